Background: an optimization exercise with open tools, aiming at small area and a short achievable clock period. Do not read the settings as production practice. Function was checked by simulation only, so behaviour that the tests miss may differ from the original. Order is by start time. A run may have started before the one above it ended, and the first run may already hold edits. Some runs may be left out. An edit can pass the tests and still lose a function that they never use. No activity file was given, so power comes from the tool's default toggle rates.

## design.v

```verilog
package dla_pkg;
    localparam int DIM_WID   = 6;
    localparam int DEPTH_WID = 4;
    localparam int SHIFT_WID = 5;
    localparam int ADDR_WID  = 16;
    typedef struct packed {
        logic [DIM_WID-1:0]   tile_length;
        logic [DIM_WID-1:0]   tile_height;
        logic [DEPTH_WID-1:0] valid_num;
        logic [SHIFT_WID-1:0] qtf_shift;
    } tile_cfg_t;
    typedef struct packed {
        logic [DIM_WID-1:0] row;
        logic [DIM_WID-1:0] col;
        logic               tile_last;
        logic [SHIFT_WID-1:0] qtf_shift;
    } pixel_pos_t;
    typedef struct packed {
        logic       valid;
        logic       first;
        logic       last;
        pixel_pos_t pos;
    } mac_cmd_t;
endpackage
`timescale 1ns/100ps
import dla_pkg::*;
module tile_sequencer #(
    parameter int SIZE     = 8,
    parameter int DATA_WID = 16
) (
    input  logic                          clock,
    input  logic                          rst,
    input  logic                          tile_start,
    input  logic [DIM_WID-1:0]            tile_length,
    input  logic [DIM_WID-1:0]            tile_height,
    input  logic [DEPTH_WID-1:0]          valid_num,
    input  logic [SHIFT_WID-1:0]          qtf_shift,
    input  logic                          beat_valid,
    input  logic signed [DATA_WID-1:0]    ifm_pixel,
    input  logic [SIZE-1:0][DATA_WID-1:0] wgt_vec,
    output logic                          busy,
    output dla_pkg::tile_cfg_t                     cfg,
    output dla_pkg::mac_cmd_t                      cmd,
    output logic signed [DATA_WID-1:0]    cmd_pixel,
    output logic [SIZE-1:0][DATA_WID-1:0] cmd_wgt
);
    logic [DEPTH_WID-1:0] beat_cnt;
    logic [DIM_WID-1:0]   col_cnt;
    logic [DIM_WID-1:0]   row_cnt;
    logic accept;
    logic beat_first;
    logic beat_last;
    logic col_last;
    logic row_last;
    assign accept     = busy && beat_valid;
    assign beat_first = (beat_cnt == '0);
    assign beat_last  = (beat_cnt == cfg.valid_num - DEPTH_WID'(1));
    assign col_last   = (col_cnt == cfg.tile_length - DIM_WID'(1));
    assign row_last   = (row_cnt == cfg.tile_height - DIM_WID'(1));
    always_ff @(posedge clock) begin
        if (rst) begin
            busy     <= 1'b0;
            cfg      <= '0;
            beat_cnt <= '0;
            col_cnt  <= '0;
            row_cnt  <= '0;
        end else if (!busy) begin
            if (tile_start) begin
                busy            <= 1'b1;
                cfg.tile_length <= tile_length;
                cfg.tile_height <= tile_height;
                cfg.valid_num   <= valid_num;
                cfg.qtf_shift   <= qtf_shift;
                beat_cnt        <= '0;
                col_cnt         <= '0;
                row_cnt         <= '0;
            end
        end else if (accept) begin
            if (!beat_last) begin
                beat_cnt <= beat_cnt + DEPTH_WID'(1);
            end else begin
                beat_cnt <= '0;
                if (!col_last) begin
                    col_cnt <= col_cnt + DIM_WID'(1);
                end else begin
                    col_cnt <= '0;
                    if (!row_last) begin
                        row_cnt <= row_cnt + DIM_WID'(1);
                    end else begin
                        row_cnt <= '0;
                        busy    <= 1'b0;
                    end
                end
            end
        end
    end
    always_ff @(posedge clock) begin
        if (rst) begin
            cmd <= '0;
        end else begin
            cmd.valid <= accept;
            if (accept) begin
                cmd.first         <= beat_first;
                cmd.last          <= beat_last;
                cmd.pos.row       <= row_cnt;
                cmd.pos.col       <= col_cnt;
                cmd.pos.tile_last <= col_last && row_last;
                cmd.pos.qtf_shift <= cfg.qtf_shift;
            end
        end
    end
    always_ff @(posedge clock) begin
        if (accept) begin
            cmd_pixel <= ifm_pixel;
            cmd_wgt   <= wgt_vec;
        end
    end
endmodule
`timescale 1ns/100ps
import dla_pkg::*;
module mac_row #(
    parameter int SIZE     = 8,
    parameter int DATA_WID = 16,
    parameter int ACC_WID  = 40
) (
    input  logic                          clock,
    input  logic                          rst,
    input  dla_pkg::mac_cmd_t                      cmd,
    input  logic signed [DATA_WID-1:0]    cmd_pixel,
    input  logic [SIZE-1:0][DATA_WID-1:0] cmd_wgt,
    output logic                          psum_valid,
    output logic [SIZE-1:0][ACC_WID-1:0]  psum_vec,
    output dla_pkg::pixel_pos_t                    psum_pos
);
    dla_pkg::mac_cmd_t                          prod_cmd;
    logic [SIZE-1:0][2*DATA_WID-1:0]   prod;
    always_ff @(posedge clock) begin
        if (rst) begin
            prod_cmd <= '0;
        end else begin
            prod_cmd <= cmd;
        end
    end
    always_ff @(posedge clock) begin
        if (cmd.valid) begin
            for (int i = 0; i < SIZE; i++) begin
                prod[i] <= cmd_pixel * $signed(cmd_wgt[i]);
            end
        end
    end
    always_ff @(posedge clock) begin
        if (rst) begin
            psum_valid <= 1'b0;
        end else begin
            psum_valid <= prod_cmd.valid && prod_cmd.last;
        end
    end
    always_ff @(posedge clock) begin
        if (prod_cmd.valid) begin
            for (int i = 0; i < SIZE; i++) begin
                if (prod_cmd.first) begin
                    psum_vec[i] <= ACC_WID'($signed(prod[i]));
                end else begin
                    psum_vec[i] <= psum_vec[i] + ACC_WID'($signed(prod[i]));
                end
            end
            psum_pos <= prod_cmd.pos;
        end
    end
endmodule
`timescale 1ns/100ps
import dla_pkg::*;
module qtf_unit #(
    parameter int SIZE     = 8,
    parameter int DATA_WID = 16,
    parameter int ACC_WID  = 40
) (
    input  logic                          clock,
    input  logic                          rst,
    input  logic [SIZE-1:0][DATA_WID-1:0] bias,
    input  logic                          psum_valid,
    input  logic [SIZE-1:0][ACC_WID-1:0]  psum_vec,
    input  dla_pkg::pixel_pos_t                    psum_pos,
    output logic                          q_valid,
    output logic [SIZE-1:0][DATA_WID-1:0] q_vec,
    output dla_pkg::pixel_pos_t                    q_pos
);
    function automatic logic [DATA_WID-1:0] quantize(
        input logic [ACC_WID-1:0]   psum,
        input logic [DATA_WID-1:0]  b,
        input logic [SHIFT_WID-1:0] sh
    );
        logic signed [ACC_WID:0]      sum;
        logic signed [ACC_WID:0]      shifted;
        logic [ACC_WID-DATA_WID+1:0]  upper;
        sum     = (ACC_WID+1)'($signed(psum)) + (ACC_WID+1)'($signed(b));
        shifted = sum >>> sh;
        upper   = shifted[ACC_WID:DATA_WID-1];
        if (&upper || ~|upper) begin
            quantize = shifted[DATA_WID-1:0];
        end else if (shifted[ACC_WID]) begin
            quantize = {1'b1, {(DATA_WID-1){1'b0}}};
        end else begin
            quantize = {1'b0, {(DATA_WID-1){1'b1}}};
        end
    endfunction
    always_ff @(posedge clock) begin
        if (rst) begin
            q_valid <= 1'b0;
        end else begin
            q_valid <= psum_valid;
        end
    end
    always_ff @(posedge clock) begin
        if (psum_valid) begin
            for (int i = 0; i < SIZE; i++) begin
                q_vec[i] <= quantize(psum_vec[i], bias[i], psum_pos.qtf_shift);
            end
            q_pos <= psum_pos;
        end
    end
endmodule
`timescale 1ns/100ps
import dla_pkg::*;
module glb_writer #(
    parameter int SIZE     = 8,
    parameter int DATA_WID = 16
) (
    input  logic                          clock,
    input  logic                          rst,
    input  logic [ADDR_WID-1:0]           of_base_addr,
    input  logic [ADDR_WID-1:0]           of_page_length,
    input  logic                          q_valid,
    input  logic [SIZE-1:0][DATA_WID-1:0] q_vec,
    input  dla_pkg::pixel_pos_t                    q_pos,
    output logic                          of_wr_en,
    output logic [ADDR_WID-1:0]           of_wr_addr,
    output logic [SIZE-1:0][DATA_WID-1:0] of_wr_data,
    output logic                          tile_done
);
    logic [ADDR_WID-1:0] row_offset;
    logic [ADDR_WID-1:0] pixel_addr;
    assign row_offset = ADDR_WID'(q_pos.row) * of_page_length;
    assign pixel_addr = of_base_addr + row_offset + ADDR_WID'(q_pos.col);
    always_ff @(posedge clock) begin
        if (rst) begin
            of_wr_en  <= 1'b0;
            tile_done <= 1'b0;
        end else begin
            of_wr_en  <= q_valid;
            tile_done <= q_valid && q_pos.tile_last;
        end
    end
    always_ff @(posedge clock) begin
        if (q_valid) begin
            of_wr_addr <= pixel_addr;
            of_wr_data <= q_vec;
        end
    end
endmodule
`timescale 1ns/100ps
import dla_pkg::*;
module dla_core #(
    parameter int SIZE     = 8,
    parameter int DATA_WID = 16,
    parameter int ACC_WID  = 40
) (
    input  logic                          clock,
    input  logic                          rst,
    input  logic                          tile_start,
    input  logic [DIM_WID-1:0]            tile_length,
    input  logic [DIM_WID-1:0]            tile_height,
    input  logic [DEPTH_WID-1:0]          valid_num,
    input  logic [SHIFT_WID-1:0]          qtf_shift,
    input  logic [SIZE*DATA_WID-1:0]      bias,
    output logic                          busy,
    input  logic                          beat_valid,
    input  logic signed [DATA_WID-1:0]    ifm_pixel,
    input  logic [SIZE*DATA_WID-1:0]      wgt_vec,
    input  logic [ADDR_WID-1:0]           of_base_addr,
    input  logic [ADDR_WID-1:0]           of_page_length,
    output logic                          of_wr_en,
    output logic [ADDR_WID-1:0]           of_wr_addr,
    output logic [SIZE*DATA_WID-1:0]      of_wr_data,
    output logic                          tile_done
);
    dla_pkg::tile_cfg_t                     cfg;
    dla_pkg::mac_cmd_t                      cmd;
    logic signed [DATA_WID-1:0]    cmd_pixel;
    logic [SIZE-1:0][DATA_WID-1:0] cmd_wgt;
    logic                          psum_valid;
    logic [SIZE-1:0][ACC_WID-1:0]  psum_vec;
    dla_pkg::pixel_pos_t                    psum_pos;
    logic                          q_valid;
    logic [SIZE-1:0][DATA_WID-1:0] q_vec;
    dla_pkg::pixel_pos_t                    q_pos;
    tile_sequencer #(.SIZE(SIZE), .DATA_WID(DATA_WID)) u_tile_sequencer (
        .clock       (clock),
        .rst         (rst),
        .tile_start  (tile_start),
        .tile_length (tile_length),
        .tile_height (tile_height),
        .valid_num   (valid_num),
        .qtf_shift   (qtf_shift),
        .beat_valid  (beat_valid),
        .ifm_pixel   (ifm_pixel),
        .wgt_vec     (wgt_vec),
        .busy        (busy),
        .cfg         (cfg),
        .cmd         (cmd),
        .cmd_pixel   (cmd_pixel),
        .cmd_wgt     (cmd_wgt)
    );
    mac_row #(.SIZE(SIZE), .DATA_WID(DATA_WID), .ACC_WID(ACC_WID)) u_mac_row (
        .clock       (clock),
        .rst         (rst),
        .cmd         (cmd),
        .cmd_pixel   (cmd_pixel),
        .cmd_wgt     (cmd_wgt),
        .psum_valid  (psum_valid),
        .psum_vec    (psum_vec),
        .psum_pos    (psum_pos)
    );
    qtf_unit #(.SIZE(SIZE), .DATA_WID(DATA_WID), .ACC_WID(ACC_WID)) u_qtf_unit (
        .clock       (clock),
        .rst         (rst),
        .bias        (bias),
        .psum_valid  (psum_valid),
        .psum_vec    (psum_vec),
        .psum_pos    (psum_pos),
        .q_valid     (q_valid),
        .q_vec       (q_vec),
        .q_pos       (q_pos)
    );
    glb_writer #(.SIZE(SIZE), .DATA_WID(DATA_WID)) u_glb_writer (
        .clock          (clock),
        .rst            (rst),
        .of_base_addr   (of_base_addr),
        .of_page_length (of_page_length),
        .q_valid        (q_valid),
        .q_vec          (q_vec),
        .q_pos          (q_pos),
        .of_wr_en       (of_wr_en),
        .of_wr_addr     (of_wr_addr),
        .of_wr_data     (of_wr_data),
        .tile_done      (tile_done)
    );
endmodule
```

## run.sh

```bash
#!/bin/bash
# synth_recipe.tcl (not shown) runs the flow's synth.tcl, then flattens the netlist and writes it again
# the make line also repeats each setting of config.mk as NAME=value (left out here)
make -C /OpenROAD-flow-scripts/flow DESIGN_CONFIG=/design/flow/config.mk WORK_HOME=/design/flow/orfs CLKGATE_MAP_FILE= SYNTH_SCRIPT=/design/flow/synth_recipe.tcl finish
```

## config.mk

```make
export PLATFORM = sky130hd
export DESIGN_NAME = dla_core
export DESIGN_NICKNAME = dla_core
export VERILOG_FILES = /design/flow/design.v
export SDC_FILE = /design/flow/constraint.sdc
export NUM_CORES = 4
export LEC_CHECK = 0
export CAP_MARGIN = 20
export CORE_MARGIN = 2
export CORE_UTILIZATION = 40
export SLEW_MARGIN = 20
```

## constraint.sdc

```tcl
create_clock -name core_clock -period 9.0 [get_ports {clock}]
set_input_delay 1.8000 -clock core_clock [delete_from_list [all_inputs] [get_ports {clock}]]
set_output_delay 1.8000 -clock core_clock [all_outputs]
set_load 0.01 [all_outputs]
```

==> results.yml, run 1 <==
status:
  outcome: "timing/DRC/antenna clean"
sta:
  skew_ps: 61.7
  setup_viol: 0
  fmax_ghz: 0.124
  final_max_slew_viol_count: 0
  rsz0062_at_grt: "false"
  tns_ps: 0
  holdWs_ps: 397
  maxSlewHeadroom: 0.147
  period_share: 0.893
  period_minus_slack_ps: 8030
  hold_viol_final: 0
  worst_pin_slew_ps: 1270
drt:
  drc: 0
  vias_per_cell: 5.60
  route.vias.total: 139000
  route.antenna.remaining_nets: 0
  routed_wl_um: 566000
  firstDrtPassIters: 6
  wl_per_cell_um: 22.8
  drtIter0Drc: 12600
floorplanning:
  die_h_um: 662
  core_mm2: 0.431
  fp.dieW_um: 662
  die-area_mm2: 0.438
  pin_count: 476
  std_cell_rows: 241
  start_util: 0.402
logic_synthesis:
  ys_seq_area_frac: 0.187
  ys_types: 125
  synth_ff_type: "edfxtp_1"
  yosysMostFrequentCell: "inv_1"
  netlist_area_mm2: 0.173
  synth-edff-count: 1023
  synth_top_area_frac: 0.251
  synth.ff_latch_count: 1107
  synth_area_per_cell_um2: 9.12
  synth_area_leader_cell: "fa_1"
  ys_top_cells_by_count: "inv_1 (2597), fa_1 (2175), nand2_1 (1965)"
  yosys_warnings: 4
  ys_async_sr_fraction: 0
  synth_nets: 22800
  ys_top_cells_by_area: "fa_1 (25%), edfxtp_1 (18%), ha_1 (9.6%), inv_1 (5.6%), nand2_1 (4.3%)"
  postSynthCellCount: 19000
power:
  irDropWorstVdd_v: 0.000784
  powerDensity_mw_per_mm2: 331
  leakage_uw: 0.0834
  total_power_uw: 62500
global_routing:
  first_global_vias: 136000
  grt-ovfl-total: 0
  track_usage: 0.256
  grt_start_max_net_pins: 199
  antenna_found_initial: 64
  grt_pass1_wl_um: 862000
critical_path:
  path_max_fanout: 16
  reg2reg_from: "u_tile_sequencer.cmd_wgt[4]$_DFFE_PP_"
  path_class: "reg2reg"
  critPathCaptureType: "register"
  required_ps: 9550
  r2r-end: "u_mac_row.prod[29]$_DFFE_PP_"
  crit_start: "u_tile_sequencer.cmd_wgt[4]$_DFFE_PP_"
  ff2ff_path_depth: 24
  rrSetupSlack_ps: 970
  cp.arrival_ps: 8590
  critPathLaunchType: "register"
layout:
  fin_util: 0.439
  drive_above_1_share: 0.0449
  syn2layout_area_growth_pct: 9.17
  nFillCells: 41800
  nNetsFinal: 22800
clock_network:
  clkSinkCount: 1107
  clkTransAtPathRegs_ps: 60
  cts_root_buf: "clkbuf_16"
  cts_hold_buf: 0
  clock_latency_ps: 920
  post_cts_buffers: 0
  cts_resized: 0
  cts_tree: "done"
  cts-htree-levels: 4
  cts_buffers: 153
  clockBufferDepth: 4
run:
  maxCapViolations: 0
min_path:
  hold_start: "u_qtf_unit.q_vec[105]$_DFFE_PP_"
  whs_endpoint: "u_glb_writer.of_wr_data[105]$_DFFE_PP_"
  holdPathStages: 0
  hold_path.class: "reg2reg"
place:
  portBuffers: 475
  dp.final_hpwl_um: 450000
  finalWeightedCongestion: 0.962
-- sequential cells by signal, indices dropped and copies added, names as in the netlist, 4 cells and up --
register,cells
u_glb_writer.of_wr_addr,16
u_glb_writer.of_wr_data,128
u_mac_row.prod,256
u_mac_row.prod_cmd,21
u_mac_row.psum_pos,18
u_mac_row.psum_vec,320
u_qtf_unit.q_pos,13
u_qtf_unit.q_vec,128
u_tile_sequencer.beat_cnt,4
u_tile_sequencer.cfg,21
u_tile_sequencer.cmd,21
u_tile_sequencer.cmd_pixel,16
u_tile_sequencer.cmd_wgt,128
u_tile_sequencer.col_cnt,6
u_tile_sequencer.row_cnt,6
-- worst max path at each step --
stage / endpoint / slack, ps / cells after the start
after floorplan: u_mac_row.psum_pos[0]$_DFFE_PP_ / 560 / 0
after global placement: u_qtf_unit.q_vec[93]$_DFFE_PP_ / 660 / 22
after detailed placement: u_qtf_unit.q_vec[34]$_DFFE_PP_ / 540 / 21
after CTS: u_mac_row.prod[95]$_DFFE_PP_ / 1020 / 22
after global routing: u_mac_row.prod[222]$_DFFE_PP_ / 460 / 25
final: u_mac_row.prod[29]$_DFFE_PP_ / 970 / 24
-- worst max-delay path: stages, from the launching register on --
cell and delay (ps):
edfxtp_1 700, and2_1 330, fa_1 570, fa_1 420
ha_1 200, fa_1 470, inv_1 50, fa_1 480
fa_1 490, inv_1 40, ha_1 310, a21oi_1 240
o21bai_1 90, a21oi_1 220, nor2b_1 100, o31ai_1 420
a21oi_1 190, nand4_1 130, nand3_1 150, o41ai_1 710
o211a_1 320, a21oi_1 110, a41oi_1 280, nor2b_1 190
xnor2_1 420
-- area by class of cell --
cell class / instances / area (µm²) / area share
clock buffer: 179 / 3990 / 0.0211
timing repair buffer: 719 / 7070 / 0.0374
sequential: 1107 / 32400 / 0.172
inverter: 2602 / 9800 / 0.0519
clock inverter: 92 / 1070 / 0.00567
antenna: 17 / 42.5 / 0.000225
multi-input combinational: 14300 / 127000 / 0.674
tap: 5710 / 7140 / 0.0378
-- logic make-up (layout without fill, tap and decap cells) --
family,Yosys count,after routing,share of synthesized area
adder cells (fa/ha/maj),3502,3502,0.347
other,0,17,0
buffers and inverters,3531,3592,0.0770
AO/OA/AOI/OAI,3739,3739,0.141
AND/OR/NAND/NOR,5594,5594,0.158
XOR/XNOR,822,822,0.0416
multiplexers,690,690,0.0474
flip-flops,1107,1107,0.187
-- report_power, final --
group          total (µW)  switching [µW]  internal (µW)  leakage, µW
Clock                6360            2640           3710      0.00245
Sequential           9140             701           8440      0.00993
Combinational       47000           28900          18100       0.0710
-- cells in the final DEF, fill, tap and decap left out, types with 204 or more instances in the layout --
cell	count
and2_1	1177
a21o_1	342
nor3_1	298
clkdlybuf4s50_1	474
fa_1	2175
xnor2_1	553
nor2_1	955
a21oi_1	984
edfxtp_1	1023
mux2i_1	484
nand2_1	1961
buf_4	204
ha_1	1327
o21ai_0	797
xor2_1	269
nand3_1	275
a211oi_1	241
inv_1	2594
-- metrics by stage --
stage / instance area (µm²) / setup WS (ps) / std cells
final: 189000 / 966 / 24800
after global routing: 189000 / 462 / 24800
after CTS: 189000 / 1020 / 24800
after detailed placement: 184000 / 537 / 24500
after global placement: 184000 / 658 / 24500
after floorplan: 173000 / 564 / 19000
-- per-layer routing --
layer | GRT usage | vias up | wire length (µm)
met3 | 0.0399 | 772 | 42600
met2 | 0.374 | 4888 | 235000
met1 | 0.383 | 69100 | 266000
met4 | 0.0882 | 40 | 22000
li1 | - | 64100 | -
met5 | 0 | - | 237
==> run 2, diff against run 1 <==
==> design.v (replaced) <==
package dla_pkg;
    localparam int DIM_WID   = 6;
    localparam int DEPTH_WID = 4;
    localparam int SHIFT_WID = 5;
    localparam int ADDR_WID  = 16;
    localparam int SUM_WID   = 36;
endpackage
`timescale 1ns/100ps
import dla_pkg::*;
module tile_sequencer (
    input  logic                 clock,
    input  logic                 rst,
    input  logic                 tile_start,
    input  logic [DIM_WID-1:0]   tile_length,
    input  logic [DIM_WID-1:0]   tile_height,
    input  logic [DEPTH_WID-1:0] valid_num,
    input  logic [SHIFT_WID-1:0] qtf_shift,
    input  logic                 beat_valid,
    input  logic [15:0]          ifm_pixel,
    input  logic [127:0]         wgt_vec,
    output logic                 busy,
    output logic                 v1,
    output logic                 f1,
    output logic                 l1,
    output logic                 e1,
    output logic                 t1,
    output logic [7:0]           neg1,
    output logic [7:0]           one1,
    output logic [7:0]           two1,
    output logic [127:0]         w1,
    output logic [SHIFT_WID-1:0] sh1
);
    logic [DIM_WID-1:0]   len_m1;
    logic [DEPTH_WID-1:0] vn_m1;
    logic [SHIFT_WID-1:0] sh_cfg;
    logic [DEPTH_WID-1:0] beat_left;
    logic [DIM_WID-1:0]   col_left;
    logic [DIM_WID-1:0]   row_left;
    logic                 first_f;
    logic accept, beat_last, col_last, row_last;
    logic [7:0] neg0, one0, two0;
    assign accept    = busy && beat_valid;
    assign beat_last = (beat_left == '0);
    assign col_last  = (col_left == '0);
    assign row_last  = (row_left == '0);
    always_ff @(posedge clock) begin
        if (rst) begin
            busy <= 1'b0;
        end else if (!busy) begin
            busy <= tile_start;
        end else if (accept && beat_last && col_last && row_last) begin
            busy <= 1'b0;
        end
    end
    always_ff @(posedge clock) begin
        if (!busy) begin
            if (tile_start) begin
                len_m1    <= tile_length - DIM_WID'(1);
                vn_m1     <= valid_num - DEPTH_WID'(1);
                sh_cfg    <= qtf_shift;
                beat_left <= valid_num - DEPTH_WID'(1);
                col_left  <= tile_length - DIM_WID'(1);
                row_left  <= tile_height - DIM_WID'(1);
                first_f   <= 1'b1;
            end
        end else if (accept) begin
            first_f <= beat_last;
            if (!beat_last) begin
                beat_left <= beat_left - DEPTH_WID'(1);
            end else begin
                beat_left <= vn_m1;
                if (!col_last) begin
                    col_left <= col_left - DIM_WID'(1);
                end else begin
                    col_left <= len_m1;
                    row_left <= row_left - DIM_WID'(1);
                end
            end
        end
    end
    always_ff @(posedge clock) begin
        if (rst) begin
            v1 <= 1'b0;
        end else begin
            v1 <= accept;
        end
    end
    booth_enc u_enc (.x(ifm_pixel), .neg(neg0), .one(one0), .two(two0));
    always_ff @(posedge clock) begin
        f1   <= first_f;
        l1   <= beat_last;
        e1   <= col_last;
        t1   <= col_last && row_last;
        neg1 <= neg0;
        one1 <= one0;
        two1 <= two0;
        w1   <= wgt_vec;
        sh1  <= sh_cfg;
    end
endmodule
`timescale 1ns/100ps
import dla_pkg::*;
module mac_row (
    input  logic                            clock,
    input  logic                            rst,
    input  logic                            v1,
    input  logic                            f1,
    input  logic                            l1,
    input  logic [7:0]                      neg1,
    input  logic [7:0]                      one1,
    input  logic [7:0]                      two1,
    input  logic [127:0]                    w1,
    input  logic [127:0]                    bias,
    output logic                            pv3,
    output logic [7:0][SUM_WID-1:0]         acc
);
    logic                          v2, f2, l2;
    logic [7:0][SUM_WID-1:0]       ps, pc, ps2, pc2;
    for (genvar i = 0; i < 8; i++) begin : g_lane
        booth_mul u_mul (
            .neg (neg1),
            .one (one1),
            .two (two1),
            .w   (w1[16*i +: 16]),
            .ps  (ps[i]),
            .pc  (pc[i])
        );
    end
    always_ff @(posedge clock) begin
        if (rst) begin
            v2 <= 1'b0;
        end else begin
            v2 <= v1;
        end
    end
    always_ff @(posedge clock) begin
        f2  <= f1;
        l2  <= l1;
        ps2 <= ps;
        pc2 <= pc;
    end
    always_ff @(posedge clock) begin
        if (rst) begin
            pv3 <= 1'b0;
        end else begin
            pv3 <= v2 && l2;
        end
    end
    for (genvar i = 0; i < 8; i++) begin : g_acc
        logic [SUM_WID-1:0] base, xs, xc;
        assign base = f2 ? SUM_WID'($signed(bias[16*i +: 16])) : acc[i];
        assign xs   = base ^ ps2[i] ^ pc2[i];
        assign xc   = ((base & ps2[i]) | (pc2[i] & (base ^ ps2[i]))) << 1;
        always_ff @(posedge clock) begin
            if (v2) begin
                acc[i] <= xs + xc;
            end
        end
    end
endmodule
module booth_enc (
    input  logic [15:0] x,
    output logic [7:0] neg,
    output logic [7:0] one,
    output logic [7:0] two
);
    wire [16:0] xe = {x, 1'b0};
    genvar j;
    for (j = 0; j < 8; j++) begin : g_dig
        assign neg[j] = xe[2*j+2];
        assign one[j] = xe[2*j+1] ^ xe[2*j];
        assign two[j] = (xe[2*j+2] & ~xe[2*j+1] & ~xe[2*j]) | (~xe[2*j+2] & xe[2*j+1] & xe[2*j]);
    end
endmodule
module booth_mul (
    input  logic [7:0] neg,
    input  logic [7:0] one,
    input  logic [7:0] two,
    input  logic [15:0] w,
    output logic [35:0] ps,
    output logic [35:0] pc
);
    wire [16:0] we = {w[15], w};
    wire [16:0] we2 = {w, 1'b0};
    wire [16:0] pp0 = (({17{one[0]}} & we) | ({17{two[0]}} & we2)) ^ {17{neg[0]}};
    wire [16:0] pp1 = (({17{one[1]}} & we) | ({17{two[1]}} & we2)) ^ {17{neg[1]}};
    wire [16:0] pp2 = (({17{one[2]}} & we) | ({17{two[2]}} & we2)) ^ {17{neg[2]}};
    wire [16:0] pp3 = (({17{one[3]}} & we) | ({17{two[3]}} & we2)) ^ {17{neg[3]}};
    wire [16:0] pp4 = (({17{one[4]}} & we) | ({17{two[4]}} & we2)) ^ {17{neg[4]}};
    wire [16:0] pp5 = (({17{one[5]}} & we) | ({17{two[5]}} & we2)) ^ {17{neg[5]}};
    wire [16:0] pp6 = (({17{one[6]}} & we) | ({17{two[6]}} & we2)) ^ {17{neg[6]}};
    wire [16:0] pp7 = (({17{one[7]}} & we) | ({17{two[7]}} & we2)) ^ {17{neg[7]}};
    wire hs0 = pp0[10] ^ pp1[8];
    wire hc0 = pp0[10] & pp1[8];
    wire hs1 = pp0[11] ^ pp1[9];
    wire hc1 = pp0[11] & pp1[9];
    wire fs2 = pp0[12] ^ pp1[10] ^ pp2[8];
    wire fc2 = (pp0[12] & pp1[10]) | (pp2[8] & (pp0[12] ^ pp1[10]));
    wire hs3 = pp3[6] ^ pp4[4];
    wire hc3 = pp3[6] & pp4[4];
    wire fs4 = pp0[13] ^ pp1[11] ^ pp2[9];
    wire fc4 = (pp0[13] & pp1[11]) | (pp2[9] & (pp0[13] ^ pp1[11]));
    wire hs5 = pp3[7] ^ pp4[5];
    wire hc5 = pp3[7] & pp4[5];
    wire fs6 = pp0[14] ^ pp1[12] ^ pp2[10];
    wire fc6 = (pp0[14] & pp1[12]) | (pp2[10] & (pp0[14] ^ pp1[12]));
    wire fs7 = pp3[8] ^ pp4[6] ^ pp5[4];
    wire fc7 = (pp3[8] & pp4[6]) | (pp5[4] & (pp3[8] ^ pp4[6]));
    wire hs8 = pp6[2] ^ pp7[0];
    wire hc8 = pp6[2] & pp7[0];
    wire fs9 = pp0[15] ^ pp1[13] ^ pp2[11];
    wire fc9 = (pp0[15] & pp1[13]) | (pp2[11] & (pp0[15] ^ pp1[13]));
    wire fs10 = pp3[9] ^ pp4[7] ^ pp5[5];
    wire fc10 = (pp3[9] & pp4[7]) | (pp5[5] & (pp3[9] ^ pp4[7]));
    wire hs11 = pp6[3] ^ pp7[1];
    wire hc11 = pp6[3] & pp7[1];
    wire fs12 = ~pp0[16] ^ pp1[14] ^ pp2[12];
    wire fc12 = (~pp0[16] & pp1[14]) | (pp2[12] & (~pp0[16] ^ pp1[14]));
    wire fs13 = pp3[10] ^ pp4[8] ^ pp5[6];
    wire fc13 = (pp3[10] & pp4[8]) | (pp5[6] & (pp3[10] ^ pp4[8]));
    wire fs14 = pp6[4] ^ pp7[2] ^ 1'b1;
    wire fc14 = (pp6[4] & pp7[2]) | (1'b1 & (pp6[4] ^ pp7[2]));
    wire fs15 = pp1[15] ^ pp2[13] ^ pp3[11];
    wire fc15 = (pp1[15] & pp2[13]) | (pp3[11] & (pp1[15] ^ pp2[13]));
    wire fs16 = pp4[9] ^ pp5[7] ^ pp6[5];
    wire fc16 = (pp4[9] & pp5[7]) | (pp6[5] & (pp4[9] ^ pp5[7]));
    wire hs17 = pp7[3] ^ 1'b1;
    wire hc17 = pp7[3] & 1'b1;
    wire fs18 = ~pp1[16] ^ pp2[14] ^ pp3[12];
    wire fc18 = (~pp1[16] & pp2[14]) | (pp3[12] & (~pp1[16] ^ pp2[14]));
    wire fs19 = pp4[10] ^ pp5[8] ^ pp6[6];
    wire fc19 = (pp4[10] & pp5[8]) | (pp6[6] & (pp4[10] ^ pp5[8]));
    wire fs20 = pp2[15] ^ pp3[13] ^ pp4[11];
    wire fc20 = (pp2[15] & pp3[13]) | (pp4[11] & (pp2[15] ^ pp3[13]));
    wire hs21 = pp5[9] ^ pp6[7];
    wire hc21 = pp5[9] & pp6[7];
    wire fs22 = ~pp2[16] ^ pp3[14] ^ pp4[12];
    wire fc22 = (~pp2[16] & pp3[14]) | (pp4[12] & (~pp2[16] ^ pp3[14]));
    wire hs23 = pp3[15] ^ pp4[13];
    wire hc23 = pp3[15] & pp4[13];
    wire hs24 = pp0[6] ^ pp1[4];
    wire hc24 = pp0[6] & pp1[4];
    wire hs25 = pp0[7] ^ pp1[5];
    wire hc25 = pp0[7] & pp1[5];
    wire fs26 = pp0[8] ^ pp1[6] ^ pp2[4];
    wire fc26 = (pp0[8] & pp1[6]) | (pp2[4] & (pp0[8] ^ pp1[6]));
    wire hs27 = pp3[2] ^ pp4[0];
    wire hc27 = pp3[2] & pp4[0];
    wire fs28 = pp0[9] ^ pp1[7] ^ pp2[5];
    wire fc28 = (pp0[9] & pp1[7]) | (pp2[5] & (pp0[9] ^ pp1[7]));
    wire hs29 = pp3[3] ^ pp4[1];
    wire hc29 = pp3[3] & pp4[1];
    wire fs30 = hs0 ^ pp2[6] ^ pp3[4];
    wire fc30 = (hs0 & pp2[6]) | (pp3[4] & (hs0 ^ pp2[6]));
    wire fs31 = pp4[2] ^ pp5[0] ^ neg[5];
    wire fc31 = (pp4[2] & pp5[0]) | (neg[5] & (pp4[2] ^ pp5[0]));
    wire fs32 = hc0 ^ hs1 ^ pp2[7];
    wire fc32 = (hc0 & hs1) | (pp2[7] & (hc0 ^ hs1));
    wire fs33 = pp3[5] ^ pp4[3] ^ pp5[1];
    wire fc33 = (pp3[5] & pp4[3]) | (pp5[1] & (pp3[5] ^ pp4[3]));
    wire fs34 = hc1 ^ fs2 ^ hs3;
    wire fc34 = (hc1 & fs2) | (hs3 & (hc1 ^ fs2));
    wire fs35 = pp5[2] ^ pp6[0] ^ neg[6];
    wire fc35 = (pp5[2] & pp6[0]) | (neg[6] & (pp5[2] ^ pp6[0]));
    wire fs36 = fc2 ^ hc3 ^ fs4;
    wire fc36 = (fc2 & hc3) | (fs4 & (fc2 ^ hc3));
    wire fs37 = hs5 ^ pp5[3] ^ pp6[1];
    wire fc37 = (hs5 & pp5[3]) | (pp6[1] & (hs5 ^ pp5[3]));
    wire fs38 = fc4 ^ hc5 ^ fs6;
    wire fc38 = (fc4 & hc5) | (fs6 & (fc4 ^ hc5));
    wire fs39 = fs7 ^ hs8 ^ neg[7];
    wire fc39 = (fs7 & hs8) | (neg[7] & (fs7 ^ hs8));
    wire fs40 = fc6 ^ fc7 ^ hc8;
    wire fc40 = (fc6 & fc7) | (hc8 & (fc6 ^ fc7));
    wire fs41 = fs9 ^ fs10 ^ hs11;
    wire fc41 = (fs9 & fs10) | (hs11 & (fs9 ^ fs10));
    wire fs42 = fc9 ^ fc10 ^ hc11;
    wire fc42 = (fc9 & fc10) | (hc11 & (fc9 ^ fc10));
    wire fs43 = fs12 ^ fs13 ^ fs14;
    wire fc43 = (fs12 & fs13) | (fs14 & (fs12 ^ fs13));
    wire fs44 = fc12 ^ fc13 ^ fc14;
    wire fc44 = (fc12 & fc13) | (fc14 & (fc12 ^ fc13));
    wire fs45 = fs15 ^ fs16 ^ hs17;
    wire fc45 = (fs15 & fs16) | (hs17 & (fs15 ^ fs16));
    wire fs46 = fc15 ^ fc16 ^ hc17;
    wire fc46 = (fc15 & fc16) | (hc17 & (fc15 ^ fc16));
    wire fs47 = fs18 ^ fs19 ^ pp7[4];
    wire fc47 = (fs18 & fs19) | (pp7[4] & (fs18 ^ fs19));
    wire fs48 = fc18 ^ fc19 ^ fs20;
    wire fc48 = (fc18 & fc19) | (fs20 & (fc18 ^ fc19));
    wire fs49 = hs21 ^ pp7[5] ^ 1'b1;
    wire fc49 = (hs21 & pp7[5]) | (1'b1 & (hs21 ^ pp7[5]));
    wire fs50 = fc20 ^ hc21 ^ fs22;
    wire fc50 = (fc20 & hc21) | (fs22 & (fc20 ^ hc21));
    wire fs51 = pp5[10] ^ pp6[8] ^ pp7[6];
    wire fc51 = (pp5[10] & pp6[8]) | (pp7[6] & (pp5[10] ^ pp6[8]));
    wire fs52 = fc22 ^ hs23 ^ pp5[11];
    wire fc52 = (fc22 & hs23) | (pp5[11] & (fc22 ^ hs23));
    wire fs53 = pp6[9] ^ pp7[7] ^ 1'b1;
    wire fc53 = (pp6[9] & pp7[7]) | (1'b1 & (pp6[9] ^ pp7[7]));
    wire fs54 = hc23 ^ ~pp3[16] ^ pp4[14];
    wire fc54 = (hc23 & ~pp3[16]) | (pp4[14] & (hc23 ^ ~pp3[16]));
    wire fs55 = pp5[12] ^ pp6[10] ^ pp7[8];
    wire fc55 = (pp5[12] & pp6[10]) | (pp7[8] & (pp5[12] ^ pp6[10]));
    wire fs56 = pp4[15] ^ pp5[13] ^ pp6[11];
    wire fc56 = (pp4[15] & pp5[13]) | (pp6[11] & (pp4[15] ^ pp5[13]));
    wire hs57 = pp7[9] ^ 1'b1;
    wire hc57 = pp7[9] & 1'b1;
    wire fs58 = ~pp4[16] ^ pp5[14] ^ pp6[12];
    wire fc58 = (~pp4[16] & pp5[14]) | (pp6[12] & (~pp4[16] ^ pp5[14]));
    wire hs59 = pp5[15] ^ pp6[13];
    wire hc59 = pp5[15] & pp6[13];
    wire hs60 = pp0[4] ^ pp1[2];
    wire hc60 = pp0[4] & pp1[2];
    wire hs61 = pp0[5] ^ pp1[3];
    wire hc61 = pp0[5] & pp1[3];
    wire fs62 = hs24 ^ pp2[2] ^ pp3[0];
    wire fc62 = (hs24 & pp2[2]) | (pp3[0] & (hs24 ^ pp2[2]));
    wire fs63 = hc24 ^ hs25 ^ pp2[3];
    wire fc63 = (hc24 & hs25) | (pp2[3] & (hc24 ^ hs25));
    wire fs64 = hc25 ^ fs26 ^ hs27;
    wire fc64 = (hc25 & fs26) | (hs27 & (hc25 ^ fs26));
    wire fs65 = fc26 ^ hc27 ^ fs28;
    wire fc65 = (fc26 & hc27) | (fs28 & (fc26 ^ hc27));
    wire fs66 = fc28 ^ hc29 ^ fs30;
    wire fc66 = (fc28 & hc29) | (fs30 & (fc28 ^ hc29));
    wire fs67 = fc30 ^ fc31 ^ fs32;
    wire fc67 = (fc30 & fc31) | (fs32 & (fc30 ^ fc31));
    wire fs68 = fc32 ^ fc33 ^ fs34;
    wire fc68 = (fc32 & fc33) | (fs34 & (fc32 ^ fc33));
    wire fs69 = fc34 ^ fc35 ^ fs36;
    wire fc69 = (fc34 & fc35) | (fs36 & (fc34 ^ fc35));
    wire fs70 = fc36 ^ fc37 ^ fs38;
    wire fc70 = (fc36 & fc37) | (fs38 & (fc36 ^ fc37));
    wire fs71 = fc38 ^ fc39 ^ fs40;
    wire fc71 = (fc38 & fc39) | (fs40 & (fc38 ^ fc39));
    wire fs72 = fc40 ^ fc41 ^ fs42;
    wire fc72 = (fc40 & fc41) | (fs42 & (fc40 ^ fc41));
    wire fs73 = fc42 ^ fc43 ^ fs44;
    wire fc73 = (fc42 & fc43) | (fs44 & (fc42 ^ fc43));
    wire fs74 = fc44 ^ fc45 ^ fs46;
    wire fc74 = (fc44 & fc45) | (fs46 & (fc44 ^ fc45));
    wire fs75 = fc46 ^ fc47 ^ fs48;
    wire fc75 = (fc46 & fc47) | (fs48 & (fc46 ^ fc47));
    wire fs76 = fc48 ^ fc49 ^ fs50;
    wire fc76 = (fc48 & fc49) | (fs50 & (fc48 ^ fc49));
    wire fs77 = fc50 ^ fc51 ^ fs52;
    wire fc77 = (fc50 & fc51) | (fs52 & (fc50 ^ fc51));
    wire fs78 = fc52 ^ fc53 ^ fs54;
    wire fc78 = (fc52 & fc53) | (fs54 & (fc52 ^ fc53));
    wire fs79 = fc54 ^ fc55 ^ fs56;
    wire fc79 = (fc54 & fc55) | (fs56 & (fc54 ^ fc55));
    wire fs80 = fc56 ^ hc57 ^ fs58;
    wire fc80 = (fc56 & hc57) | (fs58 & (fc56 ^ hc57));
    wire fs81 = fc58 ^ hs59 ^ pp7[11];
    wire fc81 = (fc58 & hs59) | (pp7[11] & (fc58 ^ hs59));
    wire fs82 = hc59 ^ ~pp5[16] ^ pp6[14];
    wire fc82 = (hc59 & ~pp5[16]) | (pp6[14] & (hc59 ^ ~pp5[16]));
    wire hs83 = pp6[15] ^ pp7[13];
    wire hc83 = pp6[15] & pp7[13];
    wire hs84 = pp0[2] ^ pp1[0];
    wire hc84 = pp0[2] & pp1[0];
    wire hs85 = pp0[3] ^ pp1[1];
    wire hc85 = pp0[3] & pp1[1];
    wire fs86 = hs60 ^ pp2[0] ^ neg[2];
    wire fc86 = (hs60 & pp2[0]) | (neg[2] & (hs60 ^ pp2[0]));
    wire fs87 = hc60 ^ hs61 ^ pp2[1];
    wire fc87 = (hc60 & hs61) | (pp2[1] & (hc60 ^ hs61));
    wire fs88 = hc61 ^ fs62 ^ neg[3];
    wire fc88 = (hc61 & fs62) | (neg[3] & (hc61 ^ fs62));
    wire fs89 = fc62 ^ fs63 ^ pp3[1];
    wire fc89 = (fc62 & fs63) | (pp3[1] & (fc62 ^ fs63));
    wire fs90 = fc63 ^ fs64 ^ neg[4];
    wire fc90 = (fc63 & fs64) | (neg[4] & (fc63 ^ fs64));
    wire fs91 = fc64 ^ fs65 ^ hs29;
    wire fc91 = (fc64 & fs65) | (hs29 & (fc64 ^ fs65));
    wire fs92 = fc65 ^ fs66 ^ fs31;
    wire fc92 = (fc65 & fs66) | (fs31 & (fc65 ^ fs66));
    wire fs93 = fc66 ^ fs67 ^ fs33;
    wire fc93 = (fc66 & fs67) | (fs33 & (fc66 ^ fs67));
    wire fs94 = fc67 ^ fs68 ^ fs35;
    wire fc94 = (fc67 & fs68) | (fs35 & (fc67 ^ fs68));
    wire fs95 = fc68 ^ fs69 ^ fs37;
    wire fc95 = (fc68 & fs69) | (fs37 & (fc68 ^ fs69));
    wire fs96 = fc69 ^ fs70 ^ fs39;
    wire fc96 = (fc69 & fs70) | (fs39 & (fc69 ^ fs70));
    wire fs97 = fc70 ^ fs71 ^ fs41;
    wire fc97 = (fc70 & fs71) | (fs41 & (fc70 ^ fs71));
    wire fs98 = fc71 ^ fs72 ^ fs43;
    wire fc98 = (fc71 & fs72) | (fs43 & (fc71 ^ fs72));
    wire fs99 = fc72 ^ fs73 ^ fs45;
    wire fc99 = (fc72 & fs73) | (fs45 & (fc72 ^ fs73));
    wire fs100 = fc73 ^ fs74 ^ fs47;
    wire fc100 = (fc73 & fs74) | (fs47 & (fc73 ^ fs74));
    wire fs101 = fc74 ^ fs75 ^ fs49;
    wire fc101 = (fc74 & fs75) | (fs49 & (fc74 ^ fs75));
    wire fs102 = fc75 ^ fs76 ^ fs51;
    wire fc102 = (fc75 & fs76) | (fs51 & (fc75 ^ fs76));
    wire fs103 = fc76 ^ fs77 ^ fs53;
    wire fc103 = (fc76 & fs77) | (fs53 & (fc76 ^ fs77));
    wire fs104 = fc77 ^ fs78 ^ fs55;
    wire fc104 = (fc77 & fs78) | (fs55 & (fc77 ^ fs78));
    wire fs105 = fc78 ^ fs79 ^ hs57;
    wire fc105 = (fc78 & fs79) | (hs57 & (fc78 ^ fs79));
    wire fs106 = fc79 ^ fs80 ^ pp7[10];
    wire fc106 = (fc79 & fs80) | (pp7[10] & (fc79 ^ fs80));
    wire fs107 = fc80 ^ fs81 ^ 1'b1;
    wire fc107 = (fc80 & fs81) | (1'b1 & (fc80 ^ fs81));
    wire fs108 = fc81 ^ fs82 ^ pp7[12];
    wire fc108 = (fc81 & fs82) | (pp7[12] & (fc81 ^ fs82));
    wire fs109 = fc82 ^ hs83 ^ 1'b1;
    wire fc109 = (fc82 & hs83) | (1'b1 & (fc82 ^ hs83));
    wire fs110 = hc83 ^ ~pp6[16] ^ pp7[14];
    wire fc110 = (hc83 & ~pp6[16]) | (pp7[14] & (hc83 ^ ~pp6[16]));
    wire hs111 = pp7[15] ^ 1'b1;
    wire hc111 = pp7[15] & 1'b1;
    assign ps = {1'b1, 1'b1, 1'b1, 1'b1, 1'b1, hc111, fc110, fc109, fc108, fc107, fc106, fc105, fc104, fc103, fc102, fc101, fc100, fc99, fc98, fc97, fc96, fc95, fc94, fc93, fc92, fc91, fc90, fc89, fc88, fc87, fc86, hc85, hc84, hs84, pp0[1], pp0[0]};
    assign pc = {1'b0, 1'b0, 1'b0, 1'b0, 1'b0, ~pp7[16], hs111, fs110, fs109, fs108, fs107, fs106, fs105, fs104, fs103, fs102, fs101, fs100, fs99, fs98, fs97, fs96, fs95, fs94, fs93, fs92, fs91, fs90, fs89, fs88, fs87, fs86, hs85, neg[1], 1'b0, neg[0]};
endmodule
`timescale 1ns/100ps
import dla_pkg::*;
module qtf_unit (
    input  logic                     clock,
    input  logic                     rst,
    input  logic                     pv3,
    input  logic [7:0][SUM_WID-1:0]  acc,
    input  logic [SHIFT_WID-1:0]     sh3,
    output logic                     pv4,
    output logic [7:0][15:0]         q4
);
    logic [SUM_WID-17:0] keep;
    always_comb begin
        for (int k = 0; k <= SUM_WID - 17; k++) begin
            keep[k] = (k >= int'(sh3));
        end
    end
    always_ff @(posedge clock) begin
        if (rst) begin
            pv4 <= 1'b0;
        end else begin
            pv4 <= pv3;
        end
    end
    for (genvar i = 0; i < 8; i++) begin : g_lane
        logic signed [SUM_WID-1:0] s, t;
        logic                      sgn, ovf;
        assign s   = $signed(acc[i]);
        assign sgn = s[SUM_WID-1];
        assign t   = s >>> sh3;
        assign ovf = |((s[SUM_WID-2:15] ^ {(SUM_WID-16){sgn}}) & keep);
        always_ff @(posedge clock) begin
            q4[i] <= ovf ? {sgn, {15{~sgn}}} : t[15:0];
        end
    end
endmodule
`timescale 1ns/100ps
import dla_pkg::*;
module glb_writer (
    input  logic                  clock,
    input  logic                  rst,
    input  logic [ADDR_WID-1:0]   of_base_addr,
    input  logic [ADDR_WID-1:0]   of_page_length,
    input  logic                  pv4,
    input  logic                  e4,
    input  logic                  t4,
    input  logic [127:0]          q4,
    output logic                  of_wr_en,
    output logic [ADDR_WID-1:0]   of_wr_addr,
    output logic [127:0]          of_wr_data,
    output logic                  tile_done
);
    logic                nf;         
    logic                peor;       
    logic [ADDR_WID-1:0] row_base;   
    logic [ADDR_WID-1:0] ax, ay, an;
    assign ax = nf ? of_base_addr : (peor ? row_base : of_wr_addr);
    assign ay = nf ? '0 : (peor ? of_page_length : ADDR_WID'(1));
    assign an = ax + ay;
    always_ff @(posedge clock) begin
        if (rst) begin
            of_wr_en  <= 1'b0;
            tile_done <= 1'b0;
            nf        <= 1'b1;
        end else begin
            of_wr_en  <= pv4;
            tile_done <= pv4 && t4;
            if (pv4) begin
                nf <= t4;
            end
        end
    end
    always_ff @(posedge clock) begin
        of_wr_data <= q4;
        if (pv4) begin
            peor       <= e4;
            of_wr_addr <= an;
            if (nf || peor) begin
                row_base <= an;
            end
        end
    end
endmodule
`timescale 1ns/100ps
import dla_pkg::*;
module dla_core #(
    parameter int SIZE     = 8,
    parameter int DATA_WID = 16,
    parameter int ACC_WID  = 40
) (
    input  logic                          clock,
    input  logic                          rst,
    input  logic                          tile_start,
    input  logic [DIM_WID-1:0]            tile_length,
    input  logic [DIM_WID-1:0]            tile_height,
    input  logic [DEPTH_WID-1:0]          valid_num,
    input  logic [SHIFT_WID-1:0]          qtf_shift,
    input  logic [SIZE*DATA_WID-1:0]      bias,
    output logic                          busy,
    input  logic                          beat_valid,
    input  logic signed [DATA_WID-1:0]    ifm_pixel,
    input  logic [SIZE*DATA_WID-1:0]      wgt_vec,
    input  logic [ADDR_WID-1:0]           of_base_addr,
    input  logic [ADDR_WID-1:0]           of_page_length,
    output logic                          of_wr_en,
    output logic [ADDR_WID-1:0]           of_wr_addr,
    output logic [SIZE*DATA_WID-1:0]      of_wr_data,
    output logic                          tile_done
);
    logic                    v1, f1, l1, e1, t1;
    logic [7:0]              neg1, one1, two1;
    logic [127:0]            w1;
    logic [SHIFT_WID-1:0]    sh1, sh2, sh3;
    logic                    e2, t2, e3, t3, e4, t4;
    logic                    pv3, pv4;
    logic [7:0][SUM_WID-1:0] acc;
    logic [7:0][15:0]        q4;
    tile_sequencer u_tile_sequencer (
        .clock       (clock),
        .rst         (rst),
        .tile_start  (tile_start),
        .tile_length (tile_length),
        .tile_height (tile_height),
        .valid_num   (valid_num),
        .qtf_shift   (qtf_shift),
        .beat_valid  (beat_valid),
        .ifm_pixel   (ifm_pixel),
        .wgt_vec     (wgt_vec),
        .busy        (busy),
        .v1          (v1),
        .f1          (f1),
        .l1          (l1),
        .e1          (e1),
        .t1          (t1),
        .neg1        (neg1),
        .one1        (one1),
        .two1        (two1),
        .w1          (w1),
        .sh1         (sh1)
    );
    mac_row u_mac_row (
        .clock (clock),
        .rst   (rst),
        .v1    (v1),
        .f1    (f1),
        .l1    (l1),
        .neg1  (neg1),
        .one1  (one1),
        .two1  (two1),
        .w1    (w1),
        .bias  (bias),
        .pv3   (pv3),
        .acc   (acc)
    );
    always_ff @(posedge clock) begin
        e2  <= e1;
        t2  <= t1;
        e3  <= e2;
        t3  <= t2;
        e4  <= e3;
        t4  <= t3;
        sh2 <= sh1;
        sh3 <= sh2;
    end
    qtf_unit u_qtf_unit (
        .clock (clock),
        .rst   (rst),
        .pv3   (pv3),
        .acc   (acc),
        .sh3   (sh3),
        .pv4   (pv4),
        .q4    (q4)
    );
    glb_writer u_glb_writer (
        .clock          (clock),
        .rst            (rst),
        .of_base_addr   (of_base_addr),
        .of_page_length (of_page_length),
        .pv4            (pv4),
        .e4             (e4),
        .t4             (t4),
        .q4             (q4),
        .of_wr_en       (of_wr_en),
        .of_wr_addr     (of_wr_addr),
        .of_wr_data     (of_wr_data),
        .tile_done      (tile_done)
    );
endmodule
==> run 2 against run 1 <==
Maximum frequency increased by 38%. Largest cell class unchanged. Setup slack improved by 2200 ps. Synthesized cell count decreased by 46%. Power decreased by 31%. Cell count decreased by 44%. Cell area decreased by 37%. Global-route usage increased by 2.6 points. Sequential cell count increased by 163. Routed wire length decreased by 30%. Highest routed layer unchanged. Sequential share of layout area increased by 7.2 points. Critical path depth decreased by 10. Critical path type unchanged. Area after synthesis decreased by 38%.
==> results.yml, run 2 <==
sta:
  period_minus_slack_ps: 5820
  maxSlewHeadroom: 0.193
  skew_ps: 55.5
  tns_ps: 0
  hold_viol_final: 0
  fin_ws_ps: 3180
  worst_pin_slew_ps: 1210
  final_max_slew_viol_count: 0
  period_share: 0.647
  fmax_ghz: 0.172
  setup_viol: 0
  rsz0062_at_grt: "false"
critical_path:
  slowest_stage: "dfxtp_4"
  rrSetupSlack_ps: 3180
  crit_start: "u_mac_row.f2$_DFF_P_"
  ff2ff_path_depth: 14
  cp_num_buf_inv: 1
  critPathCaptureType: "register"
  r2r-end: "u_mac_row.acc[95]$_DFFE_PP_"
  cp.arrival_ps: 6470
  path_class: "reg2reg"
  crit_family: "compound AO/OA/AOI/OAI gates"
  reg2reg_from: "u_mac_row.f2$_DFF_P_"
  cp-endpoint: "u_mac_row.acc[95]$_DFFE_PP_"
  cp_cell_sequence: "buf_4 -> mux2_2 -> ha_1 -> ha_1 -> fa_1 -> a21oi_1 -> nor3b_1 -> o2111ai_1 -> a21oi_1 -> a21oi_1 -> o21bai_1 -> a2111oi_0 -> nor3_1 -> o311ai_1"
  critPathLaunchType: "register"
  critPathMostFrequentCell: "a21oi_1"
  required_ps: 9650
  path_max_fanout: 55
  cp_num_cells: 14
  cpPeakStageDelay_ps: 800
layout:
  largestRegisters: "u_mac_row.acc x288, u_mac_row.ps2 x248, u_mac_row.pc2 x226"
  seq_area_mm2: 0.0291
  nFillCells: 24700
  layout_commonest_cell: "inv_1"
  multi_input_area_mm2: 0.0701
  drive_above_1_share: 0.0932
  regMostFlops: "u_mac_row.acc"
  layout_common_cells: "inv_1 (1151), a22oi_1 (974), xnor2_1 (973)"
  syn2layout_area_growth_pct: 11.7
  largest_reg_flops: 288
  nNetsFinal: 11800
floorplanning:
  start_util: 0.403
  core_mm2: 0.266
  std_cell_rows: 189
  die-area_mm2: 0.272
  pin_count: 476
  die_h_um: 521
  fp.dieW_um: 521
clock_network:
  post_cts_buffers: 0
  clkSinkCount: 1270
  clockBufferDepth: 4
  clkTransAtPathRegs_ps: 70
  cts_root_buf: "clkbuf_16"
  cts-htree-levels: 4
  cts_tree: "done"
  cts_buffers: 166
  cts_resized: 0
  clock_latency_ps: 870
  cts_hold_buf: 0
drt:
  wl_per_cell_um: 28.7
  wl_met2_um: 150000
  top_layer: "met5"
  firstDrtPassIters: 12
  drtIter0Drc: 9932
  route.vias.total: 82000
  routed_wl_um: 395000
  route.antenna.remaining_nets: 0
  vias_per_cell: 5.96
  wl_met1_um: 182000
  wl_met3_um: 48900
  drc: 0
min_path:
  hold_path.class: "reg2reg"
global_routing:
  track_usage: 0.283
  grt-ovfl-total: 0
  grt_pass1_wl_um: 573000
  grt_start_max_net_pins: 130
  first_global_vias: 80600
  antenna_found_initial: 29
run:
  maxCapViolations: 0
logic_synthesis:
  ys_seq_area_frac: 0.271
  synth_top_area_frac: 0.172
  ys_top_cells_by_count: "inv_1 (1152), a22oi_1 (974), xnor2_1 (973)"
  yosysMostFrequentCell: "inv_1"
  netlist_area_mm2: 0.107
  synth_nets: 12000
  synth_ff_type: "dfxtp_1"
  synth.ff_latch_count: 1270
  synth_area_per_cell_um2: 10.5
  synth_area_leader_cell: "dfxtp_1"
  ys_types: 100
  postSynthCellCount: 10200
  synth-edff-count: 353
  ys_async_sr_fraction: 0
  yosys_warnings: 5
  ys_top_cells_by_area: "dfxtp_1 (17%), fa_1 (17%), edfxtp_1 (9.9%), xnor2_1 (8.0%), mux4_2 (7.3%)"
power:
  leakage_uw: 0.0487
  powerDensity_mw_per_mm2: 359
  irDropWorstVdd_v: 0.000255
place:
  dp.final_hpwl_um: 291000
  dp_slack_ps: 2280
  finalWeightedCongestion: 0.960
  portBuffers: 475
status:
  outcome: "timing/DRC/antenna clean"
==> run 2: worst min-delay path by stage <==
stage | startpoint | end | slack (ps) | cells past startpoint
finish | u_qtf_unit.q4[107]$_DFF_P_ | u_glb_writer.of_wr_data[107]$_DFF_P_ | 310 | 0
global route | sh2[1]$_DFF_P_ | sh3[1]$_DFF_P_ | 320 | 0
CTS | sh2[1]$_DFF_P_ | sh3[1]$_DFF_P_ | 310 | 0
detailed placement | sh2[2]$_DFF_P_ | sh3[2]$_DFF_P_ | 310 | 0
global placement | u_qtf_unit.q4[47]$_DFF_P_ | u_glb_writer.of_wr_data[47]$_DFF_P_ | 310 | 0
floorplan | u_tile_sequencer.e1$_DFF_P_ | e2$_DFF_P_ | 310 | 0
==> run 2: power breakdown <==
group	internal (µW)	total, µW	leakage (µW)	switching [µW]
Sequential	8390	10400	0.0109	1980
Combinational	10700	25600	0.0350	14900
Clock	4160	6950	0.00277	2790
Total	23200	42900	0.0487	19700
==> run 2: cell type report <==
type,instances,share of cell area
sequential,1270,0.243
clock inverter,71,0.00665
antenna,5,0.000105
timing repair buffer,594,0.0488
inverter,1156,0.0364
clock buffer,227,0.0406
multi-input combinational,6903,0.587
tap,3533,0.0370
==> run 2: logic make-up (layout without fill, tap and decap cells) <==
family,Yosys count,after routing,share of synthesized area
other cells,0,5,0
xor+xnor,1390,1390,0.114
fa+ha+maj,1398,1398,0.228
flops,1270,1270,0.271
buf+inv,2052,2048,0.0740
compound gates,2291,2291,0.148
mux,876,876,0.124
simple gates,948,948,0.0425
==> run 2: through the flow <==
step / cell area [µm²] / total power, µW / util / hold WS (ps) / instances
floorplan: 107000 / 27300 / - / 310 / 10200
detailed placement: 114000 / 35300 / 0.429 / 312 / 13500
CTS: 119000 / 42400 / 0.450 / 310 / 13800
finish: 119000 / 42900 / 0.450 / 306 / 13800
global route: 119000 / 46100 / 0.450 / 317 / 13800
global placement: 114000 / 34800 / 0.429 / 310 / 13500
==> run 2: layer usage <==
metal | global-route usage | up-vias
li1 | - | 35200
met1 | 0.439 | 41100
met2 | 0.368 | 4986
met3 | 0.0831 | 639
met4 | 0.0859 | 14
met5 | 0 | -
==> run 3, diff against run 2 <==
--- a/design.v
+++ b/design.v
@@ -117,4 +117,5 @@
     logic                          v2, f2, l2;
     logic [7:0][SUM_WID-1:0]       ps, pc, ps2, pc2;
+    logic [127:0]                  bias_r;
     for (genvar i = 0; i < 8; i++) begin : g_lane
         booth_mul u_mul (
@@ -139,4 +140,5 @@
         ps2 <= ps;
         pc2 <= pc;
+        bias_r <= bias;
     end
     always_ff @(posedge clock) begin
@@ -149,5 +151,5 @@
     for (genvar i = 0; i < 8; i++) begin : g_acc
         logic [SUM_WID-1:0] base, xs, xc;
-        assign base = f2 ? SUM_WID'($signed(bias[16*i +: 16])) : acc[i];
+        assign base = f2 ? SUM_WID'($signed(bias_r[16*i +: 16])) : acc[i];
         assign xs   = base ^ ps2[i] ^ pc2[i];
         assign xc   = ((base & ps2[i]) | (pc2[i] & (base ^ ps2[i]))) << 1;
@@ -474,6 +476,11 @@
     logic [ADDR_WID-1:0] row_base;   
     logic [ADDR_WID-1:0] ax, ay, an;
-    assign ax = nf ? of_base_addr : (peor ? row_base : of_wr_addr);
-    assign ay = nf ? '0 : (peor ? of_page_length : ADDR_WID'(1));
+    logic [ADDR_WID-1:0] base_r, page_r;
+    always_ff @(posedge clock) begin
+        base_r <= of_base_addr;
+        page_r <= of_page_length;
+    end
+    assign ax = nf ? base_r : (peor ? row_base : of_wr_addr);
+    assign ay = nf ? '0 : (peor ? page_r : ADDR_WID'(1));
     assign an = ax + ay;
     always_ff @(posedge clock) begin
==> run 3 against run 2 <==
Sequential cell count up 160. Clock power up 7.8%. Maximum frequency up 3.0%. Sequential share of layout area up 1.9 points. Clock skew up 26 ps. Count of clock-buffer cells in the layout up 10. Cell area up 2.8%.
==> results.yml, run 3 <==
layout:
  layout_common_cells: "inv_1 (1139), dfxtp_1 (1043), a22oi_1 (976)"
  drive_above_1_share: 0.0951
  fin_area_mm2: 0.123
  largest_reg_flops: 288
  nNetsFinal: 12000
  syn2layout_area_growth_pct: 12.0
  layout_commonest_cell: "inv_1"
  regMostFlops: "u_mac_row.acc"
  largestRegisters: "u_mac_row.acc x288, u_mac_row.ps2 x248, u_mac_row.pc2 x226"
critical_path:
  critPathLaunchType: "register"
  cp_num_buf_inv: 1
  required_ps: 9630
  crit_start: "u_mac_row.f2$_DFF_P_"
  crit_family: "compound AO/OA/AOI/OAI gates"
  cpPeakStageDelay_ps: 790
  path_class: "reg2reg"
  critPathCaptureType: "register"
  slowest_stage: "buf_4"
  cp_num_cells: 14
  ff2ff_path_depth: 14
  critPathMostFrequentCell: "o21ai_0"
  reg2reg_from: "u_mac_row.f2$_DFF_P_"
  cp_cell_sequence: "buf_4 -> mux2_2 -> fa_1 -> ha_1 -> a21o_1 -> a21oi_1 -> o21ai_0 -> a221oi_2 -> o211ai_1 -> a221oi_1 -> nor3b_1 -> nor2_1 -> o21ai_0 -> xnor2_1"
  cp.arrival_ps: 6290
  path_max_fanout: 64
sta:
  setup_viol: 0
  fmax_ghz: 0.177
  hold_viol_final: 0
  period_share: 0.628
  final_max_slew_viol_count: 0
  maxSlewHeadroom: 0.164
  rsz0062_at_grt: "false"
  skew_ps: 81.1
  tns_ps: 0
  worst_pin_slew_ps: 1250
  period_minus_slack_ps: 5650
status:
  outcome: "timing/DRC/antenna clean"
drt:
  route.antenna.remaining_nets: 0
  routed_wl_um: 396000
  firstDrtPassIters: 8
  vias_per_cell: 5.90
  drtIter0Drc: 9858
  wl_per_cell_um: 28.3
  route.vias.total: 82600
  drc: 0
place:
  placed_cell_area_mm2: 0.117
  portBuffers: 475
  finalWeightedCongestion: 0.981
  dp.final_hpwl_um: 295000
floorplanning:
  die_h_um: 528
  die-area_mm2: 0.278
  core_mm2: 0.273
  std_cell_rows: 192
  start_util: 0.402
  fp.dieW_um: 528
  pin_count: 476
global_routing:
  first_global_vias: 82100
  antenna_found_initial: 25
  grt_util_met2: 0.363
  grt_use_met3: 0.0851
  track_usage: 0.277
  grt_use_met1: 0.425
  grt_start_max_net_pins: 152
  grt-ovfl-total: 0
  grt_pass1_wl_um: 576000
  grt-busiest-layer: "met1"
logic_synthesis:
  ys_seq_area_frac: 0.293
  synthSimpleGateAreaFrac: 0.0413
  yosys_warnings: 5
  synth_area_per_cell_um2: 10.6
  synth-edff-count: 353
  yosys.area_share.adder: 0.222
  synth_nets: 12100
  synth-compound-area-share: 0.146
  synth_area_leader_cell: "dfxtp_1"
  ys_top_cells_by_count: "inv_1 (1143), dfxtp_1 (1077), a22oi_1 (976)"
  synth_top_area_frac: 0.197
  ys_types: 89
  synth_comb_area_leader: "adder cells"
  netlist_area_mm2: 0.110
  ys_top_cells_by_area: "dfxtp_1 (20%), fa_1 (17%), edfxtp_1 (9.7%), xnor2_1 (7.7%), mux4_2 (7.2%)"
  synth.ff_latch_count: 1430
  yosysMostFrequentCell: "inv_1"
  ys_async_sr_fraction: 0
  postSynthCellCount: 10400
  synth_ff_type: "dfxtp_1"
  synth_xor_area_frac: 0.111
  synth.area.mux_share: 0.116
power:
  powerDensity_mw_per_mm2: 354
  p_seq_frac: 0.259
  power.share.combinational: 0.569
  irDropWorstVdd_v: 0.000198
  swShare: 0.447
  total_power_uw: 43400
  power_frac_clock: 0.172
  internal_power_uw: 24000
  switchingPower_uw: 19400
  leakage_uw: 0.0502
clock_network:
  clock_latency_ps: 890
  post_cts_buffers: 0
  cts-htree-levels: 4
  cts_buffers: 177
  clkTransAtPathRegs_ps: 60
  cts_hold_buf: 0
  clockBufferDepth: 4
  cts_resized: 0
  cts_tree: "done"
  cts_root_buf: "clkbuf_16"
  clkSinkCount: 1430
min_path:
  holdPathStages: 0
  hold_start: "u_qtf_unit.q4[74]$_DFF_P_"
  hold_path.class: "reg2reg"
run:
  maxCapViolations: 0
==> run 3: power by group through the flow <==
stage	Clock [µW]	Combinational, µW	Sequential (µW)
4_1_cts	7660	24300	11100
2_1_floorplan	0	17900	9890
5_1_grt	7880	27600	11300
6_report	7490	24700	11200
3_3_place_gp	0	23800	11200
3_5_place_dp	0	24200	11300
==> run 3: worst register-to-register path: cells and delay by family, from the launching register on <==
| kind | cells | cell delay (ps) |
|---|---|---|
| adder cells (fa/ha/maj) | 2 | 770 |
| flip-flops | 1 | 770 |
| buffers and inverters | 1 | 800 |
| multiplexers | 1 | 510 |
| AO/OA/AOI/OAI | 7 | 2040 |
| XOR/XNOR | 1 | 140 |
| AND/OR/NAND/NOR | 2 | 370 |
==> run 3: logic make-up after synthesis <==
| kind of cell | count (synthesis) |
|---|---|
| AOI/OAI and AO/OA | 2345 |
| xor gates and xnor gates | 1390 |
| muxes | 811 |
| and+or+nand+nor | 951 |
| DFF | 1430 |
| buffers and inverters | 2039 |
| adders and majority gates | 1398 |
==> run 3: final cells by class <==
cell class | count | area (µm²)
Antenna cell | 12 | 30.0
Clock buffer | 237 | 5150
Clock inverter | 89 | 963
Fill cell | 25300 | 150000
Inverter | 1145 | 4310
Multi-Input combinational cell | 6895 | 69800
Sequential cell | 1430 | 32300
Tap cell | 3589 | 4490
Timing Repair Buffer | 598 | 5810
==> run 3: metrics by stage <==
step                      cells  setup slack (ps)   util  hold WS (ps)
after floorplan           10400              1720      -           310
after CTS                 14000              3400  0.450           281
after global placement    13700              3490  0.427           312
final                     14000              3350  0.450           286
after detailed placement  13700              3420  0.427           312
after global routing      14000              3040  0.450           303
==> run 3: layer usage <==
layer  vias up  share of wire  wire length [µm]
met5         -       0.000061                24
met4         4          0.035             13700
met3       616           0.12             48400
met2      4697           0.38            151000
met1     41600           0.46            183000
li1      35700              -                 -
==> run 3: path summary, 6_finish.rpt <==
| kind | endpoint | slack (ps) |
|---|---|---|
| max | u_mac_row.acc[138]$_DFFE_PP_ | 3350 |
| min | u_glb_writer.of_wr_data[74]$_DFF_P_ | 290 |
| max reg2reg | u_mac_row.acc[138]$_DFFE_PP_ | 3350 |
| min reg2reg | u_glb_writer.of_wr_data[74]$_DFF_P_ | 290 |
==> run 4, diff against run 3 <==
--- a/config.mk
+++ b/config.mk
@@ -9,3 +9,4 @@
 export CORE_MARGIN = 2
 export CORE_UTILIZATION = 40
+export SETUP_SLACK_MARGIN = 4.5
 export SLEW_MARGIN = 20
==> run 4 against run 3 <==
Synthesized cell count did not move. Hold slack improved by 21 ps. Critical path type unchanged. Area after synthesis did not move. Routed wire length rose by 1.4%. Sequential cell count did not move. Global-route usage rose by 0.28 points. Clock skew fell by 20 ps. Largest power group unchanged. Clock power fell by 2%. Largest cell class unchanged. Non-clock buffer count rose by 44.
==> results.yml, run 4 <==
logic_synthesis:
  yosys_warnings: 5
  synth-compound-area-share: 0.146
  netlist_area_mm2: 0.110
  synth_top_area_frac: 0.197
  ys_seq_area_frac: 0.293
  synth-edff-count: 353
  ys_top_cells_by_count: "inv_1 (1143), dfxtp_1 (1077), a22oi_1 (976)"
  synth_ff_type: "dfxtp_1"
  yosysMostFrequentCell: "inv_1"
  ys_async_sr_fraction: 0
  synth_area_leader_cell: "dfxtp_1"
  postSynthCellCount: 10400
  yosys.area_share.adder: 0.222
  synth_area_per_cell_um2: 10.6
  synth.ff_latch_count: 1430
  synth_comb_area_leader: "adder cells"
  synthSimpleGateAreaFrac: 0.0413
  ys_top_cells_by_area: "dfxtp_1 (20%), fa_1 (17%), edfxtp_1 (9.7%), xnor2_1 (7.7%), mux4_2 (7.2%)"
  synth.area.mux_share: 0.116
  synth_xor_area_frac: 0.111
  ys_types: 89
  synth_nets: 12100
power:
  irDropWorstVdd_v: 0.000198
  total_power_uw: 44700
  leakage_uw: 0.0506
  powerDensity_mw_per_mm2: 360
sta:
  hold_viol_final: 0
  skew_ps: 60.6
  holdWs_ps: 307
  period_minus_slack_ps: 4560
  rsz0062_at_grt: "true"
  fmax_ghz: 0.220
  setup_viol: 0
  final_max_slew_viol_count: 0
  maxSlewHeadroom: 0.189
  worst_pin_slew_ps: 1210
  period_share: 0.506
  tns_ps: 0
clock_network:
  clkSinkCount: 1430
  cts_hold_buf: 0
  clkTransAtPathRegs_ps: 60
  cts_buffers: 175
  cts-htree-levels: 4
  cts_tree: "done"
  cts_root_buf: "clkbuf_16"
  clock_latency_ps: 880
  clockBufferDepth: 4
floorplanning:
  std_cell_rows: 192
  die-area_mm2: 0.278
  start_util: 0.402
  core_mm2: 0.273
  fp.dieW_um: 528
  die_h_um: 528
  pin_count: 476
status:
  outcome: "timing/DRC/antenna clean"
critical_path:
  crit_start: "u_mac_row.acc[233]$_DFFE_PP_"
  critPathLaunchType: "register"
  r2r-end: "u_mac_row.acc[250]$_DFFE_PP_"
  ff2ff_path_depth: 12
  reg2reg_from: "u_mac_row.acc[233]$_DFFE_PP_"
  cp.arrival_ps: 5170
  critPathCaptureType: "register"
  required_ps: 9620
  path_class: "reg2reg"
  path_max_fanout: 7
  rrSetupSlack_ps: 4440
place:
  dp.final_hpwl_um: 294000
  portBuffers: 475
  placed_cells: 13600
  finalWeightedCongestion: 1.02
  placed_cell_area_mm2: 0.117
drt:
  routed_wl_um: 402000
  firstDrtPassIters: 7
  route.vias.total: 83500
  wl_met3_um: 50400
  vias_per_cell: 5.95
  wl_per_cell_um: 28.6
  drc: 0
  route.antenna.remaining_nets: 0
  drtIter0Drc: 11200
  top_layer: "met5"
  wl_met1_um: 183000
  wl_met2_um: 155000
global_routing:
  grt-ovfl-total: 0
  first_global_vias: 82200
  grt_pass1_wl_um: 581000
  grt_start_max_net_pins: 146
  antenna_found_initial: 30
  track_usage: 0.280
layout:
  nFillCells: 25100
  fin_area_mm2: 0.124
  layout_commonest_cell: "inv_1"
  regMostFlops: "u_mac_row.acc"
  largestRegisters: "u_mac_row.acc x288, u_mac_row.ps2 x248, u_mac_row.pc2 x226"
  multi_input_area_mm2: 0.0704
  layout_common_cells: "inv_1 (1139), dfxtp_1 (1045), a22oi_1 (976)"
  nNetsFinal: 12000
  seq_area_mm2: 0.0323
  fin_cells: 14000
  drive_above_1_share: 0.106
  largest_reg_flops: 288
  syn2layout_area_growth_pct: 13.1
min_path:
  hold_path.class: "reg2reg"
  whs_endpoint: "u_glb_writer.of_wr_data[111]$_DFF_P_"
  holdPathStages: 0
  hold_start: "u_qtf_unit.q4[111]$_DFF_P_"
run:
  maxCapViolations: 0
-- run 4: cell type report --
type / instances / share of cell area
Antenna cell: 4 / 0.0000807
Sequential cell: 1430 / 0.260
Timing Repair Buffer: 642 / 0.0530
Clock inverter: 75 / 0.00582
Multi-Input combinational cell: 6895 / 0.568
Tap cell: 3589 / 0.0362
Clock buffer: 249 / 0.0422
Inverter: 1145 / 0.0348
-- run 4: metrics by stage --
step	utilization	setup WS, ps
floorplan	-	4490
global placement	0.427	3690
detailed placement	0.427	3610
CTS	0.451	4370
global route	0.454	4400
finish	0.454	4440
-- run 4: what timing repair did --
| action | CTS | global route |
|---|---|---|
| cloned | 5 | 4 |
| gates resized for setup | 68 | 99 |
| pin swaps | 12 | 27 |
| setup buffers | 22 | 21 |
| setup endpoints to repair | 229 | 122 |
-- run 4: worst max path at each step --
stage,endpoint,slack (ps),depth (start not counted)
global placement,u_mac_row.acc[136]$_DFFE_PP_,3690,14
CTS,u_mac_row.acc[107]$_DFFE_PP_,4370,15
detailed placement,u_mac_row.acc[107]$_DFFE_PP_,3610,15
finish,u_mac_row.acc[250]$_DFFE_PP_,4440,12
floorplan,u_mac_row.acc[35]$_DFFE_PP_,4490,18
global route,u_mac_row.acc[249]$_DFFE_PP_,4400,16
-- run 4: logic make-up (layout without fill, tap and decap cells) --
| kind of cell | count (synthesis) | count (layout) |
|---|---|---|
| xor gates and xnor gates | 1390 | 1390 |
| AOI/OAI and AO/OA | 2345 | 2345 |
| and+or+nand+nor | 951 | 951 |
| DFF | 1430 | 1430 |
| buffers and inverters | 2039 | 2111 |
| muxes | 811 | 811 |
| other | 0 | 4 |
| adders and majority gates | 1398 | 1398 |
-- run 4: where the power goes --
group | leakage, µW | internal (µW) | switching [µW]
clock network | 0.00294 | 4280 | 3070
logic | 0.0354 | 11200 | 15000
registers | 0.0123 | 9120 | 2090
total | 0.0506 | 24600 | 20100
-- run 4: metal layers --
metal | GRT usage | vias up
met2 | 0.372 | 5046
met1 | 0.426 | 41900
met3 | 0.0872 | 746
li1 | - | 35800
met5 | 0.00294 | -
met4 | 0.0834 | 22
-- run 4: worst max-delay path: stages, from the launching register on --
cell and delay [ps]:
edfxtp_1 890, inv_1 510, o21ai_0 420, fa_1 480, ha_1 410, nand4_1 110
o21ai_0 300, a21oi_4 80, a21oi_2 350, a41o_1 320, a311o_1 220, a21oi_1 80
xnor2_1 130
==> run 5, diff against run 4 <==
==> design.v (replaced) <==
package dla_pkg;
    localparam int DIM_WID   = 6;
    localparam int DEPTH_WID = 4;
    localparam int SHIFT_WID = 5;
    localparam int ADDR_WID  = 16;
    localparam int SUM_WID   = 36;
endpackage
`timescale 1ns/100ps
import dla_pkg::*;
module tile_sequencer (
    input  logic                 clock,
    input  logic                 rst,
    input  logic                 tile_start,
    input  logic [DIM_WID-1:0]   tile_length,
    input  logic [DIM_WID-1:0]   tile_height,
    input  logic [DEPTH_WID-1:0] valid_num,
    input  logic [SHIFT_WID-1:0] qtf_shift,
    input  logic                 beat_valid,
    input  logic [15:0]          ifm_pixel,
    input  logic [127:0]         wgt_vec,
    output logic                 busy,
    output logic                 v1,
    output logic                 f1,
    output logic                 l1,
    output logic                 e1,
    output logic                 t1,
    output logic [7:0]           neg1,
    output logic [7:0]           one1,
    output logic [7:0]           two1,
    output logic [127:0]         w1,
    output logic [SHIFT_WID-1:0] sh1
);
    logic [DIM_WID-1:0]   len_m1;
    logic [DEPTH_WID-1:0] vn_m1;
    logic [SHIFT_WID-1:0] sh_cfg;
    logic [DEPTH_WID-1:0] beat_left;
    logic [DIM_WID-1:0]   col_left;
    logic [DIM_WID-1:0]   row_left;
    logic                 first_f;
    logic accept, beat_last, col_last, row_last;
    logic [7:0] neg0, one0, two0;
    assign accept    = busy && beat_valid;
    assign beat_last = (beat_left == '0);
    assign col_last  = (col_left == '0);
    assign row_last  = (row_left == '0);
    always_ff @(posedge clock) begin
        if (rst) begin
            busy <= 1'b0;
        end else if (!busy) begin
            busy <= tile_start;
        end else if (accept && beat_last && col_last && row_last) begin
            busy <= 1'b0;
        end
    end
    always_ff @(posedge clock) begin
        if (!busy) begin
            if (tile_start) begin
                len_m1    <= tile_length - DIM_WID'(1);
                vn_m1     <= valid_num - DEPTH_WID'(1);
                sh_cfg    <= qtf_shift;
                beat_left <= valid_num - DEPTH_WID'(1);
                col_left  <= tile_length - DIM_WID'(1);
                row_left  <= tile_height - DIM_WID'(1);
                first_f   <= 1'b1;
            end
        end else if (accept) begin
            first_f <= beat_last;
            if (!beat_last) begin
                beat_left <= beat_left - DEPTH_WID'(1);
            end else begin
                beat_left <= vn_m1;
                if (!col_last) begin
                    col_left <= col_left - DIM_WID'(1);
                end else begin
                    col_left <= len_m1;
                    row_left <= row_left - DIM_WID'(1);
                end
            end
        end
    end
    always_ff @(posedge clock) begin
        if (rst) begin
            v1 <= 1'b0;
        end else begin
            v1 <= accept;
        end
    end
    booth_enc u_enc (.x(ifm_pixel), .neg(neg0), .one(one0), .two(two0));
    always_ff @(posedge clock) begin
        f1   <= first_f && accept;
        l1   <= beat_last;
        e1   <= col_last;
        t1   <= col_last && row_last;
        neg1 <= neg0 & {8{accept}};
        one1 <= one0 & {8{accept}};
        two1 <= two0 & {8{accept}};
        w1   <= wgt_vec;
        sh1  <= sh_cfg;
    end
endmodule
`timescale 1ns/100ps
import dla_pkg::*;
module mac_row (
    input  logic                            clock,
    input  logic                            rst,
    input  logic                            v1,
    input  logic                            f1,
    input  logic                            l1,
    input  logic [7:0]                      neg1,
    input  logic [7:0]                      one1,
    input  logic [7:0]                      two1,
    input  logic [127:0]                    w1,
    input  logic [127:0]                    bias,
    output logic                            pv3,
    output logic [7:0][SUM_WID-1:0]         acc
);
    logic                          v2, f2, l2;
    logic [7:0][SUM_WID-1:0]       ps, pc, ps2, pc2;
    for (genvar i = 0; i < 8; i++) begin : g_lane
        booth_mul u_mul (
            .neg (neg1),
            .one (one1),
            .two (two1),
            .w   (w1[16*i +: 16]),
            .b   (bias[16*i +: 16]),
            .bf  (f1),
            .ps  (ps[i]),
            .pc  (pc[i])
        );
    end
    always_ff @(posedge clock) begin
        if (rst) begin
            v2 <= 1'b0;
        end else begin
            v2 <= v1;
        end
    end
    always_ff @(posedge clock) begin
        f2  <= f1;
        l2  <= l1;
        ps2 <= ps;
        pc2 <= pc;
    end
    always_ff @(posedge clock) begin
        if (rst) begin
            pv3 <= 1'b0;
        end else begin
            pv3 <= v2 && l2;
        end
    end
    for (genvar i = 0; i < 8; i++) begin : g_acc
        logic [SUM_WID-1:0] base, xs, xc;
        assign base = f2 ? '0 : acc[i];
        assign xs   = base ^ ps2[i] ^ pc2[i];
        assign xc   = ((base & ps2[i]) | (base & pc2[i]) | (ps2[i] & pc2[i])) << 1;
        always_ff @(posedge clock) begin
            acc[i] <= xs + xc;
        end
    end
endmodule
module booth_enc (
    input  logic [15:0] x,
    output logic [7:0] neg,
    output logic [7:0] one,
    output logic [7:0] two
);
    wire [16:0] xe = {x, 1'b0};
    genvar j;
    for (j = 0; j < 8; j++) begin : g_dig
        assign neg[j] = xe[2*j+2];
        assign one[j] = xe[2*j+1] ^ xe[2*j];
        assign two[j] = (xe[2*j+2] & ~xe[2*j+1] & ~xe[2*j]) | (~xe[2*j+2] & xe[2*j+1] & xe[2*j]);
    end
endmodule
module booth_mul (
    input  logic [7:0] neg,
    input  logic [7:0] one,
    input  logic [7:0] two,
    input  logic [15:0] w,
    input  logic [15:0] b,
    input  logic bf,
    output logic [35:0] ps,
    output logic [35:0] pc
);
    wire [16:0] we = {w[15], w};
    wire [16:0] we2 = {w, 1'b0};
    wire [15:0] bb = b & {16{bf}};
    wire [16:0] pp0 = (({17{one[0]}} & we) | ({17{two[0]}} & we2)) ^ {17{neg[0]}};
    wire [16:0] pp1 = (({17{one[1]}} & we) | ({17{two[1]}} & we2)) ^ {17{neg[1]}};
    wire [16:0] pp2 = (({17{one[2]}} & we) | ({17{two[2]}} & we2)) ^ {17{neg[2]}};
    wire [16:0] pp3 = (({17{one[3]}} & we) | ({17{two[3]}} & we2)) ^ {17{neg[3]}};
    wire [16:0] pp4 = (({17{one[4]}} & we) | ({17{two[4]}} & we2)) ^ {17{neg[4]}};
    wire [16:0] pp5 = (({17{one[5]}} & we) | ({17{two[5]}} & we2)) ^ {17{neg[5]}};
    wire [16:0] pp6 = (({17{one[6]}} & we) | ({17{two[6]}} & we2)) ^ {17{neg[6]}};
    wire [16:0] pp7 = (({17{one[7]}} & we) | ({17{two[7]}} & we2)) ^ {17{neg[7]}};
    wire hs0 = neg[7] ^ pp0[14];
    wire hc0 = neg[7] & pp0[14];
    wire fs1 = ~(pp0[15] ^ pp1[13]);
    wire fc1 = pp0[15] | pp1[13];
    wire hs2 = neg[4] ^ pp0[8];
    wire hc2 = neg[4] & pp0[8];
    wire hs3 = pp0[9] ^ pp1[7];
    wire hc3 = pp0[9] & pp1[7];
    wire fs4 = neg[5] ^ pp0[10] ^ pp1[8];
    wire fc4 = (neg[5] & pp0[10]) | (neg[5] & pp1[8]) | (pp0[10] & pp1[8]);
    wire hs5 = pp2[6] ^ pp3[4];
    wire hc5 = pp2[6] & pp3[4];
    wire fs6 = pp0[11] ^ pp1[9] ^ pp2[7];
    wire fc6 = (pp0[11] & pp1[9]) | (pp0[11] & pp2[7]) | (pp1[9] & pp2[7]);
    wire hs7 = pp3[5] ^ pp4[3];
    wire hc7 = pp3[5] & pp4[3];
    wire fs8 = neg[6] ^ pp0[12] ^ pp1[10];
    wire fc8 = (neg[6] & pp0[12]) | (neg[6] & pp1[10]) | (pp0[12] & pp1[10]);
    wire fs9 = pp2[8] ^ pp3[6] ^ pp4[4];
    wire fc9 = (pp2[8] & pp3[6]) | (pp2[8] & pp4[4]) | (pp3[6] & pp4[4]);
    wire hs10 = pp5[2] ^ pp6[0];
    wire hc10 = pp5[2] & pp6[0];
    wire fs11 = pp0[13] ^ pp1[11] ^ pp2[9];
    wire fc11 = (pp0[13] & pp1[11]) | (pp0[13] & pp2[9]) | (pp1[11] & pp2[9]);
    wire fs12 = pp3[7] ^ pp4[5] ^ pp5[3];
    wire fc12 = (pp3[7] & pp4[5]) | (pp3[7] & pp5[3]) | (pp4[5] & pp5[3]);
    wire hs13 = pp6[1] ^ bb[13];
    wire hc13 = pp6[1] & bb[13];
    wire fs14 = pp1[12] ^ pp2[10] ^ pp3[8];
    wire fc14 = (pp1[12] & pp2[10]) | (pp1[12] & pp3[8]) | (pp2[10] & pp3[8]);
    wire fs15 = pp4[6] ^ pp5[4] ^ pp6[2];
    wire fc15 = (pp4[6] & pp5[4]) | (pp4[6] & pp6[2]) | (pp5[4] & pp6[2]);
    wire fs16 = pp7[0] ^ hs0 ^ bb[14];
    wire fc16 = (pp7[0] & hs0) | (pp7[0] & bb[14]) | (hs0 & bb[14]);
    wire fs17 = pp2[11] ^ pp3[9] ^ pp4[7];
    wire fc17 = (pp2[11] & pp3[9]) | (pp2[11] & pp4[7]) | (pp3[9] & pp4[7]);
    wire fs18 = pp5[5] ^ pp6[3] ^ pp7[1];
    wire fc18 = (pp5[5] & pp6[3]) | (pp5[5] & pp7[1]) | (pp6[3] & pp7[1]);
    wire fs19 = hc0 ^ fs1 ^ ~bb[15];
    wire fc19 = (hc0 & fs1) | (hc0 & ~bb[15]) | (fs1 & ~bb[15]);
    wire fs20 = ~pp0[16] ^ pp1[14] ^ pp2[12];
    wire fc20 = (~pp0[16] & pp1[14]) | (~pp0[16] & pp2[12]) | (pp1[14] & pp2[12]);
    wire fs21 = pp3[10] ^ pp4[8] ^ pp5[6];
    wire fc21 = (pp3[10] & pp4[8]) | (pp3[10] & pp5[6]) | (pp4[8] & pp5[6]);
    wire fs22 = pp6[4] ^ pp7[2] ^ fc1;
    wire fc22 = (pp6[4] & pp7[2]) | (pp6[4] & fc1) | (pp7[2] & fc1);
    wire fs23 = ~(pp1[15] ^ pp2[13]);
    wire fc23 = pp1[15] | pp2[13];
    wire fs24 = pp3[11] ^ pp4[9] ^ pp5[7];
    wire fc24 = (pp3[11] & pp4[9]) | (pp3[11] & pp5[7]) | (pp4[9] & pp5[7]);
    wire hs25 = pp6[5] ^ pp7[3];
    wire hc25 = pp6[5] & pp7[3];
    wire fs26 = ~pp1[16] ^ pp2[14] ^ pp3[12];
    wire fc26 = (~pp1[16] & pp2[14]) | (~pp1[16] & pp3[12]) | (pp2[14] & pp3[12]);
    wire fs27 = pp4[10] ^ pp5[8] ^ pp6[6];
    wire fc27 = (pp4[10] & pp5[8]) | (pp4[10] & pp6[6]) | (pp5[8] & pp6[6]);
    wire fs28 = ~(pp2[15] ^ pp3[13]);
    wire fc28 = pp2[15] | pp3[13];
    wire hs29 = pp4[11] ^ pp5[9];
    wire hc29 = pp4[11] & pp5[9];
    wire fs30 = ~pp2[16] ^ pp3[14] ^ pp4[12];
    wire fc30 = (~pp2[16] & pp3[14]) | (~pp2[16] & pp4[12]) | (pp3[14] & pp4[12]);
    wire hs31 = ~pp3[15];
    wire hc31 = pp3[15];
    wire hs32 = neg[2] ^ pp0[4];
    wire hc32 = neg[2] & pp0[4];
    wire hs33 = pp0[5] ^ pp1[3];
    wire hc33 = pp0[5] & pp1[3];
    wire fs34 = neg[3] ^ pp0[6] ^ pp1[4];
    wire fc34 = (neg[3] & pp0[6]) | (neg[3] & pp1[4]) | (pp0[6] & pp1[4]);
    wire hs35 = pp2[2] ^ pp3[0];
    wire hc35 = pp2[2] & pp3[0];
    wire fs36 = pp0[7] ^ pp1[5] ^ pp2[3];
    wire fc36 = (pp0[7] & pp1[5]) | (pp0[7] & pp2[3]) | (pp1[5] & pp2[3]);
    wire hs37 = pp3[1] ^ bb[7];
    wire hc37 = pp3[1] & bb[7];
    wire fs38 = pp1[6] ^ pp2[4] ^ pp3[2];
    wire fc38 = (pp1[6] & pp2[4]) | (pp1[6] & pp3[2]) | (pp2[4] & pp3[2]);
    wire fs39 = pp4[0] ^ hs2 ^ bb[8];
    wire fc39 = (pp4[0] & hs2) | (pp4[0] & bb[8]) | (hs2 & bb[8]);
    wire fs40 = pp2[5] ^ pp3[3] ^ pp4[1];
    wire fc40 = (pp2[5] & pp3[3]) | (pp2[5] & pp4[1]) | (pp3[3] & pp4[1]);
    wire fs41 = hc2 ^ hs3 ^ bb[9];
    wire fc41 = (hc2 & hs3) | (hc2 & bb[9]) | (hs3 & bb[9]);
    wire fs42 = pp4[2] ^ pp5[0] ^ hc3;
    wire fc42 = (pp4[2] & pp5[0]) | (pp4[2] & hc3) | (pp5[0] & hc3);
    wire fs43 = hs5 ^ fs4 ^ bb[10];
    wire fc43 = (hs5 & fs4) | (hs5 & bb[10]) | (fs4 & bb[10]);
    wire fs44 = pp5[1] ^ hc5 ^ hs7;
    wire fc44 = (pp5[1] & hc5) | (pp5[1] & hs7) | (hc5 & hs7);
    wire fs45 = fc4 ^ fs6 ^ bb[11];
    wire fc45 = (fc4 & fs6) | (fc4 & bb[11]) | (fs6 & bb[11]);
    wire fs46 = hc7 ^ hs10 ^ fc6;
    wire fc46 = (hc7 & hs10) | (hc7 & fc6) | (hs10 & fc6);
    wire fs47 = fs8 ^ fs9 ^ bb[12];
    wire fc47 = (fs8 & fs9) | (fs8 & bb[12]) | (fs9 & bb[12]);
    wire fs48 = hc10 ^ fc8 ^ fc9;
    wire fc48 = (hc10 & fc8) | (hc10 & fc9) | (fc8 & fc9);
    wire fs49 = fs11 ^ fs12 ^ hs13;
    wire fc49 = (fs11 & fs12) | (fs11 & hs13) | (fs12 & hs13);
    wire fs50 = fc11 ^ fc12 ^ fs14;
    wire fc50 = (fc11 & fc12) | (fc11 & fs14) | (fc12 & fs14);
    wire fs51 = fs15 ^ hc13 ^ fs16;
    wire fc51 = (fs15 & hc13) | (fs15 & fs16) | (hc13 & fs16);
    wire fs52 = fc14 ^ fc15 ^ fs17;
    wire fc52 = (fc14 & fc15) | (fc14 & fs17) | (fc15 & fs17);
    wire fs53 = fs18 ^ fc16 ^ fs19;
    wire fc53 = (fs18 & fc16) | (fs18 & fs19) | (fc16 & fs19);
    wire fs54 = fc17 ^ fc18 ^ fs20;
    wire fc54 = (fc17 & fc18) | (fc17 & fs20) | (fc18 & fs20);
    wire fs55 = fs21 ^ fs22 ^ fc19;
    wire fc55 = (fs21 & fs22) | (fs21 & fc19) | (fs22 & fc19);
    wire fs56 = hs25 ^ fc20 ^ fc21;
    wire fc56 = (hs25 & fc20) | (hs25 & fc21) | (fc20 & fc21);
    wire fs57 = fs23 ^ fs24 ^ fc22;
    wire fc57 = (fs23 & fs24) | (fs23 & fc22) | (fs24 & fc22);
    wire fs58 = pp7[4] ^ hc25 ^ fc23;
    wire fc58 = (pp7[4] & hc25) | (pp7[4] & fc23) | (hc25 & fc23);
    wire fs59 = fc24 ^ fs26 ^ fs27;
    wire fc59 = (fc24 & fs26) | (fc24 & fs27) | (fs26 & fs27);
    wire fs60 = pp6[7] ^ pp7[5] ^ hs29;
    wire fc60 = (pp6[7] & pp7[5]) | (pp6[7] & hs29) | (pp7[5] & hs29);
    wire fs61 = fc26 ^ fc27 ^ fs28;
    wire fc61 = (fc26 & fc27) | (fc26 & fs28) | (fc27 & fs28);
    wire fs62 = pp5[10] ^ pp6[8] ^ pp7[6];
    wire fc62 = (pp5[10] & pp6[8]) | (pp5[10] & pp7[6]) | (pp6[8] & pp7[6]);
    wire fs63 = hc29 ^ fc28 ^ fs30;
    wire fc63 = (hc29 & fc28) | (hc29 & fs30) | (fc28 & fs30);
    wire fs64 = pp4[13] ^ pp5[11] ^ pp6[9];
    wire fc64 = (pp4[13] & pp5[11]) | (pp4[13] & pp6[9]) | (pp5[11] & pp6[9]);
    wire fs65 = pp7[7] ^ hs31 ^ fc30;
    wire fc65 = (pp7[7] & hs31) | (pp7[7] & fc30) | (hs31 & fc30);
    wire fs66 = ~pp3[16] ^ pp4[14] ^ pp5[12];
    wire fc66 = (~pp3[16] & pp4[14]) | (~pp3[16] & pp5[12]) | (pp4[14] & pp5[12]);
    wire fs67 = pp6[10] ^ pp7[8] ^ hc31;
    wire fc67 = (pp6[10] & pp7[8]) | (pp6[10] & hc31) | (pp7[8] & hc31);
    wire fs68 = ~(pp4[15] ^ pp5[13]);
    wire fc68 = pp4[15] | pp5[13];
    wire hs69 = pp6[11] ^ pp7[9];
    wire hc69 = pp6[11] & pp7[9];
    wire fs70 = ~pp4[16] ^ pp5[14] ^ pp6[12];
    wire fc70 = (~pp4[16] & pp5[14]) | (~pp4[16] & pp6[12]) | (pp5[14] & pp6[12]);
    wire hs71 = ~pp5[15];
    wire hc71 = pp5[15];
    wire hs72 = neg[1] ^ pp0[2];
    wire hc72 = neg[1] & pp0[2];
    wire hs73 = pp0[3] ^ pp1[1];
    wire hc73 = pp0[3] & pp1[1];
    wire fs74 = pp1[2] ^ pp2[0] ^ hs32;
    wire fc74 = (pp1[2] & pp2[0]) | (pp1[2] & hs32) | (pp2[0] & hs32);
    wire fs75 = pp2[1] ^ hc32 ^ hs33;
    wire fc75 = (pp2[1] & hc32) | (pp2[1] & hs33) | (hc32 & hs33);
    wire fs76 = hc33 ^ hs35 ^ fs34;
    wire fc76 = (hc33 & hs35) | (hc33 & fs34) | (hs35 & fs34);
    wire fs77 = hc35 ^ fc34 ^ fs36;
    wire fc77 = (hc35 & fc34) | (hc35 & fs36) | (fc34 & fs36);
    wire fs78 = fc36 ^ fs38 ^ hc37;
    wire fc78 = (fc36 & fs38) | (fc36 & hc37) | (fs38 & hc37);
    wire fs79 = fc38 ^ fs40 ^ fc39;
    wire fc79 = (fc38 & fs40) | (fc38 & fc39) | (fs40 & fc39);
    wire fs80 = fc40 ^ fs42 ^ fc41;
    wire fc80 = (fc40 & fs42) | (fc40 & fc41) | (fs42 & fc41);
    wire fs81 = fc42 ^ fs44 ^ fc43;
    wire fc81 = (fc42 & fs44) | (fc42 & fc43) | (fs44 & fc43);
    wire fs82 = fc44 ^ fs46 ^ fc45;
    wire fc82 = (fc44 & fs46) | (fc44 & fc45) | (fs46 & fc45);
    wire fs83 = fc46 ^ fs48 ^ fc47;
    wire fc83 = (fc46 & fs48) | (fc46 & fc47) | (fs48 & fc47);
    wire fs84 = fc48 ^ fs50 ^ fc49;
    wire fc84 = (fc48 & fs50) | (fc48 & fc49) | (fs50 & fc49);
    wire fs85 = fc50 ^ fs52 ^ fc51;
    wire fc85 = (fc50 & fs52) | (fc50 & fc51) | (fs52 & fc51);
    wire fs86 = fc52 ^ fs54 ^ fc53;
    wire fc86 = (fc52 & fs54) | (fc52 & fc53) | (fs54 & fc53);
    wire fs87 = fc54 ^ fs56 ^ fs57;
    wire fc87 = (fc54 & fs56) | (fc54 & fs57) | (fs56 & fs57);
    wire fs88 = fc56 ^ fs58 ^ fs59;
    wire fc88 = (fc56 & fs58) | (fc56 & fs59) | (fs58 & fs59);
    wire fs89 = fs60 ^ fc58 ^ fc59;
    wire fc89 = (fs60 & fc58) | (fs60 & fc59) | (fc58 & fc59);
    wire fs90 = fs62 ^ fc60 ^ fc61;
    wire fc90 = (fs62 & fc60) | (fs62 & fc61) | (fc60 & fc61);
    wire fs91 = fc62 ^ fs64 ^ fc63;
    wire fc91 = (fc62 & fs64) | (fc62 & fc63) | (fs64 & fc63);
    wire fs92 = fc64 ^ fs66 ^ fs67;
    wire fc92 = (fc64 & fs66) | (fc64 & fs67) | (fs66 & fs67);
    wire fs93 = hs69 ^ fc66 ^ fs68;
    wire fc93 = (hs69 & fc66) | (hs69 & fs68) | (fc66 & fs68);
    wire fs94 = pp7[10] ^ hc69 ^ fc68;
    wire fc94 = (pp7[10] & hc69) | (pp7[10] & fc68) | (hc69 & fc68);
    wire fs95 = pp6[13] ^ pp7[11] ^ hs71;
    wire fc95 = (pp6[13] & pp7[11]) | (pp6[13] & hs71) | (pp7[11] & hs71);
    wire fs96 = ~pp5[16] ^ pp6[14] ^ pp7[12];
    wire fc96 = (~pp5[16] & pp6[14]) | (~pp5[16] & pp7[12]) | (pp6[14] & pp7[12]);
    wire hs97 = ~pp6[15];
    wire hc97 = pp6[15];
    wire hs98 = neg[0] ^ pp0[0];
    wire hc98 = neg[0] & pp0[0];
    wire hs99 = pp0[1] ^ bb[1];
    wire hc99 = pp0[1] & bb[1];
    wire fs100 = pp1[0] ^ hs72 ^ bb[2];
    wire fc100 = (pp1[0] & hs72) | (pp1[0] & bb[2]) | (hs72 & bb[2]);
    wire fs101 = hc72 ^ hs73 ^ bb[3];
    wire fc101 = (hc72 & hs73) | (hc72 & bb[3]) | (hs73 & bb[3]);
    wire fs102 = hc73 ^ fs74 ^ bb[4];
    wire fc102 = (hc73 & fs74) | (hc73 & bb[4]) | (fs74 & bb[4]);
    wire fs103 = fc74 ^ fs75 ^ bb[5];
    wire fc103 = (fc74 & fs75) | (fc74 & bb[5]) | (fs75 & bb[5]);
    wire fs104 = fc75 ^ fs76 ^ bb[6];
    wire fc104 = (fc75 & fs76) | (fc75 & bb[6]) | (fs76 & bb[6]);
    wire fs105 = fc76 ^ fs77 ^ hs37;
    wire fc105 = (fc76 & fs77) | (fc76 & hs37) | (fs77 & hs37);
    wire fs106 = fc77 ^ fs39 ^ fs78;
    wire fc106 = (fc77 & fs39) | (fc77 & fs78) | (fs39 & fs78);
    wire fs107 = fs41 ^ fc78 ^ fs79;
    wire fc107 = (fs41 & fc78) | (fs41 & fs79) | (fc78 & fs79);
    wire fs108 = fs43 ^ fc79 ^ fs80;
    wire fc108 = (fs43 & fc79) | (fs43 & fs80) | (fc79 & fs80);
    wire fs109 = fs45 ^ fc80 ^ fs81;
    wire fc109 = (fs45 & fc80) | (fs45 & fs81) | (fc80 & fs81);
    wire fs110 = fs47 ^ fc81 ^ fs82;
    wire fc110 = (fs47 & fc81) | (fs47 & fs82) | (fc81 & fs82);
    wire fs111 = fs49 ^ fc82 ^ fs83;
    wire fc111 = (fs49 & fc82) | (fs49 & fs83) | (fc82 & fs83);
    wire fs112 = fc83 ^ fs51 ^ fs84;
    wire fc112 = (fc83 & fs51) | (fc83 & fs84) | (fs51 & fs84);
    wire fs113 = fs53 ^ fc84 ^ fs85;
    wire fc113 = (fs53 & fc84) | (fs53 & fs85) | (fc84 & fs85);
    wire fs114 = fs55 ^ fc85 ^ fs86;
    wire fc114 = (fs55 & fc85) | (fs55 & fs86) | (fc85 & fs86);
    wire fs115 = fs87 ^ fc55 ^ fc86;
    wire fc115 = (fs87 & fc55) | (fs87 & fc86) | (fc55 & fc86);
    wire fs116 = fs88 ^ fc57 ^ fc87;
    wire fc116 = (fs88 & fc57) | (fs88 & fc87) | (fc57 & fc87);
    wire fs117 = fs61 ^ fc88 ^ fs89;
    wire fc117 = (fs61 & fc88) | (fs61 & fs89) | (fc88 & fs89);
    wire fs118 = fs63 ^ fc89 ^ fs90;
    wire fc118 = (fs63 & fc89) | (fs63 & fs90) | (fc89 & fs90);
    wire fs119 = fs65 ^ fc90 ^ fs91;
    wire fc119 = (fs65 & fc90) | (fs65 & fs91) | (fc90 & fs91);
    wire fs120 = fc65 ^ fs92 ^ fc91;
    wire fc120 = (fc65 & fs92) | (fc65 & fc91) | (fs92 & fc91);
    wire fs121 = fc67 ^ fs93 ^ fc92;
    wire fc121 = (fc67 & fs93) | (fc67 & fc92) | (fs93 & fc92);
    wire fs122 = fs70 ^ fc93 ^ fs94;
    wire fc122 = (fs70 & fc93) | (fs70 & fs94) | (fc93 & fs94);
    wire fs123 = fc70 ^ fs95 ^ fc94;
    wire fc123 = (fc70 & fs95) | (fc70 & fc94) | (fs95 & fc94);
    wire fs124 = hc71 ^ fs96 ^ fc95;
    wire fc124 = (hc71 & fs96) | (hc71 & fc95) | (fs96 & fc95);
    wire fs125 = pp7[13] ^ hs97 ^ fc96;
    wire fc125 = (pp7[13] & hs97) | (pp7[13] & fc96) | (hs97 & fc96);
    wire fs126 = ~pp6[16] ^ pp7[14] ^ hc97;
    wire fc126 = (~pp6[16] & pp7[14]) | (~pp6[16] & hc97) | (pp7[14] & hc97);
    wire hs127 = ~pp7[15];
    wire hc127 = pp7[15];
    assign ps = {1'b1, 1'b1, 1'b1, 1'b1, 1'b1, hc127, fc126, fc125, fc124, fc123, fc122, fc121, fc120, fc119, fc118, fc117, fc116, fc115, fc114, fc113, fc112, fc111, fc110, fc109, fc108, fc107, fc106, fc105, fc104, fc103, fc102, fc101, fc100, hc99, hc98, hs98};
    assign pc = {1'b0, 1'b0, 1'b0, 1'b0, 1'b0, ~pp7[16], hs127, fs126, fs125, fs124, fs123, fs122, fs121, fs120, fs119, fs118, fs117, fs116, fs115, fs114, fs113, fs112, fs111, fs110, fs109, fs108, fs107, fs106, fs105, fs104, fs103, fs102, fs101, fs100, hs99, bb[0]};
endmodule
`timescale 1ns/100ps
import dla_pkg::*;
module qtf_unit (
    input  logic                     clock,
    input  logic                     rst,
    input  logic                     pv3,
    input  logic [7:0][SUM_WID-1:0]  acc,
    input  logic [SHIFT_WID-1:0]     sh3,
    output logic                     pv4,
    output logic [7:0][15:0]         q4
);
    logic [SUM_WID-17:0] keep;
    always_comb begin
        for (int k = 0; k <= SUM_WID - 17; k++) begin
            keep[k] = (k >= int'(sh3));
        end
    end
    always_ff @(posedge clock) begin
        if (rst) begin
            pv4 <= 1'b0;
        end else begin
            pv4 <= pv3;
        end
    end
    for (genvar i = 0; i < 8; i++) begin : g_lane
        logic signed [SUM_WID-1:0] s, t;
        logic                      sgn, ovf;
        assign s   = $signed(acc[i]);
        assign sgn = s[SUM_WID-1];
        assign t   = s >>> sh3;
        assign ovf = |((s[SUM_WID-2:15] ^ {(SUM_WID-16){sgn}}) & keep);
        always_ff @(posedge clock) begin
            q4[i] <= ovf ? {sgn, {15{~sgn}}} : t[15:0];
        end
    end
endmodule
`timescale 1ns/100ps
import dla_pkg::*;
module glb_writer (
    input  logic                  clock,
    input  logic                  rst,
    input  logic [ADDR_WID-1:0]   of_base_addr,
    input  logic [ADDR_WID-1:0]   of_page_length,
    input  logic                  pv4,
    input  logic                  e4,
    input  logic                  t4,
    input  logic [127:0]          q4,
    output logic                  of_wr_en,
    output logic [ADDR_WID-1:0]   of_wr_addr,
    output logic [127:0]          of_wr_data,
    output logic                  tile_done
);
    logic                nf;         
    logic                peor;       
    logic [ADDR_WID-1:0] row_base;   
    logic [ADDR_WID-1:0] ax, ay, an;
    logic [ADDR_WID-1:0] base_r, page_r;
    always_ff @(posedge clock) begin
        base_r <= of_base_addr;
        page_r <= of_page_length;
    end
    assign ax = nf ? base_r : (peor ? row_base : of_wr_addr);
    assign ay = nf ? '0 : (peor ? page_r : ADDR_WID'(1));
    assign an = ax + ay;
    always_ff @(posedge clock) begin
        if (rst) begin
            of_wr_en  <= 1'b0;
            tile_done <= 1'b0;
            nf        <= 1'b1;
        end else begin
            of_wr_en  <= pv4;
            tile_done <= pv4 && t4;
            if (pv4) begin
                nf <= t4;
            end
        end
    end
    always_ff @(posedge clock) begin
        of_wr_data <= q4;
        if (pv4) begin
            peor       <= e4;
            of_wr_addr <= an;
            if (nf || peor) begin
                row_base <= an;
            end
        end
    end
endmodule
`timescale 1ns/100ps
import dla_pkg::*;
module dla_core #(
    parameter int SIZE     = 8,
    parameter int DATA_WID = 16,
    parameter int ACC_WID  = 40
) (
    input  logic                          clock,
    input  logic                          rst,
    input  logic                          tile_start,
    input  logic [DIM_WID-1:0]            tile_length,
    input  logic [DIM_WID-1:0]            tile_height,
    input  logic [DEPTH_WID-1:0]          valid_num,
    input  logic [SHIFT_WID-1:0]          qtf_shift,
    input  logic [SIZE*DATA_WID-1:0]      bias,
    output logic                          busy,
    input  logic                          beat_valid,
    input  logic signed [DATA_WID-1:0]    ifm_pixel,
    input  logic [SIZE*DATA_WID-1:0]      wgt_vec,
    input  logic [ADDR_WID-1:0]           of_base_addr,
    input  logic [ADDR_WID-1:0]           of_page_length,
    output logic                          of_wr_en,
    output logic [ADDR_WID-1:0]           of_wr_addr,
    output logic [SIZE*DATA_WID-1:0]      of_wr_data,
    output logic                          tile_done
);
    logic                    v1, f1, l1, e1, t1;
    logic [7:0]              neg1, one1, two1;
    logic [127:0]            w1;
    logic [SHIFT_WID-1:0]    sh1, sh2, sh3;
    logic                    e2, t2, e3, t3, e4, t4;
    logic                    pv3, pv4;
    logic [7:0][SUM_WID-1:0] acc;
    logic [7:0][15:0]        q4;
    tile_sequencer u_tile_sequencer (
        .clock       (clock),
        .rst         (rst),
        .tile_start  (tile_start),
        .tile_length (tile_length),
        .tile_height (tile_height),
        .valid_num   (valid_num),
        .qtf_shift   (qtf_shift),
        .beat_valid  (beat_valid),
        .ifm_pixel   (ifm_pixel),
        .wgt_vec     (wgt_vec),
        .busy        (busy),
        .v1          (v1),
        .f1          (f1),
        .l1          (l1),
        .e1          (e1),
        .t1          (t1),
        .neg1        (neg1),
        .one1        (one1),
        .two1        (two1),
        .w1          (w1),
        .sh1         (sh1)
    );
    mac_row u_mac_row (
        .clock (clock),
        .rst   (rst),
        .v1    (v1),
        .f1    (f1),
        .l1    (l1),
        .neg1  (neg1),
        .one1  (one1),
        .two1  (two1),
        .w1    (w1),
        .bias  (bias),
        .pv3   (pv3),
        .acc   (acc)
    );
    always_ff @(posedge clock) begin
        e2  <= e1;
        t2  <= t1;
        e3  <= e2;
        t3  <= t2;
        e4  <= e3;
        t4  <= t3;
        sh2 <= sh1;
        sh3 <= sh2;
    end
    qtf_unit u_qtf_unit (
        .clock (clock),
        .rst   (rst),
        .pv3   (pv3),
        .acc   (acc),
        .sh3   (sh3),
        .pv4   (pv4),
        .q4    (q4)
    );
    glb_writer u_glb_writer (
        .clock          (clock),
        .rst            (rst),
        .of_base_addr   (of_base_addr),
        .of_page_length (of_page_length),
        .pv4            (pv4),
        .e4             (e4),
        .t4             (t4),
        .q4             (q4),
        .of_wr_en       (of_wr_en),
        .of_wr_addr     (of_wr_addr),
        .of_wr_data     (of_wr_data),
        .tile_done      (tile_done)
    );
endmodule
--- a/config.mk
+++ b/config.mk
@@ -9,4 +9,4 @@
 export CORE_MARGIN = 2
 export CORE_UTILIZATION = 40
-export SETUP_SLACK_MARGIN = 4.5
+export SETUP_SLACK_MARGIN = 5
 export SLEW_MARGIN = 20
==> run 5 against run 4 <==
Still clean on timing, DRC and antenna. Maximum frequency rose by 10%. Area after synthesis up 1.1%. First-iteration DRC count fell by 12%. Setup slack improved by 420 ps. Count of clock-buffer cells in the layout decreased by 29. Critical endpoint is now u_mac_row.acc[178]$_DFF_P_. Largest cell class unchanged. Largest power group unchanged.
==> results.yml, run 5 <==
status:
  outcome: "timing/DRC/antenna clean"
critical_path:
  crit_start: "u_mac_row.f2$_DFF_P_"
  rrSetupSlack_ps: 4870
  ff2ff_path_depth: 18
  cp.arrival_ps: 4940
  path_max_fanout: 13
  crit_family: "compound AO/OA/AOI/OAI gates"
  critPathCaptureType: "register"
  cpPeakStageDelay_ps: 490
  reg2reg_from: "u_mac_row.f2$_DFF_P_"
  r2r-end: "u_mac_row.acc[178]$_DFF_P_"
  cp_num_cells: 18
  path_class: "reg2reg"
  cp_cell_sequence: "buf_4 -> buf_8 -> buf_4 -> clkbuf_16 -> nand2b_1 -> fa_1 -> inv_1 -> ha_1 -> a21oi_1 -> o21ai_2 -> a211oi_2 -> o21ai_1 -> a31oi_2 -> nor2_1 -> a41oi_2 -> o221ai_1 -> a21oi_1 -> xnor2_1"
  cp-endpoint: "u_mac_row.acc[178]$_DFF_P_"
  slowest_stage: "fa_1"
  required_ps: 9800
  cp_num_buf_inv: 5
  critPathLaunchType: "register"
clock_network:
  clkTransAtPathRegs_ps: 60
  cts_tree: "done"
  clock_latency_ps: 910
  cts_root_buf: "clkbuf_16"
  clockBufferDepth: 4
  cts_buffers: 168
  clkSinkCount: 1324
  cts-htree-levels: 4
floorplanning:
  pin_count: 476
  die-area_mm2: 0.282
  fp.dieW_um: 531
  core_mm2: 0.276
  start_util: 0.402
  std_cell_rows: 193
  die_h_um: 531
global_routing:
  first_global_vias: 88400
  grt_start_max_net_pins: 131
  grt_use_met3: 0.0882
  grt_pass1_wl_um: 594000
  grt_util_met2: 0.389
  antenna_found_initial: 28
  track_usage: 0.283
  grt-ovfl-total: 0
  grt-busiest-layer: "met1"
  grt_use_met1: 0.408
logic_synthesis:
  ys_top_cells_by_area: "dfxtp_1 (23%), fa_1 (19%), inv_1 (6.6%), a22oi_1 (6.6%), xnor2_1 (6.4%)"
  netlist_area_mm2: 0.111
  synth-edff-count: 65
  ys_seq_area_frac: 0.245
  yosys.area_share.adder: 0.247
  synth.ff_latch_count: 1324
  ys_top_cells_by_count: "inv_1 (1962), dfxtp_1 (1259), fa_1 (1073)"
  synth.area.mux_share: 0.0947
  synth_ff_type: "dfxtp_1"
  yosys_warnings: 5
  synth_comb_area_leader: "adder cells"
  postSynthCellCount: 11600
  ys_async_sr_fraction: 0
  synthSimpleGateAreaFrac: 0.0687
  synth_area_per_cell_um2: 9.54
  synth_area_leader_cell: "dfxtp_1"
  synth_xor_area_frac: 0.109
  synth-compound-area-share: 0.138
  synth_top_area_frac: 0.227
  yosysMostFrequentCell: "inv_1"
  synth_nets: 13500
  ys_types: 87
drt:
  wl_per_cell_um: 26.7
  vias_per_cell: 5.70
  route.vias.total: 88200
  route.antenna.remaining_nets: 0
  firstDrtPassIters: 8
  drc: 0
  drtIter0Drc: 9812
  routed_wl_um: 413000
sta:
  worst_pin_slew_ps: 1260
  fin_ws_ps: 4870
  tns_ps: 0
  maxSlewHeadroom: 0.134
  fmax_ghz: 0.242
  period_share: 0.459
  final_max_slew_viol_count: 0
  period_minus_slack_ps: 4130
  skew_ps: 92.4
  setup_viol: 0
  hold_viol_final: 0
  rsz0062_at_grt: "true"
layout:
  multi_input_area_mm2: 0.0741
  layout_common_cells: "inv_1 (1961), dfxtp_1 (1222), fa_1 (1062)"
  largestRegisters: "u_mac_row.acc x288, u_mac_row.pc2 x248, u_mac_row.ps2 x248"
  largest_reg_flops: 288
  seq_area_mm2: 0.0273
  nFillCells: 25900
  drive_above_1_share: 0.0899
  regMostFlops: "u_mac_row.acc"
  syn2layout_area_growth_pct: 14.6
  nNetsFinal: 13500
  layout_commonest_cell: "inv_1"
power:
  total_power_uw: 45700
  irDropWorstVdd_v: 0.000209
  powerDensity_mw_per_mm2: 359
  leakage_uw: 0.0546
place:
  dp_slack_ps: 3690
  portBuffers: 475
  finalWeightedCongestion: 1.00
  dp.final_hpwl_um: 289000
min_path:
  hold_path.class: "reg2reg"
run:
  maxCapViolations: 0
==> run 5: cell families after synthesis <==
| group | after synthesis |
|---|---|
| flops | 1324 |
| xor+xnor | 1378 |
| simple gates | 1526 |
| buf+inv | 2879 |
| compound gates | 2243 |
| fa+ha+maj | 1543 |
| mux | 741 |
==> run 5: layout make-up <==
cell class / instances / share of cell area
Antenna cell: 6 / 0.000118
Timing Repair Buffer: 738 / 0.0631
Inverter: 1968 / 0.0583
Tap cell: 3705 / 0.0365
Clock buffer: 220 / 0.0376
Sequential cell: 1324 / 0.215
Multi-Input combinational cell: 7432 / 0.583
Clock inverter: 76 / 0.00726
==> run 5: layer usage <==
layer / up-vias / routed length (µm)
met3: 976 / 53500
met1: 43600 / 178000
met2: 5376 / 162000
li1: 38200 / -
met4: 24 / 19200
met5: - / 177
==> run 5: worst min-delay path by stage <==
stage,end,depth (start not counted),startpoint
final,u_glb_writer.of_wr_data[62]$_DFF_P_,0,u_qtf_unit.q4[62]$_DFF_P_
after global routing,u_glb_writer.of_wr_data[62]$_DFF_P_,0,u_qtf_unit.q4[62]$_DFF_P_
after CTS,u_glb_writer.of_wr_data[62]$_DFF_P_,0,u_qtf_unit.q4[62]$_DFF_P_
after detailed placement,sh3[3]$_DFF_P_,0,sh2[3]$_DFF_P_
after global placement,sh2[2]$_DFF_P_,0,u_tile_sequencer.sh1[2]$_DFF_P_
after floorplan,e2$_DFF_P_,0,u_tile_sequencer.e1$_DFF_P_
==> run 5: power by group <==
group	leakage [µW]	total [µW]	internal (µW)	switching [µW]
sequential	0.0112	11500	8360	3110
clock	0.00280	7020	4210	2810
combinational	0.0406	27200	12000	15200
total	0.0546	45700	24600	21100
==> run 5: what timing repair did <==
item	CTS	global route
setup buffers	61	79
setup endpoints to repair	453	202
resized for setup	153	173
gates cloned	7	7
hold buffers	0	0
pin swaps	21	72
==> run 5: per-stage QoR <==
stage | instance area [µm²] | instances | utilization | hold WS, ps
detailed placement | 118000 | 15000 | 0.427 | 312
finish | 127000 | 15500 | 0.460 | 290
global route | 127000 | 15500 | 0.460 | 310
floorplan | 111000 | 11600 | - | 310
CTS | 125000 | 15400 | 0.454 | 295
global placement | 118000 | 15000 | 0.427 | 310
==> run 6, diff against run 5 <==
==> flow/run.sh (new file) <==
#!/bin/bash
# Own layout flow: the standard synthesis unchanged, then the standard ORFS
# steps with the resizer allowed to change a cell's footprint (so repair can
# upsize gates on the critical paths). Each step's full output goes to a log
# file in this folder; ORFS's own per-step logs stay under orfs/logs.
set -euo pipefail
bash standard.sh synth > synth.log 2>&1
sed 's/CLKGATE_MAP_FILE= /CLKGATE_MAP_FILE= MATCH_CELL_FOOTPRINT=0 /' standard.sh > layout.sh
bash layout.sh finish > layout.log 2>&1
==> standard.sh (new file) <==
#!/bin/bash
# synth_recipe.tcl (not shown) runs the flow's synth.tcl, then flattens the netlist and writes it again
# the make line also repeats each setting of config.mk as NAME=value (left out here)
make -C /OpenROAD-flow-scripts/flow DESIGN_CONFIG=/design/flow/config.mk WORK_HOME=/design/flow/orfs CLKGATE_MAP_FILE= SYNTH_SCRIPT=/design/flow/synth_recipe.tcl "${@:-finish}"
removed: run.sh
==> run 6 against run 5 <==
Synthesized cell count unchanged. Critical path depth increased by 1. Clock power increased by 1%. Die area unchanged. Routed wire length increased by 1.2%. Still clean. Maximum frequency increased by 2.8%. Highest routed layer is now met4. Critical path type unchanged.
==> results.yml, run 6 <==
sta:
  worst_pin_slew_ps: 1170
  setup_viol: 0
  maxSlewHeadroom: 0.217
  final_max_slew_viol_count: 0
  period_minus_slack_ps: 4020
  skew_ps: 83.0
  tns_ps: 0
  hold_viol_final: 0
  period_share: 0.447
  rsz0062_at_grt: "true"
  fmax_ghz: 0.249
floorplanning:
  die_h_um: 531
  start_util: 0.402
  std_cell_rows: 193
  fp.dieW_um: 531
  pin_count: 476
  core_mm2: 0.276
  die-area_mm2: 0.282
critical_path:
  reg2reg_from: "u_mac_row.f2$_DFF_P_"
  path_class: "reg2reg"
  critPathCaptureType: "register"
  cp_cell_sequence: "buf_12 -> buf_16 -> buf_12 -> nand2b_4 -> fa_1 -> inv_1 -> ha_2 -> inv_2 -> fa_2 -> nor2b_1 -> o21a_1 -> o21ai_2 -> a211o_1 -> a32oi_2 -> a21oi_2 -> o21ai_2 -> a31oi_2 -> buf_4 -> a211o_1"
  slowest_stage: "fa_1"
  cp.arrival_ps: 4740
  ff2ff_path_depth: 19
  cpPeakStageDelay_ps: 440
  r2r-end: "u_mac_row.acc[31]$_DFF_P_"
  required_ps: 9720
  path_max_fanout: 4
  critPathLaunchType: "register"
  rrSetupSlack_ps: 4980
layout:
  regMostFlops: "u_mac_row.acc"
  nFillCells: 26000
  largestRegisters: "u_mac_row.acc x288, u_mac_row.pc2 x248, u_mac_row.ps2 x248"
  multi_input_area_mm2: 0.0743
  layout_commonest_cell: "inv_1"
  seq_area_mm2: 0.0273
  syn2layout_area_growth_pct: 15.1
  nNetsFinal: 13500
  layout_common_cells: "inv_1 (1958), dfxtp_1 (1220), fa_1 (1058)"
  drive_above_1_share: 0.0953
  largest_reg_flops: 288
place:
  finalWeightedCongestion: 0.951
  portBuffers: 475
  dp.final_hpwl_um: 292000
logic_synthesis:
  synth.ff_latch_count: 1324
  yosys_warnings: 5
  ys_top_cells_by_count: "inv_1 (1962), dfxtp_1 (1259), fa_1 (1073)"
  ys_types: 87
  synth_area_leader_cell: "dfxtp_1"
  ys_top_cells_by_area: "dfxtp_1 (23%), fa_1 (19%), inv_1 (6.6%), a22oi_1 (6.6%), xnor2_1 (6.4%)"
  synth-edff-count: 65
  yosysMostFrequentCell: "inv_1"
  postSynthCellCount: 11600
  netlist_area_mm2: 0.111
  synth_nets: 13500
  synth_ff_type: "dfxtp_1"
  ys_seq_area_frac: 0.245
  synth_area_per_cell_um2: 9.54
  synth_top_area_frac: 0.227
  ys_async_sr_fraction: 0
drt:
  route.vias.total: 88300
  drc: 0
  drtIter0Drc: 10900
  route.antenna.remaining_nets: 0
  vias_per_cell: 5.70
  wl_per_cell_um: 27.0
  firstDrtPassIters: 8
  routed_wl_um: 418000
clock_network:
  cts_buffers: 169
  cts_tree: "done"
  clkTransAtPathRegs_ps: 80
  clock_latency_ps: 900
  clockBufferDepth: 4
  cts-htree-levels: 4
  cts_root_buf: "clkbuf_16"
  clkSinkCount: 1324
power:
  irDropWorstVdd_v: 0.000238
  powerDensity_mw_per_mm2: 362
  power_frac_clock: 0.154
  internal_power_uw: 24800
  switchingPower_uw: 21400
  leakage_uw: 0.0548
  total_power_uw: 46200
  p_seq_frac: 0.251
  swShare: 0.463
  power.share.combinational: 0.595
min_path:
  hold_start: "sh2[2]$_DFF_P_"
  holdPathStages: 0
  hold_path.class: "reg2reg"
  whs_endpoint: "sh3[2]$_DFF_P_"
global_routing:
  antenna_found_initial: 20
  first_global_vias: 88200
  grt-ovfl-total: 0
  grt_start_max_net_pins: 167
  grt_pass1_wl_um: 599000
  track_usage: 0.286
run:
  maxCapViolations: 0
status:
  outcome: "timing/DRC/antenna clean"
==> run 6: what timing repair did <==
| item | CTS | global route |
|---|---|---|
| gates cloned | 13 | 4 |
| setup buffers | 64 | 84 |
| hold buffers | 0 | 0 |
| pin swaps | 55 | 97 |
| endpoints found under the setup margin | 469 | 233 |
| gates resized for setup | 216 | 207 |
==> run 6: metrics by stage <==
step / util / hold WS [ps] / cell area (µm²) / setup WS, ps / cells
floorplan: - / 310 / 111000 / 4940 / 11600
global placement: 0.428 / 311 / 118000 / 3970 / 15000
detailed placement: 0.428 / 312 / 118000 / 3920 / 15000
CTS: 0.455 / 323 / 126000 / 4970 / 15400
global route: 0.462 / 327 / 128000 / 4860 / 15500
finish: 0.462 / 320 / 128000 / 4980 / 15500
==> run 6: cell families (layout without fill, tap and decap cells) <==
| family | count (synthesis) | in the layout | share of synthesized area |
|---|---|---|---|
| XOR/XNOR | 1378 | 1378 | 0.109 |
| flip-flops | 1324 | 1324 | 0.245 |
| other | 0 | 10 | 0 |
| multiplexers | 741 | 741 | 0.0947 |
| buffers and inverters | 2879 | 3025 | 0.0980 |
| adder cells (fa/ha/maj) | 1543 | 1543 | 0.247 |
| AO/OA/AOI/OAI | 2243 | 2243 | 0.138 |
| AND/OR/NAND/NOR | 1526 | 1526 | 0.0687 |
==> run 6: power by group through the flow <==
stage	logic, µW	registers [µW]	clock network [µW]
final	27500	11600	7110
after floorplan	18900	9450	0
after detailed placement	24800	11500	0
after global placement	24500	11500	0
after CTS	26000	11400	7250
after global routing	30400	11700	7460
==> run 6: worst max-delay path: cells and delay by family, from the launching register on <==
kind | cells | cell delay (ps)
AOI/OAI and AO/OA | 8 | 1500
adders and majority gates | 3 | 1010
buffers and inverters | 6 | 700
DFF | 1 | 370
and+or+nand+nor | 2 | 260
==> run 6: per-layer routing <==
layer,wire [µm],vias up,part of all wire,track usage
met5,0,-,0,0
met4,15600,0,0.037,0.0885
met3,52700,811,0.13,0.0912
met2,165000,5110,0.39,0.394
met1,185000,44100,0.44,0.419
li1,-,38300,-,-
==> run 6: final cells by class <==
type | count | share of cell area
antenna | 10 | 0.000196
clock buffer | 220 | 0.0380
clock inverter | 74 | 0.00702
inverter | 1968 | 0.0581
multi-input combinational | 7431 | 0.582
sequential | 1324 | 0.214
tap | 3705 | 0.0363
timing repair buffer | 763 | 0.0648
==> run 6: how the worst max path moves through the flow <==
| stage | cells past startpoint | end | start | slack [ps] |
|---|---|---|---|---|
| after detailed placement | 14 | u_mac_row.acc[287]$_DFF_P_ | u_mac_row.f2$_DFF_P_ | 3920 |
| after CTS | 17 | u_mac_row.acc[287]$_DFF_P_ | u_mac_row.f2$_DFF_P_ | 4970 |
| after global placement | 15 | u_mac_row.acc[30]$_DFF_P_ | u_mac_row.f2$_DFF_P_ | 3970 |
| after floorplan | 10 | u_mac_row.pc2[125]$_DFF_P_ | u_tile_sequencer.neg1[6]$_DFF_P_ | 4940 |
| after global routing | 18 | u_mac_row.acc[107]$_DFF_P_ | u_mac_row.f2$_DFF_P_ | 4860 |
| final | 19 | u_mac_row.acc[31]$_DFF_P_ | u_mac_row.f2$_DFF_P_ | 4980 |
==> run 7, diff against run 6 <==
==> flow/run.sh (replaced) <==
#!/bin/bash
# Own layout flow:
#  1. the standard synthesis, unchanged;
#  2. flow/invpush.py rewrites its netlist: a full adder is self-dual, so
#     inverters on two or three of an adder's inputs are moved to its outputs,
#     where most cancel against the inverters that follow (no register is
#     touched);
#  3. the standard ORFS steps from floorplan to finish, with the resizer
#     allowed to change a cell's footprint so repair can upsize gates.
# Each step's full output goes to a log file in this folder; ORFS's own
# per-step logs stay under orfs/logs.
set -euo pipefail
bash standard.sh synth > synth.log 2>&1
EXTRA="MATCH_CELL_FOOTPRINT=0"
R=orfs/results/${FLOW_PLATFORM:-sky130hd}/dla_core/base
cp $R/1_2_yosys.v synth_netlist.v
python3 flow/invpush.py synth_netlist.v $R/1_2_yosys.v > invpush.log 2>&1
rm -f $R/1_synth.odb $R/1_synth.sdc
sed 's/ "${@:-finish}"/ '"$EXTRA"' "${@:-finish}"/' standard.sh > layout.sh
bash layout.sh finish > layout.log 2>&1
==> flow/invpush.py (new file) <==
#!/usr/bin/env python3
"""Push inverters through full adders in a flat sky130hd netlist.

A full adder is self-dual: fa(~a, ~b, ~c) = (~sum, ~cout). Where two or three
of a full adder's inputs come from inverters, the adder is rewired to the
uninverted signals (an inverter is added on any input that was not
inverted) and its outputs are inverted instead; double inverters are then
bypassed and inverters left without loads removed.

Usage: invpush.py IN.v OUT.v
"""
import re
import sys
from collections import defaultdict

INV = re.compile(r"sky130_fd_sc_hd__(clk)?inv_\d+$")
FA = re.compile(r"sky130_fd_sc_hd__fa_\d+$")
OUTPINS = {"X", "Y", "Q", "Q_N", "SUM", "COUT", "HI", "LO"}

src = open(sys.argv[1]).read()
m = re.search(r"\bmodule\s+(\w+)\s*\((.*?)\);", src, re.S)
head_end = m.end()
endm = src.rindex("endmodule")
body = src[head_end:endm]

# statements in the body
stmts = [s.strip() for s in body.split(";") if s.strip()]
decls, assigns, insts = [], [], []
inst_re = re.compile(r"^(\S+)\s+(\S+)\s*\((.*)\)$", re.S)
ports_out = set()
ports_in = set()
for s in stmts:
    if s.startswith(("wire", "input", "output", "inout", "reg")):
        decls.append(s)
        if s.startswith("output"):
            ports_out.update(re.findall(r"([\w\\\[\]\.$]+)\s*$", s))
        continue
    if s.startswith("assign"):
        assigns.append(s)
        continue
    mm = inst_re.match(s)
    if not mm:
        decls.append(s)
        continue
    pins = {}
    for p, n in re.findall(r"\.(\w+)\s*\(\s*([^()]*?)\s*\)", mm.group(3)):
        pins[p] = n
    insts.append([mm.group(1), mm.group(2), pins])

# nets used in assigns or as ports are kept as they are
protected = set()
for a in assigns:
    for tok in re.findall(r"[\\\w][^\s,;{}=]*", a[len("assign"):]):
        protected.add(tok.strip())
for d in decls:
    if d.startswith(("input", "output", "inout")):
        for tok in re.findall(r"(\\\S+|\w+)\s*$", d):
            protected.add(tok)

cells = {}
for t, n, p in insts:
    cells[n] = [t, p]

newid = [0]


def fresh(prefix):
    newid[0] += 1
    return f"{prefix}{newid[0]}_"


new_wires = []


def build_maps():
    drv, loads = {}, defaultdict(list)
    for n, (t, p) in cells.items():
        for pin, net in p.items():
            if pin in OUTPINS:
                drv[net] = n
            else:
                loads[net].append((n, pin))
    return drv, loads


def is_inv(n):
    return n in cells and INV.search(cells[n][0]) is not None


changed = True
rounds = 0
while changed and rounds < 50:
    changed = False
    rounds += 1
    drv, loads = build_maps()
    for n in list(cells):
        if n not in cells:
            continue
        t, p = cells[n]
        if not FA.search(t):
            continue
        ins = ["A", "B", "CIN"]
        inv_in = [drv.get(p[i]) if is_inv(drv.get(p[i])) else None for i in ins]
        k = sum(1 for x in inv_in if x)
        if k < 2:
            continue
        # rewire inputs
        for i, iv in zip(ins, inv_in):
            if iv:
                p[i] = cells[iv][1]["A"]
            else:
                w = "_ip" + fresh("") 
                w = "\\" + w.lstrip("\\") if False else w
                new_wires.append(w)
                cells[fresh("_ipinv")] = ["sky130_fd_sc_hd__inv_1", {"A": p[i], "Y": w}]
                p[i] = w
        # invert outputs
        for o in ("SUM", "COUT"):
            if o not in p:
                continue
            old = p[o]
            w = fresh("_op")
            new_wires.append(w)
            p[o] = w
            cells[fresh("_opinv")] = ["sky130_fd_sc_hd__inv_1", {"A": w, "Y": old}]
        changed = True
        drv, loads = build_maps()
    # bypass double inverters: inv2(inv1(x)) -> loads of inv2 read x
    drv, loads = build_maps()
    for n in list(cells):
        if n not in cells or not is_inv(n):
            continue
        t, p = cells[n]
        d = drv.get(p["A"])
        if d is None or not is_inv(d):
            continue
        x = cells[d][1]["A"]
        y = p["Y"]
        if y in protected:
            continue
        for (ln, lp) in loads[y]:
            cells[ln][1][lp] = x
        del cells[n]
        changed = True
        drv, loads = build_maps()
    # remove dead inverters
    drv, loads = build_maps()
    for n in list(cells):
        if is_inv(n) and not loads.get(cells[n][1]["Y"]) and cells[n][1]["Y"] not in protected:
            del cells[n]
            changed = True

out = [src[:head_end]]
for d in decls:
    out.append("  " + d + " ;")
for w in new_wires:
    out.append(f"  wire {w};")
for n, (t, p) in cells.items():
    conns = ", ".join(f".{k}({v} )" for k, v in p.items())
    out.append(f"  {t} {n} ({conns});")
for a in assigns:
    out.append("  " + a + " ;")
out.append("endmodule")
open(sys.argv[2], "w").write("\n".join(out) + "\n")
ninv = sum(1 for n in cells if is_inv(n))
print(f"rounds {rounds}, inverters now {ninv}", file=sys.stderr)
==> run 7 against run 6 <==
Still clean. Critical path type unchanged. Largest power group unchanged. Maximum frequency shrank 0.25%. Critical endpoint is now u_mac_row.acc[287]$_DFF_P_. Sequential share of layout area up 0.74 points. Largest cell class unchanged. Routed wire length decreased by 1.6%. Cell count shrank 8.1%. Power down 1.4%. Register-to-register slack hardly changed. Area after synthesis fell by 3.7%. Clock skew up 15 ps. Combinational power down 3%. Clock power increased by 0.6%.
==> results.yml, run 7 <==
status:
  outcome: "timing/DRC/antenna clean"
critical_path:
  reg2reg_from: "u_mac_row.f2$_DFF_P_"
  cp_cell_sequence: "buf_12 -> buf_12 -> buf_16 -> nand2b_4 -> inv_2 -> fa_1 -> ha_2 -> fa_2 -> inv_2 -> nor2b_2 -> o31a_1 -> o311ai_2 -> nand2_1 -> o21ai_2 -> o211ai_1 -> a221oi_2 -> a31oi_2 -> o211a_1"
  required_ps: 9750
  path_max_fanout: 7
  slowest_stage: "fa_1"
  ff2ff_path_depth: 18
  rrSetupSlack_ps: 4970
  critPathLaunchType: "register"
  crit_start: "u_mac_row.f2$_DFF_P_"
  r2r-end: "u_mac_row.acc[287]$_DFF_P_"
  cp-endpoint: "u_mac_row.acc[287]$_DFF_P_"
  path_class: "reg2reg"
  cp_num_buf_inv: 5
  cpPeakStageDelay_ps: 440
  cp_num_cells: 18
  crit_family: "compound AO/OA/AOI/OAI gates"
  cp.arrival_ps: 4780
  critPathCaptureType: "register"
clock_network:
  clkSinkCount: 1324
  clkTransAtPathRegs_ps: 60
  cts-htree-levels: 4
  cts_tree: "done"
  cts_root_buf: "clkbuf_16"
  clockBufferDepth: 4
  clock_latency_ps: 880
  cts_hold_buf: 0
  cts_buffers: 166
power:
  leakage_uw: 0.0510
  powerDensity_mw_per_mm2: 369
  irDropWorstVdd_v: 0.000257
place:
  dp_slack_ps: 4010
  placed_cell_area_mm2: 0.114
  portBuffers: 475
  finalWeightedCongestion: 0.960
  dp.final_hpwl_um: 285000
layout:
  drive_above_1_share: 0.107
  nNetsFinal: 12400
  syn2layout_area_growth_pct: 15.5
  layout_common_cells: "dfxtp_1 (1223), fa_1 (1051), a22oi_1 (975)"
  regMostFlops: "u_mac_row.acc"
  largestRegisters: "u_mac_row.acc x288, u_mac_row.pc2 x248, u_mac_row.ps2 x248"
  largest_reg_flops: 288
  fin_util: 0.465
  multi_input_area_mm2: 0.0742
  layout_commonest_cell: "dfxtp_1"
  fin_area_mm2: 0.123
  seq_area_mm2: 0.0273
  nFillCells: 24400
floorplanning:
  start_util: 0.403
  fp.dieW_um: 521
  die-area_mm2: 0.271
  core_mm2: 0.265
  die_h_um: 521
  std_cell_rows: 189
  pin_count: 476
global_routing:
  grt_start_max_net_pins: 141
  track_usage: 0.288
  antenna_found_initial: 22
  grt-ovfl-total: 0
  grt_pass1_wl_um: 585000
  first_global_vias: 86000
logic_synthesis:
  netlist_area_mm2: 0.107
  postSynthCellCount: 10500
  yosys_warnings: 5
  synth_area_per_cell_um2: 10.1
  synth_nets: 12400
sta:
  period_share: 0.448
  worst_pin_slew_ps: 1200
  period_minus_slack_ps: 4030
  hold_viol_final: 0
  fmax_ghz: 0.248
  skew_ps: 97.7
  fin_ws_ps: 4970
  setup_viol: 0
  maxSlewHeadroom: 0.198
  final_max_slew_viol_count: 0
  rsz0062_at_grt: "true"
  holdWs_ps: 324
  tns_ps: 0
drt:
  routed_wl_um: 412000
  drc: 0
  firstDrtPassIters: 6
  route.vias.total: 84500
  wl_per_cell_um: 28.9
  route.antenna.remaining_nets: 0
  drtIter0Drc: 9152
  vias_per_cell: 5.94
min_path:
  hold_path.class: "reg2reg"
run:
  maxCapViolations: 0
## run 7: cell types whose count changed in the layout (fill, tap and decap cells not counted), moves of 8 or more
| cell | before | now |
|---|---|---|
| ha_1 | 434 | 424 |
| inv_1 | 1958 | 856 |
| buf_4 | 165 | 181 |
| buf_12 | 48 | 36 |
| ha_2 | 18 | 26 |
## run 7: through the flow
step	power, µW	std cells
after floorplan	28000	10500
after global placement	35600	13800
after detailed placement	35900	13800
after CTS	43800	14100
after global routing	48700	14200
final	45600	14200
## run 7: worst register-to-register path, stage by stage (launching register included)
cell and delay [ps]:
dfxtp_4 390, buf_12 120, buf_12 140, buf_16 150, nand2b_4 150, inv_2 30
fa_1 440, ha_2 210, fa_2 340, inv_2 80, nor2b_2 40, o31a_1 270
o311ai_2 270, nand2_1 160, o21ai_2 200, o211ai_1 120, a221oi_2 370, a31oi_2 180
o211a_1 240
## run 7: area by class of cell
type	count	area share
Multi-Input combinational cell	7431	0.601
Timing Repair Buffer	772	0.0681
Antenna cell	11	0.000223
Clock buffer	211	0.0376
Clock inverter	85	0.00918
Sequential cell	1324	0.221
Tap cell	3533	0.0358
Inverter	873	0.0267
## run 7: worst min-delay path by stage
stage,startpoint,cells after the start,slack (ps),end
6_report,u_tile_sequencer.sh1[2]$_DFF_P_,0,320,sh2[2]$_DFF_P_
2_1_floorplan,u_tile_sequencer.e1$_DFF_P_,0,310,e2$_DFF_P_
4_1_cts,u_tile_sequencer.t1$_DFF_P_,0,320,t2$_DFF_P_
3_3_place_gp,u_tile_sequencer.l1$_DFF_P_,0,310,u_mac_row.l2$_DFF_P_
5_1_grt,u_tile_sequencer.t1$_DFF_P_,0,330,t2$_DFF_P_
3_5_place_dp,u_qtf_unit.q4[47]$_DFF_P_,0,310,u_glb_writer.of_wr_data[47]$_DFF_P_
## run 7: power breakdown
group | total, µW | switching [µW] | leakage (µW) | internal (µW)
logic | 26600 | 14500 | 0.0370 | 12100
clock network | 7150 | 2820 | 0.00283 | 4320
registers | 11800 | 3430 | 0.0112 | 8370
## run 7: per-layer routing
| layer | up-vias | GRT usage | routed length (µm) |
|---|---|---|---|
| met3 | 943 | 0.0932 | 50400 |
| met1 | 42300 | 0.420 | 181000 |
| li1 | 36100 | - | - |
| met5 | - | 0.000527 | 113 |
| met2 | 5158 | 0.393 | 162000 |
| met4 | 12 | 0.108 | 18100 |
## run 7: repair_timing
action,4_1_cts,5_1_grt
gates cloned,6,12
resized for setup,168,236
setup endpoints to repair,422,225
setup buffers,58,93
pin swaps,44,107
==> run 8, diff against run 7 <==
==> design.v (replaced) <==
package dla_pkg;
    localparam int DIM_WID   = 6;
    localparam int DEPTH_WID = 4;
    localparam int SHIFT_WID = 5;
    localparam int ADDR_WID  = 16;
    localparam int SUM_WID   = 36;
endpackage
`timescale 1ns/100ps
import dla_pkg::*;
module tile_sequencer (
    input  logic                 clock,
    input  logic                 rst,
    input  logic                 tile_start,
    input  logic [DIM_WID-1:0]   tile_length,
    input  logic [DIM_WID-1:0]   tile_height,
    input  logic [DEPTH_WID-1:0] valid_num,
    input  logic [SHIFT_WID-1:0] qtf_shift,
    input  logic                 beat_valid,
    input  logic [15:0]          ifm_pixel,
    input  logic [127:0]         wgt_vec,
    output logic                 busy,
    output logic                 v1,
    output logic                 f1,
    output logic                 l1,
    output logic                 e1,
    output logic                 t1,
    output logic [7:0]           neg1,
    output logic [7:0]           one1,
    output logic [7:0]           two1,
    output logic                 nf1,
    output logic [7:0]           nneg1,
    output logic [7:0]           none1,
    output logic [7:0]           ntwo1,
    output logic [127:0]         w1,
    output logic [SHIFT_WID-1:0] sh1
);
    logic [DIM_WID-1:0]   len_m1;
    logic [DEPTH_WID-1:0] vn_m1;
    logic [SHIFT_WID-1:0] sh_cfg;
    logic [DEPTH_WID-1:0] beat_left;
    logic [DIM_WID-1:0]   col_left;
    logic [DIM_WID-1:0]   row_left;
    logic                 first_f;
    logic accept, beat_last, col_last, row_last;
    logic [7:0] neg0, one0, two0;
    assign accept    = busy && beat_valid;
    assign beat_last = (beat_left == '0);
    assign col_last  = (col_left == '0);
    assign row_last  = (row_left == '0);
    always_ff @(posedge clock) begin
        if (rst) begin
            busy <= 1'b0;
        end else if (!busy) begin
            busy <= tile_start;
        end else if (accept && beat_last && col_last && row_last) begin
            busy <= 1'b0;
        end
    end
    always_ff @(posedge clock) begin
        if (!busy) begin
            len_m1    <= tile_length - DIM_WID'(1);
            vn_m1     <= valid_num - DEPTH_WID'(1);
            sh_cfg    <= qtf_shift;
            beat_left <= valid_num - DEPTH_WID'(1);
            col_left  <= tile_length - DIM_WID'(1);
            row_left  <= tile_height - DIM_WID'(1);
            first_f   <= 1'b1;
        end else if (accept) begin
            first_f <= beat_last;
            if (!beat_last) begin
                beat_left <= beat_left - DEPTH_WID'(1);
            end else begin
                beat_left <= vn_m1;
                if (!col_last) begin
                    col_left <= col_left - DIM_WID'(1);
                end else begin
                    col_left <= len_m1;
                    row_left <= row_left - DIM_WID'(1);
                end
            end
        end
    end
    always_ff @(posedge clock) begin
        if (rst) begin
            v1 <= 1'b0;
        end else begin
            v1 <= accept;
        end
    end
    booth_enc u_enc (.x(ifm_pixel), .neg(neg0), .one(one0), .two(two0));
    always_ff @(posedge clock) begin
        f1   <= first_f && accept;
        l1   <= beat_last;
        e1   <= col_last;
        t1   <= col_last && row_last;
        neg1 <= neg0 & {8{accept}};
        one1 <= one0 & {8{accept}};
        two1 <= two0 & {8{accept}};
        nf1   <= !(first_f && accept);
        nneg1 <= ~(neg0 & {8{accept}});
        none1 <= ~(one0 & {8{accept}});
        ntwo1 <= ~(two0 & {8{accept}});
        w1   <= wgt_vec;
        sh1  <= sh_cfg;
    end
endmodule
`timescale 1ns/100ps
import dla_pkg::*;
module mac_row (
    input  logic                            clock,
    input  logic                            rst,
    input  logic                            v1,
    input  logic                            f1,
    input  logic                            l1,
    input  logic [7:0]                      neg1,
    input  logic [7:0]                      one1,
    input  logic [7:0]                      two1,
    input  logic                            nf1,
    input  logic [7:0]                      nneg1,
    input  logic [7:0]                      none1,
    input  logic [7:0]                      ntwo1,
    input  logic [127:0]                    w1,
    input  logic [127:0]                    bias,
    output logic                            pv3,
    output logic [7:0][SUM_WID-1:0]         acc
);
    logic                          v2, l2;
    logic                          f2, nf2, f2c, nf2d;
    logic [7:0][SUM_WID-1:0]       ps, pc, ps2, pc2;
    logic [7:0][1:0]               btop2;
    for (genvar i = 0; i < 8; i++) begin : g_lane
        booth_mul u_mul (
            .neg (i < 4 ? neg1 : ~nneg1),
            .one (i < 4 ? one1 : ~none1),
            .two (i < 4 ? two1 : ~ntwo1),
            .w   (w1[16*i +: 16]),
            .b   (bias[16*i +: 14]),
            .bf  (i < 4 ? f1 : !nf1),
            .ps  (ps[i]),
            .pc  (pc[i])
        );
    end
    always_ff @(posedge clock) begin
        if (rst) begin
            v2 <= 1'b0;
        end else begin
            v2 <= v1;
        end
    end
    always_ff @(posedge clock) begin
        f2   <= f1;
        nf2  <= nf1;
        f2c  <= !nf1;
        nf2d <= !f1;
        l2  <= l1;
        ps2 <= ps;
        pc2 <= pc;
        for (int i = 0; i < 8; i++) begin
            btop2[i] <= bias[16*i+14 +: 2];
        end
    end
    always_ff @(posedge clock) begin
        if (rst) begin
            pv3 <= 1'b0;
        end else begin
            pv3 <= v2 && l2;
        end
    end
    for (genvar i = 0; i < 8; i++) begin : g_acc
        logic [SUM_WID-1:0] base, xs, xc;
        logic first;
        assign first = (i < 2) ? f2 : (i < 4) ? f2c : (i < 6) ? !nf2 : !nf2d;
        assign base = first ? {{(SUM_WID-15){btop2[i][1]}}, btop2[i][0], 14'b0} : acc[i];
        assign xs   = base ^ ps2[i] ^ pc2[i];
        assign xc   = ((base & ps2[i]) | (base & pc2[i]) | (ps2[i] & pc2[i])) << 1;
        always_ff @(posedge clock) begin
            acc[i] <= xs + xc;
        end
    end
endmodule
module booth_enc (
    input  logic [15:0] x,
    output logic [7:0] neg,
    output logic [7:0] one,
    output logic [7:0] two
);
    wire [16:0] xe = {x, 1'b0};
    genvar j;
    for (j = 0; j < 8; j++) begin : g_dig
        assign neg[j] = xe[2*j+2];
        assign one[j] = xe[2*j+1] ^ xe[2*j];
        assign two[j] = (xe[2*j+2] & ~xe[2*j+1] & ~xe[2*j]) | (~xe[2*j+2] & xe[2*j+1] & xe[2*j]);
    end
endmodule
module booth_mul (
    input  logic [7:0] neg,
    input  logic [7:0] one,
    input  logic [7:0] two,
    input  logic [15:0] w,
    input  logic [13:0] b,
    input  logic bf,
    output logic [35:0] ps,
    output logic [35:0] pc
);
    wire [16:0] we = {w[15], w};
    wire [16:0] we2 = {w, 1'b0};
    wire [13:0] bb = b & {14{bf}};
    wire [16:0] pp0 = (({17{one[0]}} & we) | ({17{two[0]}} & we2)) ^ {17{neg[0]}};
    wire [16:0] pp1 = (({17{one[1]}} & we) | ({17{two[1]}} & we2)) ^ {17{neg[1]}};
    wire [16:0] pp2 = (({17{one[2]}} & we) | ({17{two[2]}} & we2)) ^ {17{neg[2]}};
    wire [16:0] pp3 = (({17{one[3]}} & we) | ({17{two[3]}} & we2)) ^ {17{neg[3]}};
    wire [16:0] pp4 = (({17{one[4]}} & we) | ({17{two[4]}} & we2)) ^ {17{neg[4]}};
    wire [16:0] pp5 = (({17{one[5]}} & we) | ({17{two[5]}} & we2)) ^ {17{neg[5]}};
    wire [16:0] pp6 = (({17{one[6]}} & we) | ({17{two[6]}} & we2)) ^ {17{neg[6]}};
    wire [16:0] pp7 = (({17{one[7]}} & we) | ({17{two[7]}} & we2)) ^ {17{neg[7]}};
    wire hs0 = neg[4] ^ pp0[8];
    wire hc0 = neg[4] & pp0[8];
    wire hs1 = pp0[9] ^ pp1[7];
    wire hc1 = pp0[9] & pp1[7];
    wire fs2 = neg[5] ^ pp0[10] ^ pp1[8];
    wire fc2 = (neg[5] & pp0[10]) | (neg[5] & pp1[8]) | (pp0[10] & pp1[8]);
    wire hs3 = pp2[6] ^ pp3[4];
    wire hc3 = pp2[6] & pp3[4];
    wire fs4 = pp0[11] ^ pp1[9] ^ pp2[7];
    wire fc4 = (pp0[11] & pp1[9]) | (pp0[11] & pp2[7]) | (pp1[9] & pp2[7]);
    wire hs5 = pp3[5] ^ pp4[3];
    wire hc5 = pp3[5] & pp4[3];
    wire fs6 = neg[6] ^ pp0[12] ^ pp1[10];
    wire fc6 = (neg[6] & pp0[12]) | (neg[6] & pp1[10]) | (pp0[12] & pp1[10]);
    wire fs7 = pp2[8] ^ pp3[6] ^ pp4[4];
    wire fc7 = (pp2[8] & pp3[6]) | (pp2[8] & pp4[4]) | (pp3[6] & pp4[4]);
    wire hs8 = pp5[2] ^ pp6[0];
    wire hc8 = pp5[2] & pp6[0];
    wire fs9 = pp0[13] ^ pp1[11] ^ pp2[9];
    wire fc9 = (pp0[13] & pp1[11]) | (pp0[13] & pp2[9]) | (pp1[11] & pp2[9]);
    wire fs10 = pp3[7] ^ pp4[5] ^ pp5[3];
    wire fc10 = (pp3[7] & pp4[5]) | (pp3[7] & pp5[3]) | (pp4[5] & pp5[3]);
    wire hs11 = pp6[1] ^ bb[13];
    wire hc11 = pp6[1] & bb[13];
    wire fs12 = neg[7] ^ pp0[14] ^ pp1[12];
    wire fc12 = (neg[7] & pp0[14]) | (neg[7] & pp1[12]) | (pp0[14] & pp1[12]);
    wire fs13 = pp2[10] ^ pp3[8] ^ pp4[6];
    wire fc13 = (pp2[10] & pp3[8]) | (pp2[10] & pp4[6]) | (pp3[8] & pp4[6]);
    wire fs14 = pp5[4] ^ pp6[2] ^ pp7[0];
    wire fc14 = (pp5[4] & pp6[2]) | (pp5[4] & pp7[0]) | (pp6[2] & pp7[0]);
    wire fs15 = pp0[15] ^ pp1[13] ^ pp2[11];
    wire fc15 = (pp0[15] & pp1[13]) | (pp0[15] & pp2[11]) | (pp1[13] & pp2[11]);
    wire fs16 = pp3[9] ^ pp4[7] ^ pp5[5];
    wire fc16 = (pp3[9] & pp4[7]) | (pp3[9] & pp5[5]) | (pp4[7] & pp5[5]);
    wire hs17 = pp6[3] ^ pp7[1];
    wire hc17 = pp6[3] & pp7[1];
    wire fs18 = ~(~pp0[16] ^ pp1[14]);
    wire fc18 = ~pp0[16] | pp1[14];
    wire fs19 = pp2[12] ^ pp3[10] ^ pp4[8];
    wire fc19 = (pp2[12] & pp3[10]) | (pp2[12] & pp4[8]) | (pp3[10] & pp4[8]);
    wire fs20 = pp5[6] ^ pp6[4] ^ pp7[2];
    wire fc20 = (pp5[6] & pp6[4]) | (pp5[6] & pp7[2]) | (pp6[4] & pp7[2]);
    wire fs21 = ~(pp1[15] ^ pp2[13]);
    wire fc21 = pp1[15] | pp2[13];
    wire fs22 = pp3[11] ^ pp4[9] ^ pp5[7];
    wire fc22 = (pp3[11] & pp4[9]) | (pp3[11] & pp5[7]) | (pp4[9] & pp5[7]);
    wire hs23 = pp6[5] ^ pp7[3];
    wire hc23 = pp6[5] & pp7[3];
    wire fs24 = ~pp1[16] ^ pp2[14] ^ pp3[12];
    wire fc24 = (~pp1[16] & pp2[14]) | (~pp1[16] & pp3[12]) | (pp2[14] & pp3[12]);
    wire fs25 = pp4[10] ^ pp5[8] ^ pp6[6];
    wire fc25 = (pp4[10] & pp5[8]) | (pp4[10] & pp6[6]) | (pp5[8] & pp6[6]);
    wire fs26 = ~(pp2[15] ^ pp3[13]);
    wire fc26 = pp2[15] | pp3[13];
    wire hs27 = pp4[11] ^ pp5[9];
    wire hc27 = pp4[11] & pp5[9];
    wire fs28 = ~pp2[16] ^ pp3[14] ^ pp4[12];
    wire fc28 = (~pp2[16] & pp3[14]) | (~pp2[16] & pp4[12]) | (pp3[14] & pp4[12]);
    wire hs29 = ~pp3[15];
    wire hc29 = pp3[15];
    wire hs30 = neg[2] ^ pp0[4];
    wire hc30 = neg[2] & pp0[4];
    wire hs31 = pp0[5] ^ pp1[3];
    wire hc31 = pp0[5] & pp1[3];
    wire fs32 = neg[3] ^ pp0[6] ^ pp1[4];
    wire fc32 = (neg[3] & pp0[6]) | (neg[3] & pp1[4]) | (pp0[6] & pp1[4]);
    wire hs33 = pp2[2] ^ pp3[0];
    wire hc33 = pp2[2] & pp3[0];
    wire fs34 = pp0[7] ^ pp1[5] ^ pp2[3];
    wire fc34 = (pp0[7] & pp1[5]) | (pp0[7] & pp2[3]) | (pp1[5] & pp2[3]);
    wire hs35 = pp3[1] ^ bb[7];
    wire hc35 = pp3[1] & bb[7];
    wire fs36 = pp1[6] ^ pp2[4] ^ pp3[2];
    wire fc36 = (pp1[6] & pp2[4]) | (pp1[6] & pp3[2]) | (pp2[4] & pp3[2]);
    wire fs37 = pp4[0] ^ hs0 ^ bb[8];
    wire fc37 = (pp4[0] & hs0) | (pp4[0] & bb[8]) | (hs0 & bb[8]);
    wire fs38 = pp2[5] ^ pp3[3] ^ pp4[1];
    wire fc38 = (pp2[5] & pp3[3]) | (pp2[5] & pp4[1]) | (pp3[3] & pp4[1]);
    wire fs39 = hc0 ^ hs1 ^ bb[9];
    wire fc39 = (hc0 & hs1) | (hc0 & bb[9]) | (hs1 & bb[9]);
    wire fs40 = pp4[2] ^ pp5[0] ^ hc1;
    wire fc40 = (pp4[2] & pp5[0]) | (pp4[2] & hc1) | (pp5[0] & hc1);
    wire fs41 = hs3 ^ fs2 ^ bb[10];
    wire fc41 = (hs3 & fs2) | (hs3 & bb[10]) | (fs2 & bb[10]);
    wire fs42 = pp5[1] ^ hc3 ^ hs5;
    wire fc42 = (pp5[1] & hc3) | (pp5[1] & hs5) | (hc3 & hs5);
    wire fs43 = fc2 ^ fs4 ^ bb[11];
    wire fc43 = (fc2 & fs4) | (fc2 & bb[11]) | (fs4 & bb[11]);
    wire fs44 = hc5 ^ hs8 ^ fc4;
    wire fc44 = (hc5 & hs8) | (hc5 & fc4) | (hs8 & fc4);
    wire fs45 = fs6 ^ fs7 ^ bb[12];
    wire fc45 = (fs6 & fs7) | (fs6 & bb[12]) | (fs7 & bb[12]);
    wire fs46 = hc8 ^ fc6 ^ fc7;
    wire fc46 = (hc8 & fc6) | (hc8 & fc7) | (fc6 & fc7);
    wire fs47 = fs9 ^ fs10 ^ hs11;
    wire fc47 = (fs9 & fs10) | (fs9 & hs11) | (fs10 & hs11);
    wire fs48 = fc9 ^ fc10 ^ fs12;
    wire fc48 = (fc9 & fc10) | (fc9 & fs12) | (fc10 & fs12);
    wire fs49 = fs13 ^ fs14 ^ hc11;
    wire fc49 = (fs13 & fs14) | (fs13 & hc11) | (fs14 & hc11);
    wire fs50 = hs17 ^ fc12 ^ fc13;
    wire fc50 = (hs17 & fc12) | (hs17 & fc13) | (fc12 & fc13);
    wire fs51 = fc14 ^ fs15 ^ fs16;
    wire fc51 = (fc14 & fs15) | (fc14 & fs16) | (fs15 & fs16);
    wire fs52 = hc17 ^ fc15 ^ fc16;
    wire fc52 = (hc17 & fc15) | (hc17 & fc16) | (fc15 & fc16);
    wire fs53 = fs18 ^ fs19 ^ fs20;
    wire fc53 = (fs18 & fs19) | (fs18 & fs20) | (fs19 & fs20);
    wire fs54 = hs23 ^ fc18 ^ fc19;
    wire fc54 = (hs23 & fc18) | (hs23 & fc19) | (fc18 & fc19);
    wire fs55 = fc20 ^ fs21 ^ fs22;
    wire fc55 = (fc20 & fs21) | (fc20 & fs22) | (fs21 & fs22);
    wire fs56 = pp7[4] ^ hc23 ^ fc21;
    wire fc56 = (pp7[4] & hc23) | (pp7[4] & fc21) | (hc23 & fc21);
    wire fs57 = fc22 ^ fs24 ^ fs25;
    wire fc57 = (fc22 & fs24) | (fc22 & fs25) | (fs24 & fs25);
    wire fs58 = pp6[7] ^ pp7[5] ^ hs27;
    wire fc58 = (pp6[7] & pp7[5]) | (pp6[7] & hs27) | (pp7[5] & hs27);
    wire fs59 = fc24 ^ fc25 ^ fs26;
    wire fc59 = (fc24 & fc25) | (fc24 & fs26) | (fc25 & fs26);
    wire fs60 = pp5[10] ^ pp6[8] ^ pp7[6];
    wire fc60 = (pp5[10] & pp6[8]) | (pp5[10] & pp7[6]) | (pp6[8] & pp7[6]);
    wire fs61 = hc27 ^ fc26 ^ fs28;
    wire fc61 = (hc27 & fc26) | (hc27 & fs28) | (fc26 & fs28);
    wire fs62 = pp4[13] ^ pp5[11] ^ pp6[9];
    wire fc62 = (pp4[13] & pp5[11]) | (pp4[13] & pp6[9]) | (pp5[11] & pp6[9]);
    wire fs63 = pp7[7] ^ hs29 ^ fc28;
    wire fc63 = (pp7[7] & hs29) | (pp7[7] & fc28) | (hs29 & fc28);
    wire fs64 = ~pp3[16] ^ pp4[14] ^ pp5[12];
    wire fc64 = (~pp3[16] & pp4[14]) | (~pp3[16] & pp5[12]) | (pp4[14] & pp5[12]);
    wire fs65 = pp6[10] ^ pp7[8] ^ hc29;
    wire fc65 = (pp6[10] & pp7[8]) | (pp6[10] & hc29) | (pp7[8] & hc29);
    wire fs66 = ~(pp4[15] ^ pp5[13]);
    wire fc66 = pp4[15] | pp5[13];
    wire hs67 = pp6[11] ^ pp7[9];
    wire hc67 = pp6[11] & pp7[9];
    wire fs68 = ~pp4[16] ^ pp5[14] ^ pp6[12];
    wire fc68 = (~pp4[16] & pp5[14]) | (~pp4[16] & pp6[12]) | (pp5[14] & pp6[12]);
    wire hs69 = ~pp5[15];
    wire hc69 = pp5[15];
    wire hs70 = neg[1] ^ pp0[2];
    wire hc70 = neg[1] & pp0[2];
    wire hs71 = pp0[3] ^ pp1[1];
    wire hc71 = pp0[3] & pp1[1];
    wire fs72 = pp1[2] ^ pp2[0] ^ hs30;
    wire fc72 = (pp1[2] & pp2[0]) | (pp1[2] & hs30) | (pp2[0] & hs30);
    wire fs73 = pp2[1] ^ hc30 ^ hs31;
    wire fc73 = (pp2[1] & hc30) | (pp2[1] & hs31) | (hc30 & hs31);
    wire fs74 = hc31 ^ hs33 ^ fs32;
    wire fc74 = (hc31 & hs33) | (hc31 & fs32) | (hs33 & fs32);
    wire fs75 = hc33 ^ fc32 ^ fs34;
    wire fc75 = (hc33 & fc32) | (hc33 & fs34) | (fc32 & fs34);
    wire fs76 = fc34 ^ fs36 ^ hc35;
    wire fc76 = (fc34 & fs36) | (fc34 & hc35) | (fs36 & hc35);
    wire fs77 = fc36 ^ fs38 ^ fc37;
    wire fc77 = (fc36 & fs38) | (fc36 & fc37) | (fs38 & fc37);
    wire fs78 = fc38 ^ fs40 ^ fc39;
    wire fc78 = (fc38 & fs40) | (fc38 & fc39) | (fs40 & fc39);
    wire fs79 = fc40 ^ fs42 ^ fc41;
    wire fc79 = (fc40 & fs42) | (fc40 & fc41) | (fs42 & fc41);
    wire fs80 = fc42 ^ fs44 ^ fc43;
    wire fc80 = (fc42 & fs44) | (fc42 & fc43) | (fs44 & fc43);
    wire fs81 = fc44 ^ fs46 ^ fc45;
    wire fc81 = (fc44 & fs46) | (fc44 & fc45) | (fs46 & fc45);
    wire fs82 = fc46 ^ fs48 ^ fc47;
    wire fc82 = (fc46 & fs48) | (fc46 & fc47) | (fs48 & fc47);
    wire fs83 = fc48 ^ fs50 ^ fs51;
    wire fc83 = (fc48 & fs50) | (fc48 & fs51) | (fs50 & fs51);
    wire fs84 = fc50 ^ fc51 ^ fs52;
    wire fc84 = (fc50 & fc51) | (fc50 & fs52) | (fc51 & fs52);
    wire fs85 = fc52 ^ fc53 ^ fs54;
    wire fc85 = (fc52 & fc53) | (fc52 & fs54) | (fc53 & fs54);
    wire fs86 = fc54 ^ fc55 ^ fs56;
    wire fc86 = (fc54 & fc55) | (fc54 & fs56) | (fc55 & fs56);
    wire fs87 = fs58 ^ fc56 ^ fc57;
    wire fc87 = (fs58 & fc56) | (fs58 & fc57) | (fc56 & fc57);
    wire fs88 = fs60 ^ fc58 ^ fc59;
    wire fc88 = (fs60 & fc58) | (fs60 & fc59) | (fc58 & fc59);
    wire fs89 = fc60 ^ fs62 ^ fc61;
    wire fc89 = (fc60 & fs62) | (fc60 & fc61) | (fs62 & fc61);
    wire fs90 = fc62 ^ fs64 ^ fs65;
    wire fc90 = (fc62 & fs64) | (fc62 & fs65) | (fs64 & fs65);
    wire fs91 = hs67 ^ fc64 ^ fs66;
    wire fc91 = (hs67 & fc64) | (hs67 & fs66) | (fc64 & fs66);
    wire fs92 = pp7[10] ^ hc67 ^ fc66;
    wire fc92 = (pp7[10] & hc67) | (pp7[10] & fc66) | (hc67 & fc66);
    wire fs93 = pp6[13] ^ pp7[11] ^ hs69;
    wire fc93 = (pp6[13] & pp7[11]) | (pp6[13] & hs69) | (pp7[11] & hs69);
    wire fs94 = ~pp5[16] ^ pp6[14] ^ pp7[12];
    wire fc94 = (~pp5[16] & pp6[14]) | (~pp5[16] & pp7[12]) | (pp6[14] & pp7[12]);
    wire hs95 = ~pp6[15];
    wire hc95 = pp6[15];
    wire hs96 = neg[0] ^ pp0[0];
    wire hc96 = neg[0] & pp0[0];
    wire hs97 = pp0[1] ^ bb[1];
    wire hc97 = pp0[1] & bb[1];
    wire fs98 = pp1[0] ^ hs70 ^ bb[2];
    wire fc98 = (pp1[0] & hs70) | (pp1[0] & bb[2]) | (hs70 & bb[2]);
    wire fs99 = hc70 ^ hs71 ^ bb[3];
    wire fc99 = (hc70 & hs71) | (hc70 & bb[3]) | (hs71 & bb[3]);
    wire fs100 = hc71 ^ fs72 ^ bb[4];
    wire fc100 = (hc71 & fs72) | (hc71 & bb[4]) | (fs72 & bb[4]);
    wire fs101 = fc72 ^ fs73 ^ bb[5];
    wire fc101 = (fc72 & fs73) | (fc72 & bb[5]) | (fs73 & bb[5]);
    wire fs102 = fc73 ^ fs74 ^ bb[6];
    wire fc102 = (fc73 & fs74) | (fc73 & bb[6]) | (fs74 & bb[6]);
    wire fs103 = fc74 ^ fs75 ^ hs35;
    wire fc103 = (fc74 & fs75) | (fc74 & hs35) | (fs75 & hs35);
    wire fs104 = fc75 ^ fs37 ^ fs76;
    wire fc104 = (fc75 & fs37) | (fc75 & fs76) | (fs37 & fs76);
    wire fs105 = fs39 ^ fc76 ^ fs77;
    wire fc105 = (fs39 & fc76) | (fs39 & fs77) | (fc76 & fs77);
    wire fs106 = fs41 ^ fc77 ^ fs78;
    wire fc106 = (fs41 & fc77) | (fs41 & fs78) | (fc77 & fs78);
    wire fs107 = fs43 ^ fc78 ^ fs79;
    wire fc107 = (fs43 & fc78) | (fs43 & fs79) | (fc78 & fs79);
    wire fs108 = fs45 ^ fc79 ^ fs80;
    wire fc108 = (fs45 & fc79) | (fs45 & fs80) | (fc79 & fs80);
    wire fs109 = fs47 ^ fc80 ^ fs81;
    wire fc109 = (fs47 & fc80) | (fs47 & fs81) | (fc80 & fs81);
    wire fs110 = fs49 ^ fc81 ^ fs82;
    wire fc110 = (fs49 & fc81) | (fs49 & fs82) | (fc81 & fs82);
    wire fs111 = fs83 ^ fc49 ^ fc82;
    wire fc111 = (fs83 & fc49) | (fs83 & fc82) | (fc49 & fc82);
    wire fs112 = fs53 ^ fc83 ^ fs84;
    wire fc112 = (fs53 & fc83) | (fs53 & fs84) | (fc83 & fs84);
    wire fs113 = fs55 ^ fc84 ^ fs85;
    wire fc113 = (fs55 & fc84) | (fs55 & fs85) | (fc84 & fs85);
    wire fs114 = fs57 ^ fc85 ^ fs86;
    wire fc114 = (fs57 & fc85) | (fs57 & fs86) | (fc85 & fs86);
    wire fs115 = fs59 ^ fc86 ^ fs87;
    wire fc115 = (fs59 & fc86) | (fs59 & fs87) | (fc86 & fs87);
    wire fs116 = fs61 ^ fc87 ^ fs88;
    wire fc116 = (fs61 & fc87) | (fs61 & fs88) | (fc87 & fs88);
    wire fs117 = fs63 ^ fc88 ^ fs89;
    wire fc117 = (fs63 & fc88) | (fs63 & fs89) | (fc88 & fs89);
    wire fs118 = fc63 ^ fs90 ^ fc89;
    wire fc118 = (fc63 & fs90) | (fc63 & fc89) | (fs90 & fc89);
    wire fs119 = fc65 ^ fs91 ^ fc90;
    wire fc119 = (fc65 & fs91) | (fc65 & fc90) | (fs91 & fc90);
    wire fs120 = fs68 ^ fc91 ^ fs92;
    wire fc120 = (fs68 & fc91) | (fs68 & fs92) | (fc91 & fs92);
    wire fs121 = fc68 ^ fs93 ^ fc92;
    wire fc121 = (fc68 & fs93) | (fc68 & fc92) | (fs93 & fc92);
    wire fs122 = hc69 ^ fs94 ^ fc93;
    wire fc122 = (hc69 & fs94) | (hc69 & fc93) | (fs94 & fc93);
    wire fs123 = pp7[13] ^ hs95 ^ fc94;
    wire fc123 = (pp7[13] & hs95) | (pp7[13] & fc94) | (hs95 & fc94);
    wire fs124 = ~pp6[16] ^ pp7[14] ^ hc95;
    wire fc124 = (~pp6[16] & pp7[14]) | (~pp6[16] & hc95) | (pp7[14] & hc95);
    wire hs125 = ~pp7[15];
    wire hc125 = pp7[15];
    assign ps = {1'b1, 1'b1, 1'b1, 1'b1, 1'b1, hc125, fc124, fc123, fc122, fc121, fc120, fc119, fc118, fc117, fc116, fc115, fc114, fc113, fc112, fc111, fc110, fc109, fc108, fc107, fc106, fc105, fc104, fc103, fc102, fc101, fc100, fc99, fc98, hc97, hc96, hs96};
    assign pc = {1'b0, 1'b0, 1'b0, 1'b0, 1'b0, ~pp7[16], hs125, fs124, fs123, fs122, fs121, fs120, fs119, fs118, fs117, fs116, fs115, fs114, fs113, fs112, fs111, fs110, fs109, fs108, fs107, fs106, fs105, fs104, fs103, fs102, fs101, fs100, fs99, fs98, hs97, bb[0]};
endmodule
`timescale 1ns/100ps
import dla_pkg::*;
module qtf_unit (
    input  logic                     clock,
    input  logic                     rst,
    input  logic                     pv3,
    input  logic [7:0][SUM_WID-1:0]  acc,
    input  logic [SHIFT_WID-1:0]     sh3,
    input  logic [SUM_WID-17:0]      keep3,
    output logic                     pv4,
    output logic [7:0][15:0]         sv4,
    output logic [7:0]               ovf4,
    output logic [7:0]               sgn4
);
    always_ff @(posedge clock) begin
        if (rst) begin
            pv4 <= 1'b0;
        end else begin
            pv4 <= pv3;
        end
    end
    for (genvar i = 0; i < 8; i++) begin : g_lane
        logic signed [SUM_WID-1:0] s, t;
        logic                      sgn;
        assign s   = $signed(acc[i]);
        assign sgn = s[SUM_WID-1];
        assign t   = s >>> sh3;
        always_ff @(posedge clock) begin
            sv4[i]  <= t[15:0];
            ovf4[i] <= |((s[SUM_WID-2:15] ^ {(SUM_WID-16){sgn}}) & keep3);
            sgn4[i] <= sgn;
        end
    end
endmodule
`timescale 1ns/100ps
import dla_pkg::*;
module glb_writer (
    input  logic                  clock,
    input  logic                  rst,
    input  logic [ADDR_WID-1:0]   of_base_addr,
    input  logic [ADDR_WID-1:0]   of_page_length,
    input  logic                  pv4,
    input  logic                  e4,
    input  logic                  t4,
    input  logic [7:0][15:0]      sv4,
    input  logic [7:0]            ovf4,
    input  logic [7:0]            sgn4,
    output logic                  of_wr_en,
    output logic [ADDR_WID-1:0]   of_wr_addr,
    output logic [127:0]          of_wr_data,
    output logic                  tile_done
);
    logic                nf;         
    logic                peor;       
    logic [ADDR_WID-1:0] row_base;   
    logic [ADDR_WID-1:0] ax, ay, an;
    logic [ADDR_WID-1:0] base_r, page_r;
    always_ff @(posedge clock) begin
        base_r <= of_base_addr;
        page_r <= of_page_length;
    end
    assign ax = row_base + page_r;
    assign ay = of_wr_addr + ADDR_WID'(1);
    assign an = nf ? base_r : (peor ? ax : ay);
    always_ff @(posedge clock) begin
        if (rst) begin
            of_wr_en  <= 1'b0;
            tile_done <= 1'b0;
            nf        <= 1'b1;
        end else begin
            of_wr_en  <= pv4;
            tile_done <= pv4 && t4;
            if (pv4) begin
                nf <= t4;
            end
        end
    end
    always_ff @(posedge clock) begin
        for (int i = 0; i < 8; i++) begin
            of_wr_data[16*i +: 16] <= ovf4[i] ? {sgn4[i], {15{~sgn4[i]}}} : sv4[i];
        end
        if (pv4) begin
            peor       <= e4;
            of_wr_addr <= an;
            if (nf || peor) begin
                row_base <= an;
            end
        end
    end
endmodule
`timescale 1ns/100ps
import dla_pkg::*;
module dla_core #(
    parameter int SIZE     = 8,
    parameter int DATA_WID = 16,
    parameter int ACC_WID  = 40
) (
    input  logic                          clock,
    input  logic                          rst,
    input  logic                          tile_start,
    input  logic [DIM_WID-1:0]            tile_length,
    input  logic [DIM_WID-1:0]            tile_height,
    input  logic [DEPTH_WID-1:0]          valid_num,
    input  logic [SHIFT_WID-1:0]          qtf_shift,
    input  logic [SIZE*DATA_WID-1:0]      bias,
    output logic                          busy,
    input  logic                          beat_valid,
    input  logic signed [DATA_WID-1:0]    ifm_pixel,
    input  logic [SIZE*DATA_WID-1:0]      wgt_vec,
    input  logic [ADDR_WID-1:0]           of_base_addr,
    input  logic [ADDR_WID-1:0]           of_page_length,
    output logic                          of_wr_en,
    output logic [ADDR_WID-1:0]           of_wr_addr,
    output logic [SIZE*DATA_WID-1:0]      of_wr_data,
    output logic                          tile_done
);
    logic                    v1, f1, l1, e1, t1;
    logic [7:0]              neg1, one1, two1;
    logic                    nf1;
    logic [7:0]              nneg1, none1, ntwo1;
    logic [127:0]            w1;
    logic [SHIFT_WID-1:0]    sh1, sh2, sh3;
    logic                    e2, t2, e3, t3, e4, t4;
    logic                    pv3, pv4;
    logic [7:0][SUM_WID-1:0] acc;
    logic [7:0][15:0]        sv4;
    logic [7:0]              ovf4, sgn4;
    logic [SUM_WID-17:0]     keep3;
    tile_sequencer u_tile_sequencer (
        .clock       (clock),
        .rst         (rst),
        .tile_start  (tile_start),
        .tile_length (tile_length),
        .tile_height (tile_height),
        .valid_num   (valid_num),
        .qtf_shift   (qtf_shift),
        .beat_valid  (beat_valid),
        .ifm_pixel   (ifm_pixel),
        .wgt_vec     (wgt_vec),
        .busy        (busy),
        .v1          (v1),
        .f1          (f1),
        .l1          (l1),
        .e1          (e1),
        .t1          (t1),
        .neg1        (neg1),
        .one1        (one1),
        .two1        (two1),
        .nf1         (nf1),
        .nneg1       (nneg1),
        .none1       (none1),
        .ntwo1       (ntwo1),
        .w1          (w1),
        .sh1         (sh1)
    );
    mac_row u_mac_row (
        .clock (clock),
        .rst   (rst),
        .v1    (v1),
        .f1    (f1),
        .l1    (l1),
        .neg1  (neg1),
        .one1  (one1),
        .two1  (two1),
        .nf1   (nf1),
        .nneg1 (nneg1),
        .none1 (none1),
        .ntwo1 (ntwo1),
        .w1    (w1),
        .bias  (bias),
        .pv3   (pv3),
        .acc   (acc)
    );
    always_ff @(posedge clock) begin
        e2  <= e1;
        t2  <= t1;
        e3  <= e2;
        t3  <= t2;
        e4  <= e3;
        t4  <= t3;
        sh2 <= sh1;
        sh3 <= sh2;
        for (int k = 0; k <= SUM_WID - 17; k++) begin
            keep3[k] <= (k >= int'(sh2));
        end
    end
    qtf_unit u_qtf_unit (
        .clock (clock),
        .rst   (rst),
        .pv3   (pv3),
        .acc   (acc),
        .sh3   (sh3),
        .keep3 (keep3),
        .pv4   (pv4),
        .sv4   (sv4),
        .ovf4  (ovf4),
        .sgn4  (sgn4)
    );
    glb_writer u_glb_writer (
        .clock          (clock),
        .rst            (rst),
        .of_base_addr   (of_base_addr),
        .of_page_length (of_page_length),
        .pv4            (pv4),
        .e4             (e4),
        .t4             (t4),
        .sv4            (sv4),
        .ovf4           (ovf4),
        .sgn4           (sgn4),
        .of_wr_en       (of_wr_en),
        .of_wr_addr     (of_wr_addr),
        .of_wr_data     (of_wr_data),
        .tile_done      (tile_done)
    );
endmodule
--- a/flow/run.sh
+++ b/flow/run.sh
@@ -7,10 +7,12 @@
 #     touched);
 #  3. the standard ORFS steps from floorplan to finish, with the resizer
-#     allowed to change a cell's footprint so repair can upsize gates.
+#     allowed to change a cell's footprint so repair can upsize gates, and
+#     every port buffered with a plain buffer (buf_2) rather than the delay
+#     cell buffer_ports picks by default.
 # Each step's full output goes to a log file in this folder; ORFS's own
 # per-step logs stay under orfs/logs.
 set -euo pipefail
 bash standard.sh synth > synth.log 2>&1
-EXTRA="MATCH_CELL_FOOTPRINT=0"
+EXTRA="MATCH_CELL_FOOTPRINT=0 SETUP_SLACK_MARGIN=5.4 'BUFFER_PORTS_ARGS=-buffer_cell sky130_fd_sc_hd__buf_2'"
 R=orfs/results/${FLOW_PLATFORM:-sky130hd}/dla_core/base
 cp $R/1_2_yosys.v synth_netlist.v
--- a/config.mk
+++ b/config.mk
@@ -8,5 +8,6 @@
 export CAP_MARGIN = 20
 export CORE_MARGIN = 2
-export CORE_UTILIZATION = 40
+export CORE_UTILIZATION = 45
+export CTS_BUF_LIST = sky130_fd_sc_hd__clkbuf_8
 export SETUP_SLACK_MARGIN = 5
 export SLEW_MARGIN = 20
==> run 8 against run 7 <==
Synthesized cell count increased by 7.5%. Non-clock buffer count is 188 higher. Combinational power rose by 16%. Still clean.
==> results.yml, run 8 <==
clock_network:
  cts_buffers: 278
  cts_tree: "done"
  clkTransAtPathRegs_ps: 60
  clockBufferDepth: 4
  cts-htree-levels: 5
  clock_latency_ps: 1060
  clkSinkCount: 1404
  cts_root_buf: "clkbuf_8"
power:
  irDropWorstVdd_v: 0.000237
  powerDensity_mw_per_mm2: 401
  leakage_uw: 0.0525
  total_power_uw: 49800
sta:
  hold_viol_final: 0
  skew_ps: 80.3
  setup_viol: 0
  tns_ps: 0
  fmax_ghz: 0.259
  rsz0062_at_grt: "true"
  maxSlewHeadroom: 0.184
  worst_pin_slew_ps: 1220
  period_minus_slack_ps: 3860
  period_share: 0.428
  final_max_slew_viol_count: 0
  holdWs_ps: 312
global_routing:
  grt_pass1_wl_um: 601000
  track_usage: 0.331
  grt-ovfl-total: 0
  antenna_found_initial: 42
  first_global_vias: 89600
  grt_start_max_net_pins: 211
logic_synthesis:
  synth_area_per_cell_um2: 9.42
  netlist_area_mm2: 0.107
  postSynthCellCount: 11300
  synth_nets: 13200
  yosys_warnings: 5
floorplanning:
  pin_count: 476
  die_h_um: 491
  die-area_mm2: 0.241
  std_cell_rows: 178
  core_mm2: 0.236
  fp.dieW_um: 491
  start_util: 0.453
critical_path:
  cp.arrival_ps: 4760
  path_max_fanout: 8
  ff2ff_path_depth: 16
  r2r-end: "u_mac_row.acc[214]$_DFF_P_"
  required_ps: 9910
  critPathCaptureType: "register"
  critPathLaunchType: "register"
  reg2reg_from: "u_mac_row.nf2$_DFF_P_"
  path_class: "reg2reg"
  crit_start: "u_mac_row.nf2$_DFF_P_"
  rrSetupSlack_ps: 5140
layout:
  syn2layout_area_growth_pct: 16.3
  largest_reg_flops: 288
  largestRegisters: "u_mac_row.acc x288, u_mac_row.pc2 x248, u_mac_row.ps2 x248"
  layout_common_cells: "dfxtp_1 (1217), inv_1 (1054), fa_1 (1027)"
  nNetsFinal: 13500
  drive_above_1_share: 0.184
  regMostFlops: "u_mac_row.acc"
  layout_commonest_cell: "dfxtp_1"
  nFillCells: 21500
drt:
  route.antenna.remaining_nets: 0
  drc: 0
  routed_wl_um: 423000
  vias_per_cell: 6.03
  route.vias.total: 90800
  drtIter0Drc: 10700
  firstDrtPassIters: 17
  wl_per_cell_um: 28.1
status:
  outcome: "timing/DRC/antenna clean"
min_path:
  holdPathStages: 0
  hold_path.class: "reg2reg"
  whs_endpoint: "sh2[4]$_DFF_P_"
  hold_start: "u_tile_sequencer.sh1[4]$_DFF_P_"
place:
  finalWeightedCongestion: 0.989
  portBuffers: 475
  dp.final_hpwl_um: 298000
run:
  maxCapViolations: 0
run 8: worst max-delay path by stage:
| stage | end | depth (start not counted) | slack, ps |
|---|---|---|---|
| floorplan | u_mac_row.acc[141]$_DFF_P_ | 18 | 5240 |
| global placement | u_mac_row.acc[143]$_DFF_P_ | 14 | 4340 |
| detailed placement | u_mac_row.acc[143]$_DFF_P_ | 14 | 4210 |
| CTS | u_mac_row.acc[143]$_DFF_P_ | 14 | 5200 |
| global route | u_mac_row.acc[213]$_DFF_P_ | 16 | 5070 |
| finish | u_mac_row.acc[214]$_DFF_P_ | 16 | 5140 |
run 8: power breakdown:
group          switching [µW]  leakage [µW]  internal (µW)
logic                   17200        0.0374          13600
clock network            2920       0.00329           4140
registers                3180        0.0119           8810
total                   23300        0.0525          26500
run 8: cell type report:
class / instances / area, µm² / area share
antenna: 31 / 77.6 / 0.000624
sequential: 1404 / 29000 / 0.234
inverter: 1063 / 4130 / 0.0332
timing repair buffer: 960 / 7990 / 0.0643
clock buffer: 348 / 4790 / 0.0386
clock inverter: 130 / 1200 / 0.00963
multi-input combinational: 7967 / 73100 / 0.588
tap: 3150 / 3940 / 0.0317
run 8: what timing repair did:
| action | in CTS | in global routing |
|---|---|---|
| endpoints found under the setup margin | 380 | 270 |
| setup buffers | 154 | 193 |
| cloned | 14 | 17 |
| hold buffers | 0 | 0 |
| gates resized for setup | 477 | 415 |
| pin swaps | 149 | 163 |
run 8: worst max-delay path: stages, from the launching register on:
cell and delay [ps]:
dfxtp_4 450, buf_12 180, nand2b_4 170, buf_8 140, nand2_4 50, fa_1 560
ha_4 230, buf_6 130, a21o_1 150, a221o_1 330, a21oi_2 190, o211ai_4 110
a311o_1 370, a21oi_2 220, o21a_2 220, o41ai_4 80, xor2_1 160
run 8: metal layers:
metal | up-vias | global-route usage | wire, µm
met5 | - | 0.000794 | 155
li1 | 39200 | - | -
met1 | 44600 | 0.478 | 185000
met4 | 16 | 0.122 | 18600
met2 | 5813 | 0.451 | 165000
met3 | 1162 | 0.112 | 54800
run 8: per-stage QoR:
| stage | std cells | utilization | setup slack (ps) | cell area [µm²] |
|---|---|---|---|---|
| 5_1_grt | 15000 | 0.527 | 5070 | 124000 |
| 2_1_floorplan | 11300 | - | 5240 | 107000 |
| 6_report | 15100 | 0.527 | 5140 | 124000 |
| 3_5_place_dp | 14200 | 0.471 | 4210 | 111000 |
| 3_3_place_gp | 14200 | 0.471 | 4340 | 111000 |
| 4_1_cts | 14800 | 0.511 | 5200 | 120000 |
==> run 9, diff against run 8 <==
--- a/design.v
+++ b/design.v
@@ -491,11 +491,22 @@
     end
     for (genvar i = 0; i < 8; i++) begin : g_lane
-        logic signed [SUM_WID-1:0] s, t;
-        logic                      sgn;
-        assign s   = $signed(acc[i]);
+        logic [SUM_WID-1:0] s;
+        logic               sgn;
+        logic [SUM_WID+14:0] a0;
+        logic [30:0]         a1;
+        logic [22:0]         a2;
+        logic [18:0]         a3;
+        logic [16:0]         a4;
+        logic [15:0]         t;
+        assign s   = acc[i];
         assign sgn = s[SUM_WID-1];
-        assign t   = s >>> sh3;
+        assign a0  = {{15{sgn}}, s};
+        assign a1  = sh3[4] ? a0[46:16] : a0[30:0];
+        assign a2  = sh3[3] ? a1[30:8]  : a1[22:0];
+        assign a3  = sh3[2] ? a2[22:4]  : a2[18:0];
+        assign a4  = sh3[1] ? a3[18:2]  : a3[16:0];
+        assign t   = sh3[0] ? a4[16:1]  : a4[15:0];
         always_ff @(posedge clock) begin
-            sv4[i]  <= t[15:0];
+            sv4[i]  <= t;
             ovf4[i] <= |((s[SUM_WID-2:15] ^ {(SUM_WID-16){sgn}}) & keep3);
             sgn4[i] <= sgn;
@@ -525,12 +536,7 @@
     logic [ADDR_WID-1:0] row_base;   
     logic [ADDR_WID-1:0] ax, ay, an;
-    logic [ADDR_WID-1:0] base_r, page_r;
-    always_ff @(posedge clock) begin
-        base_r <= of_base_addr;
-        page_r <= of_page_length;
-    end
-    assign ax = row_base + page_r;
+    assign ax = row_base + of_page_length;
     assign ay = of_wr_addr + ADDR_WID'(1);
-    assign an = nf ? base_r : (peor ? ax : ay);
+    assign an = nf ? of_base_addr : (peor ? ax : ay);
     always_ff @(posedge clock) begin
         if (rst) begin
--- a/flow/run.sh
+++ b/flow/run.sh
@@ -4,8 +4,10 @@
 #  2. flow/invpush.py rewrites its netlist: a full adder is self-dual, so
 #     inverters on two or three of an adder's inputs are moved to its outputs,
-#     where most cancel against the inverters that follow (no register is
-#     touched);
+#     where most cancel against the inverters that follow, and an inverter
+#     that alone loads a gate is merged into it (nand2 + inv -> and2, ...);
+#     no register is touched;
 #  3. the standard ORFS steps from floorplan to finish, with the resizer
-#     allowed to change a cell's footprint so repair can upsize gates, and
+#     allowed to change a cell's footprint so repair can upsize gates, a
+#     setup repair margin of 5.4 ns, and
 #     every port buffered with a plain buffer (buf_2) rather than the delay
 #     cell buffer_ports picks by default.
--- a/flow/invpush.py
+++ b/flow/invpush.py
@@ -151,4 +151,55 @@
             changed = True
 
+
+# Peephole: an inverter whose input comes from a gate that drives nothing
+# else becomes part of that gate, which is swapped for its complement
+# (nand2 + inv -> and2, xnor2 + inv -> xor2, ...).
+COMPL = {}
+for x, y in [("nand2", "and2"), ("nor2", "or2"), ("nand2b", "and2b"), ("nor2b", "or2b"),
+             ("xor2", "xnor2"), ("xnor2", "xor2"), ("a21oi", "a21o"), ("o21ai", "o21a"),
+             ("a22oi", "a22o"), ("o22ai", "o22a"), ("a21boi", "a21bo"), ("o21bai", "o21ba"),
+             ("nand3", "and3"), ("nor3", "or3"), ("a211oi", "a211o"), ("o211ai", "o211a"),
+             ("a31oi", "a31o"), ("o31ai", "o31a"), ("a32oi", "a32o"), ("o32ai", "o32a"),
+             ("nand4", "and4"), ("nor4", "or4"), ("a2bb2oi", "a2bb2o"), ("o2bb2ai", "o2bb2a"),
+             ("a221oi", "a221o"), ("o221ai", "o221a"), ("a311oi", "a311o"), ("o311ai", "o311a"),
+             ("a41oi", "a41o"), ("o41ai", "o41a"), ("a2111oi", "a2111o"), ("o2111ai", "o2111a"),
+             ("mux2i", "mux2"), ("nand3b", "and3b"), ("nor3b", "or3b"), ("nand4b", "and4b"),
+             ("nor4b", "or4b"), ("xnor3", "xor3"), ("xor3", "xnor3")]:
+    COMPL[x] = y
+# output pin of each kind: inverting cells drive Y, the others X
+YOUT = {"nand2", "nor2", "nand2b", "nor2b", "xnor2", "a21oi", "o21ai", "a22oi", "o22ai",
+        "a21boi", "o21bai", "nand3", "nor3", "a211oi", "o211ai", "a31oi", "o31ai", "a32oi",
+        "o32ai", "nand4", "nor4", "a2bb2oi", "o2bb2ai", "a221oi", "o221ai", "a311oi", "o311ai",
+        "a41oi", "o41ai", "a2111oi", "o2111ai", "mux2i", "nand3b", "nor3b", "nand4b", "nor4b"}
+# drive strengths that exist for each complement kind
+SIZES = {"and2": [0, 1, 2, 4], "or2": [0, 1, 2, 4], "mux2": [1, 2, 4, 8]}
+cellre = re.compile(r"sky130_fd_sc_hd__([a-z0-9]+)_(\d+)$")
+npeep = 0
+drv, loads = build_maps()
+for n in list(cells):
+    if n not in cells or not is_inv(n):
+        continue
+    a, y = cells[n][1]["A"], cells[n][1]["Y"]
+    d = drv.get(a)
+    if d is None or a in protected or len(loads.get(a, [])) != 1:
+        continue
+    g = d
+    mt = cellre.match(cells[g][0])
+    if not mt or mt.group(1) not in COMPL:
+        continue
+    kind, size = mt.group(1), int(mt.group(2))
+    ck = COMPL[kind]
+    sizes = SIZES.get(ck, [1, 2, 4])
+    csize = min([z for z in sizes if z >= max(size, 1)] or [max(sizes)])
+    opin = "Y" if kind in YOUT else "X"
+    npin = "Y" if ck in YOUT else "X"
+    gp = cells[g][1]
+    del gp[opin]
+    gp[npin] = y
+    cells[g][0] = f"sky130_fd_sc_hd__{ck}_{csize}"
+    del cells[n]
+    npeep += 1
+    drv, loads = build_maps()
+
 out = [src[:head_end]]
 for d in decls:
@@ -164,3 +215,3 @@
 open(sys.argv[2], "w").write("\n".join(out) + "\n")
 ninv = sum(1 for n in cells if is_inv(n))
-print(f"rounds {rounds}, inverters now {ninv}", file=sys.stderr)
+print(f"rounds {rounds}, inverters now {ninv}, {npeep} merged into gates", file=sys.stderr)
--- a/config.mk
+++ b/config.mk
@@ -12,2 +12,3 @@
 export SETUP_SLACK_MARGIN = 5
 export SLEW_MARGIN = 20
+export TNS_END_PERCENT = 10
==> run 9 against run 8 <==
Still clean. Sequential share of layout area increased by 0.72 points. Count of clock-buffer cells in the layout decreased by 45. Sequential power decreased by 7%. First-iteration DRC count decreased by 4.5%. Power decreased by 9.1%. Die area decreased by 3.1%. Via count decreased by 7.5%. Cell count decreased by 7.3%. Critical path depth decreased by 10. Non-clock buffer count decreased by 149. Clock power decreased by 7.5%.
==> results.yml, run 9 <==
floorplanning:
  die-area_mm2: 0.234
  fp.dieW_um: 483
  die_h_um: 483
  std_cell_rows: 176
  core_mm2: 0.229
  pin_count: 476
  start_util: 0.451
place:
  finalWeightedCongestion: 0.982
  portBuffers: 475
  dp_slack_ps: 4290
  dp.final_hpwl_um: 269000
clock_network:
  cts_root_buf: "clkbuf_8"
  clock_latency_ps: 1100
  cts_buffers: 239
  clkTransAtPathRegs_ps: 70
  clkSinkCount: 1372
  cts_tree: "done"
  cts-htree-levels: 4
  cts_hold_buf: 0
  clockBufferDepth: 3
global_routing:
  grt_pass1_wl_um: 552000
  first_global_vias: 84700
  track_usage: 0.312
  grt-ovfl-total: 0
  antenna_found_initial: 36
  grt_start_max_net_pins: 161
layout:
  nNetsFinal: 12600
  layout_common_cells: "dfxtp_1 (1225), fa_1 (1042), inv_1 (943)"
  layout_commonest_cell: "dfxtp_1"
  regMostFlops: "u_mac_row.acc"
  largestRegisters: "u_mac_row.acc x288, u_mac_row.pc2 x248, u_mac_row.ps2 x248"
  nFillCells: 21000
  drive_above_1_share: 0.162
  largest_reg_flops: 288
  fin_util: 0.513
  syn2layout_area_growth_pct: 13.7
critical_path:
  path_max_fanout: 9
  cp.arrival_ps: 4640
  critPathLaunchType: "register"
  path_class: "reg2reg"
  required_ps: 9910
  ff2ff_path_depth: 6
  critPathCaptureType: "register"
run:
  maxCapViolations: 0
sta:
  period_minus_slack_ps: 3730
  tns_ps: 0
  rsz0062_at_grt: "true"
  fin_ws_ps: 5270
  fmax_ghz: 0.268
  period_share: 0.414
  holdWs_ps: 310
  skew_ps: 97.9
  final_max_slew_viol_count: 0
  worst_pin_slew_ps: 1170
  setup_viol: 0
  maxSlewHeadroom: 0.216
  hold_viol_final: 0
drt:
  drtIter0Drc: 10200
  routed_wl_um: 385000
  route.antenna.remaining_nets: 0
  vias_per_cell: 6.02
  route.vias.total: 83900
  firstDrtPassIters: 12
  wl_per_cell_um: 27.6
  drc: 0
power:
  powerDensity_mw_per_mm2: 385
  leakage_uw: 0.0494
  irDropWorstVdd_v: 0.000218
  total_power_uw: 45300
logic_synthesis:
  synth_area_per_cell_um2: 9.86
  postSynthCellCount: 10500
  synth_nets: 12300
  netlist_area_mm2: 0.103
  yosys_warnings: 5
min_path:
  holdPathStages: 0
  hold_path.class: "reg2reg"
status:
  outcome: "timing/DRC/antenna clean"
-- run 9: cell types whose count changed in the layout (fill, tap and decap cells not counted), sizes merged, moves of 85 or more --
cell	before	now
nand2	938	519
buf	935	787
inv	1091	959
mux2i	171	293
a21oi	488	396
o211ai	125	33
o21ai	611	526
-- run 9: final cells by class --
| type | count | area, µm² | share of cell area |
|---|---|---|---|
| multi-input combinational | 7368 | 69900 | 0.595 |
| sequential | 1372 | 28300 | 0.241 |
| timing repair buffer | 811 | 6520 | 0.0554 |
| clock buffer | 303 | 4170 | 0.0355 |
| tap | 3026 | 3790 | 0.0322 |
| inverter | 913 | 3490 | 0.0296 |
| clock inverter | 147 | 1390 | 0.0118 |
| antenna | 10 | 25.0 | 0.000213 |
-- run 9: worst paths after layout --
kind / end / slack, ps / from
setup reg to reg: u_qtf_unit.ovf4[7]$_DFF_P_ / 5270 / keep3[5]$_DFF_P_
hold / removal: sh2[2]$_DFF_P_ / 310 / u_tile_sequencer.sh1[2]$_DFF_P_
setup / recovery: u_qtf_unit.ovf4[7]$_DFF_P_ / 5270 / keep3[5]$_DFF_P_
hold reg to reg: sh2[2]$_DFF_P_ / 310 / u_tile_sequencer.sh1[2]$_DFF_P_
-- run 9: routing by layer --
layer,wire length (µm),global-route usage,vias to the layer above
li1,-,-,36200
met1,163000,0.430,41500
met2,156000,0.444,5081
met3,46800,0.103,1137
met4,19100,0.135,38
met5,337,0,-
-- run 9: through the flow --
step           std cells  area [µm²]
5_1_grt            13900      118000
3_5_place_dp       13300      107000
2_1_floorplan      10500      104000
4_1_cts            13800      115000
6_report           14000      118000
3_3_place_gp       13300      107000
-- run 9: report_power, final --
part | leakage, µW | total [µW] | switching [µW] | internal [µW]
Sequential | 0.0116 | 11100 | 2350 | 8720
Combinational | 0.0348 | 27700 | 15700 | 12000
Clock | 0.00302 | 6530 | 2920 | 3610
-- run 9: timing repair --
item                                    in CTS  in global routing
endpoints found under the setup margin     447                322
resized for setup                          304                275
pin swaps                                   83                 79
cloned                                      12                 16
setup buffers                               65                141
-- run 9: worst max-delay path, stage by stage (launching register included) --
cell and delay (ps):
dfxtp_1 870, clkinv_1 1050, o21ai_0 480, a221oi_1 100
o221ai_1 120, nor4_1 100, a21oi_1 790
==> run 10, diff against run 9 <==
--- a/flow/run.sh
+++ b/flow/run.sh
@@ -9,5 +9,5 @@
 #  3. the standard ORFS steps from floorplan to finish, with the resizer
 #     allowed to change a cell's footprint so repair can upsize gates, a
-#     setup repair margin of 5.4 ns, and
+#     setup repair margin of 5.5 ns, and
 #     every port buffered with a plain buffer (buf_2) rather than the delay
 #     cell buffer_ports picks by default.
@@ -16,5 +16,5 @@
 set -euo pipefail
 bash standard.sh synth > synth.log 2>&1
-EXTRA="MATCH_CELL_FOOTPRINT=0 SETUP_SLACK_MARGIN=5.4 'BUFFER_PORTS_ARGS=-buffer_cell sky130_fd_sc_hd__buf_2'"
+EXTRA="MATCH_CELL_FOOTPRINT=0 SETUP_SLACK_MARGIN=5.5 'BUFFER_PORTS_ARGS=-buffer_cell sky130_fd_sc_hd__buf_2'"
 R=orfs/results/${FLOW_PLATFORM:-sky130hd}/dla_core/base
 cp $R/1_2_yosys.v synth_netlist.v
--- a/config.mk
+++ b/config.mk
@@ -12,3 +12,3 @@
 export SETUP_SLACK_MARGIN = 5
 export SLEW_MARGIN = 20
-export TNS_END_PERCENT = 10
+export TNS_END_PERCENT = 3
==> run 10 against run 9 <==
Clock skew is 9.6 ps lower. Count of clock-buffer cells in the layout rose by 1. Global-route usage grew 0.34 points. Critical path depth decreased by 2. Power grew 1.7%. Register-to-register slack got worse by 40 ps. Critical endpoint unchanged.
==> results.yml, run 10 <==
global_routing:
  grt_pass1_wl_um: 557000
  antenna_found_initial: 31
  grt_start_max_net_pins: 161
  first_global_vias: 84700
  track_usage: 0.315
  grt-ovfl-total: 0
floorplanning:
  core_mm2: 0.229
  std_cell_rows: 176
  fp.dieW_um: 483
  pin_count: 476
  start_util: 0.451
  die-area_mm2: 0.234
  die_h_um: 483
critical_path:
  slowest_stage: "clkinv_1"
  path_max_fanout: 10
  cp_cell_sequence: "clkinv_1 -> o22ai_1 -> nor4_1 -> a21oi_1"
  crit_start: "keep3[2]$_DFF_P_"
  reg2reg_from: "keep3[2]$_DFF_P_"
  required_ps: 9850
  cp.arrival_ps: 4620
  crit_family: "compound AO/OA/AOI/OAI gates"
  path_class: "reg2reg"
  critPathLaunchType: "register"
  critPathCaptureType: "register"
  cp_num_buf_inv: 1
  cpPeakStageDelay_ps: 1210
place:
  dp.final_hpwl_um: 270000
  finalWeightedCongestion: 0.965
  portBuffers: 475
layout:
  regMostFlops: "u_mac_row.acc"
  syn2layout_area_growth_pct: 13.0
  layout_common_cells: "dfxtp_1 (1243), fa_1 (1044), inv_1 (937)"
  largestRegisters: "u_mac_row.acc x288, u_mac_row.pc2 x248, u_mac_row.ps2 x248"
  nNetsFinal: 12500
  fin_util: 0.510
  layout_commonest_cell: "dfxtp_1"
  drive_above_1_share: 0.155
  largest_reg_flops: 288
sta:
  setup_viol: 0
  tns_ps: 0
  maxSlewHeadroom: 0.175
  holdWs_ps: 328
  hold_viol_final: 0
  final_max_slew_viol_count: 0
  rsz0062_at_grt: "true"
  period_minus_slack_ps: 3770
  skew_ps: 88.2
  fmax_ghz: 0.265
  worst_pin_slew_ps: 1220
  period_share: 0.419
clock_network:
  cts_buffers: 241
  cts_hold_buf: 0
  clkTransAtPathRegs_ps: 70
  clockBufferDepth: 3
  clock_latency_ps: 1080
  cts_root_buf: "clkbuf_8"
  clkSinkCount: 1372
  cts-htree-levels: 4
  cts_tree: "done"
run:
  maxCapViolations: 0
min_path:
  hold_path.class: "reg2reg"
  hold_start: "t3$_DFF_P_"
drt:
  drtIter0Drc: 9381
  route.vias.total: 82900
  routed_wl_um: 381000
  drc: 0
  route.antenna.remaining_nets: 0
  firstDrtPassIters: 11
  vias_per_cell: 5.99
  wl_per_cell_um: 27.5
logic_synthesis:
  yosys_warnings: 5
  synth_nets: 12300
  netlist_area_mm2: 0.103
  synth_area_per_cell_um2: 9.86
  postSynthCellCount: 10500
power:
  powerDensity_mw_per_mm2: 394
  leakage_uw: 0.0489
  irDropWorstVdd_v: 0.000251
  total_power_uw: 46100
status:
  outcome: "timing/DRC/antenna clean"
[run 10: area by class of cell]
type / count / area, µm²
Tap cell: 3026 / 3790
Clock inverter: 145 / 1560
Fill cell: 20900 / 112000
Multi-Input combinational cell: 7367 / 70200
Clock buffer: 304 / 4180
Antenna cell: 10 / 25.0
Sequential cell: 1372 / 28300
Inverter: 913 / 3440
Timing Repair Buffer: 709 / 5320
[run 10: where the power goes]
| group | internal (µW) | total, µW | switching [µW] |
|---|---|---|---|
| Clock | 3870 | 6780 | 2920 |
| Sequential | 8720 | 11100 | 2390 |
| Combinational | 12200 | 28200 | 16000 |
[run 10: timing repair]
| action | in CTS | in global routing |
|---|---|---|
| resized for setup | 325 | 191 |
| pin swaps | 76 | 76 |
| gates cloned | 11 | 3 |
| setup buffers | 65 | 54 |
| setup endpoints to repair | 476 | 364 |
[run 10: per-layer routing]
layer	track usage	up-vias	wire length [µm]	part of all wire
met4	0.139	36	18600	0.049
met1	0.425	40700	158000	0.42
met2	0.448	5028	155000	0.41
li1	-	36000	-	-
met3	0.117	1131	48600	0.13
met5	0.00592	-	501	0.0013
[run 10: final timing paths]
kind | endpoint | slack, ps | cells past startpoint
max | u_qtf_unit.ovf4[7]$_DFF_P_ | 5230 | 4
min reg2reg | t4$_DFF_P_ | 330 | 0
max reg2reg | u_qtf_unit.ovf4[7]$_DFF_P_ | 5230 | 4
min | t4$_DFF_P_ | 330 | 0
[run 10: stage by stage]
step | instance area [µm²] | std cells | setup slack, ps
after global routing | 117000 | 13800 | 5200
after global placement | 107000 | 13300 | 4330
final | 117000 | 13800 | 5230
after floorplan | 104000 | 10500 | 5180
after CTS | 115000 | 13800 | 5270
after detailed placement | 107000 | 13300 | 4360
[run 10: worst register-to-register path: stages (launching register included)]
cell and delay (ps):
dfxtp_1 930, clkinv_1 1220, o22ai_1 510, nor4_1 100
a21oi_1 780
==> run 11, diff against run 10 <==
--- a/config.mk
+++ b/config.mk
@@ -10,4 +10,6 @@
 export CORE_UTILIZATION = 45
 export CTS_BUF_LIST = sky130_fd_sc_hd__clkbuf_8
+export CTS_CLUSTER_DIAMETER = 60
+export CTS_CLUSTER_SIZE = 16
 export SETUP_SLACK_MARGIN = 5
 export SLEW_MARGIN = 20
==> run 11 against run 10 <==
Sequential cell count unchanged. Non-clock buffer count increased by 16. Count of clock-buffer cells in the layout decreased by 146. Synthesized cell count unchanged. Critical path depth increased by 1. Clock skew decreased by 30 ps. Combinational power about the same. Sequential power about the same. Global-route usage decreased by 0.34 points.
==> results.yml, run 11 <==
drt:
  route.antenna.remaining_nets: 0
  route.vias.total: 82500
  wl_per_cell_um: 27.7
  firstDrtPassIters: 14
  drtIter0Drc: 9638
  wl_met1_um: 158000
  routed_wl_um: 379000
  wl_met3_um: 47600
  drc: 0
  vias_per_cell: 6.03
  wl_met2_um: 154000
  top_layer: "met5"
critical_path:
  path_class: "reg2reg"
  cp_cell_sequence: "clkinv_1 -> o22ai_1 -> or3_1 -> nor4_1 -> a21oi_1"
  reg2reg_from: "keep3[2]$_DFF_P_"
  ff2ff_path_depth: 5
  critPathCaptureType: "register"
  critPathLaunchType: "register"
  cp.arrival_ps: 4700
  path_max_fanout: 10
  slowest_stage: "clkinv_1"
  required_ps: 9800
  cpPeakStageDelay_ps: 1230
  r2r-end: "u_qtf_unit.ovf4[6]$_DFF_P_"
  rrSetupSlack_ps: 5100
logic_synthesis:
  synth_nets: 12300
  synth_area_per_cell_um2: 9.86
  postSynthCellCount: 10500
  netlist_area_mm2: 0.103
  yosys_warnings: 5
global_routing:
  antenna_found_initial: 36
  grt_pass1_wl_um: 550000
  first_global_vias: 83400
  track_usage: 0.312
  grt-ovfl-total: 0
  grt_start_max_net_pins: 161
layout:
  drive_above_1_share: 0.146
  layout_commonest_cell: "dfxtp_1"
  syn2layout_area_growth_pct: 11.0
  largestRegisters: "u_mac_row.acc x288, u_mac_row.pc2 x248, u_mac_row.ps2 x248"
  fin_area_mm2: 0.115
  nFillCells: 21000
  layout_common_cells: "dfxtp_1 (1240), fa_1 (1042), inv_1 (907)"
  largest_reg_flops: 288
  nNetsFinal: 12400
  regMostFlops: "u_mac_row.acc"
floorplanning:
  core_mm2: 0.229
  pin_count: 476
  die-area_mm2: 0.234
  die_h_um: 483
  fp.dieW_um: 483
  std_cell_rows: 176
  start_util: 0.451
sta:
  worst_pin_slew_ps: 1260
  final_max_slew_viol_count: 0
  skew_ps: 58.4
  maxSlewHeadroom: 0.154
  setup_viol: 0
  hold_viol_final: 0
  rsz0062_at_grt: "true"
  fmax_ghz: 0.257
  period_share: 0.433
  tns_ps: 0
  period_minus_slack_ps: 3900
clock_network:
  cts-htree-levels: 4
  clkSinkCount: 1372
  clockBufferDepth: 3
  clock_latency_ps: 1000
  clkTransAtPathRegs_ps: 100
  cts_buffers: 148
  cts_tree: "done"
  cts_root_buf: "clkbuf_8"
  cts_hold_buf: 0
min_path:
  whs_endpoint: "e2$_DFF_P_"
  holdPathStages: 0
  hold_path.class: "reg2reg"
  hold_start: "u_tile_sequencer.e1$_DFF_P_"
run:
  maxCapViolations: 0
place:
  finalWeightedCongestion: 0.965
  placed_cell_area_mm2: 0.107
  dp.final_hpwl_um: 270000
  portBuffers: 475
power:
  powerDensity_mw_per_mm2: 385
  leakage_uw: 0.0477
  irDropWorstVdd_v: 0.000255
status:
  outcome: "timing/DRC/antenna clean"
## run 11: per-layer routing
metal / vias to the layer above / GRT usage
li1: 35700 / -
met1: 40700 / 0.427
met2: 5010 / 0.443
met3: 1079 / 0.108
met4: 34 / 0.136
met5: - / 0.00306
## run 11: cell type report
cell class              instances  area (µm²)  area share
clock buffers                 158        2170      0.0189
diodes                         21        52.6    0.000458
multi-input cells            7369       70400       0.613
clock inverters               109        1230      0.0107
repair buffers                725        5440      0.0474
inverters                     913        3460      0.0301
well taps                    3026        3790      0.0330
flip-flops and latches       1372       28300       0.246
## run 11: how the worst max path moves through the flow
stage	startpoint	slack, ps	depth (start not counted)	endpoint
3_3_place_gp	u_mac_row.nf2d$_DFF_P_	4330	14	u_mac_row.acc[287]$_DFF_P_
2_1_floorplan	u_tile_sequencer.neg1[3]$_DFF_P_	5180	10	u_mac_row.pc2[51]$_DFF_P_
5_1_grt	u_mac_row.nf2d$_DFF_P_	5210	15	u_mac_row.acc[287]$_DFF_P_
6_report	keep3[2]$_DFF_P_	5100	5	u_qtf_unit.ovf4[6]$_DFF_P_
4_1_cts	u_mac_row.nf2d$_DFF_P_	5280	13	u_mac_row.acc[286]$_DFF_P_
3_5_place_dp	u_mac_row.nf2d$_DFF_P_	4360	14	u_mac_row.acc[287]$_DFF_P_
## run 11: metrics by stage
| step | util | instances | setup WS [ps] | hold WS, ps | total power (µW) |
|---|---|---|---|---|---|
| after floorplan | - | 10500 | 5180 | 310 | 28900 |
| after global placement | 0.468 | 13300 | 4330 | 312 | 36300 |
| after detailed placement | 0.468 | 13300 | 4360 | 312 | 36500 |
| after CTS | 0.492 | 13600 | 5280 | 334 | 42300 |
| after global routing | 0.501 | 13700 | 5210 | 342 | 47500 |
| final | 0.501 | 13700 | 5100 | 334 | 44200 |
## run 11: what timing repair did
item | in CTS | in global routing
resized for setup | 282 | 264
endpoints found under the setup margin | 465 | 356
endpoints found under the hold margin | 0 | 0
setup buffers | 58 | 78
cloned | 9 | 6
pin swaps | 65 | 94
## run 11: where the power goes
group	internal (µW)	switching, µW
combinational	12300	16100
sequential	8710	2370
clock	2030	2700
## run 11: critical path: cells and delay by family (launching register included)
kind                   cells  cell delay, ps
flip-flops                 1             920
AND/OR/NAND/NOR            2             210
AO/OA/AOI/OAI              2            1310
buffers and inverters      1            1230

afterwards: timing with drivers on the ports:
The flow's constraints put no driver on any port. The routed layouts listed below were extracted and timed again, unchanged, in two steps. Step 1, drivers: a clkbuf_16 drives clock and a buf_2 each remaining input, both assumed. Step 2 adds t to the input delays and takes it off the output delays; t is the mean of the earliest and latest rising clock arrival at the registers after step 1. Input paths then give back, and output paths get back, about the clock's delay inside the block. Slacks: ideal ports / drivers / drivers and shift; pairs: ideal ports / drivers.
run | shift t [ns] | slack for setup (ns) | worst setup path at the end | worst slew at a driven data input, ns | cell pins on the clock port's net
run 1 | 1.006 | 0.966 / 0.966 / 0.141 | input to register | 0.25 | 1
run 2 | 0.926 | 3.178 / 3.178 / 2.443 | input to register | 0.23 | 1
run 3 | 0.947 | 3.345 / 3.345 / 3.345 | register to register | 0.12 | 1
run 4 | 0.955 | 4.445 / 4.445 / 4.437 | input to register | 0.11 | 1
run 5 | 0.966 | 4.868 / 4.868 / 4.349 | input to register | 0.11 | 1
run 6 | 0.951 | 4.979 / 4.979 / 4.350 | input to register | 0.07 | 1
run 7 | 0.937 | 4.969 / 4.969 / 4.238 | input to register | 0.12 | 1
run 8 | 1.107 | 5.144 / 5.144 / 5.001 | input to register | 0.13 | 1
run 9 | 1.155 | 5.270 / 5.270 / 4.676 | input to register | 0.16 | 1
run 10 | 1.135 | 5.230 / 5.230 / 4.654 | input to register | 0.12 | 1
run 11 | 1.066 | 5.102 / 5.102 / 4.661 | input to register | 0.11 | 1
After both steps every run listed still meets setup and hold. The setup slack of run 1, which loses most, moves by 0.000 ns with the drivers and by -0.825 ns with both steps.
